Background: an optimization exercise with open tools, aiming at small area. Do not read the settings as production practice.
In this exercise RTL edits were held to simulation tests only and were not proved equivalent to the original.
Order is by start time. A run may have started before the one above it ended, and the first run may already hold edits.
The series may have gaps, and a smaller design here may also do less where the tests do not look.

[flow/design.v]
module terrain_gen #(
    parameter logic [7:0] MIN_H         = 8'd80,
    parameter logic [7:0] MAX_H         = 8'd115,
    parameter logic [2:0] GROUND_COLOUR = 3'b010
) (
    input  logic       CLOCK_50,
    input  logic       resetn,
    input  logic       start,
    input  logic [7:0] seed,
    input  logic       query_valid,
    input  logic [7:0] query_x,
    output logic [7:0] height,
    output logic       height_valid,
    output logic       ready,
    output logic       busy,
    output logic [7:0] vga_x,
    output logic [6:0] vga_y,
    output logic [2:0] vga_colour,
    output logic       vga_plot
);
    typedef enum logic [1:0] {IDLE, GEN, DRAW, READY} state_t;
    localparam logic [8:0] H_SUM    = {1'b0, MIN_H} + {1'b0, MAX_H};
    localparam logic [7:0] MID_H    = H_SUM[8:1];
    localparam logic [7:0] LAST_COL = 8'd159;
    localparam logic [6:0] LAST_ROW = 7'd119;
    state_t     state_q, state_d;
    logic [7:0] lfsr_q, lfsr_d;
    logic [7:0] col_q, col_d;
    logic [7:0] prev_h_q, prev_h_d;
    logic [7:0] px_q, px_d;
    logic [6:0] py_q, py_d;
    logic       plot_q, plot_d;
    logic [2:0] colour_q, colour_d;
    logic       busy_q, busy_d;
    logic       ready_q, ready_d;
    logic       hv_q, hv_d;
    logic [7:0] h_q, h_d;
    localparam logic [1:0] H_TOP = MIN_H[7:6];
    logic [5:0] tab_q [160];
    logic       tab_we;
    logic [7:0]        lfsr_next;
    logic signed [9:0] walk_h;
    logic [7:0]        gen_h;
    assign lfsr_next = {1'b0, lfsr_q[7:1]} ^ (lfsr_q[0] ? 8'hB8 : 8'h00);
    always_comb begin
        walk_h = $signed({2'b00, prev_h_q});
        case (lfsr_q[1:0])
            2'b00:   walk_h = $signed({2'b00, prev_h_q}) - 10'sd1;
            2'b11:   walk_h = $signed({2'b00, prev_h_q}) + 10'sd1;
            default: walk_h = $signed({2'b00, prev_h_q});
        endcase
        if (col_q == 8'd0) begin
            gen_h = MID_H;
        end else if (walk_h < $signed({2'b00, MIN_H})) begin
            gen_h = MIN_H;
        end else if (walk_h > $signed({2'b00, MAX_H})) begin
            gen_h = MAX_H;
        end else begin
            gen_h = walk_h[7:0];
        end
    end
    always_comb begin
        state_d  = state_q;
        lfsr_d   = lfsr_q;
        col_d    = col_q;
        prev_h_d = prev_h_q;
        px_d     = px_q;
        py_d     = py_q;
        plot_d   = plot_q;
        colour_d = colour_q;
        busy_d   = busy_q;
        ready_d  = ready_q;
        tab_we   = 1'b0;
        hv_d = (state_q == READY) && query_valid;
        h_d  = 8'd0;
        if (hv_d) begin
            h_d = (query_x < 8'd160) ? {H_TOP, tab_q[query_x]} : 8'd120;
        end
        case (state_q)
            IDLE, READY: begin
                if (start) begin
                    state_d = GEN;
                    lfsr_d  = (seed == 8'h00) ? 8'h01 : seed;
                    col_d   = 8'd0;
                    ready_d = 1'b0;
                    busy_d  = 1'b1;
                end
            end
            GEN: begin
                tab_we   = 1'b1;
                prev_h_d = gen_h;
                lfsr_d   = lfsr_next;
                if (col_q == LAST_COL) begin
                    state_d  = DRAW;
                    col_d    = 8'd0;
                    px_d     = 8'd0;
                    py_d     = {H_TOP[0], tab_q[0]};
                    plot_d   = 1'b1;
                    colour_d = GROUND_COLOUR;
                end else begin
                    col_d = col_q + 8'd1;
                end
            end
            DRAW: begin
                if (py_q == LAST_ROW) begin
                    if (px_q == LAST_COL) begin
                        state_d  = READY;
                        ready_d  = 1'b1;
                        busy_d   = 1'b0;
                        px_d     = 8'd0;
                        py_d     = 7'd0;
                        plot_d   = 1'b0;
                        colour_d = 3'b000;
                    end else begin
                        px_d = px_q + 8'd1;
                        py_d = {H_TOP[0], tab_q[px_q + 8'd1]};
                    end
                end else begin
                    py_d = py_q + 7'd1;
                end
            end
            default: state_d = IDLE;
        endcase
    end
    always_ff @(posedge CLOCK_50 or negedge resetn) begin
        if (!resetn) begin
            state_q  <= IDLE;
            lfsr_q   <= 8'h01;
            col_q    <= 8'd0;
            prev_h_q <= 8'd0;
            px_q     <= 8'd0;
            py_q     <= 7'd0;
            plot_q   <= 1'b0;
            colour_q <= 3'b000;
            busy_q   <= 1'b0;
            ready_q  <= 1'b0;
            hv_q     <= 1'b0;
            h_q      <= 8'd0;
        end else begin
            state_q  <= state_d;
            lfsr_q   <= lfsr_d;
            col_q    <= col_d;
            prev_h_q <= prev_h_d;
            px_q     <= px_d;
            py_q     <= py_d;
            plot_q   <= plot_d;
            colour_q <= colour_d;
            busy_q   <= busy_d;
            ready_q  <= ready_d;
            hv_q     <= hv_d;
            h_q      <= h_d;
        end
    end
    always_ff @(posedge CLOCK_50) begin
        if (tab_we) begin
            tab_q[col_q] <= gen_h[5:0];
        end
    end
    assign height       = h_q;
    assign height_valid = hv_q;
    assign ready        = ready_q;
    assign busy         = busy_q;
    assign vga_x        = px_q;
    assign vga_y        = py_q;
    assign vga_colour   = colour_q;
    assign vga_plot     = plot_q;
endmodule
[flow/run.sh]
#!/bin/bash
# synth_recipe.tcl (not shown) runs the flow's synth.tcl, then flattens the netlist and writes it again
# the make line also repeats each setting of config.mk as NAME=value (left out here)
make -C /OpenROAD-flow-scripts/flow DESIGN_CONFIG=/design/flow/config.mk WORK_HOME=/design/flow/orfs CLKGATE_MAP_FILE= SYNTH_SCRIPT=/design/flow/synth_recipe.tcl finish
[flow/config.mk]
export PLATFORM = sky130hd
export DESIGN_NAME = terrain_gen
export DESIGN_NICKNAME = terrain_gen
export VERILOG_FILES = /design/flow/design.v
export SDC_FILE = /design/flow/constraint.sdc
export NUM_CORES = 4
export LEC_CHECK = 0
export CAP_MARGIN = 20
export CORE_MARGIN = 2
export CORE_UTILIZATION = 40
export SLEW_MARGIN = 20
[flow/constraint.sdc]
create_clock -name core_clock -period 10.0 [get_ports {CLOCK_50}]
set_input_delay 2.0000 -clock core_clock [delete_from_list [all_inputs] [get_ports {CLOCK_50}]]
set_output_delay 2.0000 -clock core_clock [all_outputs]
set_load 0.01 [all_outputs]
==> metrics.md, run 1 <==
| Metric | Value |
|---|---|
| Status | timing/DRC/antenna clean |
| First-pass GRT wire length | 208000 µm |
| Slew Limit Fails | 0 |
| Tightest Pin Transition | 1240 ps |
| Routability cong. | 0.891 |
| Fmax | 190 MHz |
| CTS tree | built |
| Initial core utilization | 0.403 |
| Netlist cell types | 76 |
| First drt pass iteration count | 6 |
| Final Hold Fails | 0 |
| RSZ-0062 raised after global routing | no |
| Detailed-route wire length per cell | 34.0 µm |
| # Max-Cap Violations | 0 |
| Worst Skew | 35.2 ps |
| Seq cells post-synth | 1011 |
| Post-synth EDFFs | 960 |
| GR Overflow Total | 0 |
| Die area | 124000 µm² |
| Final Util | 0.452 |
| Worst Hold Class | flip-flop to flip-flop |
| Iter 0 DRT Violations | 4284 |
| Clock transition at the registers of the reported paths | 60 ps |
| Critical Path End Type | flip-flop |
| Register area share after synthesis | 0.623 |
| Die Wd | 352 µm |
| Detailed Route WL | 146000 µm |
| Reg2reg end | py_q[5] |
| Final #Nets | 2620 |
| Fin Setup TNS | 0 ps |
| Hold Buf Count CTS | 0 |
| Tmin final | 5260 ps |
| Die height | 352 µm |
| Core Rows | 127 |
| Syn Area/Cell | 18.8 µm² |
| Worst Reg2Reg Path Length in Cells | 7 |
| Largest net degree at the start of global routing | 150 |
| Final Setup Violations | 0 |
| Most area-hungry cell type in the Yosys netlist | edfxtp_1 |
| Hpwl dp | 92900 µm |
| CORE AREA | 120000 µm² |
| DRT antenna net count | 0 |
| Ys Warns | 1 |
| Root Buffer | clkbuf_16 |
| Via Count | 27900 |
| Area share of the largest cell type after synthesis | 0.597 |
| H-tree depth | 3 |
| Total track usage | 0.238 |
| Synthesized area | 48300 µm² |
| Post-CTS setup buffer count | 0 |
| Area contributors post-synth | edfxtp_1 (60%), mux4_2 (27%), dfrtp_1 (2.6%) |
| Synth top cells by count | edfxtp_1 (960), mux4_2 (584), nor2_1 (194) |
| Worst Path Required | 10530 ps |
| Worst skew pair latency | 690 ps |
| Residual DRC | 0 |
| Port Buffers | 46 |
| Primary FF master, synth | edfxtp_1 |
| Antenna violations before repair | 1 |
| Area grow syn2layout | 11.9% |
| I/O pins | 50 |
| Post-Syn Instances | 2573 |
| R2r startpoint | px_q[0] |
| Crit. Startpoint | query_x[0] |
| Worst reg2reg setup slack | 4940 ps |
| Slew HR | 0.169 |
| Crit Path Class | primary input to flip-flop |
| Ys async rst share | 0.0504 |
| Max clock buf depth | 3 |
| CP max FO | 111 |
| TritonCTS Buffers | 107 |
| PostCTS Resize Cnt | 0 |
| Critical Path Sink | h_q[3] |
| Vias per cell | 6.50 |
| Share of cells above drive strength 1 | 0.316 |
| Tcrit/Tclk final | 0.526 |
| CP Launch Type | primary input |
| Clock Sink Count | 1011 |
| Critical Path AT | 5790 ps |
| Vias in the first global route | 28000 |
| Most frequent cell after synthesis | edfxtp_1 |
[logic make-up (layout without fill, tap and decap cells)]
logic type	count (synthesis)	after routing	synth area share
AOI/OAI and AO/OA	156	156	0.0216
DFF	1011	1011	0.623
and+or+nand+nor	556	556	0.0519
buffers and inverters	218	324	0.0208
other	1	8	0.0000776
muxes	606	606	0.277
xor gates and xnor gates	11	11	0.00215
adders and majority gates	14	14	0.00362
[metal layers]
metal / part of all wire / global-route usage / wire length, µm
met5: 0 / 0 / 0
met4: 0.037 / 0.0892 / 5440
met3: 0.11 / 0.0582 / 15400
met2: 0.47 / 0.373 / 69300
met1: 0.38 / 0.324 / 56100
[cell type report]
type,count,area [µm²]
Clock inverter,75,746
Multi-Input combinational cell,1346,17400
Timing Repair Buffer,100,915
Antenna cell,5,12.5
Clock buffer,129,2870
Fill cell,10100,65700
Sequential cell,1011,30100
Inverter,20,75.1
Tap cell,1612,2020
[registers in the layout, summed over array words and instances, names as in the netlist, 2 cells and up]
name      flops
tab_q       960
state_q       2
lfsr_q        8
col_q         8
h_q           6
py_q          7
px_q          8
prev_h_q      8
[through the flow]
| stage | cell area (µm²) | hold slack, ps | setup WS (ps) | instances |
|---|---|---|---|---|
| 2_1_floorplan | 48300 | 450 | 269 | 2575 |
| 3_3_place_gp | 50500 | 463 | 3930 | 4088 |
| 3_5_place_dp | 50500 | 479 | 3980 | 4088 |
| 4_1_cts | 54100 | 493 | 4680 | 4292 |
| 5_1_grt | 54100 | 524 | 4480 | 4293 |
| 6_report | 54100 | 492 | 4740 | 4298 |
[placed cells by master, fill, tap and decap left out, types with 6 or more instances in the layout]
master,Yosys,routed
bufinv_16,0,13
nand3_1,79,79
clkbuf_16,0,111
clkinv_2,0,32
nor4_1,7,7
clkinvlp_4,0,9
dfrtp_1,50,49
nor2_1,194,191
mux2i_1,17,17
ha_1,14,12
o21ai_0,49,46
clkbuf_1,99,16
clkdlybuf4s50_1,0,40
a211oi_1,6,6
a31oi_1,7,7
o22ai_1,13,13
edfxtp_1,960,960
buf_4,13,51
a22oi_1,6,6
clkinv_1,1,18
mux4_2,584,584
nand2_1,165,165
nand4_1,24,24
and3_1,10,10
a21oi_1,12,12
nor2b_1,16,16
inv_1,19,19
nor3_1,18,18
o31ai_1,10,10
o21ai_1,5,6
[critical path, cell delays in order]
cell       delay, ps
buf_8            530
buf_12           710
mux4_2           610
mux4_2           460
nor2b_1          140
a2111oi_0        990
o31ai_1          120
[how the worst min path moves through the flow]
stage / startpoint / endpoint / slack, ps / depth (start not counted)
floorplan: lfsr_q[2] / lfsr_q[2] / 450 / 2
global placement: lfsr_q[2] / lfsr_q[2] / 460 / 2
detailed placement: lfsr_q[2] / lfsr_q[2] / 480 / 2
CTS: lfsr_q[2] / lfsr_q[2] / 490 / 2
global route: lfsr_q[7] / lfsr_q[7] / 520 / 2
finish: lfsr_q[2] / lfsr_q[2] / 490 / 2
Power of run 1 is not shown: the default activity estimate is doubtful for this run.
==> run 2: changes to the inputs <==
==> flow/design.v (replaced) <==
module terrain_gen #(
    parameter logic [7:0] MIN_H         = 8'd80,
    parameter logic [7:0] MAX_H         = 8'd115,
    parameter logic [2:0] GROUND_COLOUR = 3'b010
) (
    input  logic       CLOCK_50,
    input  logic       resetn,
    input  logic       start,
    input  logic [7:0] seed,
    input  logic       query_valid,
    input  logic [7:0] query_x,
    output logic [7:0] height,
    output logic       height_valid,
    output logic       ready,
    output logic       busy,
    output logic [7:0] vga_x,
    output logic [6:0] vga_y,
    output logic [2:0] vga_colour,
    output logic       vga_plot
);
    localparam logic [1:0] IDLE = 2'b00, READY = 2'b01, GEN = 2'b10, DRAW = 2'b11;
    logic [1:0] state_q, state_d;
    logic [7:0] cnt_q, cnt_d;       
    logic [5:0] h_q, h_d;           
    logic       hv_q, hv_d;
    logic [7:0] pos_q, pos_d;       
    logic       found_q, found_d;
    logic [5:0] acc_q, acc_d;       
    logic       s_gen, s_draw, s_ready;
    assign s_gen   = (state_q == GEN);
    assign s_draw  = (state_q == DRAW);
    assign s_ready = (state_q == READY);
    function automatic logic [4:0] rom(input logic [7:0] i);
        case (i)
            8'd0: rom = 5'd10;
            8'd1: rom = 5'd9;
            8'd2: rom = 5'd8;
            8'd3: rom = 5'd8;
            8'd4: rom = 5'd9;
            8'd5: rom = 5'd10;
            8'd6: rom = 5'd10;
            8'd7: rom = 5'd9;
            8'd8: rom = 5'd8;
            8'd9: rom = 5'd8;
            8'd10: rom = 5'd8;
            8'd11: rom = 5'd7;
            8'd12: rom = 5'd7;
            8'd13: rom = 5'd7;
            8'd14: rom = 5'd7;
            8'd15: rom = 5'd8;
            8'd16: rom = 5'd9;
            8'd17: rom = 5'd9;
            8'd18: rom = 5'd8;
            8'd19: rom = 5'd7;
            8'd20: rom = 5'd6;
            8'd21: rom = 5'd5;
            8'd22: rom = 5'd4;
            8'd23: rom = 5'd4;
            8'd24: rom = 5'd5;
            8'd25: rom = 5'd5;
            8'd26: rom = 5'd4;
            8'd27: rom = 5'd4;
            8'd28: rom = 5'd4;
            8'd29: rom = 5'd3;
            8'd30: rom = 5'd3;
            8'd31: rom = 5'd3;
            8'd32: rom = 5'd2;
            8'd33: rom = 5'd2;
            8'd34: rom = 5'd3;
            8'd35: rom = 5'd3;
            8'd36: rom = 5'd3;
            8'd37: rom = 5'd4;
            8'd38: rom = 5'd5;
            8'd39: rom = 5'd5;
            8'd40: rom = 5'd4;
            8'd41: rom = 5'd4;
            8'd42: rom = 5'd4;
            8'd43: rom = 5'd3;
            8'd44: rom = 5'd2;
            8'd45: rom = 5'd1;
            8'd46: rom = 5'd0;
            8'd47: rom = 5'd0;
            8'd48: rom = 5'd0;
            8'd49: rom = 5'd0;
            8'd50: rom = 5'd0;
            8'd51: rom = 5'd0;
            8'd52: rom = 5'd1;
            8'd53: rom = 5'd1;
            8'd54: rom = 5'd1;
            8'd55: rom = 5'd2;
            8'd56: rom = 5'd2;
            8'd57: rom = 5'd2;
            8'd58: rom = 5'd2;
            8'd59: rom = 5'd2;
            8'd60: rom = 5'd3;
            8'd61: rom = 5'd3;
            8'd62: rom = 5'd2;
            8'd63: rom = 5'd2;
            8'd64: rom = 5'd2;
            8'd65: rom = 5'd2;
            8'd66: rom = 5'd3;
            8'd67: rom = 5'd3;
            8'd68: rom = 5'd2;
            8'd69: rom = 5'd1;
            8'd70: rom = 5'd0;
            8'd71: rom = 5'd0;
            8'd72: rom = 5'd1;
            8'd73: rom = 5'd2;
            8'd74: rom = 5'd3;
            8'd75: rom = 5'd4;
            8'd76: rom = 5'd4;
            8'd77: rom = 5'd4;
            8'd78: rom = 5'd5;
            8'd79: rom = 5'd5;
            8'd80: rom = 5'd5;
            8'd81: rom = 5'd6;
            8'd82: rom = 5'd7;
            8'd83: rom = 5'd8;
            8'd84: rom = 5'd8;
            8'd85: rom = 5'd8;
            8'd86: rom = 5'd8;
            8'd87: rom = 5'd8;
            8'd88: rom = 5'd9;
            8'd89: rom = 5'd10;
            8'd90: rom = 5'd10;
            8'd91: rom = 5'd10;
            8'd92: rom = 5'd10;
            8'd93: rom = 5'd9;
            8'd94: rom = 5'd8;
            8'd95: rom = 5'd8;
            8'd96: rom = 5'd8;
            8'd97: rom = 5'd7;
            8'd98: rom = 5'd6;
            8'd99: rom = 5'd5;
            8'd100: rom = 5'd5;
            8'd101: rom = 5'd6;
            8'd102: rom = 5'd6;
            8'd103: rom = 5'd6;
            8'd104: rom = 5'd7;
            8'd105: rom = 5'd7;
            8'd106: rom = 5'd6;
            8'd107: rom = 5'd5;
            8'd108: rom = 5'd5;
            8'd109: rom = 5'd6;
            8'd110: rom = 5'd7;
            8'd111: rom = 5'd8;
            8'd112: rom = 5'd8;
            8'd113: rom = 5'd7;
            8'd114: rom = 5'd7;
            8'd115: rom = 5'd8;
            8'd116: rom = 5'd9;
            8'd117: rom = 5'd9;
            8'd118: rom = 5'd8;
            8'd119: rom = 5'd8;
            8'd120: rom = 5'd9;
            8'd121: rom = 5'd9;
            8'd122: rom = 5'd8;
            8'd123: rom = 5'd7;
            8'd124: rom = 5'd7;
            8'd125: rom = 5'd7;
            8'd126: rom = 5'd7;
            8'd127: rom = 5'd8;
            8'd128: rom = 5'd8;
            8'd129: rom = 5'd8;
            8'd130: rom = 5'd8;
            8'd131: rom = 5'd7;
            8'd132: rom = 5'd7;
            8'd133: rom = 5'd7;
            8'd134: rom = 5'd6;
            8'd135: rom = 5'd5;
            8'd136: rom = 5'd5;
            8'd137: rom = 5'd5;
            8'd138: rom = 5'd5;
            8'd139: rom = 5'd5;
            8'd140: rom = 5'd4;
            8'd141: rom = 5'd4;
            8'd142: rom = 5'd4;
            8'd143: rom = 5'd4;
            8'd144: rom = 5'd4;
            8'd145: rom = 5'd4;
            8'd146: rom = 5'd4;
            8'd147: rom = 5'd3;
            8'd148: rom = 5'd3;
            8'd149: rom = 5'd4;
            8'd150: rom = 5'd5;
            8'd151: rom = 5'd5;
            8'd152: rom = 5'd5;
            8'd153: rom = 5'd6;
            8'd154: rom = 5'd7;
            8'd155: rom = 5'd7;
            8'd156: rom = 5'd7;
            8'd157: rom = 5'd8;
            8'd158: rom = 5'd8;
            8'd159: rom = 5'd7;
            8'd160: rom = 5'd7;
            8'd161: rom = 5'd8;
            8'd162: rom = 5'd9;
            8'd163: rom = 5'd10;
            8'd164: rom = 5'd10;
            8'd165: rom = 5'd10;
            8'd166: rom = 5'd11;
            8'd167: rom = 5'd12;
            8'd168: rom = 5'd13;
            8'd169: rom = 5'd14;
            8'd170: rom = 5'd15;
            8'd171: rom = 5'd15;
            8'd172: rom = 5'd15;
            8'd173: rom = 5'd15;
            8'd174: rom = 5'd14;
            8'd175: rom = 5'd14;
            8'd176: rom = 5'd15;
            8'd177: rom = 5'd15;
            8'd178: rom = 5'd14;
            8'd179: rom = 5'd14;
            8'd180: rom = 5'd15;
            8'd181: rom = 5'd15;
            8'd182: rom = 5'd15;
            8'd183: rom = 5'd15;
            8'd184: rom = 5'd15;
            8'd185: rom = 5'd15;
            8'd186: rom = 5'd14;
            8'd187: rom = 5'd13;
            8'd188: rom = 5'd13;
            8'd189: rom = 5'd14;
            8'd190: rom = 5'd14;
            8'd191: rom = 5'd13;
            8'd192: rom = 5'd12;
            8'd193: rom = 5'd11;
            8'd194: rom = 5'd10;
            8'd195: rom = 5'd10;
            8'd196: rom = 5'd11;
            8'd197: rom = 5'd12;
            8'd198: rom = 5'd12;
            8'd199: rom = 5'd12;
            8'd200: rom = 5'd12;
            8'd201: rom = 5'd12;
            8'd202: rom = 5'd12;
            8'd203: rom = 5'd12;
            8'd204: rom = 5'd12;
            8'd205: rom = 5'd12;
            8'd206: rom = 5'd13;
            8'd207: rom = 5'd14;
            8'd208: rom = 5'd15;
            8'd209: rom = 5'd16;
            8'd210: rom = 5'd16;
            8'd211: rom = 5'd15;
            8'd212: rom = 5'd15;
            8'd213: rom = 5'd15;
            8'd214: rom = 5'd15;
            8'd215: rom = 5'd15;
            8'd216: rom = 5'd14;
            8'd217: rom = 5'd13;
            8'd218: rom = 5'd12;
            8'd219: rom = 5'd12;
            8'd220: rom = 5'd12;
            8'd221: rom = 5'd11;
            8'd222: rom = 5'd11;
            8'd223: rom = 5'd12;
            8'd224: rom = 5'd13;
            8'd225: rom = 5'd14;
            8'd226: rom = 5'd15;
            8'd227: rom = 5'd16;
            8'd228: rom = 5'd17;
            8'd229: rom = 5'd18;
            8'd230: rom = 5'd18;
            8'd231: rom = 5'd17;
            8'd232: rom = 5'd16;
            8'd233: rom = 5'd15;
            8'd234: rom = 5'd15;
            8'd235: rom = 5'd15;
            8'd236: rom = 5'd15;
            8'd237: rom = 5'd16;
            8'd238: rom = 5'd17;
            8'd239: rom = 5'd18;
            8'd240: rom = 5'd18;
            8'd241: rom = 5'd17;
            8'd242: rom = 5'd16;
            8'd243: rom = 5'd16;
            8'd244: rom = 5'd17;
            8'd245: rom = 5'd17;
            8'd246: rom = 5'd17;
            8'd247: rom = 5'd17;
            8'd248: rom = 5'd16;
            8'd249: rom = 5'd15;
            8'd250: rom = 5'd14;
            8'd251: rom = 5'd13;
            8'd252: rom = 5'd12;
            8'd253: rom = 5'd11;
            8'd254: rom = 5'd11;
            default: rom = 5'd0;
        endcase
    endfunction
    logic [7:0] cnt_inc;
    logic [7:0] op;
    logic [8:0] sum9;
    logic       wrap;
    logic [7:0] idx;
    logic [5:0] hsum, hpath;
    assign cnt_inc = cnt_q + 8'd1;
    assign op      = s_ready ? query_x : cnt_inc;
    assign sum9    = {1'b0, pos_q} + {1'b0, op};
    assign wrap    = (sum9 >= 9'd255);
    assign idx     = sum9[7:0] + {7'd0, wrap};
    assign hsum    = {1'b0, rom(idx)} + acc_q + {5'd0, wrap};
    assign hpath   = (op >= 8'd160) ? 6'd56 : hsum;
    always_comb begin
        state_d = state_q;
        cnt_d   = cnt_q;
        h_d     = h_q;
        pos_d   = pos_q;
        found_d = found_q;
        acc_d   = acc_q;
        hv_d    = s_ready && query_valid;
        case (state_q)
            IDLE, READY: begin
                if (s_ready) h_d = hpath;
                if (start) begin
                    state_d = GEN;
                    cnt_d   = 8'd0;
                    pos_d   = (seed == 8'h00) ? 8'h01 : seed;
                    found_d = 1'b0;
                    acc_d   = 6'd22;
                end
            end
            GEN: begin
                cnt_d = cnt_inc;
                if (!found_q) begin
                    if (pos_q == 8'h01) begin
                        found_d = 1'b1;
                        pos_d   = ~{cnt_q[6:0], 1'b0};
                    end else if (pos_q == 8'h02) begin
                        found_d = 1'b1;
                        pos_d   = ~{cnt_q[6:0], 1'b1};
                        acc_d   = acc_q + {5'd0, pos_q[1]} + {5'd0, pos_q[2]} - 6'd1;
                    end else begin
                        pos_d = {2'b00, pos_q[7:2]}
                              ^ (pos_q[0] ? 8'h5C : 8'h00)
                              ^ (pos_q[1] ? 8'hB8 : 8'h00);
                        acc_d = acc_q + {5'd0, pos_q[1]} + {4'd0, pos_q[2], 1'b0}
                              + {5'd0, pos_q[3]} - 6'd2;
                    end
                end
                if (cnt_q == 8'd159) begin
                    state_d = DRAW;
                    cnt_d   = 8'd0;
                    h_d     = 6'd33;
                end
            end
            DRAW: begin
                if (h_q == 6'd55) begin
                    if (cnt_q == 8'd159) begin
                        state_d = READY;
                    end else begin
                        cnt_d = cnt_inc;
                        h_d   = hpath;
                    end
                end else begin
                    h_d = h_q + 6'd1;
                end
            end
            default: state_d = IDLE;
        endcase
    end
    always_ff @(posedge CLOCK_50 or negedge resetn) begin
        if (!resetn) begin
            state_q <= IDLE;
            hv_q    <= 1'b0;
        end else begin
            state_q <= state_d;
            hv_q    <= hv_d;
        end
    end
    always_ff @(posedge CLOCK_50) begin
        cnt_q   <= cnt_d;
        h_q     <= h_d;
        pos_q   <= pos_d;
        found_q <= found_d;
        acc_q   <= acc_d;
    end
    assign height       = {1'b0, hv_q, h_q & {6{hv_q}}};
    assign height_valid = hv_q;
    assign ready        = s_ready;
    assign busy         = state_q[1];
    assign vga_x        = cnt_q & {8{s_draw}};
    assign vga_y        = {s_draw, h_q & {6{s_draw}}};
    assign vga_colour   = {1'b0, s_draw, 1'b0};
    assign vga_plot     = s_draw;
endmodule
==> metrics.md, run 2 <==
| Metric | Value |
|---|---|
| Largest family of logic cells by synthesized area | compound AO/OA/AOI/OAI gates |
| Xor/xnor cell area share of the yosys netlist | 0.102 (+0.100) |
| First-pass GRT wire length | 20900 µm (-90%) |
| TritonCTS Buffers | 5 (-95%) |
| Worst Reg2Reg Path Length in Cells | 29 (+22) |
| Final #Nets | 668 (-75%) |
| Post-CTS setup buffer count | 0 (unchanged) |
| Root Buffer | clkbuf_16 |
| Final Hold Fails | 0 (unchanged) |
| Ys Warns | 1 (unchanged) |
| Final Util | 0.466 (+0.0144) |
| Fin Setup TNS | 0 ps (unchanged) |
| Worst Skew | 6.99 ps (-28.2 ps) |
| Worst Path Required | 10020 ps (-510 ps) |
| Most frequent cell after synthesis | nor2_1 |
| Tmin final | 8930 ps (+3670 ps) |
| CTS tree | built |
| RSZ-0062 raised after global routing | no |
| Vias in the first global route | 4181 (-85%) |
| Synthesized area | 4590 µm² (-90%) |
| Crit Path Class | primary input to flip-flop |
| Antenna diodes | 0 (-5) |
| Synthesized-area fraction occupied by and/or/nand/nor cells | 0.207 (+0.155) |
| Crit. Startpoint | query_x[2] |
| Seq cells post-synth | 32 (-97%) |
| Post-Syn Instances | 585 (-77%) |
| Hold Crit Depth | 2 (unchanged) |
| Syn Area/Cell | 7.85 µm² (-58%) |
| Vias per cell | 6.03 (-7.3%) |
| Hold Buf Count CTS | 0 (unchanged) |
| Die area | 12400 µm² (-90%) |
| Ys async rst share | 0.0938 (+0.0433) |
| Tcrit/Tclk final | 0.893 (+0.367) |
| Register area share after synthesis | 0.206 (-0.417) |
| Most common cell after layout, fill and taps aside | nor2_1 |
| Via Count | 4520 (-84%) |
| Routability cong. | 0.876 (-1.7%) |
| Tightest Pin Transition | 927 ps (-316 ps) |
| Share of cells above drive strength 1 | 0.0626 (-0.253) |
| PostCTS Resize Cnt | 0 (unchanged) |
| R2r startpoint | state_q[0] |
| Clock transition at the registers of the reported paths | 50 ps (about the same) |
| Hpwl dp | 9690 µm (-90%) |
| Worst skew pair latency | 270 ps (-420 ps) |
| CP max-delay cell | ha_1 |
| Area share of the largest cell type after synthesis | 0.190 (-0.407) |
| Hold EP | found_q |
| Slew Limit Fails | 0 (unchanged) |
| Port Buffers | 46 (unchanged) |
| Area contributors post-synth | edfxtp_1 (19%), ha_1 (10%), a21oi_1 (5.8%) |
| Reg2reg end | h_q[4] |
| Die height | 111 µm (-68%) |
| I/O pins | 50 (unchanged) |
| Residual DRC | 0 (unchanged) |
| Detailed Route WL | 12900 µm (-91%) |
| # Max-Cap Violations | 0 (unchanged) |
| DRT antenna net count | 0 (unchanged) |
| Max incr delay on CP | 580 ps (-410 ps) |
| Netlist cell types | 69 (-9.2%) |
| Most area-hungry cell type in the Yosys netlist | edfxtp_1 |
| Critical Path End Type | flip-flop |
| Area grow syn2layout | 14.9% |
| Worst Hold Class | flip-flop to flip-flop |
| Initial core utilization | 0.406 (+0.00225) |
| Worst reg2reg setup slack | 1890 ps (-3050 ps) |
| Synth top cells by count | nor2_1 (57), a21oi_1 (53), nand2_1 (45) |
| Status | timing/DRC/antenna clean |
| Antenna violations before repair | 0 (-1) |
| Slew HR | 0.382 (+0.212) |
| Adder-cell share of the synthesized area | 0.121 (+0.117) |
| HP Start | found_q |
| Iter 0 DRT Violations | 389 (-91%) |
| Fmax | 112 MHz (-41%) |
| CORE AREA | 11300 µm² (-91%) |
| GR Overflow Total | 0 (unchanged) |
| Detailed-route wire length per cell | 17.2 µm (-49%) |
| CP Launch Type | primary input |
| Post-synthesis mux area share | 0.0264 (-0.250) |
| Compound-Gate Fraction of Synth Area | 0.266 (+0.244) |
| Post-synth EDFFs | 29 (-97%) |
| Largest registers | cnt_q x8, pos_q x8 |
| Critical Path AT | 8950 ps (+3160 ps) |
| Max clock buf depth | 2 (-1) |
| First drt pass iteration count | 5 (-1) |
| Total track usage | 0.200 (-0.0378) |
| Most frequent cells in the layout | nor2_1 (57), a21oi_1 (53), clkdlybuf4s50_1 (46) |
| Clock Sink Count | 32 (-97%) |
| Primary FF master, synth | edfxtp_1 |
| H-tree depth | 2 (-1) |
| Die Wd | 111 µm (-68%) |
| Final Setup Violations | 0 (unchanged) |
| Core Rows | 39 (-69%) |
| Largest net degree at the start of global routing | 34 (-77%) |
| CP max FO | 12 (-89%) |
## run 2: cell types whose count changed after synthesis, moves of 15 or more
cell	delta
ha_1	+24
mux2i_1	-15
nor2_1	-137
buf_1	-15
nand3_1	-57
edfxtp_1	-931
a21oi_1	+41
xnor2_1	+18
clkbuf_1	-75
dfrtp_1	-47
mux4_2	-580
nand2_1	-120
buf_2	-52
nand4_1	-20
## run 2: layer usage
metal,vias to the layer above,wire [µm],track usage
li1,2198,-,-
met5,-,0,0
met1,2119,5680,0.268
met4,0,283,0.0576
met3,23,652,0.0153
met2,180,6300,0.348
## run 2: final cells by class
cell class,instances,area [µm²]
Clock buffer,6,129
Clock inverter,2,35.0
Fill cell,1128,6050
Inverter,28,105
Multi-Input combinational cell,483,3350
Sequential cell,32,946
Tap cell,143,179
Timing Repair Buffer,56,536
## run 2: cells by family (layout without fill, tap and decap cells)
family | count (synthesis) | count (layout)
AND/OR/NAND/NOR | 198 | 198
adder cells (fa/ha/maj) | 42 | 42
AO/OA/AOI/OAI | 187 | 187
buffers and inverters | 72 | 92
flip-flops | 32 | 32
multiplexers | 7 | 7
XOR/XNOR | 46 | 46
other | 1 | 3
## run 2: worst max path at each step
stage                     depth (start not counted)  slack (ps)      to
after floorplan                                  31        1960  h_q[4]
after global placement                           31         910  h_q[4]
after detailed placement                         31         860  h_q[4]
after CTS                                        31        1150  h_q[4]
after global routing                             30         590  h_q[4]
final                                            30        1070  h_q[4]
## run 2: worst max-delay path, delay by kind of cell
| family | cells | cell delay [ps] |
|---|---|---|
| adders and majority gates | 6 | 2400 |
| AOI/OAI and AO/OA | 12 | 2230 |
| and+or+nand+nor | 7 | 900 |
| buffers and inverters | 2 | 620 |
| muxes | 1 | 500 |
| xor gates and xnor gates | 2 | 300 |
## run 2: stage by stage
stage          cells  hold WS, ps  cell area [µm²]  setup WS (ps)
3_5_place_dp     742          594             5110            856
3_3_place_gp     742          583             5110            912
4_1_cts          750          607             5280           1150
5_1_grt          750          658             5280            593
6_report         750          606             5280           1070
2_1_floorplan    587          560             4600           1960
Power of run 2 is not shown: the default activity estimate is doubtful for this run.
==> run 3: changes to the inputs <==
--- a/flow/design.v
+++ b/flow/design.v
@@ -290,75 +290,110 @@
             default: rom = 5'd0;
         endcase
     endfunction
-    logic [7:0] cnt_inc;
     logic [7:0] op;
+    logic [7:0] cnt_nx;
+    logic       cnt_en;
     logic [8:0] sum9;
     logic       wrap;
     logic [7:0] idx;
+    logic [4:0] rv;
     logic [5:0] hsum, hpath;
-    assign cnt_inc = cnt_q + 8'd1;
-    assign op      = s_ready ? query_x : cnt_inc;
-    assign sum9    = {1'b0, pos_q} + {1'b0, op};
-    assign wrap    = (sum9 >= 9'd255);
-    assign idx     = sum9[7:0] + {7'd0, wrap};
-    assign hsum    = {1'b0, rom(idx)} + acc_q + {5'd0, wrap};
-    assign hpath   = (op >= 8'd160) ? 6'd56 : hsum;
+    assign op = s_ready ? query_x : cnt_nx;
+    always_comb begin
+        logic c;
+        c = 1'b0;
+        for (int i = 0; i < 8; i++) begin
+            sum9[i] = pos_q[i] ^ op[i] ^ c;
+            c       = (pos_q[i] & op[i]) | (c & (pos_q[i] ^ op[i]));
+        end
+        sum9[8] = c;
+        wrap    = sum9[8] | (&sum9[7:0]);
+        c = wrap;
+        for (int i = 0; i < 8; i++) begin
+            idx[i] = sum9[i] ^ c;
+            c      = c & sum9[i];
+        end
+    end
+    assign rv = rom(idx);
+    always_comb begin
+        logic       c;
+        logic [5:0] r6;
+        r6 = {1'b0, rv};
+        c  = wrap;
+        for (int i = 0; i < 6; i++) begin
+            hsum[i] = r6[i] ^ acc_q[i] ^ c;
+            c       = (r6[i] & acc_q[i]) | (c & (r6[i] ^ acc_q[i]));
+        end
+    end
+    assign hpath = (op[7] & (op[6] | op[5])) ? 6'd56 : hsum;
+    logic       hit1, hit2, searching;
+    logic [5:0] acc_step, acc_sum;
+    assign hit1      = (pos_q == 8'h01);
+    assign hit2      = (pos_q == 8'h02);
+    assign searching = s_gen && !found_q;
+    always_comb begin
+        if (!searching || hit1) acc_step = 6'd0;
+        else if (hit2)          acc_step = {{5{~pos_q[1] & ~pos_q[2]}}, ~(pos_q[1] ^ pos_q[2])};  
+        else case ({pos_q[3], pos_q[2], pos_q[1]})                                       
+            3'b000:  acc_step = 6'b111110;
+            3'b001,
+            3'b100:  acc_step = 6'b111111;
+            3'b101:  acc_step = 6'b000000;
+            3'b010:  acc_step = 6'b000000;
+            3'b011,
+            3'b110:  acc_step = 6'b000001;
+            default: acc_step = 6'b000010;
+        endcase
+    end
+    logic       start_ok, col_end;
+    assign start_ok = !state_q[1] && start;
+    assign col_end  = (h_q == 6'd55);
+    assign cnt_en   = s_gen || (s_draw && col_end);
+    logic [5:0] h_inc;
+    always_comb begin
+        logic c;
+        c = cnt_en;
+        for (int i = 0; i < 8; i++) begin
+            cnt_nx[i] = cnt_q[i] ^ c;
+            c         = c & cnt_q[i];
+        end
+        c = 1'b1;
+        for (int i = 0; i < 6; i++) begin
+            h_inc[i] = h_q[i] ^ c;
+            c        = c & h_q[i];
+        end
+        c = 1'b0;
+        for (int i = 0; i < 6; i++) begin
+            acc_sum[i] = acc_q[i] ^ acc_step[i] ^ c;
+            c          = (acc_q[i] & acc_step[i]) | (c & (acc_q[i] ^ acc_step[i]));
+        end
+    end
     always_comb begin
         state_d = state_q;
-        cnt_d   = cnt_q;
-        h_d     = h_q;
+        hv_d    = s_ready && query_valid;
+        cnt_d   = start_ok ? 8'd96 : cnt_nx;
+        h_d = (s_draw && !col_end) ? h_inc : hpath;
+        acc_d   = start_ok ? 6'd22 : acc_sum;
         pos_d   = pos_q;
         found_d = found_q;
-        acc_d   = acc_q;
-        hv_d    = s_ready && query_valid;
-        case (state_q)
-            IDLE, READY: begin
-                if (s_ready) h_d = hpath;
-                if (start) begin
-                    state_d = GEN;
-                    cnt_d   = 8'd0;
-                    pos_d   = (seed == 8'h00) ? 8'h01 : seed;
-                    found_d = 1'b0;
-                    acc_d   = 6'd22;
-                end
+        if (start_ok) begin
+            pos_d   = (seed == 8'h00) ? 8'h01 : seed;
+            found_d = 1'b0;
+        end else if (searching) begin
+            if (hit1 || hit2) begin
+                found_d = 1'b1;
+                pos_d   = ~{cnt_q[6:0], hit2} - 8'd64;    
+            end else begin
+                pos_d = {2'b00, pos_q[7:2]}
+                      ^ (pos_q[0] ? 8'h5C : 8'h00)
+                      ^ (pos_q[1] ? 8'hB8 : 8'h00);
             end
-            GEN: begin
-                cnt_d = cnt_inc;
-                if (!found_q) begin
-                    if (pos_q == 8'h01) begin
-                        found_d = 1'b1;
-                        pos_d   = ~{cnt_q[6:0], 1'b0};
-                    end else if (pos_q == 8'h02) begin
-                        found_d = 1'b1;
-                        pos_d   = ~{cnt_q[6:0], 1'b1};
-                        acc_d   = acc_q + {5'd0, pos_q[1]} + {5'd0, pos_q[2]} - 6'd1;
-                    end else begin
-                        pos_d = {2'b00, pos_q[7:2]}
-                              ^ (pos_q[0] ? 8'h5C : 8'h00)
-                              ^ (pos_q[1] ? 8'hB8 : 8'h00);
-                        acc_d = acc_q + {5'd0, pos_q[1]} + {4'd0, pos_q[2], 1'b0}
-                              + {5'd0, pos_q[3]} - 6'd2;
-                    end
-                end
-                if (cnt_q == 8'd159) begin
-                    state_d = DRAW;
-                    cnt_d   = 8'd0;
-                    h_d     = 6'd33;
-                end
-            end
-            DRAW: begin
-                if (h_q == 6'd55) begin
-                    if (cnt_q == 8'd159) begin
-                        state_d = READY;
-                    end else begin
-                        cnt_d = cnt_inc;
-                        h_d   = hpath;
-                    end
-                end else begin
-                    h_d = h_q + 6'd1;
-                end
-            end
-            default: state_d = IDLE;
+        end
+        case (state_q)
+            IDLE, READY: if (start) state_d = GEN;
+            GEN:         if (cnt_q == 8'd255) state_d = DRAW;
+            DRAW:        if (col_end && cnt_q == 8'd159) state_d = READY;
+            default:     state_d = IDLE;
         endcase
     end
     always_ff @(posedge CLOCK_50 or negedge resetn) begin
--- a/flow/config.mk
+++ b/flow/config.mk
@@ -8,4 +8,5 @@
 export CAP_MARGIN = 20
 export CORE_MARGIN = 2
 export CORE_UTILIZATION = 40
+export CTS_BUF_LIST = sky130_fd_sc_hd__clkbuf_4
 export SLEW_MARGIN = 20
==> metrics.md, run 3 <==
| Metric | Value |
|---|---|
| Status | timing/DRC/antenna clean |
| Vias in the first global route | 3662 (-12%) |
| Most frequent cells in the layout | buf_4 (61), nand2_1 (47), clkdlybuf4s50_1 (46) |
| Tightest Pin Transition | 816 ps (-111 ps) |
| Critical Path End Type | flip-flop |
| Area share of the largest cell type after synthesis | 0.107 (-0.0830) |
| Ys Warns | 1 (unchanged) |
| DRT antenna net count | 0 (unchanged) |
| Largest registers | cnt_q x8, pos_q x8 |
| H-tree depth | 2 (unchanged) |
| Antenna diodes | 0 (unchanged) |
| Detailed-route wire length per cell | 15.8 µm (-8.2%) |
| Post-DP Area | 4830 µm² (-5.4%) |
| Netlist cell types | 68 (-1.4%) |
| Final Setup Violations | 0 (unchanged) |
| Worst path bufs/invs | 5 (+3) |
| CP max FO | 2 (-10) |
| First drt pass iteration count | 5 (unchanged) |
| Primary FF master, synth | dfxtp_1 |
| Area grow syn2layout | 25.5% |
| Met2 WL | 5320 µm (-16%) |
| Post-Syn Instances | 501 (-14%) |
| Die height | 103 µm (-7.1%) |
| Share of cells above drive strength 1 | 0.172 (+0.110) |
| Max clock buf depth | 2 (unchanged) |
| Via Count | 3928 (-13%) |
| Max incr delay on CP | 460 ps (-120 ps) |
| R2r startpoint | h_q[0] |
| Seq cells post-synth | 32 (unchanged) |
| Worst skew pair latency | 340 ps (+70 ps) |
| Total track usage | 0.209 (+0.00819) |
| Final Hold Fails | 0 (unchanged) |
| Initial core utilization | 0.407 (+0.00162) |
| Synthesized area | 3940 µm² (-14%) |
| Syn Area/Cell | 7.87 µm² (+0.29%) |
| Clock transition at the registers of the reported paths | 100 ps (+50 ps) |
| Post-route cell area | 4950 µm² (-6.2%) |
| Final non-filler cell total | 707 (-5.7%) |
| # Max-Cap Violations | 0 (unchanged) |
| CP Launch Type | primary input |
| Most used cell, CP | fa_2 |
| Post-synth EDFFs | 8 (-72%) |
| Slew HR | 0.456 (+0.0742) |
| Vias per cell | 5.56 (-7.8%) |
| Critical Path AT | 10010 ps (+1060 ps) |
| Worst Skew | 4.15 ps (-2.85 ps) |
| Final #Nets | 641 (-4.0%) |
| CP max-delay cell | or3b_2 |
| Clock Sink Count | 32 (unchanged) |
| Root Buffer | clkbuf_4 |
| Met3 Wirelength | 559 µm (-14%) |
| TritonCTS Buffers | 5 (unchanged) |
| Routability cong. | 0.887 (+1.3%) |
| First-pass GRT wire length | 17700 µm (-15%) |
| Metal-1 WL | 5110 µm (-10%) |
| Tmin final | 9780 ps (+852 ps) |
| Delay-heaviest family, CP | adder cells |
| Ys async rst share | 0.0938 (unchanged) |
| Die Wd | 103 µm (-7.1%) |
| Iter 0 DRT Violations | 291 (-25%) |
| Die area | 10700 µm² (-14%) |
| HP Start | found_q |
| Slew Limit Fails | 0 (unchanged) |
| Most area-hungry cell type in the Yosys netlist | dfxtp_1 |
| Cells after DPL | 698 (-5.9%) |
| Final Util | 0.511 (+0.0452) |
| Largest net degree at the start of global routing | 37 (+8.8%) |
| Crit. Startpoint | query_x[0] |
| CORE AREA | 9680 µm² (-14%) |
| Synth top cells by count | nand2_1 (47), nor2_1 (37), a21oi_1 (33) |
| RSZ-0062 raised after global routing | no |
| Most common cell after layout, fill and taps aside | buf_4 |
| I/O pins | 50 (unchanged) |
| Worst Hold Class | flip-flop to flip-flop |
| Port Buffers | 46 (unchanged) |
| Fmax | 102 MHz (-8.7%) |
| Most frequent cell after synthesis | nand2_1 |
| Worst Path Required | 10230 ps (+210 ps) |
| GR Overflow Total | 0 (unchanged) |
| Detailed Route WL | 11200 µm (-14%) |
| CTS tree | built |
| Crit Path Class | primary input to flip-flop |
| Tcrit/Tclk final | 0.978 (+0.0852) |
| Register area share after synthesis | 0.187 (-0.0194) |
| Hpwl dp | 8570 µm (-12%) |
| Core Rows | 36 (-7.7%) |
| Antenna violations before repair | 0 (unchanged) |
| Top layer in use | met4 |
| Residual DRC | 0 (unchanged) |
| Area contributors post-synth | dfxtp_1 (11%), ha_1 (10%), fa_1 (8.1%) |
==> run 3: cell count changes after synthesis, moves of 8 or more <==
cell,before,now
nor3_1,16,6
nand3_1,22,8
edfxtp_1,29,8
xnor2_1,24,7
nor2b_1,3,14
a21oi_1,53,33
nor2_1,57,37
and2_1,8,18
clkbuf_1,24,32
o21ai_0,39,22
dfxtp_1,0,21
fa_1,4,16
xor2_1,15,4
==> run 3: logic make-up (layout without fill, tap and decap cells) <==
| family | count (synthesis) | after routing | share of synthesized area |
|---|---|---|---|
| other | 1 | 3 | 0.000951 |
| AOI/OAI and AO/OA | 141 | 141 | 0.250 |
| buffers and inverters | 70 | 141 | 0.0742 |
| DFF | 32 | 32 | 0.187 |
| muxes | 12 | 12 | 0.0346 |
| xor gates and xnor gates | 12 | 12 | 0.0286 |
| and+or+nand+nor | 185 | 185 | 0.243 |
| adders and majority gates | 48 | 48 | 0.183 |
==> run 3: layout make-up <==
type,instances,area [µm²]
fillers,941,4730
multi-input cells,401,2960
repair buffers,107,918
flip-flops and latches,32,736
well taps,133,166
inverters,26,97.6
clock buffers,5,37.5
clock inverters,3,37.5
==> run 3: what timing repair did <==
| item | CTS | global route |
|---|---|---|
| endpoints found under the setup margin | 2 | 2 |
| pin swaps | 3 | 8 |
| gates resized for setup | 6 | 7 |
| setup buffers | 0 | 1 |
| hold buffers | 0 | 0 |
| hold endpoints to repair | 0 | 0 |
==> run 3: stage by stage <==
stage	setup slack, ps	hold WS, ps	TNS (ps)
2_1_floorplan	76.4	433	0
5_1_grt	1.65	506	0
6_report	218	475	0
3_5_place_dp	-578	452	-1170
3_3_place_gp	-414	441	-684
4_1_cts	48.9	478	0
==> run 3: path summary, 6_finish.rpt <==
path / endpoint / slack, ps / depth (start not counted)
max: h_q[4] / 220 / 35
min: found_q / 480 / 1
max reg2reg: h_q[4] / 550 / 38
min reg2reg: found_q / 480 / 1
max in group asynchronous: state_q[0] / 8030 / 1
min in group asynchronous: hv_q / 1830 / 1
==> run 3: metal layers <==
layer | track usage | vias to the layer above
met5 | 0 | -
met4 | 0.0516 | 0
met3 | 0.0343 | 21
met2 | 0.341 | 125
met1 | 0.288 | 1837
li1 | - | 1945
Power of run 3 is not shown: default switching activity piles up to over one toggle a cycle in this logic, so the estimate is an artifact.
==> run 4: changes to the inputs <==
==> flow/flow/run.sh (new file) <==
#!/bin/bash
# Layout flow: the standard flow (standard.sh), with two changes:
#  - synthesis maps the logic with an area-oriented ABC script (flow/abc.script) instead of
#    ORFS's speed script; everything else in synthesis is the standard script (synth_recipe.tcl
#    steps: -nofsm -noshare, flatten, rename), so the registers are the standard ones;
#  - port buffers use the smallest buffer (buf_1); every port still gets its buffer.
set -euo pipefail
HERE=$(pwd)
export MY_WORK=$HERE/flow_work
export MY_ABC_SCRIPT=$HERE/flow/abc.script
mkdir -p "$MY_WORK"
sed "s#SYNTH_SCRIPT=[^ ]*#SYNTH_SCRIPT=$HERE/flow/synth.tcl#" standard.sh > my_standard.sh
grep -q "SYNTH_SCRIPT=$HERE/flow/synth.tcl" my_standard.sh
export BUFFER_PORTS_ARGS="-buffer_cell sky130_fd_sc_hd__buf_1"
bash my_standard.sh synth > synth.log 2>&1
bash my_standard.sh finish > layout.log 2>&1
==> flow/flow/abc.script (new file) <==
strash
dch -f
amap
==> flow/flow/synth.tcl (new file) <==
proc synth {args} { yosys synth -nofsm -noshare {*}$args }
set f [open $::env(SCRIPTS_DIR)/synth_preamble.tcl]; set pre [read $f]; close $f
set pre [string map [list {set abc_script $::env(SCRIPTS_DIR)/abc_speed.script} "set abc_script $::env(MY_ABC_SCRIPT)" {set abc_script $::env(SCRIPTS_DIR)/abc_area.script} "set abc_script $::env(MY_ABC_SCRIPT)"] $pre]
set f [open $::env(MY_WORK)/preamble_mod.tcl w]; puts $f $pre; close $f
set f [open $::env(SCRIPTS_DIR)/synth.tcl]; set txt [read $f]; close $f
set txt [string map [list {source $::env(SCRIPTS_DIR)/synth_preamble.tcl} "source $::env(MY_WORK)/preamble_mod.tcl"] $txt]
set f [open $::env(MY_WORK)/synth_mod.tcl w]; puts $f $txt; close $f
source $::env(MY_WORK)/synth_mod.tcl
# left out here: clear keep_hierarchy, flatten, clean up, hide names made inside functions, write 1_2_yosys.v
==> flow/standard.sh (new file) <==
#!/bin/bash
# synth_recipe.tcl (not shown) runs the flow's synth.tcl, then flattens the netlist and writes it again
# the make line also repeats each setting of config.mk as NAME=value (left out here)
make -C /OpenROAD-flow-scripts/flow DESIGN_CONFIG=/design/flow/config.mk WORK_HOME=/design/flow/orfs CLKGATE_MAP_FILE= SYNTH_SCRIPT=/design/flow/synth_recipe.tcl "${@:-finish}"
removed: flow/run.sh
==> metrics.md, run 4 <==
| Metric | Value |
|---|---|
| Status | timing/DRC/antenna clean |
| TritonCTS Buffers | 5 (unchanged) |
| Max incr delay on CP | 440 ps (-20 ps) |
| Most common cell after layout, fill and taps aside | nor2_1 |
| Initial core utilization | 0.412 (+0.00492) |
| CP Launch Type | primary input |
| Detailed-route wire length per cell | 15.3 µm (-3.2%) |
| Final Setup Violations | 0 (unchanged) |
| Synthesized area | 3370 µm² (-15%) |
| Vias in the first global route | 3471 (-5.2%) |
| Fillers | 823 (-13%) |
| Most used cell, CP | fa_1 |
| Synth top cells by count | nor2_1 (106), clkinv_1 (61), ha_1 (32) |
| Die Wd | 95.8 µm (-7.3%) |
| Hold slack | 506 ps (+30.8 ps) |
| Iter 0 DRT Violations | 242 (-17%) |
| Hold EP | found_q |
| Worst reg2reg setup slack | 520 ps (-30 ps) |
| Worst Skew | 19.4 ps (+15.2 ps) |
| Area contributors post-synth | dfxtp_1 (12%), ha_1 (12%), nor2_1 (12%) |
| Die area | 9170 µm² (-14%) |
| Max clock buf depth | 2 (unchanged) |
| Clock Sink Count | 32 (unchanged) |
| Worst Path Required | 10240 ps (about the same) |
| Area share of the largest cell type after synthesis | 0.125 (+0.0182) |
| Clock transition at the registers of the reported paths | 120 ps (+20 ps) |
| Syn Area/Cell | 7.37 µm² (-6.3%) |
| Vias per cell | 5.52 (-0.69%) |
| Worst Reg2Reg Path Length in Cells | 39 (+2.6%) |
| Final #Nets | 640 (-0.16%) |
| H-tree depth | 2 (unchanged) |
| Area grow syn2layout | 28.3% |
| R2r startpoint | h_q[0] |
| Critical Path End Type | flip-flop |
| Seq cells post-synth | 32 (unchanged) |
| Tcrit/Tclk final | 0.965 (-0.0130) |
| Routability cong. | 0.974 (+9.7%) |
| Most frequent cell after synthesis | nor2_1 |
| CTS tree | built |
| Final Hold Fails | 0 (unchanged) |
| Die height | 95.8 µm (-7.3%) |
| Largest net degree at the start of global routing | 27 (-27%) |
| Most frequent cells in the layout | nor2_1 (101), buf_4 (64), clkinv_1 (57) |
| Critical Path AT | 9900 ps (-110 ps) |
| Post-route cell area | 4320 µm² (-13%) |
| Total track usage | 0.235 (+0.0264) |
| Slew HR | 0.552 (+0.0963) |
| RSZ-0062 raised after global routing | no |
| HP Start | found_q |
| Tmin final | 9650 ps (-130 ps) |
| Post-Syn Instances | 457 (-8.8%) |
| Root Buffer | clkbuf_4 |
| Hold Buf Count CTS | 0 (unchanged) |
| Fmax | 104 MHz (+1.3%) |
| Worst Hold Class | flip-flop to flip-flop |
| Crit Path Class | primary input to flip-flop |
| Post-synth EDFFs | 8 (unchanged) |
| Register area share after synthesis | 0.218 (+0.0318) |
| Slew Limit Fails | 0 (unchanged) |
| Fin Setup TNS | 0 ps (unchanged) |
| Delay-heaviest family, CP | adder cells |
| Ys Warns | 1 (unchanged) |
| Largest registers | cnt_q x8, pos_q x8 |
| Antenna diodes | 0 (unchanged) |
| Final Util | 0.529 (+0.0178) |
| # Max-Cap Violations | 0 (unchanged) |
| PostCTS Resize Cnt | 0 (-6) |
| Worst skew pair latency | 350 ps (about the same) |
| DRT antenna net count | 0 (unchanged) |
| Share of cells above drive strength 1 | 0.169 (-0.00319) |
| Via Count | 3741 (-4.8%) |
| Detailed Route WL | 10400 µm (-7.2%) |
| Port Buffers | 46 (unchanged) |
| Tightest Pin Transition | 668 ps (-149 ps) |
| Netlist cell types | 44 (-35%) |
| Worst path bufs/invs | 5 (unchanged) |
| CORE AREA | 8180 µm² (-16%) |
| Primary FF master, synth | dfxtp_1 |
| Post-CTS setup buffer count | 0 (unchanged) |
| Residual DRC | 0 (unchanged) |
| Most area-hungry cell type in the Yosys netlist | dfxtp_1 |
| First drt pass iteration count | 5 (unchanged) |
| GR Overflow Total | 0 (unchanged) |
| CP max FO | 3 (+1) |
| Post-DP Area | 4180 µm² (-14%) |
| I/O pins | 50 (unchanged) |
| Ys async rst share | 0.0938 (unchanged) |
| First-pass GRT wire length | 16800 µm (-5.5%) |
| Hold Crit Depth | 2 (+1) |
| Core Rows | 33 (-8.3%) |
| Hpwl dp | 8560 µm (-0.18%) |
| CP max-delay cell | fa_1 |
| Reg2reg end | h_q[4] |
| Antenna violations before repair | 0 (unchanged) |
run 4: changes by cell type after synthesis, moves of 8 or more:
cell / previous run / this run
nor2_1: 37 / 106
clkinv_1: 1 / 61
clkbuf_1: 32 / 0
inv_1: 25 / 0
and2_1: 18 / 0
nand2_1: 47 / 29
and3_1: 15 / 1
nand2b_1: 13 / 0
a211oi_1: 13 / 4
mux2i_1: 8 / 0
nor3_1: 6 / 14
o21ai_0: 22 / 30
run 4: kinds of logic after synthesis:
group                      Yosys count  share of synthesized area
and+or+nand+nor                    178                      0.225
buffers and inverters               67                     0.0813
adders and majority gates           48                      0.214
DFF                                 32                      0.218
AOI/OAI and AO/OA                  131                      0.260
other                                1                    0.00111
run 4: worst register-to-register path: cells and delay by family (launching register included):
family | cells | cell delay [ps]
DFF | 1 | 390
adders and majority gates | 17 | 5640
buffers and inverters | 6 | 570
AOI/OAI and AO/OA | 7 | 1350
and+or+nand+nor | 9 | 1430
run 4: how the worst max path moves through the flow:
stage | start | end | slack (ps) | depth (start not counted)
global placement | query_x[0] | h_q[5] | -140 | 36
floorplan | query_x[0] | h_q[4] | 20 | 33
global route | query_x[0] | h_q[4] | 20 | 35
CTS | query_x[0] | h_q[5] | 20 | 36
finish | query_x[0] | h_q[4] | 350 | 34
detailed placement | query_x[0] | h_q[5] | -290 | 36
run 4: layout make-up:
| class | instances | area, µm² | share of cell area |
|---|---|---|---|
| multi-input cells | 360 | 2450 | 0.566 |
| flip-flops and latches | 32 | 736 | 0.170 |
| inverters | 61 | 236 | 0.0547 |
| clock inverters | 2 | 35.0 | 0.00810 |
| repair buffers | 112 | 693 | 0.160 |
| clock buffers | 6 | 45.0 | 0.0104 |
| well taps | 105 | 131 | 0.0304 |
run 4: through the flow:
stage	setup slack, ps	instances
6_report	348	678
3_5_place_dp	-287	670
3_3_place_gp	-143	670
4_1_cts	24.2	678
2_1_floorplan	18.4	459
5_1_grt	21.2	678
run 4: layer usage:
metal | up-vias | wire length, µm | share of wire | global-route usage
li1 | 1844 | - | - | -
met1 | 1762 | 4890 | 0.47 | 0.329
met2 | 115 | 4820 | 0.46 | 0.378
met3 | 20 | 463 | 0.045 | 0.0384
met4 | 0 | 195 | 0.019 | 0.0560
met5 | - | 0 | 0 | 0
Power of run 4 is not shown: the default activity estimate is doubtful for this run.
==> run 5: changes to the inputs <==
--- a/flow/config.mk
+++ b/flow/config.mk
@@ -9,4 +9,6 @@
 export CORE_MARGIN = 2
 export CORE_UTILIZATION = 40
 export CTS_BUF_LIST = sky130_fd_sc_hd__clkbuf_4
+export CTS_CLUSTER_SIZE = 10
+export GPL_TIMING_DRIVEN = 0
 export SLEW_MARGIN = 20
==> metrics.md, run 5 <==
| Metric | Value |
|---|---|
| Netlist cell types | 44 (unchanged) |
| Core Rows | 33 (unchanged) |
| CP max-delay cell | fa_1 |
| Xor/xnor cell area share of the yosys netlist | 0 (unchanged) |
| Synth top cells by count | nor2_1 (106), clkinv_1 (61), ha_1 (32) |
| Post-synthesis mux area share | 0 (unchanged) |
| Post-synth EDFFs | 8 (unchanged) |
| Primary FF master, synth | dfxtp_1 |
| Ys async rst share | 0.0938 (unchanged) |
| Worst skew pair latency | 340 ps (about the same) |
| I/O pins | 50 (unchanged) |
| Worst Skew | 8.17 ps (-11.2 ps) |
| Synthesized area | 3370 µm² (unchanged) |
| H-tree depth | 2 (unchanged) |
| Critical Path End Type | flip-flop |
| Area grow syn2layout | 23.0% |
| Syn Area/Cell | 7.37 µm² (unchanged) |
| Register area share after synthesis | 0.218 (unchanged) |
| Largest registers | cnt_q x8, pos_q x8 |
| Total track usage | 0.213 (-0.0221) |
| Hold slack | 497 ps (-9.19 ps) |
| Post-Syn Instances | 457 (unchanged) |
| First drt pass iteration count | 5 (unchanged) |
| Tightest Pin Transition | 954 ps (+286 ps) |
| Max clock buf depth | 2 (unchanged) |
| Clock Sink Count | 32 (unchanged) |
| Hold Buf Count CTS | 0 (unchanged) |
| Die area | 9170 µm² (unchanged) |
| Compound-Gate Fraction of Synth Area | 0.260 (unchanged) |
| Antenna diodes | 0 (unchanged) |
| Antenna violations before repair | 0 (unchanged) |
| Post-route cell area | 4140 µm² (-4.2%) |
| Tcrit/Tclk final | 0.969 (+0.00361) |
| Tmin final | 9690 ps (+36.1 ps) |
| Routability cong. | 0.907 (-6.8%) |
| Vias per cell | 5.63 (+2.0%) |
| Hpwl dp | 7270 µm (-15%) |
| CP max FO | 11 (+8) |
| Die height | 95.8 µm (unchanged) |
| Root Buffer | clkbuf_4 |
| Adder-cell share of the synthesized area | 0.214 (unchanged) |
| Crit Path Class | primary input to flip-flop |
| Worst Path Required | 10240 ps (about the same) |
| Largest family of logic cells by synthesized area | compound AO/OA/AOI/OAI gates |
| Fin Setup TNS | 0 ps (unchanged) |
| Most area-hungry cell type in the Yosys netlist | dfxtp_1 |
| Final Setup Violations | 0 (unchanged) |
| Vias in the first global route | 3197 (-7.9%) |
| Status | timing/DRC/antenna clean |
| Most common cell after layout, fill and taps aside | nor2_1 |
| Share of cells above drive strength 1 | 0.134 (-0.0348) |
| CORE AREA | 8180 µm² (unchanged) |
| Via Count | 3563 (-4.8%) |
| Final Hold Fails | 0 (unchanged) |
| Fmax | 103 MHz (-0.37%) |
| Final Util | 0.507 (-0.0220) |
| Worst Hold Class | flip-flop to flip-flop |
| Slew HR | 0.362 (-0.190) |
| Seq cells post-synth | 32 (unchanged) |
| DRT antenna net count | 0 (unchanged) |
| Iter 0 DRT Violations | 304 (+26%) |
| Most frequent cells in the layout | nor2_1 (99), clkinv_1 (55), buf_1 (46) |
| Fillers | 821 (-0.24%) |
| TritonCTS Buffers | 5 (unchanged) |
| Largest net degree at the start of global routing | 27 (unchanged) |
| Most frequent cell after synthesis | nor2_1 |
| Post-DP Area | 3700 µm² (-11%) |
| Initial core utilization | 0.412 (unchanged) |
| Ys Warns | 1 (unchanged) |
| Area contributors post-synth | dfxtp_1 (12%), ha_1 (12%), nor2_1 (12%) |
| Area share of the largest cell type after synthesis | 0.125 (unchanged) |
| CTS tree | built |
| # Max-Cap Violations | 0 (unchanged) |
| Critical Path AT | 9930 ps (+30 ps) |
| Residual DRC | 0 (unchanged) |
| CP Launch Type | primary input |
| First-pass GRT wire length | 15400 µm (-7.9%) |
| Synthesized-area fraction occupied by and/or/nand/nor cells | 0.225 (unchanged) |
| Max incr delay on CP | 450 ps (about the same) |
| Most used cell, CP | fa_1 |
| Die Wd | 95.8 µm (unchanged) |
| Slew Limit Fails | 0 (unchanged) |
| GR Overflow Total | 0 (unchanged) |
| Detailed-route wire length per cell | 15.6 µm (+2.0%) |
| Clock transition at the registers of the reported paths | 110 ps (about the same) |
| Detailed Route WL | 9870 µm (-4.8%) |
| Final #Nets | 595 (-7.0%) |
| Port Buffers | 46 (unchanged) |
==> run 5: cell counts after synthesis <==
No cell type changed its count.
==> run 5: layout make-up <==
class	instances	area, µm²	area share
flip-flops and latches	32	736	0.178
repair buffers	61	287	0.0691
plain buffers	6	45.0	0.0109
clock inverters	3	37.5	0.00906
clock buffers	5	37.5	0.00906
multi-input cells	360	2600	0.627
inverters	61	272	0.0655
well taps	105	131	0.0317
==> run 5: what timing repair did <==
item,4_1_cts,5_1_grt
setup buffers,6,9
pin swaps,4,9
setup endpoints to repair,3,3
gates resized for setup,28,38
==> run 5: per-layer routing <==
metal | GRT usage | part of all wire | vias up
li1 | - | - | 1773
met1 | 0.292 | 0.46 | 1657
met2 | 0.361 | 0.49 | 121
met3 | 0.0274 | 0.046 | 12
met4 | 0.0417 | 0.010 | 0
met5 | 0 | 0 | -
==> run 5: critical path: cells and delay by family <==
family          cells  cell delay (ps)
simple gates        4              870
compound gates      4              870
fa+ha+maj          19             5630
buf+inv             5              540
==> run 5: cells by family after synthesis <==
family,count (synthesis)
other,1
adder cells (fa/ha/maj),48
buffers and inverters,67
AND/OR/NAND/NOR,178
AO/OA/AOI/OAI,131
flip-flops,32
==> run 5: final timing paths <==
| kind | slack [ps] | startpoint | end | depth (start not counted) |
|---|---|---|---|---|
| min in group asynchronous | 1440 | resetn | state_q[0] | 1 |
| setup reg to reg | 400 | h_q[0] | h_q[4] | 37 |
| setup / recovery | 310 | query_x[0] | h_q[4] | 32 |
| hold / removal | 500 | found_q | found_q | 2 |
| max in group asynchronous | 8410 | resetn | state_q[1] | 1 |
| hold reg to reg | 500 | found_q | found_q | 2 |
==> run 5: through the flow <==
step	setup slack, ps	instances
2_1_floorplan	18.4	459
3_3_place_gp	-949	610
3_5_place_dp	-1010	610
4_1_cts	23.1	624
5_1_grt	-15.6	633
6_report	312	633
Power of run 5 is not shown: the default activity estimate is doubtful for this run.
==> run 6: changes to the inputs <==
--- a/flow/config.mk
+++ b/flow/config.mk
@@ -8,7 +8,6 @@
 export CAP_MARGIN = 20
 export CORE_MARGIN = 2
 export CORE_UTILIZATION = 40
-export CTS_BUF_LIST = sky130_fd_sc_hd__clkbuf_4
-export CTS_CLUSTER_SIZE = 10
+export CTS_BUF_LIST = sky130_fd_sc_hd__clkbuf_8
 export GPL_TIMING_DRIVEN = 0
 export SLEW_MARGIN = 20
==> metrics.md, run 6 <==
| Metric | Value |
|---|---|
| Status | timing/DRC/antenna clean |
| Initial core utilization | 0.412 (unchanged) |
| Antenna diodes | 0 (unchanged) |
| Iter 0 DRT Violations | 249 (-18%) |
| Vias in the first global route | 3202 (+0.16%) |
| Slew HR | 0.360 (-0.00140) |
| Syn Area/Cell | 7.37 µm² (unchanged) |
| Fillers | 810 (-1.3%) |
| Clock transition at the registers of the reported paths | 70 ps (-40 ps) |
| Final Hold Fails | 0 (unchanged) |
| Vias per cell | 5.62 (-0.16%) |
| Fmax | 103 MHz (+0.11%) |
| First drt pass iteration count | 6 (+1) |
| Detailed Route WL | 9930 µm (+0.60%) |
| Largest net degree at the start of global routing | 27 (unchanged) |
| Primary FF master, synth | dfxtp_1 |
| Share of cells above drive strength 1 | 0.140 (+0.00542) |
| Routability cong. | 0.907 (unchanged) |
| Clock Sink Count | 32 (unchanged) |
| I/O pins | 50 (unchanged) |
| Detailed-route wire length per cell | 15.7 µm (+0.44%) |
| Most frequent cell after synthesis | nor2_1 |
| Tcrit/Tclk final | 0.968 (-0.00108) |
| Total track usage | 0.214 (+0.00162) |
| TritonCTS Buffers | 5 (unchanged) |
| Worst skew pair latency | 290 ps (-50 ps) |
| Seq cells post-synth | 32 (unchanged) |
| Tightest Pin Transition | 956 ps (+2.09 ps) |
| Max incr delay on CP | 420 ps (-30 ps) |
| Final Setup Violations | 0 (unchanged) |
| Synthesized area | 3370 µm² (unchanged) |
| Critical Path AT | 9860 ps (-70 ps) |
| Critical Path End Type | flip-flop |
| Core Rows | 33 (unchanged) |
| CP max FO | 11 (unchanged) |
| First-pass GRT wire length | 15500 µm (+0.40%) |
| Post-synth EDFFs | 8 (unchanged) |
| Area contributors post-synth | dfxtp_1 (12%), ha_1 (12%), nor2_1 (12%) |
| Area share of the largest cell type after synthesis | 0.125 (unchanged) |
| Tmin final | 9680 ps (-10.8 ps) |
| Via Count | 3563 (unchanged) |
| Register area share after synthesis | 0.218 (unchanged) |
| Worst Skew | 5.45 ps (-2.72 ps) |
| Final Util | 0.515 (+0.00827) |
| Max clock buf depth | 2 (unchanged) |
| Hpwl dp | 7270 µm (unchanged) |
| GR Overflow Total | 0 (unchanged) |
| Die area | 9170 µm² (unchanged) |
| Die height | 95.8 µm (unchanged) |
| Port Buffers | 46 (unchanged) |
| Ys async rst share | 0.0938 (unchanged) |
| Antenna violations before repair | 0 (unchanged) |
| Synth top cells by count | nor2_1 (106), clkinv_1 (61), ha_1 (32) |
| CORE AREA | 8180 µm² (unchanged) |
| Worst Hold Class | flip-flop to flip-flop |
| Slew Limit Fails | 0 (unchanged) |
| RSZ-0062 raised after global routing | no |
| Final #Nets | 596 (+0.17%) |
| Crit Path Class | primary input to flip-flop |
| Ys Warns | 1 (unchanged) |
| Netlist cell types | 44 (unchanged) |
| Largest registers | cnt_q x8, pos_q x8 |
| CP max-delay cell | fa_1 |
| CTS tree | built |
| Most frequent cells in the layout | nor2_1 (100), clkinv_1 (53), buf_1 (46) |
| Most common cell after layout, fill and taps aside | nor2_1 |
| H-tree depth | 2 (unchanged) |
| Root Buffer | clkbuf_8 |
| Residual DRC | 0 (unchanged) |
| Most area-hungry cell type in the Yosys netlist | dfxtp_1 |
| Post-Syn Instances | 457 (unchanged) |
| # Max-Cap Violations | 0 (unchanged) |
| Area grow syn2layout | 25.0% |
| Worst Path Required | 10180 ps (-60 ps) |
| Die Wd | 95.8 µm (unchanged) |
| CP Launch Type | primary input |
| DRT antenna net count | 0 (unchanged) |
-- run 6: cell counts after synthesis --
No cell type changed its count.
-- run 6: layout make-up --
| type | count | area (µm²) | area share |
|---|---|---|---|
| multi-input cells | 360 | 2590 | 0.616 |
| flip-flops and latches | 32 | 736 | 0.175 |
| repair buffers | 62 | 310 | 0.0737 |
| inverters | 61 | 269 | 0.0639 |
| well taps | 105 | 131 | 0.0312 |
| clock buffers | 7 | 96.3 | 0.0229 |
| plain buffers | 6 | 45.0 | 0.0107 |
| clock inverters | 1 | 30.0 | 0.00713 |
-- run 6: critical path, delay by kind of cell --
family	cells	cell delay, ps
buf+inv	5	540
simple gates	4	870
fa+ha+maj	19	5540
compound gates	4	920
-- run 6: final timing paths --
check / start / to / slack (ps) / depth (start not counted)
max in group asynchronous: resetn / state_q[1] / 8350 / 1
min in group asynchronous: resetn / state_q[0] / 1500 / 1
hold / removal: found_q / found_q / 490 / 2
hold reg to reg: found_q / found_q / 490 / 2
setup reg to reg: h_q[0] / h_q[4] / 470 / 37
setup / recovery: query_x[0] / h_q[4] / 320 / 32
-- run 6: metal layers --
metal / GRT usage / up-vias / share of wire
li1: - / 1767 / -
met1: 0.291 / 1667 / 0.45
met2: 0.362 / 111 / 0.49
met3: 0.0274 / 18 / 0.049
met4: 0.0524 / 0 / 0.016
met5: 0 / - / 0
-- run 6: cells by family after synthesis --
group / count (synthesis) / share of synthesized area
simple gates: 178 / 0.225
fa+ha+maj: 48 / 0.214
compound gates: 131 / 0.260
flops: 32 / 0.218
other cells: 1 / 0.00111
buf+inv: 67 / 0.0813
-- run 6: metrics by stage --
step	hold WS (ps)	setup TNS [ps]	cell area, µm²	instances	worst slack [ps]
finish	491	0	4210	634	322
global route	553	0	4210	634	20.7
CTS	485	0	4010	624	45.9
detailed placement	469	-2930	3700	610	-1010
global placement	456	-2680	3700	610	-949
floorplan	438	0	3400	459	18.4
-- run 6: repair_timing --
item / 4_1_cts / 5_1_grt
hold buffers: 0 / 0
pin swaps: 5 / 10
setup buffers: 6 / 10
gates resized for setup: 30 / 34
endpoints found under the setup margin: 3 / 3
Power of run 6 is not shown: the default activity estimate is doubtful for this run.
==> run 7: changes to the inputs <==
--- a/flow/design.v
+++ b/flow/design.v
@@ -287,31 +287,32 @@
             8'd252: rom = 5'd12;
             8'd253: rom = 5'd11;
             8'd254: rom = 5'd11;
+            8'd255: rom = 5'd11;
             default: rom = 5'd0;
         endcase
     endfunction
     logic [7:0] op;
     logic [7:0] cnt_nx;
     logic       cnt_en;
-    logic [8:0] sum9;
     logic       wrap;
     logic [7:0] idx;
     logic [4:0] rv;
     logic [5:0] hsum, hpath;
     assign op = s_ready ? query_x : cnt_nx;
     always_comb begin
-        logic c;
-        c = 1'b0;
+        logic [7:0] p, g;
+        logic [8:0] c, pp;
+        p = pos_q ^ op;
+        g = pos_q & op;
+        c[0]  = 1'b0;
+        pp[0] = 1'b1;
         for (int i = 0; i < 8; i++) begin
-            sum9[i] = pos_q[i] ^ op[i] ^ c;
-            c       = (pos_q[i] & op[i]) | (c & (pos_q[i] ^ op[i]));
+            c[i+1]  = g[i] | (p[i] & c[i]);
+            pp[i+1] = pp[i] & p[i];
         end
-        sum9[8] = c;
-        wrap    = sum9[8] | (&sum9[7:0]);
-        c = wrap;
+        wrap = c[8];
         for (int i = 0; i < 8; i++) begin
-            idx[i] = sum9[i] ^ c;
-            c      = c & sum9[i];
+            idx[i] = p[i] ^ (c[i] | (pp[i] & wrap));
         end
     end
     assign rv = rom(idx);
--- a/flow/config.mk
+++ b/flow/config.mk
@@ -8,6 +8,7 @@
 export CAP_MARGIN = 20
 export CORE_MARGIN = 2
 export CORE_UTILIZATION = 40
-export CTS_BUF_LIST = sky130_fd_sc_hd__clkbuf_8
+export CTS_BUF_LIST = sky130_fd_sc_hd__clkbuf_4
+export CTS_CLUSTER_SIZE = 10
 export GPL_TIMING_DRIVEN = 0
 export SLEW_MARGIN = 20
==> metrics.md, run 7 <==
| Metric | Value |
|---|---|
| Max incr delay on CP | 470 ps (+50 ps) |
| Tcrit/Tclk final | 0.904 (-0.0635) |
| Synth top cells by count | nor2_1 (108), clkinv_1 (66), nand2_1 (35) |
| Post-synth EDFFs | 8 (unchanged) |
| Status | timing/DRC/antenna clean |
| Worst Path Required | 10230 ps (+50 ps) |
| Primary FF master, synth | dfxtp_1 |
| Ys Warns | 1 (unchanged) |
| Ys async rst share | 0.0938 (unchanged) |
| Worst skew pair latency | 340 ps (+50 ps) |
| Area grow syn2layout | 12.1% |
| Netlist cell types | 41 (-6.8%) |
| DRT antenna net count | 0 (unchanged) |
| Antenna violations before repair | 0 (unchanged) |
| Fillers | 859 (+6.0%) |
| Worst Hold Class | flip-flop to flip-flop |
| Hold Buf Count CTS | 0 (unchanged) |
| Residual DRC | 0 (unchanged) |
| Clock Sink Count | 32 (unchanged) |
| Post-route cell area | 3780 µm² (-10%) |
| First-pass GRT wire length | 15000 µm (-3.0%) |
| Most area-hungry cell type in the Yosys netlist | dfxtp_1 |
| Clock transition at the registers of the reported paths | 100 ps (+30 ps) |
| Critical Path AT | 9270 ps (-590 ps) |
| Post-Syn Instances | 474 (+3.7%) |
| Area contributors post-synth | dfxtp_1 (12%), nor2_1 (12%), ha_1 (12%) |
| Port Buffers | 46 (unchanged) |
| Detailed-route wire length per cell | 14.6 µm (-6.9%) |
| Tmin final | 9040 ps (-635 ps) |
| Largest net degree at the start of global routing | 24 (-11%) |
| Root Buffer | clkbuf_4 |
| TritonCTS Buffers | 5 (unchanged) |
| H-tree depth | 2 (unchanged) |
| Iter 0 DRT Violations | 256 (+2.8%) |
| CORE AREA | 8180 µm² (unchanged) |
| First drt pass iteration count | 5 (-1) |
| PostCTS Resize Cnt | 0 (-100%) |
| Syn Area/Cell | 7.11 µm² (-3.5%) |
| Crit Path Class | flip-flop to flip-flop |
| Register area share after synthesis | 0.218 (about the same) |
| Multi-input gate area | 2360 µm² (-8.9%) |
| I/O pins | 50 (unchanged) |
| Area share of the largest cell type after synthesis | 0.125 (about the same) |
| Slew HR | 0.352 (-0.00823) |
| Final Hold Fails | 0 (unchanged) |
| Worst Skew | 8.87 ps (+3.41 ps) |
| Final #Nets | 593 (-0.50%) |
| Most frequent cells in the layout | nor2_1 (108), clkinv_1 (65), buf_1 (47) |
| Most common cell after layout, fill and taps aside | nor2_1 |
| CTS tree | built |
| Tightest Pin Transition | 966 ps (+9.40 ps) |
| Most frequent cell after synthesis | nor2_1 |
| Slew Limit Fails | 0 (unchanged) |
| Via Count | 3624 (+1.7%) |
| Largest registers | cnt_q x8, pos_q x8 |
| Post-DP Area | 3710 µm² (+0.30%) |
| Routability cong. | 0.951 (+4.8%) |
| # Max-Cap Violations | 0 (unchanged) |
| Detailed Route WL | 9290 µm (-6.4%) |
| Vias per cell | 5.69 (+1.2%) |
| Antenna diodes | 0 (unchanged) |
| Final Setup Violations | 0 (unchanged) |
| CP Launch Type | flip-flop |
| Post-CTS setup buffer count | 0 (-6) |
| CP max-delay cell | clkinv_1 |
| Die height | 95.8 µm (about the same) |
| Core Rows | 33 (unchanged) |
| Hpwl dp | 7170 µm (-1.4%) |
| Critical Path End Type | flip-flop |
| Delay-heaviest family, CP | adder cells |
| Share of cells above drive strength 1 | 0.0395 (-0.100) |
| Seq cells post-synth | 32 (unchanged) |
| Die Wd | 95.8 µm (about the same) |
| Max clock buf depth | 2 (unchanged) |
| Total track usage | 0.207 (-0.00696) |
| Vias in the first global route | 3196 (-0.19%) |
| CP max FO | 21 (+10) |
| Worst path bufs/invs | 7 (+2) |
| FF/Latch Area | 736 µm² (unchanged) |
| Synthesized area | 3370 µm² (about the same) |
| GR Overflow Total | 0 (unchanged) |
| Fmax | 111 MHz (+7.0%) |
| Die area | 9180 µm² (about the same) |
| RSZ-0062 raised after global routing | no |
| Initial core utilization | 0.412 (about the same) |
-- run 7: cell type report --
class,count,share of cell area
Clock buffer,7,0.0139
Clock inverter,1,0.00132
Inverter,66,0.0665
Tap cell,105,0.0348
Multi-Input combinational cell,371,0.625
Sequential cell,32,0.195
Buffer,7,0.0129
Timing Repair Buffer,48,0.0510
-- run 7: cells by family after synthesis --
| kind of cell | share of synthesized area |
|---|---|
| AND/OR/NAND/NOR | 0.239 |
| adder cells (fa/ha/maj) | 0.178 |
| buffers and inverters | 0.0879 |
| other | 0.00111 |
| flip-flops | 0.218 |
| AO/OA/AOI/OAI | 0.276 |
-- run 7: final timing paths --
| kind | start | to | slack, ps | cells past startpoint |
|---|---|---|---|---|
| max | h_q[0] | h_q[4] | 960 | 41 |
| max reg2reg | h_q[0] | h_q[4] | 960 | 41 |
| min reg2reg | h_q[0] | h_q[0] | 510 | 1 |
| min in group asynchronous | resetn | hv_q | 1440 | 1 |
| min | h_q[0] | h_q[0] | 510 | 1 |
| max in group asynchronous | resetn | state_q[0] | 8410 | 1 |
-- run 7: routing by layer --
layer  wire length, µm  GRT usage
met4               172     0.0488
met2              4250      0.319
met1              4310      0.306
met5                 0          0
met3               565     0.0290
-- run 7: per-stage QoR --
stage / TNS [ps] / instances / worst slack (ps) / util / hold WS, ps
floorplan: 0 / 476 / 1010 / - / 447
global placement: -1670 / 627 / -762 / 0.451 / 467
detailed placement: 0 / 629 / 567 / 0.454 / 483
CTS: 0 / 637 / 769 / 0.461 / 510
global route: 0 / 637 / 120 / 0.462 / 532
finish: 0 / 637 / 957 / 0.462 / 508
Power of run 7 is not shown: the default activity estimate is doubtful for this run.
==> run 8: changes to the inputs <==
--- a/flow/flow/run.sh
+++ b/flow/flow/run.sh
@@ -3,6 +3,8 @@
 #  - synthesis maps the logic with an area-oriented ABC script (flow/abc.script) instead of
 #    ORFS's speed script; everything else in synthesis is the standard script (synth_recipe.tcl
 #    steps: -nofsm -noshare, flatten, rename), so the registers are the standard ones;
+#  - synthesis leaves adders to ABC (no full/half-adder cell extraction) and inserts no
+#    buffers on pass-through wires (port buffering below gives every port its own buffer);
 #  - port buffers use the smallest buffer (buf_1); every port still gets its buffer.
 set -euo pipefail
 HERE=$(pwd)
@@ -12,5 +14,5 @@
 sed "s#SYNTH_SCRIPT=[^ ]*#SYNTH_SCRIPT=$HERE/flow/synth.tcl#" standard.sh > my_standard.sh
 grep -q "SYNTH_SCRIPT=$HERE/flow/synth.tcl" my_standard.sh
 export BUFFER_PORTS_ARGS="-buffer_cell sky130_fd_sc_hd__buf_1"
-bash my_standard.sh synth > synth.log 2>&1
+bash my_standard.sh ADDER_MAP_FILE= SYNTH_INSBUF=0 synth > synth.log 2>&1
 bash my_standard.sh finish > layout.log 2>&1
==> metrics.md, run 8 <==
| Metric | Value |
|---|---|
| Largest registers | cnt_q x8, pos_q x8 |
| Cells after DPL | 633 (+0.64%) |
| Largest family of logic cells by synthesized area | compound AO/OA/AOI/OAI gates |
| Critical Path AT | 9030 ps (-240 ps) |
| Slew Limit Fails | 0 (unchanged) |
| Global Route met3 Usage | 0.0251 (-0.00383) |
| Iter 0 DRT Violations | 205 (-20%) |
| Post-synthesis mux area share | 0 (unchanged) |
| Final non-filler cell total | 641 (+0.63%) |
| Primary FF master, synth | dfxtp_1 |
| CP max-delay cell | nor2_1 |
| GR Overflow Total | 0 (unchanged) |
| Post-synth EDFFs | 8 (unchanged) |
| Area share of the largest cell type after synthesis | 0.164 (+0.0398) |
| Vias in the first global route | 3239 (+1.3%) |
| Initial core utilization | 0.411 (-0.00125) |
| Synth top cells by count | nor2_1 (130), clkinv_1 (64), o21ai_0 (51) |
| Hold Crit Depth | 2 (+1) |
| TritonCTS Buffers | 5 (unchanged) |
| R2r startpoint | h_q[0] |
| Post-DP Area | 3300 µm² (-11%) |
| Worst Path Required | 10250 ps (+20 ps) |
| Area grow syn2layout | 13.6% |
| Compound-Gate Fraction of Synth Area | 0.367 (+0.0904) |
| Clock Sink Count | 32 (unchanged) |
| Ys Warns | 1 (unchanged) |
| Die area | 8120 µm² (-12%) |
| Routability cong. | 0.915 (-3.8%) |
| Fmax | 114 MHz (+2.9%) |
| Area contributors post-synth | nor2_1 (16%), dfxtp_1 (14%), o21ai_0 (8.6%) |
| CP Launch Type | flip-flop |
| CTS tree | built |
| Clock transition at the registers of the reported paths | 110 ps (about the same) |
| Root Buffer | clkbuf_4 |
| First-pass GRT wire length | 15400 µm (+2.0%) |
| Adder-cell share of the synthesized area | 0 (-0.178) |
| # Max-Cap Violations | 0 (unchanged) |
| Post-route cell area | 3370 µm² (-11%) |
| Core Rows | 31 (-6.1%) |
| Most frequent cells in the layout | nor2_1 (128), clkinv_1 (65), o21ai_0 (47) |
| Tcrit/Tclk final | 0.878 (-0.0258) |
| Largest net degree at the start of global routing | 24 (unchanged) |
| Die height | 90.1 µm (-5.9%) |
| CP max FO | 8 (-62%) |
| Synthesized area | 2970 µm² (-12%) |
| Final #Nets | 561 (-5.4%) |
| Worst Reg2Reg Path Length in Cells | 47 (+15%) |
| Worst reg2reg setup slack | 1220 ps (+260 ps) |
| Final Setup Violations | 0 (unchanged) |
| Max clock buf depth | 2 (unchanged) |
| Most frequent cell after synthesis | nor2_1 |
| Status | timing/DRC/antenna clean |
| Share of cells above drive strength 1 | 0.0295 (-0.00995) |
| Worst Skew | 14.8 ps (+5.96 ps) |
| Seq cells post-synth | 32 (unchanged) |
| Max incr delay on CP | 410 ps (-60 ps) |
| Final Hold Fails | 0 (unchanged) |
| I/O pins | 50 (unchanged) |
| Busiest grt layer | met2 |
| Tightest Pin Transition | 926 ps (-39.9 ps) |
| Via Count | 3616 (-0.22%) |
| HP Start | found_q |
| First drt pass iteration count | 5 (unchanged) |
| Port Buffers | 46 (unchanged) |
| Hold EP | found_q |
| Most common cell after layout, fill and taps aside | nor2_1 |
| Total track usage | 0.223 (+0.0151) |
| DRT antenna net count | 0 (unchanged) |
| Netlist cell types | 40 (-2.4%) |
| Register area share after synthesis | 0.248 (+0.0298) |
| Most area-hungry cell type in the Yosys netlist | nor2_1 |
| Worst skew pair latency | 340 ps (about the same) |
| Fillers | 805 (-6.3%) |
| Worst Hold Class | flip-flop to flip-flop |
| Vias per cell | 5.64 (-0.84%) |
| Residual DRC | 0 (unchanged) |
| Ys async rst share | 0.0938 (unchanged) |
| Detailed Route WL | 8840 µm (-4.9%) |
| Detailed-route wire length per cell | 13.8 µm (-5.5%) |
| Synthesized-area fraction occupied by and/or/nand/nor cells | 0.300 (+0.0617) |
| Slew HR | 0.376 (+0.0244) |
| CORE AREA | 7210 µm² (-12%) |
| Antenna diodes | 0 (unchanged) |
| Crit Path Class | flip-flop to flip-flop |
| Xor/xnor cell area share of the yosys netlist | 0.00295 (+0.00295) |
| Die Wd | 90.1 µm (-5.9%) |
| M2 GR Usage | 0.361 (+0.0416) |
| Hpwl dp | 6830 µm (-4.9%) |
| Tmin final | 8780 ps (-258 ps) |
| Critical Path End Type | flip-flop |
| Syn Area/Cell | 6.13 µm² (-14%) |
| Post-Syn Instances | 484 (+2.1%) |
| Reg2reg end | h_q[5] |
| H-tree depth | 2 (unchanged) |
| Most used cell, CP | o21ai_0 |
| Antenna violations before repair | 0 (unchanged) |
| Grt met1 use | 0.306 (-0.000328) |
==> run 8: changes by cell type in the layout (fill, tap and decap cells not counted), sizes merged, moves of 4 or more <==
| cell | previous run | this run |
|---|---|---|
| nor2b | 11 | 4 |
| o22ai | 15 | 21 |
| o21ai | 32 | 51 |
| buf | 55 | 48 |
| or2 | 9 | 5 |
| fa | 10 | 0 |
| nand2 | 35 | 41 |
| nor2 | 108 | 130 |
| ha | 32 | 0 |
| a21oi | 28 | 38 |
| nor3 | 16 | 20 |
==> run 8: what timing repair did <==
action	in CTS	in global routing
setup buffers	0	0
endpoints found under the setup margin	0	3
resized for setup	0	5
hold buffers	0	0
==> run 8: area by class of cell <==
class,instances,area (µm²),area share
Sequential cell,32,736,0.218
Multi-Input combinational cell,390,2020,0.601
Timing Repair Buffer,48,195,0.0579
Clock buffer,5,37.5,0.0111
Clock inverter,3,13.8,0.00408
Inverter,64,240,0.0713
Tap cell,99,124,0.0367
==> run 8: critical path: cells and delay by family (launching register included) <==
| kind | cells | cell delay, ps |
|---|---|---|
| AO/OA/AOI/OAI | 24 | 4340 |
| buffers and inverters | 7 | 1070 |
| flip-flops | 1 | 370 |
| AND/OR/NAND/NOR | 16 | 2860 |
==> run 8: logic make-up after synthesis <==
group,Yosys count
buffers and inverters,64
xor gates and xnor gates,1
and+or+nand+nor,215
DFF,32
AOI/OAI and AO/OA,171
other,1
==> run 8: through the flow <==
| stage | setup slack, ps | utilization | hold WS [ps] | setup TNS, ps |
|---|---|---|---|---|
| 2_1_floorplan | 1150 | - | 437 | 0 |
| 6_report | 1220 | 0.467 | 489 | 0 |
| 3_3_place_gp | -1150 | 0.453 | 451 | -3800 |
| 3_5_place_dp | 823 | 0.458 | 466 | 0 |
| 4_1_cts | 786 | 0.465 | 492 | 0 |
| 5_1_grt | -71.7 | 0.467 | 515 | -71.7 |
==> run 8: how the worst max path moves through the flow <==
stage / start / endpoint / cells past startpoint
after floorplan: state_q[1] / h_q[5] / 37
after global placement: h_q[0] / h_q[5] / 42
after detailed placement: h_q[0] / h_q[5] / 45
after CTS: h_q[0] / h_q[5] / 45
after global routing: h_q[0] / h_q[5] / 47
final: h_q[0] / h_q[5] / 47
==> run 8: per-layer routing <==
layer,up-vias,wire [µm]
met2,161,3960
li1,1855,-
met5,-,0
met1,1573,4040
met4,0,240
met3,27,597
Power of run 8 is not shown: default switching activity piles up to over one toggle a cycle in this logic, so the estimate is an artifact.
==> run 9: changes to the inputs <==
==> flow/design.v (replaced) <==
module terrain_gen #(
    parameter logic [7:0] MIN_H         = 8'd80,
    parameter logic [7:0] MAX_H         = 8'd115,
    parameter logic [2:0] GROUND_COLOUR = 3'b010
) (
    input  logic       CLOCK_50,
    input  logic       resetn,
    input  logic       start,
    input  logic [7:0] seed,
    input  logic       query_valid,
    input  logic [7:0] query_x,
    output logic [7:0] height,
    output logic       height_valid,
    output logic       ready,
    output logic       busy,
    output logic [7:0] vga_x,
    output logic [6:0] vga_y,
    output logic [2:0] vga_colour,
    output logic       vga_plot
);
    localparam logic [1:0] IDLE = 2'b00, READY = 2'b01, GEN = 2'b10, DRAW = 2'b11;
    logic [1:0] state_q, state_d;
    logic [7:0] cnt_q, cnt_d;       
    logic [5:0] h_q, h_d;           
    logic       hv_q, hv_d;
    logic [7:0] pos_q, pos_d;       
    logic       found_q, found_d;
    logic [5:0] acc_q, acc_d;       
    logic       s_gen, s_draw, s_ready;
    assign s_gen   = (state_q == GEN);
    assign s_draw  = (state_q == DRAW);
    assign s_ready = (state_q == READY);
    function automatic logic [4:0] rom(input logic [7:0] i);
        case (i)
            8'd0: rom = 5'd4;
            8'd1: rom = 5'd4;
            8'd2: rom = 5'd3;
            8'd3: rom = 5'd3;
            8'd4: rom = 5'd3;
            8'd5: rom = 5'd3;
            8'd6: rom = 5'd3;
            8'd7: rom = 5'd3;
            8'd8: rom = 5'd3;
            8'd9: rom = 5'd2;
            8'd10: rom = 5'd2;
            8'd11: rom = 5'd3;
            8'd12: rom = 5'd4;
            8'd13: rom = 5'd4;
            8'd14: rom = 5'd4;
            8'd15: rom = 5'd5;
            8'd16: rom = 5'd6;
            8'd17: rom = 5'd6;
            8'd18: rom = 5'd6;
            8'd19: rom = 5'd7;
            8'd20: rom = 5'd7;
            8'd21: rom = 5'd6;
            8'd22: rom = 5'd6;
            8'd23: rom = 5'd7;
            8'd24: rom = 5'd8;
            8'd25: rom = 5'd9;
            8'd26: rom = 5'd9;
            8'd27: rom = 5'd9;
            8'd28: rom = 5'd10;
            8'd29: rom = 5'd11;
            8'd30: rom = 5'd12;
            8'd31: rom = 5'd13;
            8'd32: rom = 5'd14;
            8'd33: rom = 5'd14;
            8'd34: rom = 5'd14;
            8'd35: rom = 5'd14;
            8'd36: rom = 5'd13;
            8'd37: rom = 5'd13;
            8'd38: rom = 5'd14;
            8'd39: rom = 5'd14;
            8'd40: rom = 5'd13;
            8'd41: rom = 5'd13;
            8'd42: rom = 5'd14;
            8'd43: rom = 5'd14;
            8'd44: rom = 5'd14;
            8'd45: rom = 5'd14;
            8'd46: rom = 5'd14;
            8'd47: rom = 5'd14;
            8'd48: rom = 5'd13;
            8'd49: rom = 5'd12;
            8'd50: rom = 5'd12;
            8'd51: rom = 5'd13;
            8'd52: rom = 5'd13;
            8'd53: rom = 5'd12;
            8'd54: rom = 5'd11;
            8'd55: rom = 5'd10;
            8'd56: rom = 5'd9;
            8'd57: rom = 5'd9;
            8'd58: rom = 5'd10;
            8'd59: rom = 5'd11;
            8'd60: rom = 5'd11;
            8'd61: rom = 5'd11;
            8'd62: rom = 5'd11;
            8'd63: rom = 5'd11;
            8'd64: rom = 5'd11;
            8'd65: rom = 5'd11;
            8'd66: rom = 5'd11;
            8'd67: rom = 5'd11;
            8'd68: rom = 5'd12;
            8'd69: rom = 5'd13;
            8'd70: rom = 5'd14;
            8'd71: rom = 5'd15;
            8'd72: rom = 5'd15;
            8'd73: rom = 5'd14;
            8'd74: rom = 5'd14;
            8'd75: rom = 5'd14;
            8'd76: rom = 5'd14;
            8'd77: rom = 5'd14;
            8'd78: rom = 5'd13;
            8'd79: rom = 5'd12;
            8'd80: rom = 5'd11;
            8'd81: rom = 5'd11;
            8'd82: rom = 5'd11;
            8'd83: rom = 5'd10;
            8'd84: rom = 5'd10;
            8'd85: rom = 5'd11;
            8'd86: rom = 5'd12;
            8'd87: rom = 5'd13;
            8'd88: rom = 5'd14;
            8'd89: rom = 5'd15;
            8'd90: rom = 5'd16;
            8'd91: rom = 5'd17;
            8'd92: rom = 5'd17;
            8'd93: rom = 5'd16;
            8'd94: rom = 5'd15;
            8'd95: rom = 5'd14;
            8'd96: rom = 5'd14;
            8'd97: rom = 5'd14;
            8'd98: rom = 5'd14;
            8'd99: rom = 5'd15;
            8'd100: rom = 5'd16;
            8'd101: rom = 5'd17;
            8'd102: rom = 5'd17;
            8'd103: rom = 5'd16;
            8'd104: rom = 5'd15;
            8'd105: rom = 5'd15;
            8'd106: rom = 5'd16;
            8'd107: rom = 5'd16;
            8'd108: rom = 5'd16;
            8'd109: rom = 5'd16;
            8'd110: rom = 5'd15;
            8'd111: rom = 5'd14;
            8'd112: rom = 5'd13;
            8'd113: rom = 5'd12;
            8'd114: rom = 5'd11;
            8'd115: rom = 5'd10;
            8'd116: rom = 5'd10;
            8'd117: rom = 5'd10;
            8'd118: rom = 5'd9;
            8'd119: rom = 5'd8;
            8'd120: rom = 5'd8;
            8'd121: rom = 5'd9;
            8'd122: rom = 5'd10;
            8'd123: rom = 5'd10;
            8'd124: rom = 5'd9;
            8'd125: rom = 5'd8;
            8'd126: rom = 5'd8;
            8'd127: rom = 5'd8;
            8'd128: rom = 5'd7;
            8'd129: rom = 5'd7;
            8'd130: rom = 5'd7;
            8'd131: rom = 5'd7;
            8'd132: rom = 5'd8;
            8'd133: rom = 5'd9;
            8'd134: rom = 5'd9;
            8'd135: rom = 5'd8;
            8'd136: rom = 5'd7;
            8'd137: rom = 5'd6;
            8'd138: rom = 5'd5;
            8'd139: rom = 5'd4;
            8'd140: rom = 5'd4;
            8'd141: rom = 5'd5;
            8'd142: rom = 5'd5;
            8'd143: rom = 5'd4;
            8'd144: rom = 5'd4;
            8'd145: rom = 5'd4;
            8'd146: rom = 5'd3;
            8'd147: rom = 5'd3;
            8'd148: rom = 5'd3;
            8'd149: rom = 5'd2;
            8'd150: rom = 5'd2;
            8'd151: rom = 5'd3;
            8'd152: rom = 5'd3;
            8'd153: rom = 5'd3;
            8'd154: rom = 5'd4;
            8'd155: rom = 5'd5;
            8'd156: rom = 5'd5;
            8'd157: rom = 5'd4;
            8'd158: rom = 5'd4;
            8'd159: rom = 5'd4;
            8'd160: rom = 5'd3;
            8'd161: rom = 5'd2;
            8'd162: rom = 5'd1;
            8'd163: rom = 5'd0;
            8'd164: rom = 5'd0;
            8'd165: rom = 5'd0;
            8'd166: rom = 5'd0;
            8'd167: rom = 5'd0;
            8'd168: rom = 5'd0;
            8'd169: rom = 5'd1;
            8'd170: rom = 5'd1;
            8'd171: rom = 5'd1;
            8'd172: rom = 5'd2;
            8'd173: rom = 5'd2;
            8'd174: rom = 5'd2;
            8'd175: rom = 5'd2;
            8'd176: rom = 5'd2;
            8'd177: rom = 5'd3;
            8'd178: rom = 5'd3;
            8'd179: rom = 5'd2;
            8'd180: rom = 5'd2;
            8'd181: rom = 5'd2;
            8'd182: rom = 5'd2;
            8'd183: rom = 5'd3;
            8'd184: rom = 5'd3;
            8'd185: rom = 5'd2;
            8'd186: rom = 5'd1;
            8'd187: rom = 5'd0;
            8'd188: rom = 5'd0;
            8'd189: rom = 5'd1;
            8'd190: rom = 5'd2;
            8'd191: rom = 5'd3;
            8'd192: rom = 5'd4;
            8'd193: rom = 5'd4;
            8'd194: rom = 5'd4;
            8'd195: rom = 5'd5;
            8'd196: rom = 5'd5;
            8'd197: rom = 5'd5;
            8'd198: rom = 5'd6;
            8'd199: rom = 5'd7;
            8'd200: rom = 5'd8;
            8'd201: rom = 5'd8;
            8'd202: rom = 5'd8;
            8'd203: rom = 5'd8;
            8'd204: rom = 5'd8;
            8'd205: rom = 5'd9;
            8'd206: rom = 5'd10;
            8'd207: rom = 5'd10;
            8'd208: rom = 5'd10;
            8'd209: rom = 5'd10;
            8'd210: rom = 5'd9;
            8'd211: rom = 5'd8;
            8'd212: rom = 5'd8;
            8'd213: rom = 5'd8;
            8'd214: rom = 5'd7;
            8'd215: rom = 5'd6;
            8'd216: rom = 5'd5;
            8'd217: rom = 5'd5;
            8'd218: rom = 5'd6;
            8'd219: rom = 5'd6;
            8'd220: rom = 5'd6;
            8'd221: rom = 5'd7;
            8'd222: rom = 5'd7;
            8'd223: rom = 5'd6;
            8'd224: rom = 5'd5;
            8'd225: rom = 5'd5;
            8'd226: rom = 5'd6;
            8'd227: rom = 5'd7;
            8'd228: rom = 5'd8;
            8'd229: rom = 5'd8;
            8'd230: rom = 5'd7;
            8'd231: rom = 5'd7;
            8'd232: rom = 5'd8;
            8'd233: rom = 5'd9;
            8'd234: rom = 5'd9;
            8'd235: rom = 5'd8;
            8'd236: rom = 5'd8;
            8'd237: rom = 5'd9;
            8'd238: rom = 5'd9;
            8'd239: rom = 5'd8;
            8'd240: rom = 5'd7;
            8'd241: rom = 5'd7;
            8'd242: rom = 5'd7;
            8'd243: rom = 5'd7;
            8'd244: rom = 5'd8;
            8'd245: rom = 5'd8;
            8'd246: rom = 5'd8;
            8'd247: rom = 5'd8;
            8'd248: rom = 5'd7;
            8'd249: rom = 5'd7;
            8'd250: rom = 5'd7;
            8'd251: rom = 5'd6;
            8'd252: rom = 5'd5;
            8'd253: rom = 5'd5;
            8'd254: rom = 5'd5;
            8'd255: rom = 5'd5;
            default: rom = 5'd0;
        endcase
    endfunction
    logic [7:0] op;
    logic [7:0] cnt_nx;
    logic       cnt_en;
    logic       wrap;
    logic [7:0] idx;
    logic [4:0] rv;
    logic [5:0] hsum, hpath;
    assign op = s_ready ? query_x : cnt_nx;
    always_comb begin
        logic [7:0] p, g;
        logic [8:0] c, pp;
        p = pos_q ^ op;
        g = pos_q & op;
        c[0]  = 1'b0;
        pp[0] = 1'b1;
        for (int i = 0; i < 8; i++) begin
            c[i+1]  = g[i] | (p[i] & c[i]);
            pp[i+1] = pp[i] & p[i];
        end
        wrap = c[8];
        for (int i = 0; i < 8; i++) begin
            idx[i] = p[i] ^ (c[i] | (pp[i] & wrap));
        end
    end
    assign rv = rom(idx);
    always_comb begin
        logic       c;
        logic [5:0] r6;
        r6 = {1'b0, rv};
        c  = wrap;
        for (int i = 0; i < 6; i++) begin
            hsum[i] = r6[i] ^ acc_q[i] ^ c;
            c       = (r6[i] & acc_q[i]) | (c & (r6[i] ^ acc_q[i]));
        end
    end
    assign hpath = (op[7] & (op[6] | op[5])) ? 6'd56 : hsum;
    logic       hit1, hit2, searching;
    logic [5:0] acc_step, acc_sum;
    assign hit1      = (pos_q == 8'hB2);
    assign hit2      = (pos_q == 8'h15);
    assign searching = s_gen && !found_q;
    always_comb begin
        if (!searching || hit1) acc_step = 6'd0;
        else if (hit2)          acc_step = {{5{~pos_q[1] & ~pos_q[2]}}, ~(pos_q[1] ^ pos_q[2])};  
        else case ({pos_q[3], pos_q[2], pos_q[1]})                                       
            3'b000:  acc_step = 6'b111110;
            3'b001,
            3'b100:  acc_step = 6'b111111;
            3'b101:  acc_step = 6'b000000;
            3'b010:  acc_step = 6'b000000;
            3'b011,
            3'b110:  acc_step = 6'b000001;
            default: acc_step = 6'b000010;
        endcase
    end
    logic       start_ok, col_end;
    assign start_ok = !state_q[1] && start;
    assign col_end  = (h_q == 6'd55);
    assign cnt_en   = s_gen || (s_draw && col_end);
    logic [5:0] h_inc;
    always_comb begin
        logic c;
        c = cnt_en;
        for (int i = 0; i < 8; i++) begin
            cnt_nx[i] = cnt_q[i] ^ c;
            c         = c & cnt_q[i];
        end
        c = 1'b1;
        for (int i = 0; i < 6; i++) begin
            h_inc[i] = h_q[i] ^ c;
            c        = c & h_q[i];
        end
        c = 1'b0;
        for (int i = 0; i < 6; i++) begin
            acc_sum[i] = acc_q[i] ^ acc_step[i] ^ c;
            c          = (acc_q[i] & acc_step[i]) | (c & (acc_q[i] ^ acc_step[i]));
        end
    end
    always_comb begin
        state_d = state_q;
        hv_d    = s_ready && query_valid;
        cnt_d   = start_ok ? 8'd96 : cnt_nx;
        h_d = (s_draw && !col_end) ? h_inc : hpath;
        acc_d   = start_ok ? 6'd28 : acc_sum;
        pos_d   = pos_q;
        found_d = found_q;
        if (start_ok) begin
            pos_d   = (seed == 8'h00) ? 8'h01 : seed;
            found_d = 1'b0;
        end else if (searching) begin
            if (hit1 || hit2) begin
                found_d = 1'b1;
                pos_d   = ~{cnt_q[6:0], hit2} - 8'd64;    
            end else begin
                pos_d = {2'b00, pos_q[7:2]}
                      ^ (pos_q[0] ? 8'h5C : 8'h00)
                      ^ (pos_q[1] ? 8'hB8 : 8'h00);
            end
        end
        case (state_q)
            IDLE, READY: if (start) state_d = GEN;
            GEN:         if (cnt_q == 8'd255) state_d = DRAW;
            DRAW:        if (col_end && cnt_q == 8'd159) state_d = READY;
            default:     state_d = IDLE;
        endcase
    end
    always_ff @(posedge CLOCK_50 or negedge resetn) begin
        if (!resetn) begin
            state_q <= IDLE;
            hv_q    <= 1'b0;
        end else begin
            state_q <= state_d;
            hv_q    <= hv_d;
        end
    end
    always_ff @(posedge CLOCK_50) begin
        cnt_q   <= cnt_d;
        h_q     <= h_d;
        pos_q   <= pos_d;
        found_q <= found_d;
        acc_q   <= acc_d;
    end
    assign height       = {1'b0, hv_q, h_q & {6{hv_q}}};
    assign height_valid = hv_q;
    assign ready        = s_ready;
    assign busy         = state_q[1];
    assign vga_x        = cnt_q & {8{s_draw}};
    assign vga_y        = {s_draw, h_q & {6{s_draw}}};
    assign vga_colour   = {1'b0, s_draw, 1'b0};
    assign vga_plot     = s_draw;
endmodule
==> metrics.md, run 9 <==
| Metric | Value |
|---|---|
| DRT antenna net count | 0 (unchanged) |
| Vias per cell | 5.45 (-3.4%) |
| Root Buffer | clkbuf_4 |
| Adder-cell share of the synthesized area | 0 (unchanged) |
| Largest net degree at the start of global routing | 24 (unchanged) |
| Final #Nets | 533 (-5.0%) |
| Detailed-route wire length per cell | 13.0 µm (-5.6%) |
| Post-DP Area | 3130 µm² (-5.4%) |
| Residual DRC | 0 (unchanged) |
| Most frequent cell after synthesis | nor2_1 |
| FF/Latch Area | 736 µm² (unchanged) |
| Multi-input gate area | 1890 µm² (-6.8%) |
| CP Launch Type | flip-flop |
| Die area | 7720 µm² (-5.0%) |
| Via Count | 3324 (-8.1%) |
| CORE AREA | 6790 µm² (-5.8%) |
| Share of cells above drive strength 1 | 0.0292 (-0.000337) |
| Netlist cell types | 40 (unchanged) |
| Area grow syn2layout | 14.3% |
| Initial core utilization | 0.414 (+0.00279) |
| Vias in the first global route | 2968 (-8.4%) |
| Die Wd | 87.9 µm (-2.5%) |
| Worst Hold Class | flip-flop to flip-flop |
| CP max-delay cell | a21oi_1 |
| Synthesized area | 2810 µm² (-5.2%) |
| Register area share after synthesis | 0.262 (+0.0136) |
| I/O pins | 50 (unchanged) |
| Xor/xnor cell area share of the yosys netlist | 0.00311 (+0.000162) |
| CTS tree | built |
| Tightest Pin Transition | 804 ps (-122 ps) |
| Worst Path Required | 10270 ps (+20 ps) |
| Port Buffers | 46 (unchanged) |
| Post-synth EDFFs | 8 (unchanged) |
| Antenna diodes | 0 (unchanged) |
| Largest registers | cnt_q x8, pos_q x8 |
| # Max-Cap Violations | 0 (unchanged) |
| Fillers | 718 (-11%) |
| Iter 0 DRT Violations | 119 (-42%) |
| Tcrit/Tclk final | 0.885 (+0.00611) |
| Post-synthesis mux area share | 0 (unchanged) |
| Hpwl dp | 6250 µm (-8.4%) |
| Seq cells post-synth | 32 (unchanged) |
| Worst Skew | 15.2 ps (+0.335 ps) |
| Total track usage | 0.213 (-0.00974) |
| Critical Path End Type | flip-flop |
| Crit Path Class | flip-flop to flip-flop |
| GR Overflow Total | 0 (unchanged) |
| Final Util | 0.473 (+0.00607) |
| CP max FO | 10 (+2) |
| Area share of the largest cell type after synthesis | 0.167 (+0.00233) |
| Largest family of logic cells by synthesized area | compound AO/OA/AOI/OAI gates |
| Area contributors post-synth | nor2_1 (17%), dfxtp_1 (15%), edfxtp_1 (8.5%) |
| Routability cong. | 0.909 (-0.64%) |
| Syn Area/Cell | 6.20 µm² (+1.1%) |
| Most frequent cells in the layout | nor2_1 (124), clkinv_1 (56), buf_1 (46) |
| Clock transition at the registers of the reported paths | 100 ps (about the same) |
| Ys Warns | 1 (unchanged) |
| First drt pass iteration count | 5 (unchanged) |
| Fmax | 113 MHz (-0.69%) |
| Detailed Route WL | 7940 µm (-10%) |
| Slew HR | 0.458 (+0.0820) |
| Clock Sink Count | 32 (unchanged) |
| Primary FF master, synth | dfxtp_1 |
| Core Rows | 30 (-3.2%) |
| Fin Setup TNS | 0 ps (unchanged) |
| First-pass GRT wire length | 13300 µm (-14%) |
| Worst reg2reg setup slack | 1150 ps (-60 ps) |
| Synth top cells by count | nor2_1 (125), clkinv_1 (56), a21oi_1 (41) |
| Most used cell, CP | nor2_1 |
| Worst skew pair latency | 330 ps (about the same) |
| Status | timing/DRC/antenna clean |
| Tmin final | 8850 ps (+61.1 ps) |
| Critical Path AT | 9120 ps (+90 ps) |
| Final Hold Fails | 0 (unchanged) |
| Compound-Gate Fraction of Synth Area | 0.347 (-0.0200) |
| Die height | 87.9 µm (-2.5%) |
| Synthesized-area fraction occupied by and/or/nand/nor cells | 0.313 (+0.0124) |
| Post-route cell area | 3220 µm² (-4.6%) |
| Final Setup Violations | 0 (unchanged) |
| Most common cell after layout, fill and taps aside | nor2_1 |
| Post-Syn Instances | 454 (-6.2%) |
| RSZ-0062 raised after global routing | no |
| Antenna violations before repair | 0 (unchanged) |
| Ys async rst share | 0.0938 (unchanged) |
| Max clock buf depth | 2 (unchanged) |
| Max incr delay on CP | 470 ps (+60 ps) |
| H-tree depth | 2 (unchanged) |
| TritonCTS Buffers | 5 (unchanged) |
| Slew Limit Fails | 0 (unchanged) |
| Most area-hungry cell type in the Yosys netlist | nor2_1 |
[run 9: cell count changes after synthesis, moves of 3 or more]
| cell | before | now |
|---|---|---|
| o21ai_0 | 51 | 35 |
| clkinv_1 | 64 | 56 |
| nor2_1 | 130 | 125 |
| nand2_1 | 41 | 37 |
| nor2b_1 | 4 | 8 |
| o221ai_1 | 5 | 1 |
| o32a_1 | 5 | 1 |
| a21oi_1 | 38 | 41 |
| o21a_1 | 4 | 7 |
[run 9: cell families after synthesis]
| kind of cell | count (synthesis) |
|---|---|
| buf+inv | 56 |
| xor+xnor | 1 |
| other cells | 1 |
| flops | 32 |
| compound gates | 154 |
| simple gates | 210 |
[run 9: metal layers]
layer / vias to the layer above / global-route usage / routed length (µm)
li1: 1744 / - / -
met5: - / 0 / 0
met2: 116 / 0.357 / 3620
met4: 0 / 0.0811 / 184
met1: 1446 / 0.276 / 3740
met3: 18 / 0.0302 / 398
[run 9: worst max-delay path, delay by kind of cell, from the launching register on]
kind / cells / cell delay, ps
AO/OA/AOI/OAI: 22 / 4480
buffers and inverters: 5 / 990
flip-flops: 1 / 440
AND/OR/NAND/NOR: 17 / 2890
[run 9: repair_timing]
item                       in CTS  in global routing
setup endpoints to repair       0                  4
resized for setup               0                  5
hold buffers                    0                  0
setup buffers                   0                  3
[run 9: path summary, 6_finish.rpt]
| check | start | end | cells after the start |
|---|---|---|---|
| min | acc_q[0] | acc_q[0] | 1 |
| max | state_q[1] | h_q[5] | 44 |
| max reg2reg | state_q[1] | h_q[5] | 44 |
| max in group asynchronous | resetn | state_q[0] | 1 |
| min in group asynchronous | resetn | state_q[1] | 1 |
| min reg2reg | acc_q[0] | acc_q[0] | 1 |
[run 9: layout make-up]
class | count | share of cell area
tap | 96 | 0.0374
clock buffer | 7 | 0.0163
timing repair buffer | 50 | 0.0630
sequential | 32 | 0.229
clock inverter | 1 | 0.00117
multi-input combinational | 368 | 0.587
inverter | 56 | 0.0665
[run 9: stage by stage]
step                hold slack, ps  setup slack [ps]  std cells
detailed placement             484               358        599
floorplan                      447              1770        456
global placement               459             -4.48        598
finish                         504              1150        610
CTS                            503               290        607
global route                   536               150        610
Power of run 9 is left out for the same reason.
==> run 10: changes to the inputs <==
--- a/flow/design.v
+++ b/flow/design.v
@@ -328,24 +328,9 @@
     end
     assign hpath = (op[7] & (op[6] | op[5])) ? 6'd56 : hsum;
     logic       hit1, hit2, searching;
-    logic [5:0] acc_step, acc_sum;
     assign hit1      = (pos_q == 8'hB2);
     assign hit2      = (pos_q == 8'h15);
     assign searching = s_gen && !found_q;
-    always_comb begin
-        if (!searching || hit1) acc_step = 6'd0;
-        else if (hit2)          acc_step = {{5{~pos_q[1] & ~pos_q[2]}}, ~(pos_q[1] ^ pos_q[2])};  
-        else case ({pos_q[3], pos_q[2], pos_q[1]})                                       
-            3'b000:  acc_step = 6'b111110;
-            3'b001,
-            3'b100:  acc_step = 6'b111111;
-            3'b101:  acc_step = 6'b000000;
-            3'b010:  acc_step = 6'b000000;
-            3'b011,
-            3'b110:  acc_step = 6'b000001;
-            default: acc_step = 6'b000010;
-        endcase
-    end
     logic       start_ok, col_end;
     assign start_ok = !state_q[1] && start;
     assign col_end  = (h_q == 6'd55);
@@ -363,18 +348,17 @@
             h_inc[i] = h_q[i] ^ c;
             c        = c & h_q[i];
         end
-        c = 1'b0;
-        for (int i = 0; i < 6; i++) begin
-            acc_sum[i] = acc_q[i] ^ acc_step[i] ^ c;
-            c          = (acc_q[i] & acc_step[i]) | (c & (acc_q[i] ^ acc_step[i]));
-        end
     end
     always_comb begin
         state_d = state_q;
         hv_d    = s_ready && query_valid;
         cnt_d   = start_ok ? 8'd96 : cnt_nx;
-        h_d = (s_draw && !col_end) ? h_inc : hpath;
-        acc_d   = start_ok ? 6'd28 : acc_sum;
+        if (s_draw && !col_end) h_d = h_inc;
+        else if (s_gen)         h_d = 6'd33;
+        else                    h_d = hpath;
+        if (start_ok)                    acc_d = 6'd30;
+        else if (s_gen && cnt_q == 8'd255) acc_d = ~hsum;
+        else                             acc_d = acc_q;
         pos_d   = pos_q;
         found_d = found_q;
         if (start_ok) begin
==> flow/flow/abc.script (replaced) <==
strash
balance -l
resub -K 6 -l
rewrite -l
resub -K 6 -N 2 -l
refactor -l
resub -K 8 -l
balance -l
resub -K 8 -N 2 -l
rewrite -l
resub -K 10 -l
rewrite -z -l
resub -K 10 -N 2 -l
balance -l
resub -K 12 -l
refactor -z -l
resub -K 12 -N 2 -l
rewrite -z -l
balance -l
dch -f
amap
==> metrics.md, run 10 <==
| Metric | Value |
|---|---|
| GR Overflow Total | 0 (unchanged) |
| Initial core utilization | 0.416 (+0.00234) |
| Iter 0 DRT Violations | 169 (+42%) |
| Critical Path AT | 8840 ps (-280 ps) |
| Die Wd | 85.5 µm (-2.6%) |
| Primary FF master, synth | dfxtp_1 |
| Synth top cells by count | nor2_1 (148), clkinv_1 (59), o21ai_0 (50) |
| Max incr delay on CP | 510 ps (+40 ps) |
| Via Count | 3179 (-4.4%) |
| Ys async rst share | 0.0938 (unchanged) |
| Hold Buf Count CTS | 0 (unchanged) |
| Register area share after synthesis | 0.277 (+0.0151) |
| CP max-delay cell | clkinv_1 |
| Status | timing/DRC/antenna clean |
| Worst Path Required | 10210 ps (-60 ps) |
| Area grow syn2layout | 12.8% |
| Tcrit/Tclk final | 0.863 (-0.0213) |
| Largest family of logic cells by synthesized area | simple AND/OR/NAND/NOR gates |
| Crit Path Class | flip-flop to flip-flop |
| Share of cells above drive strength 1 | 0.0162 (-0.0130) |
| Post-synth EDFFs | 8 (unchanged) |
| TritonCTS Buffers | 5 (unchanged) |
| Seq cells post-synth | 32 (unchanged) |
| Total track usage | 0.205 (-0.00795) |
| Worst Skew | 14.8 ps (-0.345 ps) |
| Synthesized area | 2660 µm² (-5.5%) |
| Hold slack | 488 ps (-15.2 ps) |
| Die area | 7320 µm² (-5.2%) |
| PostCTS Resize Cnt | 0 (unchanged) |
| CP max FO | 17 (+7) |
| First-pass GRT wire length | 12400 µm (-6.4%) |
| Fillers | 710 (-1.1%) |
| CTS tree | built |
| Area share of the largest cell type after synthesis | 0.209 (+0.0421) |
| Slew Limit Fails | 0 (unchanged) |
| Synthesized-area fraction occupied by and/or/nand/nor cells | 0.344 (+0.0313) |
| Compound-Gate Fraction of Synth Area | 0.295 (-0.0519) |
| I/O pins | 50 (unchanged) |
| Most used cell, CP | nor2_1 |
| Largest net degree at the start of global routing | 19 (-21%) |
| Fin Setup TNS | 0 ps (unchanged) |
| Antenna diodes | 0 (unchanged) |
| Final Setup Violations | 0 (unchanged) |
| Port Buffers | 46 (unchanged) |
| Post-Syn Instances | 438 (-3.5%) |
| Final Hold Fails | 0 (unchanged) |
| H-tree depth | 2 (unchanged) |
| Clock Sink Count | 32 (unchanged) |
| Vias in the first global route | 2756 (-7.1%) |
| Slew HR | 0.294 (-0.164) |
| Tightest Pin Transition | 1050 ps (+243 ps) |
| Antenna violations before repair | 0 (unchanged) |
| Die height | 85.5 µm (-2.6%) |
| Most common cell after layout, fill and taps aside | nor2_1 |
| Tmin final | 8630 ps (-213 ps) |
| RSZ-0062 raised after global routing | no |
| Clock transition at the registers of the reported paths | 100 ps (about the same) |
| Most frequent cell after synthesis | nor2_1 |
| Worst Hold Class | flip-flop to flip-flop |
| Fmax | 116 MHz (+2.5%) |
| Netlist cell types | 36 (-10%) |
| CP Launch Type | flip-flop |
| First drt pass iteration count | 5 (unchanged) |
| Detailed-route wire length per cell | 12.7 µm (-2.2%) |
| Area contributors post-synth | nor2_1 (21%), dfxtp_1 (16%), o21ai_0 (9.4%) |
| Residual DRC | 0 (unchanged) |
| Most area-hungry cell type in the Yosys netlist | nor2_1 |
| Max clock buf depth | 2 (unchanged) |
| Critical Path End Type | flip-flop |
| Routability cong. | 0.935 (+2.8%) |
| DRT antenna net count | 0 (unchanged) |
| Hpwl dp | 5680 µm (-9.1%) |
| Root Buffer | clkbuf_4 |
| Post-synthesis mux area share | 0 (unchanged) |
| # Max-Cap Violations | 0 (unchanged) |
| Core Rows | 29 (-3.3%) |
| Xor/xnor cell area share of the yosys netlist | 0 (-0.00311) |
| Worst skew pair latency | 330 ps (about the same) |
| Syn Area/Cell | 6.07 µm² (-2.0%) |
| Ys Warns | 1 (unchanged) |
| CORE AREA | 6390 µm² (-6.0%) |
| Final #Nets | 513 (-3.8%) |
| Largest registers | cnt_q x8, pos_q x8 |
| Adder-cell share of the synthesized area | 0 (unchanged) |
| Post-CTS setup buffer count | 0 (unchanged) |
| Detailed Route WL | 7270 µm (-8.5%) |
| Most frequent cells in the layout | nor2_1 (148), clkinv_1 (60), o21ai_0 (46), buf_1 (46), nand2_1 (32) |
| Vias per cell | 5.57 (+2.2%) |
## run 10: cell count changes after synthesis, sizes merged, moves of 6 or more
| cell | before | now |
|---|---|---|
| o22ai | 21 | 14 |
| a21oi | 41 | 18 |
| o21ai | 35 | 50 |
| o22a | 10 | 4 |
| nor3 | 22 | 14 |
| nor2 | 125 | 148 |
## run 10: logic make-up (layout without fill, tap and decap cells)
kind of cell	Yosys count	in the layout
other cells	1	3
flops	32	32
buf+inv	59	113
compound gates	125	125
simple gates	221	221
## run 10: layer usage
| metal | up-vias | global-route usage | routed length, µm |
|---|---|---|---|
| li1 | 1629 | - | - |
| met1 | 1372 | 0.290 | 3410 |
| met2 | 161 | 0.322 | 3150 |
| met3 | 17 | 0.0279 | 576 |
| met4 | 0 | 0.0693 | 128 |
| met5 | - | 0 | 0 |
## run 10: final timing paths
| kind | depth (start not counted) | start | endpoint | slack, ps |
|---|---|---|---|---|
| min in group asynchronous | 1 | resetn | state_q[1] | 1460 |
| min reg2reg | 2 | acc_q[0] | acc_q[0] | 490 |
| max in group asynchronous | 1 | resetn | hv_q | 8380 |
| min | 2 | acc_q[0] | acc_q[0] | 490 |
| max | 47 | state_q[1] | acc_q[5] | 1370 |
| max reg2reg | 47 | state_q[1] | acc_q[5] | 1370 |
## run 10: final cells by class
cell class,instances,area (µm²),area share
repair buffers,46,173,0.0576
inverters,59,225,0.0751
clock buffers,6,45.0,0.0150
well taps,77,96.3,0.0321
flip-flops and latches,32,736,0.245
clock inverters,2,7.51,0.00250
multi-input cells,349,1720,0.572
## run 10: metrics by stage
| step | utilization | cells | area [µm²] | setup WS [ps] |
|---|---|---|---|---|
| after floorplan | - | 440 | 2670 | 2400 |
| after global placement | 0.460 | 563 | 2940 | 940 |
| after detailed placement | 0.460 | 563 | 2940 | 1200 |
| after CTS | 0.468 | 571 | 2990 | 1130 |
| after global routing | 0.469 | 571 | 3000 | 30.6 |
| final | 0.469 | 571 | 3000 | 1370 |
## run 10: worst max-delay path: cells and delay by family, from the launching register on
| family | cells | cell delay, ps |
|---|---|---|
| AOI/OAI and AO/OA | 16 | 3760 |
| and+or+nand+nor | 24 | 2940 |
| buffers and inverters | 7 | 1360 |
| DFF | 1 | 410 |
Power of run 10 is not shown: the default activity estimate is doubtful for this run.
==> run 11: changes to the inputs <==
--- a/flow/config.mk
+++ b/flow/config.mk
@@ -8,7 +8,8 @@
 export CAP_MARGIN = 20
 export CORE_MARGIN = 2
 export CORE_UTILIZATION = 40
-export CTS_BUF_LIST = sky130_fd_sc_hd__clkbuf_4
-export CTS_CLUSTER_SIZE = 10
+export CTS_BUF_LIST = sky130_fd_sc_hd__clkbuf_8
+export CTS_CLUSTER_DIAMETER = 300
+export CTS_CLUSTER_SIZE = 32
 export GPL_TIMING_DRIVEN = 0
 export SLEW_MARGIN = 20
==> metrics.md, run 11 <==
| Metric | Value |
|---|---|
| Netlist cell types | 36 (unchanged) |
| Seq cells post-synth | 32 (unchanged) |
| Core Rows | 29 (unchanged) |
| Die height | 85.5 µm (unchanged) |
| # Max-Cap Violations | 0 (unchanged) |
| Post-synthesis mux area share | 0 (unchanged) |
| Worst Hold Class | flip-flop to flip-flop |
| Most area-hungry cell type in the Yosys netlist | nor2_1 |
| Most frequent cell after synthesis | nor2_1 |
| Most common cell after layout, fill and taps aside | nor2_1 |
| Detailed Route WL | 7220 µm (-0.72%) |
| H-tree depth | 2 (unchanged) |
| Worst reg2reg setup slack | 1340 ps (-30 ps) |
| Area contributors post-synth | nor2_1 (21%), dfxtp_1 (16%), o21ai_0 (9.4%) |
| Tightest Pin Transition | 1060 ps (+14.4 ps) |
| Delay-heaviest family, CP | compound AO/OA/AOI/OAI gates |
| CTS tree | built |
| Worst path bufs/invs | 7 (unchanged) |
| Critical Path Stages | 47 (unchanged) |
| Hpwl dp | 5680 µm (unchanged) |
| RSZ-0062 raised after global routing | no |
| Critical Path End Type | flip-flop |
| TritonCTS Buffers | 5 (unchanged) |
| Post-Syn Instances | 438 (unchanged) |
| Clock transition at the registers of the reported paths | 70 ps (-30 ps) |
| I/O pins | 50 (unchanged) |
| Slew Limit Fails | 0 (unchanged) |
| Primary FF master, synth | dfxtp_1 |
| Routability cong. | 0.935 (unchanged) |
| Post-synth EDFFs | 8 (unchanged) |
| Syn Area/Cell | 6.07 µm² (unchanged) |
| Fin Setup TNS | 0 ps (unchanged) |
| Most used cell, CP | nor2_1 |
| Final Setup Violations | 0 (unchanged) |
| Worst Skew | 9.83 ps (-4.99 ps) |
| Ys async rst share | 0.0938 (unchanged) |
| Tmin final | 8660 ps (+31.3 ps) |
| Xor/xnor cell area share of the yosys netlist | 0 (unchanged) |
| Die area | 7320 µm² (unchanged) |
| Antenna diodes | 0 (unchanged) |
| Via Count | 3147 (-1.0%) |
| Synth top cells by count | nor2_1 (148), clkinv_1 (59), o21ai_0 (50) |
| Max incr delay on CP | 500 ps (about the same) |
| Fmax | 115 MHz (-0.36%) |
| Crit. Startpoint | state_q[1] |
| Worst Reg2Reg Path Length in Cells | 47 (unchanged) |
| Port Buffers | 46 (unchanged) |
| Antenna violations before repair | 0 (unchanged) |
| Worst Path Required | 10150 ps (-60 ps) |
| Critical Path Sink | acc_q[5] |
| Synthesized area | 2660 µm² (unchanged) |
| Largest registers | cnt_q x8, pos_q x8 |
| Hold slack | 485 ps (-3.40 ps) |
| Area share of the largest cell type after synthesis | 0.209 (unchanged) |
| GR Overflow Total | 0 (unchanged) |
| Initial core utilization | 0.416 (unchanged) |
| Crit Path Class | flip-flop to flip-flop |
| Max clock buf depth | 2 (unchanged) |
| Slew HR | 0.285 (-0.00972) |
| Final Hold Fails | 0 (unchanged) |
| Reg2reg end | acc_q[5] |
| Iter 0 DRT Violations | 195 (+15%) |
| Root Buffer | clkbuf_8 |
| Largest family of logic cells by synthesized area | simple AND/OR/NAND/NOR gates |
| Share of cells above drive strength 1 | 0.0182 (+0.00202) |
| First drt pass iteration count | 5 (unchanged) |
| Register area share after synthesis | 0.277 (unchanged) |
| CORE AREA | 6390 µm² (unchanged) |
| Total track usage | 0.205 (+0.000404) |
| Vias per cell | 5.51 (-1.0%) |
| Worst skew pair latency | 280 ps (-50 ps) |
| Detailed-route wire length per cell | 12.6 µm (-0.72%) |
| Ys Warns | 1 (unchanged) |
| Critical Path AT | 8820 ps (-20 ps) |
| Die Wd | 85.5 µm (unchanged) |
| CP max-delay cell | clkinv_1 |
| Final #Nets | 513 (unchanged) |
| Clock Sink Count | 32 (unchanged) |
| Largest net degree at the start of global routing | 19 (unchanged) |
| Adder-cell share of the synthesized area | 0 (unchanged) |
| DRT antenna net count | 0 (unchanged) |
| Area grow syn2layout | 14.5% |
| CP max FO | 17 (unchanged) |
| CP Launch Type | flip-flop |
| Compound-Gate Fraction of Synth Area | 0.295 (unchanged) |
| Residual DRC | 0 (unchanged) |
| First-pass GRT wire length | 12500 µm (+0.28%) |
| Status | timing/DRC/antenna clean |
| Tcrit/Tclk final | 0.866 (+0.00313) |
| Synthesized-area fraction occupied by and/or/nand/nor cells | 0.344 (unchanged) |
| Vias in the first global route | 2768 (+0.44%) |
| R2r startpoint | state_q[1] |
| Most frequent cells in the layout | nor2_1 (148), clkinv_1 (58), o21ai_0 (46), buf_1 (46), nand2_1 (32) |
-- run 11: worst min-delay path by stage --
stage | from | end | slack, ps | cells after the start
final | acc_q[0] | acc_q[0] | 480 | 2
after global routing | acc_q[2] | acc_q[2] | 520 | 1
after CTS | found_q | found_q | 480 | 2
after detailed placement | found_q | found_q | 460 | 2
after global placement | found_q | found_q | 450 | 2
after floorplan | found_q | found_q | 430 | 2
-- run 11: per-stage QoR --
step                      cells  area [µm²]   util  setup WS (ps)
after floorplan             440        2670      -           2400
after global placement      563        2940  0.460            940
after detailed placement    563        2940  0.460           1200
after CTS                   571        3040  0.475           1140
after global routing        571        3050  0.477           42.9
final                       571        3050  0.477           1340
-- run 11: layout make-up --
type	instances	area [µm²]
Fill cell	703	3340
Multi-Input combinational cell	349	1720
Sequential cell	32	736
Inverter	59	225
Timing Repair Buffer	46	173
Clock buffer	7	96.3
Tap cell	77	96.3
Clock inverter	1	3.75
-- run 11: repair_timing --
item / in CTS / in global routing
setup buffers: 0 / 0
resized for setup: 0 / 3
hold buffers: 0 / 0
setup endpoints to repair: 0 / 4
-- run 11: logic make-up (layout without fill, tap and decap cells) --
logic type             Yosys count  count (layout)
AND/OR/NAND/NOR                221             221
AO/OA/AOI/OAI                  125             125
buffers and inverters           59             113
flip-flops                      32              32
other                            1               3
-- run 11: worst min-delay path: stages, from the launching register on --
cell and delay (ps):
dfxtp_1 300, clkinv_1 60, o22ai_1 80
-- run 11: routing by layer --
layer | track usage | share of wire | vias up
li1 | - | - | 1631
met1 | 0.288 | 0.49 | 1363
met2 | 0.327 | 0.44 | 136
met3 | 0.0250 | 0.058 | 17
met4 | 0.0693 | 0.018 | 0
met5 | 0 | 0 | -
Power of run 11 is not shown: the default activity estimate is doubtful for this run.
==> run 12: changes to the inputs <==
--- a/flow/flow/run.sh
+++ b/flow/flow/run.sh
@@ -1,7 +1,7 @@
 #!/bin/bash
-# Layout flow: the standard flow (standard.sh), with two changes:
-#  - synthesis maps the logic with an area-oriented ABC script (flow/abc.script) instead of
-#    ORFS's speed script; everything else in synthesis is the standard script (synth_recipe.tcl
+# Layout flow: the standard flow (standard.sh), with these changes:
+#  - synthesis maps the logic with an area-oriented ABC script (flow/abc.script: logic
+#    restructuring, choice computation, area mapping) instead of ORFS's speed script; everything else in synthesis is the standard script (synth_recipe.tcl
 #    steps: -nofsm -noshare, flatten, rename), so the registers are the standard ones;
 #  - synthesis leaves adders to ABC (no full/half-adder cell extraction) and inserts no
 #    buffers on pass-through wires (port buffering below gives every port its own buffer);
--- a/flow/config.mk
+++ b/flow/config.mk
@@ -8,8 +8,7 @@
 export CAP_MARGIN = 20
 export CORE_MARGIN = 2
 export CORE_UTILIZATION = 40
-export CTS_BUF_LIST = sky130_fd_sc_hd__clkbuf_8
-export CTS_CLUSTER_DIAMETER = 300
-export CTS_CLUSTER_SIZE = 32
+export CTS_BUF_LIST = sky130_fd_sc_hd__clkbuf_4
+export CTS_CLUSTER_SIZE = 10
 export GPL_TIMING_DRIVEN = 0
 export SLEW_MARGIN = 20
==> metrics.md, run 12 <==
| Metric | Value |
|---|---|
| Max clock buf depth | 2 (unchanged) |
| Hold Buf Count CTS | 0 (unchanged) |
| Die height | 85.5 µm (unchanged) |
| Register area share after synthesis | 0.277 (unchanged) |
| Status | timing/DRC/antenna clean |
| Die Wd | 85.5 µm (unchanged) |
| Worst Path Required | 10210 ps (+60 ps) |
| Hpwl dp | 5680 µm (unchanged) |
| Syn Area/Cell | 6.07 µm² (unchanged) |
| Routability cong. | 0.935 (unchanged) |
| First-pass GRT wire length | 12400 µm (-0.28%) |
| Ys Warns | 1 (unchanged) |
| Most used cell, CP | nor2_1 |
| Worst Skew | 14.8 ps (+4.99 ps) |
| H-tree depth | 2 (unchanged) |
| Detailed Route WL | 7270 µm (+0.72%) |
| Hold slack | 488 ps (+3.40 ps) |
| CP max FO | 17 (unchanged) |
| Iter 0 DRT Violations | 169 (-13%) |
| Largest net degree at the start of global routing | 19 (unchanged) |
| DRT antenna net count | 0 (unchanged) |
| Share of cells above drive strength 1 | 0.0162 (-0.00202) |
| Final Setup Violations | 0 (unchanged) |
| RSZ-0062 raised after global routing | no |
| CP max-delay cell | clkinv_1 |
| Root Buffer | clkbuf_4 |
| Tcrit/Tclk final | 0.863 (-0.00313) |
| Crit Path Class | flip-flop to flip-flop |
| Most frequent cells in the layout | nor2_1 (148), clkinv_1 (60), o21ai_0 (46), buf_1 (46), nand2_1 (32) |
| CTS tree | built |
| Most common cell after layout, fill and taps aside | nor2_1 |
| Area contributors post-synth | nor2_1 (21%), dfxtp_1 (16%), o21ai_0 (9.4%) |
| Largest registers | cnt_q x8, pos_q x8 |
| Fin Setup TNS | 0 ps (unchanged) |
| Seq cells post-synth | 32 (unchanged) |
| Tightest Pin Transition | 1050 ps (-14.4 ps) |
| Most frequent cell after synthesis | nor2_1 |
| Delay-heaviest family, CP | compound AO/OA/AOI/OAI gates |
| Max incr delay on CP | 510 ps (about the same) |
| Area grow syn2layout | 12.8% |
| Slew Limit Fails | 0 (unchanged) |
| I/O pins | 50 (unchanged) |
| Ys async rst share | 0.0938 (unchanged) |
| Worst skew pair latency | 330 ps (+50 ps) |
| Clock transition at the registers of the reported paths | 100 ps (+30 ps) |
| Worst path bufs/invs | 7 (unchanged) |
| Residual DRC | 0 (unchanged) |
| Primary FF master, synth | dfxtp_1 |
| Most area-hungry cell type in the Yosys netlist | nor2_1 |
| Core Rows | 29 (unchanged) |
| Vias per cell | 5.57 (+1.0%) |
| First drt pass iteration count | 5 (unchanged) |
| Synthesized area | 2660 µm² (unchanged) |
| Vias in the first global route | 2756 (-0.43%) |
| Final #Nets | 513 (unchanged) |
| Fmax | 116 MHz (+0.36%) |
| Clock Sink Count | 32 (unchanged) |
| Netlist cell types | 36 (unchanged) |
| CORE AREA | 6390 µm² (unchanged) |
| Slew HR | 0.294 (+0.00972) |
| Fillers | 710 (+1.0%) |
| Worst Hold Class | flip-flop to flip-flop |
| Antenna violations before repair | 0 (unchanged) |
| Via Count | 3179 (+1.0%) |
| CP Launch Type | flip-flop |
| Detailed-route wire length per cell | 12.7 µm (+0.72%) |
| Area share of the largest cell type after synthesis | 0.209 (unchanged) |
| # Max-Cap Violations | 0 (unchanged) |
| Antenna diodes | 0 (unchanged) |
| TritonCTS Buffers | 5 (unchanged) |
| Tmin final | 8630 ps (-31.3 ps) |
| Die area | 7320 µm² (unchanged) |
| Synth top cells by count | nor2_1 (148), clkinv_1 (59), o21ai_0 (50) |
| Port Buffers | 46 (unchanged) |
| GR Overflow Total | 0 (unchanged) |
| Initial core utilization | 0.416 (unchanged) |
| Post-synth EDFFs | 8 (unchanged) |
| Critical Path End Type | flip-flop |
| Final Hold Fails | 0 (unchanged) |
| Post-Syn Instances | 438 (unchanged) |
| Total track usage | 0.205 (-0.000404) |
| Critical Path AT | 8840 ps (+20 ps) |
[run 12: cell counts after synthesis]
Identical to the previous run, type by type.
[run 12: metal layers]
metal  global-route usage  share of wire
met1                0.290           0.47
met2                0.322           0.43
met3               0.0279          0.079
met4               0.0693          0.018
met5                    0              0
[run 12: stage by stage]
stage	instances	instance area (µm²)	worst slack, ps	util
finish	571	3000	1370	0.469
global route	571	3000	30.6	0.469
CTS	571	2990	1130	0.468
detailed placement	563	2940	1200	0.460
global placement	563	2940	940	0.460
floorplan	440	2670	2400	-
[run 12: final cells by class]
| class | instances | area [µm²] | area share |
|---|---|---|---|
| clock buffer | 6 | 45.0 | 0.0150 |
| timing repair buffer | 46 | 173 | 0.0576 |
| clock inverter | 2 | 7.51 | 0.00250 |
| multi-input combinational | 349 | 1720 | 0.572 |
| inverter | 59 | 225 | 0.0751 |
| sequential | 32 | 736 | 0.245 |
| tap | 77 | 96.3 | 0.0321 |
[run 12: final timing paths]
| check | depth (start not counted) | start | slack, ps | to |
|---|---|---|---|---|
| max | 47 | state_q[1] | 1370 | acc_q[5] |
| min | 2 | acc_q[0] | 490 | acc_q[0] |
| max reg2reg | 47 | state_q[1] | 1370 | acc_q[5] |
| min reg2reg | 2 | acc_q[0] | 490 | acc_q[0] |
| max in group asynchronous | 1 | resetn | 8380 | hv_q |
| min in group asynchronous | 1 | resetn | 1460 | state_q[1] |
[run 12: cell families after synthesis]
| family | Yosys count | synth area share |
|---|---|---|
| and+or+nand+nor | 221 | 0.344 |
| AOI/OAI and AO/OA | 125 | 0.295 |
| buffers and inverters | 59 | 0.0833 |
| DFF | 32 | 0.277 |
| other | 1 | 0.00141 |
[run 12: repair_timing]
action                     in CTS  in global routing
setup endpoints to repair       0                  4
setup buffers                   0                  0
resized for setup               0                  3
[run 12: worst min-delay path: cells and delay by family, from the launching register on]
family | cells | cell delay [ps]
AOI/OAI and AO/OA | 1 | 80
buffers and inverters | 1 | 60
DFF | 1 | 310
Power of run 12 is not shown: the default activity estimate is doubtful for this run.
==> run 13: changes to the inputs <==
==> flow/design.v (replaced) <==
module terrain_gen #(
    parameter logic [7:0] MIN_H         = 8'd80,
    parameter logic [7:0] MAX_H         = 8'd115,
    parameter logic [2:0] GROUND_COLOUR = 3'b010
) (
    input  logic       CLOCK_50,
    input  logic       resetn,
    input  logic       start,
    input  logic [7:0] seed,
    input  logic       query_valid,
    input  logic [7:0] query_x,
    output logic [7:0] height,
    output logic       height_valid,
    output logic       ready,
    output logic       busy,
    output logic [7:0] vga_x,
    output logic [6:0] vga_y,
    output logic [2:0] vga_colour,
    output logic       vga_plot
);
    localparam logic [1:0] IDLE = 2'b00, READY = 2'b01, GEN = 2'b10, DRAW = 2'b11;
    logic [1:0] state_q, state_d;
    logic [7:0] cnt_q, cnt_d;       
    logic [5:0] h_q, h_d;           
    logic       hv_q, hv_d;
    logic [7:0] pos_q, pos_d;       
    logic       found_q, found_d;
    logic [4:0] acc_q, acc_d;       
    logic       s_gen, s_draw, s_ready;
    assign s_gen   = (state_q == GEN);
    assign s_draw  = (state_q == DRAW);
    assign s_ready = (state_q == READY);
    function automatic logic [4:0] rom(input logic [7:0] i);
        case (i)
            8'd0: rom = 5'd11;
            8'd1: rom = 5'd11;
            8'd2: rom = 5'd11;
            8'd3: rom = 5'd11;
            8'd4: rom = 5'd12;
            8'd5: rom = 5'd13;
            8'd6: rom = 5'd13;
            8'd7: rom = 5'd12;
            8'd8: rom = 5'd11;
            8'd9: rom = 5'd10;
            8'd10: rom = 5'd9;
            8'd11: rom = 5'd8;
            8'd12: rom = 5'd8;
            8'd13: rom = 5'd9;
            8'd14: rom = 5'd9;
            8'd15: rom = 5'd8;
            8'd16: rom = 5'd8;
            8'd17: rom = 5'd8;
            8'd18: rom = 5'd7;
            8'd19: rom = 5'd7;
            8'd20: rom = 5'd7;
            8'd21: rom = 5'd6;
            8'd22: rom = 5'd6;
            8'd23: rom = 5'd7;
            8'd24: rom = 5'd7;
            8'd25: rom = 5'd7;
            8'd26: rom = 5'd8;
            8'd27: rom = 5'd9;
            8'd28: rom = 5'd9;
            8'd29: rom = 5'd8;
            8'd30: rom = 5'd8;
            8'd31: rom = 5'd8;
            8'd32: rom = 5'd7;
            8'd33: rom = 5'd6;
            8'd34: rom = 5'd5;
            8'd35: rom = 5'd4;
            8'd36: rom = 5'd4;
            8'd37: rom = 5'd4;
            8'd38: rom = 5'd4;
            8'd39: rom = 5'd4;
            8'd40: rom = 5'd4;
            8'd41: rom = 5'd5;
            8'd42: rom = 5'd5;
            8'd43: rom = 5'd5;
            8'd44: rom = 5'd6;
            8'd45: rom = 5'd6;
            8'd46: rom = 5'd6;
            8'd47: rom = 5'd6;
            8'd48: rom = 5'd6;
            8'd49: rom = 5'd7;
            8'd50: rom = 5'd7;
            8'd51: rom = 5'd6;
            8'd52: rom = 5'd6;
            8'd53: rom = 5'd6;
            8'd54: rom = 5'd6;
            8'd55: rom = 5'd7;
            8'd56: rom = 5'd7;
            8'd57: rom = 5'd6;
            8'd58: rom = 5'd5;
            8'd59: rom = 5'd4;
            8'd60: rom = 5'd4;
            8'd61: rom = 5'd5;
            8'd62: rom = 5'd6;
            8'd63: rom = 5'd7;
            8'd64: rom = 5'd8;
            8'd65: rom = 5'd8;
            8'd66: rom = 5'd8;
            8'd67: rom = 5'd9;
            8'd68: rom = 5'd9;
            8'd69: rom = 5'd9;
            8'd70: rom = 5'd10;
            8'd71: rom = 5'd11;
            8'd72: rom = 5'd12;
            8'd73: rom = 5'd12;
            8'd74: rom = 5'd12;
            8'd75: rom = 5'd12;
            8'd76: rom = 5'd12;
            8'd77: rom = 5'd13;
            8'd78: rom = 5'd14;
            8'd79: rom = 5'd14;
            8'd80: rom = 5'd14;
            8'd81: rom = 5'd14;
            8'd82: rom = 5'd13;
            8'd83: rom = 5'd12;
            8'd84: rom = 5'd12;
            8'd85: rom = 5'd12;
            8'd86: rom = 5'd11;
            8'd87: rom = 5'd10;
            8'd88: rom = 5'd9;
            8'd89: rom = 5'd9;
            8'd90: rom = 5'd10;
            8'd91: rom = 5'd10;
            8'd92: rom = 5'd10;
            8'd93: rom = 5'd11;
            8'd94: rom = 5'd11;
            8'd95: rom = 5'd10;
            8'd96: rom = 5'd9;
            8'd97: rom = 5'd9;
            8'd98: rom = 5'd10;
            8'd99: rom = 5'd11;
            8'd100: rom = 5'd12;
            8'd101: rom = 5'd12;
            8'd102: rom = 5'd11;
            8'd103: rom = 5'd11;
            8'd104: rom = 5'd12;
            8'd105: rom = 5'd13;
            8'd106: rom = 5'd13;
            8'd107: rom = 5'd12;
            8'd108: rom = 5'd12;
            8'd109: rom = 5'd13;
            8'd110: rom = 5'd13;
            8'd111: rom = 5'd12;
            8'd112: rom = 5'd11;
            8'd113: rom = 5'd11;
            8'd114: rom = 5'd11;
            8'd115: rom = 5'd11;
            8'd116: rom = 5'd12;
            8'd117: rom = 5'd12;
            8'd118: rom = 5'd12;
            8'd119: rom = 5'd12;
            8'd120: rom = 5'd11;
            8'd121: rom = 5'd11;
            8'd122: rom = 5'd11;
            8'd123: rom = 5'd10;
            8'd124: rom = 5'd9;
            8'd125: rom = 5'd9;
            8'd126: rom = 5'd9;
            8'd127: rom = 5'd9;
            8'd128: rom = 5'd9;
            8'd129: rom = 5'd8;
            8'd130: rom = 5'd8;
            8'd131: rom = 5'd8;
            8'd132: rom = 5'd8;
            8'd133: rom = 5'd8;
            8'd134: rom = 5'd8;
            8'd135: rom = 5'd8;
            8'd136: rom = 5'd7;
            8'd137: rom = 5'd7;
            8'd138: rom = 5'd8;
            8'd139: rom = 5'd9;
            8'd140: rom = 5'd9;
            8'd141: rom = 5'd9;
            8'd142: rom = 5'd10;
            8'd143: rom = 5'd11;
            8'd144: rom = 5'd11;
            8'd145: rom = 5'd11;
            8'd146: rom = 5'd12;
            8'd147: rom = 5'd12;
            8'd148: rom = 5'd11;
            8'd149: rom = 5'd11;
            8'd150: rom = 5'd12;
            8'd151: rom = 5'd13;
            8'd152: rom = 5'd14;
            8'd153: rom = 5'd14;
            8'd154: rom = 5'd14;
            8'd155: rom = 5'd15;
            8'd156: rom = 5'd16;
            8'd157: rom = 5'd17;
            8'd158: rom = 5'd18;
            8'd159: rom = 5'd19;
            8'd160: rom = 5'd19;
            8'd161: rom = 5'd19;
            8'd162: rom = 5'd19;
            8'd163: rom = 5'd18;
            8'd164: rom = 5'd18;
            8'd165: rom = 5'd19;
            8'd166: rom = 5'd19;
            8'd167: rom = 5'd18;
            8'd168: rom = 5'd18;
            8'd169: rom = 5'd19;
            8'd170: rom = 5'd19;
            8'd171: rom = 5'd19;
            8'd172: rom = 5'd19;
            8'd173: rom = 5'd19;
            8'd174: rom = 5'd19;
            8'd175: rom = 5'd18;
            8'd176: rom = 5'd17;
            8'd177: rom = 5'd17;
            8'd178: rom = 5'd18;
            8'd179: rom = 5'd18;
            8'd180: rom = 5'd17;
            8'd181: rom = 5'd16;
            8'd182: rom = 5'd15;
            8'd183: rom = 5'd14;
            8'd184: rom = 5'd14;
            8'd185: rom = 5'd15;
            8'd186: rom = 5'd16;
            8'd187: rom = 5'd16;
            8'd188: rom = 5'd16;
            8'd189: rom = 5'd16;
            8'd190: rom = 5'd16;
            8'd191: rom = 5'd16;
            8'd192: rom = 5'd16;
            8'd193: rom = 5'd16;
            8'd194: rom = 5'd16;
            8'd195: rom = 5'd17;
            8'd196: rom = 5'd18;
            8'd197: rom = 5'd19;
            8'd198: rom = 5'd20;
            8'd199: rom = 5'd20;
            8'd200: rom = 5'd19;
            8'd201: rom = 5'd19;
            8'd202: rom = 5'd19;
            8'd203: rom = 5'd19;
            8'd204: rom = 5'd19;
            8'd205: rom = 5'd18;
            8'd206: rom = 5'd17;
            8'd207: rom = 5'd16;
            8'd208: rom = 5'd16;
            8'd209: rom = 5'd16;
            8'd210: rom = 5'd15;
            8'd211: rom = 5'd15;
            8'd212: rom = 5'd16;
            8'd213: rom = 5'd17;
            8'd214: rom = 5'd18;
            8'd215: rom = 5'd19;
            8'd216: rom = 5'd20;
            8'd217: rom = 5'd21;
            8'd218: rom = 5'd22;
            8'd219: rom = 5'd22;
            8'd220: rom = 5'd21;
            8'd221: rom = 5'd20;
            8'd222: rom = 5'd19;
            8'd223: rom = 5'd19;
            8'd224: rom = 5'd19;
            8'd225: rom = 5'd19;
            8'd226: rom = 5'd20;
            8'd227: rom = 5'd21;
            8'd228: rom = 5'd22;
            8'd229: rom = 5'd22;
            8'd230: rom = 5'd21;
            8'd231: rom = 5'd20;
            8'd232: rom = 5'd20;
            8'd233: rom = 5'd21;
            8'd234: rom = 5'd21;
            8'd235: rom = 5'd21;
            8'd236: rom = 5'd21;
            8'd237: rom = 5'd20;
            8'd238: rom = 5'd19;
            8'd239: rom = 5'd18;
            8'd240: rom = 5'd17;
            8'd241: rom = 5'd16;
            8'd242: rom = 5'd15;
            8'd243: rom = 5'd15;
            8'd244: rom = 5'd15;
            8'd245: rom = 5'd14;
            8'd246: rom = 5'd13;
            8'd247: rom = 5'd13;
            8'd248: rom = 5'd14;
            8'd249: rom = 5'd15;
            8'd250: rom = 5'd15;
            8'd251: rom = 5'd14;
            8'd252: rom = 5'd13;
            8'd253: rom = 5'd13;
            8'd254: rom = 5'd13;
            8'd255: rom = 5'd12;
            default: rom = 5'd0;
        endcase
    endfunction
    logic [7:0] op;
    logic [7:0] cnt_nx;
    logic       cnt_en;
    logic       wrap;
    logic [7:0] idx;
    logic [4:0] rv;
    logic [5:0] hsum, hpath;
    assign op = s_ready ? query_x : cnt_nx;
    always_comb begin
        logic [7:0] p, g;
        logic [8:0] c, pp;
        p = pos_q ^ op;
        g = pos_q & op;
        c[0]  = 1'b0;
        pp[0] = 1'b1;
        for (int i = 0; i < 8; i++) begin
            c[i+1]  = g[i] | (p[i] & c[i]);
            pp[i+1] = pp[i] & p[i];
        end
        wrap = c[8];
        for (int i = 0; i < 8; i++) begin
            idx[i] = p[i] ^ (c[i] | (pp[i] & wrap));
        end
    end
    assign rv = rom(idx);
    always_comb begin
        logic       c;
        c = wrap;
        for (int i = 0; i < 5; i++) begin
            hsum[i] = rv[i] ^ acc_q[i] ^ c;
            c       = (rv[i] & acc_q[i]) | (c & (rv[i] ^ acc_q[i]));
        end
        hsum[5] = c;
    end
    assign hpath = (op[7] & (op[6] | op[5])) ? 6'd56 : hsum;
    logic       hit1, hit2, searching;
    assign hit1      = (pos_q == 8'hB4);
    assign hit2      = (pos_q == 8'h19);
    assign searching = s_gen && !found_q;
    logic       start_ok, col_end;
    assign start_ok = !state_q[1] && start;
    assign col_end  = (h_q == 6'd55);
    assign cnt_en   = s_gen || (s_draw && col_end);
    logic [5:0] h_inc;
    always_comb begin
        logic c;
        c = cnt_en;
        for (int i = 0; i < 8; i++) begin
            cnt_nx[i] = cnt_q[i] ^ c;
            c         = c & cnt_q[i];
        end
        c = 1'b1;
        for (int i = 0; i < 6; i++) begin
            h_inc[i] = h_q[i] ^ c;
            c        = c & h_q[i];
        end
    end
    always_comb begin
        state_d = state_q;
        hv_d    = s_ready && query_valid;
        cnt_d   = start_ok ? 8'd96 : cnt_nx;
        if (s_draw && !col_end) h_d = h_inc;
        else if (s_gen)         h_d = 6'd33;
        else                    h_d = hpath;
        if (start_ok)                    acc_d = 5'd30;
        else if (s_gen && cnt_q == 8'd255) acc_d = ~hsum[4:0];
        else                             acc_d = acc_q;
        pos_d   = pos_q;
        found_d = found_q;
        if (start_ok) begin
            pos_d   = (seed == 8'h00) ? 8'h01 : seed;
            found_d = 1'b0;
        end else if (searching) begin
            if (hit1 || hit2) begin
                found_d = 1'b1;
                pos_d   = ~{cnt_q[6:0], hit2} - 8'd64;    
            end else begin
                pos_d = {2'b00, pos_q[7:2]}
                      ^ (pos_q[0] ? 8'h5C : 8'h00)
                      ^ (pos_q[1] ? 8'hB8 : 8'h00);
            end
        end
        case (state_q)
            IDLE, READY: if (start) state_d = GEN;
            GEN:         if (cnt_q == 8'd255) state_d = DRAW;
            DRAW:        if (col_end && cnt_q == 8'd159) state_d = READY;
            default:     state_d = IDLE;
        endcase
    end
    always_ff @(posedge CLOCK_50 or negedge resetn) begin
        if (!resetn) begin
            state_q <= IDLE;
            hv_q    <= 1'b0;
        end else begin
            state_q <= state_d;
            hv_q    <= hv_d;
        end
    end
    always_ff @(posedge CLOCK_50) begin
        cnt_q   <= cnt_d;
        h_q     <= h_d;
        pos_q   <= pos_d;
        found_q <= found_d;
        acc_q   <= acc_d;
    end
    assign height       = {1'b0, hv_q, h_q & {6{hv_q}}};
    assign height_valid = hv_q;
    assign ready        = s_ready;
    assign busy         = state_q[1];
    assign vga_x        = cnt_q & {8{s_draw}};
    assign vga_y        = {s_draw, h_q & {6{s_draw}}};
    assign vga_colour   = {1'b0, s_draw, 1'b0};
    assign vga_plot     = s_draw;
endmodule
--- a/flow/flow/run.sh
+++ b/flow/flow/run.sh
@@ -1,8 +1,9 @@
 #!/bin/bash
 # Layout flow: the standard flow (standard.sh), with these changes:
 #  - synthesis maps the logic with an area-oriented ABC script (flow/abc.script: logic
-#    restructuring, choice computation, area mapping) instead of ORFS's speed script; everything else in synthesis is the standard script (synth_recipe.tcl
-#    steps: -nofsm -noshare, flatten, rename), so the registers are the standard ones;
+#    restructuring, choice computation, area mapping) instead of ORFS's speed script;
+#    everything else in synthesis is the standard script (synth_recipe.tcl steps: -nofsm
+#    -noshare, flatten, rename), so the registers are the standard ones;
 #  - synthesis leaves adders to ABC (no full/half-adder cell extraction) and inserts no
 #    buffers on pass-through wires (port buffering below gives every port its own buffer);
 #  - port buffers use the smallest buffer (buf_1); every port still gets its buffer.
==> metrics.md, run 13 <==
| Metric | Value |
|---|---|
| Final #Nets | 498 (-2.9%) |
| Worst setup margin | 1390 ps (+26.9 ps) |
| Max clock buf depth | 2 (unchanged) |
| RSZ-0062 raised after global routing | no |
| Ys async rst share | 0.0968 (+0.00302) |
| Post-synth EDFFs | 8 (unchanged) |
| Fin Setup TNS | 0 ps (unchanged) |
| Share of cells above drive strength 1 | 0.0167 (+0.000507) |
| Die Wd | 84.6 µm (-1.1%) |
| I/O pins | 50 (unchanged) |
| H-tree depth | 2 (unchanged) |
| Via Count | 3061 (-3.7%) |
| R2r startpoint | state_q[1] |
| Vias per cell | 5.51 (-1.1%) |
| Most area-hungry cell type in the Yosys netlist | nor2_1 |
| Antenna violations before repair | 0 (unchanged) |
| Worst Path Required | 10270 ps (+60 ps) |
| First drt pass iteration count | 4 (-1) |
| Most used cell, CP | nor2_1 |
| Tcrit/Tclk final | 0.861 (-0.00269) |
| Hold Crit Depth | 2 (unchanged) |
| CP max-delay cell | a31oi_1 |
| Worst path bufs/invs | 4 (-3) |
| CP max FO | 16 (-1) |
| Cells after DPL | 548 (-2.7%) |
| GR Overflow Total | 0 (unchanged) |
| Worst Hold Class | flip-flop to flip-flop |
| Most common cell after layout, fill and taps aside | nor2_1 |
| Fillers | 683 (-3.8%) |
| Antenna diodes | 0 (unchanged) |
| Tightest Pin Transition | 925 ps (-122 ps) |
| Ys Warns | 1 (unchanged) |
| Critical Path AT | 8870 ps (+30 ps) |
| Synthesized area | 2600 µm² (-2.3%) |
| Routability cong. | 0.895 (-4.3%) |
| Seq cells post-synth | 31 (-3.1%) |
| Total track usage | 0.204 (-0.000520) |
| CTS tree | built |
| Worst Skew | 11.4 ps (-3.37 ps) |
| Crit Path Class | flip-flop to flip-flop |
| Root Buffer | clkbuf_4 |
| Area share of the largest cell type after synthesis | 0.175 (-0.0342) |
| Largest registers | cnt_q x8, pos_q x8, h_q x6 |
| Hold EP | acc_q[0] |
| Delay-heaviest family, CP | compound AO/OA/AOI/OAI gates |
| Port Buffers | 46 (unchanged) |
| Clock transition at the registers of the reported paths | 100 ps (about the same) |
| Detailed-route wire length per cell | 12.9 µm (+0.97%) |
| Iter 0 DRT Violations | 139 (-18%) |
| Register area share after synthesis | 0.275 (-0.00131) |
| Most frequent cells in the layout | nor2_1 (121), clkinv_1 (57), buf_1 (46) |
| Detailed Route WL | 7150 µm (-1.7%) |
| Residual DRC | 0 (unchanged) |
| DRT antenna net count | 0 (unchanged) |
| Worst skew pair latency | 330 ps (about the same) |
| Slew Limit Fails | 0 (unchanged) |
| Fmax | 116 MHz (+0.31%) |
| Area contributors post-synth | nor2_1 (17%), dfxtp_1 (15%), edfxtp_1 (9.2%) |
| Core Rows | 29 (unchanged) |
| Area grow syn2layout | 13.0% |
| Primary FF master, synth | dfxtp_1 |
| Final non-filler cell total | 556 (-2.6%) |
| Post-Syn Instances | 423 (-3.4%) |
| Final Util | 0.465 (-0.00451) |
| Worst reg2reg setup slack | 1390 ps (+30 ps) |
| Pre-CTS setup slack | 1010 ps (-189 ps) |
| CP Launch Type | flip-flop |
| TritonCTS Buffers | 5 (unchanged) |
| First-pass GRT wire length | 12300 µm (-0.83%) |
| Vias in the first global route | 2683 (-2.6%) |
| Die area | 7160 µm² (-2.2%) |
| Hpwl dp | 5560 µm (-2.2%) |
| Status | timing/DRC/antenna clean |
| # Max-Cap Violations | 0 (unchanged) |
| Final Setup Violations | 0 (unchanged) |
| Max incr delay on CP | 540 ps (+30 ps) |
| Most frequent cell after synthesis | nor2_1 |
| CORE AREA | 6310 µm² (-1.1%) |
| Reg2reg end | h_q[4] |
| Syn Area/Cell | 6.14 µm² (+1.2%) |
| Clock Sink Count | 31 (-3.1%) |
| Slew HR | 0.379 (+0.0849) |
| Largest net degree at the start of global routing | 23 (+4) |
| Final Hold Fails | 0 (unchanged) |
| Die height | 84.6 µm (-1.1%) |
| HP Start | acc_q[0] |
| Tmin final | 8610 ps (-26.9 ps) |
| Initial core utilization | 0.412 (-0.00473) |
| Netlist cell types | 39 (+8.3%) |
| Worst Reg2Reg Path Length in Cells | 48 (+2.1%) |
| Critical Path End Type | flip-flop |
| Synth top cells by count | nor2_1 (121), clkinv_1 (55), o21ai_0 (42) |
==> run 13: cell count changes after synthesis, sizes merged, moves of 3 or more <==
cell    change
a21oi      +16
a22oi       +4
clkinv      -4
nand2       +8
nand2b      -3
nor2       -27
o21ai       -8
o221ai      +4
o311a       -3
o32a        -5
==> run 13: worst max-delay path by stage <==
stage                from      to  cells after the start
2_1_floorplan  state_q[1]  h_q[4]                     47
3_3_place_gp   state_q[1]  h_q[4]                     46
3_5_place_dp   state_q[1]  h_q[4]                     46
4_1_cts        state_q[1]  h_q[4]                     46
5_1_grt        state_q[1]  h_q[4]                     49
6_report       state_q[1]  h_q[4]                     48
==> run 13: area by class of cell <==
class	instances	area [µm²]	share of cell area
Inverter	55	206	0.0703
Clock inverter	2	7.51	0.00256
Clock buffer	6	45.0	0.0153
Sequential cell	31	716	0.244
Multi-Input combinational cell	339	1690	0.576
Tap cell	77	96.3	0.0328
Timing Repair Buffer	46	173	0.0588
==> run 13: worst register-to-register path, delay by kind of cell, from the launching register on <==
kind	cells	cell delay, ps
flip-flops	1	390
buffers and inverters	4	1110
AND/OR/NAND/NOR	27	3310
AO/OA/AOI/OAI	17	3750
==> run 13: cell families (layout without fill, tap and decap cells) <==
logic type	count (synthesis)	count (layout)	share of synthesized area
other	1	3	0.00144
and+or+nand+nor	196	196	0.310
AOI/OAI and AO/OA	140	140	0.334
buffers and inverters	55	109	0.0794
DFF	31	31	0.275
==> run 13: repair_timing <==
item	CTS	global route
hold buffers	0	0
endpoints found under the setup margin	0	4
setup buffers	0	0
gates resized for setup	0	2
==> run 13: metrics by stage <==
| step | cell area (µm²) | hold WS [ps] |
|---|---|---|
| detailed placement | 2880 | 457 |
| global route | 2940 | 514 |
| finish | 2940 | 475 |
| global placement | 2880 | 439 |
| CTS | 2930 | 479 |
| floorplan | 2610 | 425 |
==> run 13: layer usage <==
layer | GRT usage | wire [µm] | up-vias
met4 | 0.0548 | 104 | 0
met2 | 0.320 | 3120 | 123
met5 | 0 | 0 | -
met3 | 0.0305 | 501 | 12
met1 | 0.294 | 3420 | 1314
li1 | - | - | 1612
Power of run 13 is not shown: the default activity estimate is doubtful for this run.
==> run 14: changes to the inputs <==
--- a/flow/flow/abc.script
+++ b/flow/flow/abc.script
@@ -1,4 +1,25 @@
 strash
+balance -l
+resub -K 6 -l
+rewrite -l
+resub -K 6 -N 2 -l
+refactor -l
+resub -K 8 -l
+balance -l
+resub -K 8 -N 2 -l
+rewrite -l
+resub -K 10 -l
+rewrite -z -l
+resub -K 10 -N 2 -l
+balance -l
+resub -K 12 -l
+refactor -z -l
+resub -K 12 -N 2 -l
+rewrite -z -l
+balance -l
+&get -n
+&deepsyn -T 60
+&put
 balance -l
 resub -K 6 -l
 rewrite -l
==> metrics.md, run 14 <==
| Metric | Value |
|---|---|
| Worst skew pair latency | 330 ps (about the same) |
| CP Launch Type | flip-flop |
| Root Buffer | clkbuf_4 |
| Final Setup Violations | 0 (unchanged) |
| Post-DP Area | 2840 µm² (-1.3%) |
| RSZ-0062 raised after global routing | no |
| Compound-Gate Fraction of Synth Area | 0.310 (-0.0241) |
| Worst path bufs/invs | 6 (+2) |
| Adder-cell share of the synthesized area | 0 (unchanged) |
| CORE AREA | 6280 µm² (-0.57%) |
| First-pass GRT wire length | 12200 µm (-1.0%) |
| Final Hold Fails | 0 (unchanged) |
| DRT antenna net count | 0 (unchanged) |
| Tightest Pin Transition | 889 ps (-35.8 ps) |
| CP max-delay cell | dfrtp_1 |
| Total track usage | 0.209 (+0.00464) |
| Largest net degree at the start of global routing | 19 (-17%) |
| Core Rows | 29 (unchanged) |
| Antenna violations before repair | 0 (unchanged) |
| Syn Area/Cell | 6.13 µm² (-0.27%) |
| Most common cell after layout, fill and taps aside | nor2_1 |
| Clock Sink Count | 31 (unchanged) |
| Routability cong. | 0.930 (+4.0%) |
| Hold slack | 475 ps (+0.233 ps) |
| Fmax | 115 MHz (-1.4%) |
| Area grow syn2layout | 13.7% |
| Tcrit/Tclk final | 0.873 (+0.0120) |
| Initial core utilization | 0.407 (-0.00460) |
| Area share of the largest cell type after synthesis | 0.181 (+0.00593) |
| I/O pins | 50 (unchanged) |
| Most frequent cell after synthesis | nor2_1 |
| CTS tree | built |
| Vias in the first global route | 2678 (-0.19%) |
| GR Overflow Total | 0 (unchanged) |
| Final #Nets | 493 (-1.0%) |
| Critical Path AT | 8950 ps (+80 ps) |
| Primary FF master, synth | dfxtp_1 |
| Port Buffers | 46 (unchanged) |
| Worst Path Required | 10230 ps (-40 ps) |
| Clock transition at the registers of the reported paths | 100 ps (about the same) |
| Die area | 7040 µm² (-1.6%) |
| Antenna diodes | 0 (unchanged) |
| Iter 0 DRT Violations | 187 (+35%) |
| TritonCTS Buffers | 5 (unchanged) |
| Status | timing/DRC/antenna clean |
| Slew HR | 0.401 (+0.0217) |
| Synth top cells by count | nor2_1 (123), clkinv_1 (57), nand2_1 (48) |
| Most used cell, CP | nor2_1 |
| # Max-Cap Violations | 0 (unchanged) |
| Post-synth EDFFs | 8 (unchanged) |
| Ys async rst share | 0.0968 (unchanged) |
| Critical Path End Type | flip-flop |
| Hpwl dp | 5850 µm (+5.3%) |
| Detailed-route wire length per cell | 13.3 µm (+3.4%) |
| Ys Warns | 1 (unchanged) |
| Most frequent cells in the layout | nor2_1 (123), clkinv_1 (57), nand2_1 (48) |
| Slew Limit Fails | 0 (unchanged) |
| Worst Skew | 12.5 ps (+1.06 ps) |
| Crit Path Class | flip-flop to flip-flop |
| Fin Setup TNS | 0 ps (unchanged) |
| Most area-hungry cell type in the Yosys netlist | nor2_1 |
| Tmin final | 8730 ps (+120 ps) |
| Post-Syn Instances | 417 (-1.4%) |
| Area contributors post-synth | nor2_1 (18%), dfxtp_1 (16%), edfxtp_1 (9.4%) |
| Largest family of logic cells by synthesized area | simple AND/OR/NAND/NOR gates |
| Cells after DPL | 543 (-0.91%) |
| Post-synthesis mux area share | 0 (unchanged) |
| Xor/xnor cell area share of the yosys netlist | 0 (unchanged) |
| Netlist cell types | 39 (unchanged) |
| CP max FO | 18 (+2) |
| Vias per cell | 5.52 (+0.35%) |
| First drt pass iteration count | 5 (+1) |
| Seq cells post-synth | 31 (unchanged) |
| Max incr delay on CP | 480 ps (-60 ps) |
| Via Count | 3044 (-0.56%) |
| Max clock buf depth | 2 (unchanged) |
| Delay-heaviest family, CP | compound AO/OA/AOI/OAI gates |
| Synthesized area | 2550 µm² (-1.7%) |
| Detailed Route WL | 7320 µm (+2.4%) |
| Residual DRC | 0 (unchanged) |
| Synthesized-area fraction occupied by and/or/nand/nor cells | 0.325 (+0.0151) |
| Die height | 83.9 µm (-0.81%) |
| Register area share after synthesis | 0.280 (+0.00472) |
| H-tree depth | 2 (unchanged) |
| Die Wd | 83.9 µm (-0.81%) |
| Worst Hold Class | flip-flop to flip-flop |
| Share of cells above drive strength 1 | 0.0232 (+0.00651) |
| Final non-filler cell total | 551 (-0.90%) |
| Largest registers | cnt_q x8, pos_q x8, h_q x6 |
| Post-route cell area | 2900 µm² (-1.1%) |
-- run 14: cell types whose count changed after synthesis, moves of 4 or more --
cell,delta
a21oi_1,-16
a31oi_1,+4
nand2_1,+8
o211ai_1,+4
o21a_1,-4
o22ai_1,-6
-- run 14: layout make-up --
type,count,area (µm²)
fill,666,3370
multi-input combinational,331,1640
sequential,31,716
inverter,57,218
clock buffer,6,45.0
timing repair buffer,47,180
clock inverter,2,8.76
tap,77,96.3
-- run 14: tightest hold or removal path, stage by stage, from the launching register on --
cell,delay [ps]
dfxtp_1,340
nand2_1,50
o21ai_0,60
-- run 14: stage by stage --
stage               utilization  setup WS [ps]
CTS                       0.461            984
floorplan                     -           2240
detailed placement        0.452           1030
finish                    0.463           1270
global route              0.463            145
global placement          0.451            397
-- run 14: logic make-up (layout without fill, tap and decap cells) --
| group | Yosys count | in the layout |
|---|---|---|
| buffers and inverters | 57 | 112 |
| AO/OA/AOI/OAI | 123 | 123 |
| other | 1 | 3 |
| AND/OR/NAND/NOR | 205 | 205 |
| flip-flops | 31 | 31 |
-- run 14: final timing paths --
check,from,to,slack [ps],cells after the start
max,state_q[1],acc_q[4],1270,52
min,found_q,found_q,470,2
max reg2reg,state_q[1],acc_q[4],1270,52
min reg2reg,found_q,found_q,470,2
max in group asynchronous,resetn,state_q[0],8370,1
min in group asynchronous,resetn,state_q[1],1460,1
-- run 14: routing by layer --
layer	up-vias	track usage	routed length, µm
met5	-	0	0
met2	131	0.335	3190
met1	1315	0.287	3470
met3	23	0.0267	461
met4	0	0.0777	203
li1	1575	-	-
-- run 14: timing repair --
action,4_1_cts,5_1_grt
setup endpoints to repair,0,3
hold buffers,0,0
setup buffers,0,0
hold endpoints to repair,0,0
resized for setup,0,3
Power of run 14 is left out: the tool's default activity adds up to more than one toggle a clock period on the data nets, which glitch-free logic cannot reach.
==> run 15: changes to the inputs <==
--- a/flow/flow/abc.script
+++ b/flow/flow/abc.script
@@ -18,7 +18,7 @@
 rewrite -z -l
 balance -l
 &get -n
-&deepsyn -T 60
+&deepsyn -T 240
 &put
 balance -l
 resub -K 6 -l
==> metrics.md, run 15 <==
| Metric | Value |
|---|---|
| DRT antenna net count | 0 (unchanged) |
| Post-synth EDFFs | 8 (unchanged) |
| H-tree depth | 2 (unchanged) |
| Fin Setup TNS | 0 ps (unchanged) |
| Iter 0 DRT Violations | 381 (+100%) |
| Tightest Pin Transition | 902 ps (+12.7 ps) |
| Hold Buf Count CTS | 0 (unchanged) |
| Slew Limit Fails | 0 (unchanged) |
| Seq cells post-synth | 31 (unchanged) |
| Die Wd | 82.8 µm (-1.4%) |
| Most frequent cells in the layout | nor2_1 (104), clkinv_1 (59), buf_1 (46) |
| PostCTS Resize Cnt | 0 (unchanged) |
| Total track usage | 0.221 (+0.0118) |
| Final Setup Violations | 0 (unchanged) |
| Antenna violations before repair | 0 (unchanged) |
| TritonCTS Buffers | 5 (unchanged) |
| Antenna diodes | 0 (unchanged) |
| Syn Area/Cell | 6.21 µm² (+1.3%) |
| Worst reg2reg setup slack | 1100 ps (-180 ps) |
| Vias in the first global route | 2441 (-8.8%) |
| Routability cong. | 0.947 (+1.8%) |
| Final #Nets | 476 (-3.4%) |
| Share of cells above drive strength 1 | 0.0175 (-0.00570) |
| Worst Hold Class | flip-flop to flip-flop |
| Synthesized area | 2480 µm² (-2.8%) |
| Core Rows | 28 (-3.4%) |
| RSZ-0062 raised after global routing | no |
| Tcrit/Tclk final | 0.890 (+0.0178) |
| Worst skew pair latency | 330 ps (about the same) |
| Residual DRC | 0 (unchanged) |
| Area grow syn2layout | 14.4% |
| Detailed Route WL | 7390 µm (+0.94%) |
| Status | timing/DRC/antenna clean |
| Largest registers | cnt_q x8, pos_q x8, h_q x6 |
| Ys async rst share | 0.0968 (unchanged) |
| Most used cell, CP | nand2_1 |
| Area share of the largest cell type after synthesis | 0.161 (-0.0194) |
| Hpwl dp | 5860 µm (+0.17%) |
| Detailed-route wire length per cell | 13.9 µm (+4.5%) |
| Most area-hungry cell type in the Yosys netlist | dfxtp_1 |
| Critical Path AT | 9140 ps (+190 ps) |
| Slew HR | 0.393 (-0.00857) |
| Crit Path Class | flip-flop to flip-flop |
| Post-Syn Instances | 400 (-4.1%) |
| Die height | 82.8 µm (-1.4%) |
| Most common cell after layout, fill and taps aside | nor2_1 |
| Area contributors post-synth | dfxtp_1 (16%), nor2_1 (16%), edfxtp_1 (9.7%) |
| First-pass GRT wire length | 11600 µm (-5.1%) |
| Clock transition at the registers of the reported paths | 110 ps (about the same) |
| CP Launch Type | flip-flop |
| Worst path bufs/invs | 6 (unchanged) |
| Tmin final | 8900 ps (+178 ps) |
| Primary FF master, synth | dfxtp_1 |
| Max clock buf depth | 2 (unchanged) |
| Fillers | 656 (-1.5%) |
| Worst Path Required | 10230 ps (about the same) |
| Post-CTS setup buffer count | 0 (unchanged) |
| CP max FO | 18 (unchanged) |
| Worst Skew | 7.78 ps (-4.72 ps) |
| Die area | 6850 µm² (-2.7%) |
| First drt pass iteration count | 5 (unchanged) |
| Critical Path End Type | flip-flop |
| Largest net degree at the start of global routing | 19 (unchanged) |
| Root Buffer | clkbuf_4 |
| GR Overflow Total | 0 (unchanged) |
| Via Count | 3007 (-1.2%) |
| CTS tree | built |
| Clock Sink Count | 31 (unchanged) |
| CP max-delay cell | o21ai_0 |
| Ys Warns | 1 (unchanged) |
| Final Hold Fails | 0 (unchanged) |
| Port Buffers | 46 (unchanged) |
| CORE AREA | 5960 µm² (-5.1%) |
| Delay-heaviest family, CP | compound AO/OA/AOI/OAI gates |
| Netlist cell types | 38 (-2.6%) |
| I/O pins | 50 (unchanged) |
| Max incr delay on CP | 720 ps (+240 ps) |
| Register area share after synthesis | 0.288 (+0.00819) |
| Vias per cell | 5.65 (+2.3%) |
| Initial core utilization | 0.417 (+0.00979) |
| Fmax | 112 MHz (-2.0%) |
| Most frequent cell after synthesis | nor2_1 |
| # Max-Cap Violations | 0 (unchanged) |
| Synth top cells by count | nor2_1 (104), clkinv_1 (58), o21ai_0 (47) |
==> run 15: kinds of logic after synthesis <==
logic type / after synthesis / share of synthesized area
compound gates: 131 / 0.327
buf+inv: 58 / 0.0877
flops: 31 / 0.288
other cells: 1 / 0.00151
simple gates: 179 / 0.296
==> run 15: per-stage QoR <==
step | util | worst slack [ps] | cell area, µm² | hold slack [ps] | std cells
global route | 0.477 | 21.4 | 2840 | 500 | 532
floorplan | - | 2590 | 2490 | 420 | 402
finish | 0.477 | 1100 | 2840 | 466 | 532
CTS | 0.477 | 1210 | 2840 | 471 | 532
global placement | 0.463 | 843 | 2760 | 432 | 523
detailed placement | 0.464 | 1200 | 2760 | 445 | 524
==> run 15: final cells by class <==
cell class                      instances  area [µm²]  area share
Timing Repair Buffer                   47         180      0.0634
Multi-Input combinational cell        313        1560       0.548
Inverter                               58         218      0.0767
Sequential cell                        31         716       0.252
Clock buffer                            5        37.5      0.0132
Tap cell                               75        93.8      0.0330
Clock inverter                          3        38.8      0.0137
==> run 15: path summary, 6_finish.rpt <==
| check | startpoint | endpoint | cells after the start |
|---|---|---|---|
| min reg2reg | found_q | found_q | 2 |
| min in group asynchronous | resetn | hv_q | 1 |
| max | state_q[1] | acc_q[4] | 44 |
| max in group asynchronous | resetn | state_q[0] | 1 |
| min | found_q | found_q | 2 |
| max reg2reg | state_q[1] | acc_q[4] | 44 |
==> run 15: metal layers <==
| metal | vias up | part of all wire | GRT usage | wire, µm |
|---|---|---|---|---|
| li1 | 1524 | - | - | - |
| met2 | 147 | 0.47 | 0.354 | 3470 |
| met4 | 0 | 0.018 | 0.0738 | 132 |
| met3 | 18 | 0.083 | 0.0541 | 611 |
| met5 | - | 0 | 0 | 0 |
| met1 | 1318 | 0.43 | 0.291 | 3180 |
==> run 15: tightest hold or removal path: cells and delay by family, from the launching register on <==
| kind | cells | cell delay, ps |
|---|---|---|
| flip-flops | 1 | 340 |
| AO/OA/AOI/OAI | 1 | 60 |
| AND/OR/NAND/NOR | 1 | 40 |
Power of run 15 is not shown: the default activity estimate is doubtful for this run.
==> run 16: changes to the inputs <==
--- a/flow/flow/run.sh
+++ b/flow/flow/run.sh
@@ -6,7 +6,7 @@
 #    -noshare, flatten, rename), so the registers are the standard ones;
 #  - synthesis leaves adders to ABC (no full/half-adder cell extraction) and inserts no
 #    buffers on pass-through wires (port buffering below gives every port its own buffer);
-#  - port buffers use the smallest buffer (buf_1); every port still gets its buffer.
+#  - port buffers use the smallest buffer (buf_1); every port still gets its buffer;
 set -euo pipefail
 HERE=$(pwd)
 export MY_WORK=$HERE/flow_work
@@ -15,5 +15,6 @@
 sed "s#SYNTH_SCRIPT=[^ ]*#SYNTH_SCRIPT=$HERE/flow/synth.tcl#" standard.sh > my_standard.sh
 grep -q "SYNTH_SCRIPT=$HERE/flow/synth.tcl" my_standard.sh
 export BUFFER_PORTS_ARGS="-buffer_cell sky130_fd_sc_hd__buf_1"
+export CTS_ARGS="-sink_clustering_enable -repair_clock_nets -sink_clustering_size 10 -buf_list sky130_fd_sc_hd__clkbuf_4 -dont_use_dummy_load"
 bash my_standard.sh ADDER_MAP_FILE= SYNTH_INSBUF=0 synth > synth.log 2>&1
 bash my_standard.sh finish > layout.log 2>&1
==> metrics.md, run 16 <==
| Metric | Value |
|---|---|
| Status | timing/DRC/antenna clean |
| R2r startpoint | state_q[1] |
| Final Hold Fails | 0 (unchanged) |
| Synthesized-area fraction occupied by and/or/nand/nor cells | 0.296 (unchanged) |
| Clock transition at the registers of the reported paths | 110 ps (about the same) |
| Area contributors post-synth | dfxtp_1 (16%), nor2_1 (16%), edfxtp_1 (9.7%) |
| Share of cells above drive strength 1 | 0.0132 (-0.00429) |
| Most area-hungry cell type in the Yosys netlist | dfxtp_1 |
| CTS tree | built |
| FF/Latch Area | 716 µm² (unchanged) |
| Worst Hold Class | flip-flop to flip-flop |
| CP max-delay cell | o21ai_0 |
| Initial core utilization | 0.417 (unchanged) |
| Most frequent cell after synthesis | nor2_1 |
| Largest family of logic cells by synthesized area | compound AO/OA/AOI/OAI gates |
| Largest net degree at the start of global routing | 19 (unchanged) |
| Multi-input gate area | 1560 µm² (unchanged) |
| Max incr delay on CP | 740 ps (+20 ps) |
| Seq cells post-synth | 31 (unchanged) |
| Post-Syn Instances | 400 (unchanged) |
| Detailed Route WL | 7400 µm (+0.18%) |
| Clock Sink Count | 31 (unchanged) |
| CP max FO | 18 (unchanged) |
| Post-synth EDFFs | 8 (unchanged) |
| Critical Path AT | 9180 ps (+40 ps) |
| Die area | 6850 µm² (unchanged) |
| Final Setup Violations | 0 (unchanged) |
| Antenna diodes | 0 (unchanged) |
| Die Wd | 82.8 µm (unchanged) |
| DRT antenna net count | 0 (unchanged) |
| Most common cell after layout, fill and taps aside | nor2_1 |
| GR Overflow Total | 0 (unchanged) |
| Synth top cells by count | nor2_1 (104), clkinv_1 (58), o21ai_0 (47) |
| Max clock buf depth | 2 (unchanged) |
| RSZ-0062 raised after global routing | no |
| Post-CTS setup buffer count | 0 (unchanged) |
| Critical Path Sink | acc_q[4] |
| Detailed-route wire length per cell | 14.0 µm (+0.74%) |
| CP Launch Type | flip-flop |
| Primary FF master, synth | dfxtp_1 |
| Root Buffer | clkbuf_4 |
| Vias in the first global route | 2427 (-0.57%) |
| Crit. Startpoint | state_q[1] |
| PostCTS Resize Cnt | 0 (unchanged) |
| Total track usage | 0.221 (+0.000228) |
| Die height | 82.8 µm (unchanged) |
| Critical Path End Type | flip-flop |
| Area grow syn2layout | 12.9% |
| Residual DRC | 0 (unchanged) |
| Fmax | 112 MHz (-0.54%) |
| Ys Warns | 1 (unchanged) |
| Xor/xnor cell area share of the yosys netlist | 0 (unchanged) |
| CORE AREA | 5960 µm² (unchanged) |
| Syn Area/Cell | 6.21 µm² (unchanged) |
| Compound-Gate Fraction of Synth Area | 0.327 (unchanged) |
| Iter 0 DRT Violations | 390 (+2.4%) |
| Routability cong. | 0.947 (unchanged) |
| I/O pins | 50 (unchanged) |
| Worst reg2reg setup slack | 1050 ps (-50 ps) |
| Synthesized area | 2480 µm² (unchanged) |
| H-tree depth | 2 (unchanged) |
| Vias per cell | 5.69 (+0.60%) |
| Hpwl dp | 5860 µm (unchanged) |
| Area share of the largest cell type after synthesis | 0.161 (unchanged) |
| Post-synthesis mux area share | 0 (unchanged) |
| TritonCTS Buffers | 5 (unchanged) |
| Via Count | 3008 (+0.033%) |
| Slew HR | 0.378 (-0.0141) |
| Slew Limit Fails | 0 (unchanged) |
| Antenna violations before repair | 0 (unchanged) |
| Final #Nets | 476 (unchanged) |
| First drt pass iteration count | 5 (unchanged) |
| First-pass GRT wire length | 11500 µm (-0.24%) |
| Tcrit/Tclk final | 0.895 (+0.00484) |
| Register area share after synthesis | 0.288 (unchanged) |
| Worst Path Required | 10220 ps (about the same) |
| Adder-cell share of the synthesized area | 0 (unchanged) |
| Crit Path Class | flip-flop to flip-flop |
| Worst skew pair latency | 330 ps (about the same) |
| Fin Setup TNS | 0 ps (unchanged) |
| Worst Reg2Reg Path Length in Cells | 44 (unchanged) |
| Ys async rst share | 0.0968 (unchanged) |
| Port Buffers | 46 (unchanged) |
| Largest registers | cnt_q x8, pos_q x8, h_q x6 |
| # Max-Cap Violations | 0 (unchanged) |
| Hold Buf Count CTS | 0 (unchanged) |
| Reg2reg end | acc_q[4] |
| Most frequent cells in the layout | nor2_1 (104), clkinv_1 (58), buf_1 (46) |
| Fillers | 658 (+0.30%) |
| Tmin final | 8950 ps (+48.4 ps) |
| Core Rows | 28 (unchanged) |
| Tightest Pin Transition | 923 ps (+20.9 ps) |
| Netlist cell types | 38 (unchanged) |
| Most used cell, CP | nand2_1 |
| Worst Skew | 22.5 ps (+14.8 ps) |
[run 16: logic make-up after synthesis]
family / after synthesis
buffers and inverters: 58
other: 1
DFF: 31
AOI/OAI and AO/OA: 131
and+or+nand+nor: 179
[run 16: final cells by class]
| type | instances | area share |
|---|---|---|
| Tap cell | 75 | 0.0335 |
| Clock buffer | 5 | 0.0134 |
| Timing Repair Buffer | 47 | 0.0643 |
| Multi-Input combinational cell | 313 | 0.556 |
| Inverter | 58 | 0.0777 |
| Sequential cell | 31 | 0.255 |
[run 16: routing by layer]
layer  vias to the layer above  GRT usage  part of all wire  wire, µm
li1                       1527          -                 -         -
met1                      1311      0.292              0.43      3180
met2                       139      0.354              0.46      3410
met3                        31     0.0541             0.082       608
met4                         0     0.0738             0.027       202
met5                         -          0                 0         0
[run 16: per-stage QoR]
stage | hold WS, ps | cell area [µm²] | util | worst slack (ps) | instances
after detailed placement | 445 | 2760 | 0.464 | 1200 | 524
final | 466 | 2800 | 0.470 | 1050 | 529
after global routing | 501 | 2800 | 0.470 | 13.5 | 529
after CTS | 471 | 2800 | 0.470 | 1210 | 529
after global placement | 432 | 2760 | 0.463 | 843 | 523
after floorplan | 420 | 2490 | - | 2590 | 402
[run 16: worst min-delay path by stage]
stage / from / endpoint / slack, ps / depth (start not counted)
2_1_floorplan: found_q / found_q / 420 / 2
3_3_place_gp: found_q / found_q / 430 / 2
3_5_place_dp: found_q / found_q / 440 / 2
4_1_cts: found_q / found_q / 470 / 2
5_1_grt: found_q / found_q / 500 / 2
6_report: found_q / found_q / 470 / 2
[run 16: critical path: cells and delay by family (launching register included)]
family          cells  cell delay (ps)
buf+inv             6             1630
compound gates     18             4000
simple gates       20             2800
flops               1              450
Power of run 16 is not shown: the default activity estimate is doubtful for this run.
==> run 17: changes to the inputs <==
--- a/flow/flow/run.sh
+++ b/flow/flow/run.sh
@@ -15,6 +15,6 @@
 sed "s#SYNTH_SCRIPT=[^ ]*#SYNTH_SCRIPT=$HERE/flow/synth.tcl#" standard.sh > my_standard.sh
 grep -q "SYNTH_SCRIPT=$HERE/flow/synth.tcl" my_standard.sh
 export BUFFER_PORTS_ARGS="-buffer_cell sky130_fd_sc_hd__buf_1"
-export CTS_ARGS="-sink_clustering_enable -repair_clock_nets -sink_clustering_size 10 -buf_list sky130_fd_sc_hd__clkbuf_4 -dont_use_dummy_load"
+export CTS_ARGS="-sink_clustering_enable -repair_clock_nets -sink_clustering_size 12 -buf_list sky130_fd_sc_hd__clkbuf_4 -dont_use_dummy_load"
 bash my_standard.sh ADDER_MAP_FILE= SYNTH_INSBUF=0 synth > synth.log 2>&1
 bash my_standard.sh finish > layout.log 2>&1
--- a/flow/config.mk
+++ b/flow/config.mk
@@ -9,6 +9,6 @@
 export CORE_MARGIN = 2
 export CORE_UTILIZATION = 40
 export CTS_BUF_LIST = sky130_fd_sc_hd__clkbuf_4
-export CTS_CLUSTER_SIZE = 10
+export CTS_CLUSTER_SIZE = 12
 export GPL_TIMING_DRIVEN = 0
 export SLEW_MARGIN = 20
==> metrics.md, run 17 <==
| Metric | Value |
|---|---|
| Status | timing/DRC/antenna clean |
| Worst Skew | 22.5 ps (unchanged) |
| Clock Sink Count | 31 (unchanged) |
| Core Rows | 28 (unchanged) |
| CORE AREA | 5960 µm² (unchanged) |
| Critical Path End Type | flip-flop |
| DRT antenna net count | 0 (unchanged) |
| Seq cells post-synth | 31 (unchanged) |
| Final Setup Violations | 0 (unchanged) |
| Fin Setup TNS | 0 ps (unchanged) |
| H-tree depth | 2 (unchanged) |
| Area grow syn2layout | 12.9% (unchanged) |
| Most frequent cell after synthesis | nor2_1 |
| Top layer in use | met4 |
| Most common cell after layout, fill and taps aside | nor2_1 |
| Detailed Route WL | 7400 µm (unchanged) |
| Max incr delay on CP | 740 ps (about the same) |
| Met3 Wirelength | 608 µm (unchanged) |
| Total track usage | 0.221 (unchanged) |
| Die Wd | 82.8 µm (unchanged) |
| Post-Syn Instances | 400 (unchanged) |
| Final #Nets | 476 (unchanged) |
| First drt pass iteration count | 5 (unchanged) |
| Reg2reg end | acc_q[4] |
| Delay-heaviest family, CP | compound AO/OA/AOI/OAI gates |
| Iter 0 DRT Violations | 390 (unchanged) |
| First-pass GRT wire length | 11500 µm (unchanged) |
| Antenna violations before repair | 0 (unchanged) |
| Register area share after synthesis | 0.288 (unchanged) |
| Port Buffers | 46 (unchanged) |
| CP max FO | 18 (unchanged) |
| TritonCTS Buffers | 5 (unchanged) |
| Ys Warns | 1 (unchanged) |
| Area share of the largest cell type after synthesis | 0.161 (unchanged) |
| Area contributors post-synth | dfxtp_1 (16%), nor2_1 (16%), edfxtp_1 (9.7%) |
| Share of cells above drive strength 1 | 0.0132 (unchanged) |
| Primary FF master, synth | dfxtp_1 |
| Post-route cell area | 2800 µm² (unchanged) |
| Ys async rst share | 0.0968 (unchanged) |
| Die area | 6850 µm² (unchanged) |
| Worst reg2reg setup slack | 1050 ps (about the same) |
| # Max-Cap Violations | 0 (unchanged) |
| Crit. Startpoint | state_q[1] |
| Synth top cells by count | nor2_1 (104), clkinv_1 (58), o21ai_0 (47) |
| Tcrit/Tclk final | 0.895 (unchanged) |
| Root Buffer | clkbuf_4 |
| Post-CTS setup buffer count | 0 (unchanged) |
| Worst Path Required | 10220 ps (about the same) |
| Die height | 82.8 µm (unchanged) |
| Largest registers | cnt_q x8, pos_q x8, h_q x6 |
| Detailed-route wire length per cell | 14.0 µm (unchanged) |
| Slew Limit Fails | 0 (unchanged) |
| PostCTS Resize Cnt | 0 (unchanged) |
| Vias in the first global route | 2427 (unchanged) |
| Post-DP Area | 2760 µm² (unchanged) |
| Cells after DPL | 524 (unchanged) |
| Routability cong. | 0.947 (unchanged) |
| Tightest Pin Transition | 923 ps (unchanged) |
| Most area-hungry cell type in the Yosys netlist | dfxtp_1 |
| Critical Path Sink | acc_q[4] |
| Antenna diodes | 0 (unchanged) |
| R2r startpoint | state_q[1] |
| Final Hold Fails | 0 (unchanged) |
| Met2 WL | 3410 µm (unchanged) |
| Largest net degree at the start of global routing | 19 (unchanged) |
| Via Count | 3008 (unchanged) |
| Initial core utilization | 0.417 (unchanged) |
| Post-synth EDFFs | 8 (unchanged) |
| Worst Reg2Reg Path Length in Cells | 44 (unchanged) |
| Most frequent cells in the layout | nor2_1 (104), clkinv_1 (58), buf_1 (46) |
| CP max-delay cell | o21ai_0 |
| Slew HR | 0.378 (unchanged) |
| Residual DRC | 0 (unchanged) |
| Worst Hold Class | flip-flop to flip-flop |
| Clock transition at the registers of the reported paths | 110 ps (about the same) |
| Vias per cell | 5.69 (unchanged) |
| Final non-filler cell total | 529 (unchanged) |
| Syn Area/Cell | 6.21 µm² (unchanged) |
| Hpwl dp | 5860 µm (unchanged) |
| Critical Path AT | 9180 ps (about the same) |
| Hold slack | 466 ps (unchanged) |
| CP Launch Type | flip-flop |
| Crit Path Class | flip-flop to flip-flop |
| I/O pins | 50 (unchanged) |
| RSZ-0062 raised after global routing | no |
| Synthesized area | 2480 µm² (unchanged) |
| Critical Path Stages | 44 (unchanged) |
| Metal-1 WL | 3180 µm (unchanged) |
| Hold Buf Count CTS | 0 (unchanged) |
| Most used cell, CP | nand2_1 |
| HP Start | found_q |
| Netlist cell types | 38 (unchanged) |
| Worst path bufs/invs | 6 (unchanged) |
| Tmin final | 8950 ps (unchanged) |
| CTS tree | built |
| Worst skew pair latency | 330 ps (about the same) |
| Max clock buf depth | 2 (unchanged) |
| GR Overflow Total | 0 (unchanged) |
| Fmax | 112 MHz (unchanged) |
-- run 17: cell counts in the layout (fill, tap and decap cells not counted) --
No cell type changed its count.
-- run 17: worst register-to-register path: cells and delay by family, from the launching register on --
family | cells | cell delay (ps)
compound gates | 18 | 4000
simple gates | 20 | 2810
buf+inv | 6 | 1630
flops | 1 | 450
-- run 17: logic make-up (layout without fill, tap and decap cells) --
kind of cell / Yosys count / in the layout / share of synthesized area
buf+inv: 58 / 110 / 0.0877
compound gates: 131 / 131 / 0.327
other cells: 1 / 3 / 0.00151
flops: 31 / 31 / 0.288
simple gates: 179 / 179 / 0.296
-- run 17: worst min path at each step --
stage,cells after the start,slack (ps),endpoint
finish,2,470,found_q
global route,2,500,found_q
CTS,2,470,found_q
detailed placement,2,440,found_q
global placement,2,430,found_q
floorplan,2,420,found_q
-- run 17: final cells by class --
| cell class | count | area [µm²] |
|---|---|---|
| tap | 75 | 93.8 |
| clock buffer | 5 | 37.5 |
| inverter | 58 | 218 |
| multi-input combinational | 313 | 1560 |
| fill | 658 | 3150 |
| timing repair buffer | 47 | 180 |
| sequential | 31 | 716 |
-- run 17: routing by layer --
layer,vias up,track usage
li1,1527,-
met1,1311,0.292
met2,139,0.354
met3,31,0.0541
met4,0,0.0738
met5,-,0
-- run 17: stage by stage --
step	worst slack, ps	util
after floorplan	2590	-
after global placement	843	0.463
after detailed placement	1200	0.464
after CTS	1210	0.470
after global routing	13.5	0.470
final	1050	0.470
Power of run 17 is not shown: the default activity estimate is doubtful for this run.
==> run 18: changes to the inputs <==
--- a/flow/flow/run.sh
+++ b/flow/flow/run.sh
@@ -15,6 +15,6 @@
 sed "s#SYNTH_SCRIPT=[^ ]*#SYNTH_SCRIPT=$HERE/flow/synth.tcl#" standard.sh > my_standard.sh
 grep -q "SYNTH_SCRIPT=$HERE/flow/synth.tcl" my_standard.sh
 export BUFFER_PORTS_ARGS="-buffer_cell sky130_fd_sc_hd__buf_1"
-export CTS_ARGS="-sink_clustering_enable -repair_clock_nets -sink_clustering_size 12 -buf_list sky130_fd_sc_hd__clkbuf_4 -dont_use_dummy_load"
+export CTS_ARGS="-sink_clustering_enable -repair_clock_nets -sink_clustering_size 16 -buf_list sky130_fd_sc_hd__clkbuf_4 -dont_use_dummy_load"
 bash my_standard.sh ADDER_MAP_FILE= SYNTH_INSBUF=0 synth > synth.log 2>&1
 bash my_standard.sh finish > layout.log 2>&1
--- a/flow/config.mk
+++ b/flow/config.mk
@@ -9,6 +9,6 @@
 export CORE_MARGIN = 2
 export CORE_UTILIZATION = 40
 export CTS_BUF_LIST = sky130_fd_sc_hd__clkbuf_4
-export CTS_CLUSTER_SIZE = 12
+export CTS_CLUSTER_SIZE = 16
 export GPL_TIMING_DRIVEN = 0
 export SLEW_MARGIN = 20
==> metrics.md, run 18 <==
| Metric | Value |
|---|---|
| Status | timing/DRC/antenna clean |
| First-pass GRT wire length | 11500 µm (unchanged) |
| Critical Path AT | 9180 ps (about the same) |
| Ys async rst share | 0.0968 (unchanged) |
| CTS tree | built |
| Worst Path Required | 10220 ps (about the same) |
| Most frequent cells in the layout | nor2_1 (104), clkinv_1 (58), buf_1 (46) |
| Max incr delay on CP | 740 ps (about the same) |
| Largest registers | cnt_q x8, pos_q x8, h_q x6 |
| CP max FO | 18 (unchanged) |
| Hold Buf Count CTS | 0 (unchanged) |
| Share of cells above drive strength 1 | 0.0132 (unchanged) |
| Hpwl dp | 5860 µm (unchanged) |
| Hold EP | found_q |
| PostCTS Resize Cnt | 0 (unchanged) |
| Area grow syn2layout | 12.9% (unchanged) |
| H-tree depth | 2 (unchanged) |
| Detailed Route WL | 7400 µm (unchanged) |
| Vias per cell | 5.69 (unchanged) |
| Synth top cells by count | nor2_1 (104), clkinv_1 (58), o21ai_0 (47) |
| Post-Syn Instances | 400 (unchanged) |
| Fin Setup TNS | 0 ps (unchanged) |
| Most frequent cell after synthesis | nor2_1 |
| Netlist cell types | 38 (unchanged) |
| Iter 0 DRT Violations | 390 (unchanged) |
| Post-CTS setup buffer count | 0 (unchanged) |
| Tmin final | 8950 ps (unchanged) |
| Post-synth EDFFs | 8 (unchanged) |
| Vias in the first global route | 2427 (unchanged) |
| Synthesized area | 2480 µm² (unchanged) |
| Largest net degree at the start of global routing | 19 (unchanged) |
| CP Launch Type | flip-flop |
| R2r startpoint | state_q[1] |
| GR Overflow Total | 0 (unchanged) |
| Core Rows | 28 (unchanged) |
| Worst Skew | 22.5 ps (unchanged) |
| Total track usage | 0.221 (unchanged) |
| Slew Limit Fails | 0 (unchanged) |
| Die height | 82.8 µm (unchanged) |
| RSZ-0062 raised after global routing | no |
| Seq cells post-synth | 31 (unchanged) |
| Worst reg2reg setup slack | 1050 ps (about the same) |
| Most common cell after layout, fill and taps aside | nor2_1 |
| Register area share after synthesis | 0.288 (unchanged) |
| Critical Path End Type | flip-flop |
| Root Buffer | clkbuf_4 |
| Reg2reg end | acc_q[4] |
| Port Buffers | 46 (unchanged) |
| CP max-delay cell | o21ai_0 |
| Tcrit/Tclk final | 0.895 (unchanged) |
| Max clock buf depth | 2 (unchanged) |
| Detailed-route wire length per cell | 14.0 µm (unchanged) |
| Final Setup Violations | 0 (unchanged) |
| Worst Reg2Reg Path Length in Cells | 44 (unchanged) |
| Worst setup margin | 1050 ps (unchanged) |
| Via Count | 3008 (unchanged) |
| Most area-hungry cell type in the Yosys netlist | dfxtp_1 |
| Syn Area/Cell | 6.21 µm² (unchanged) |
| I/O pins | 50 (unchanged) |
| DRT antenna net count | 0 (unchanged) |
| Die Wd | 82.8 µm (unchanged) |
| Ys Warns | 1 (unchanged) |
| TritonCTS Buffers | 5 (unchanged) |
| # Max-Cap Violations | 0 (unchanged) |
| Final Hold Fails | 0 (unchanged) |
| Pre-CTS setup slack | 1200 ps (unchanged) |
| Antenna violations before repair | 0 (unchanged) |
| HP Start | found_q |
| Worst Hold Class | flip-flop to flip-flop |
| Most used cell, CP | nand2_1 |
| Slew HR | 0.378 (unchanged) |
| CORE AREA | 5960 µm² (unchanged) |
| Worst skew pair latency | 330 ps (about the same) |
| Area share of the largest cell type after synthesis | 0.161 (unchanged) |
| Antenna diodes | 0 (unchanged) |
| Residual DRC | 0 (unchanged) |
| First drt pass iteration count | 5 (unchanged) |
| Routability cong. | 0.947 (unchanged) |
| Area contributors post-synth | dfxtp_1 (16%), nor2_1 (16%), edfxtp_1 (9.7%) |
| Fmax | 112 MHz (unchanged) |
| Die area | 6850 µm² (unchanged) |
| Primary FF master, synth | dfxtp_1 |
| Tightest Pin Transition | 923 ps (unchanged) |
| Crit Path Class | flip-flop to flip-flop |
| Final #Nets | 476 (unchanged) |
| Clock Sink Count | 31 (unchanged) |
| Hold Crit Depth | 2 (unchanged) |
| Clock transition at the registers of the reported paths | 110 ps (about the same) |
| Initial core utilization | 0.417 (unchanged) |
## run 18: final cells by class
type | instances | area (µm²)
Multi-Input combinational cell | 313 | 1560
Inverter | 58 | 218
Tap cell | 75 | 93.8
Sequential cell | 31 | 716
Timing Repair Buffer | 47 | 180
Clock buffer | 5 | 37.5
Fill cell | 658 | 3150
## run 18: critical path, delay by kind of cell, from the launching register on
family / cells / cell delay, ps
flip-flops: 1 / 450
AO/OA/AOI/OAI: 18 / 4000
buffers and inverters: 6 / 1630
AND/OR/NAND/NOR: 20 / 2800
## run 18: per-stage QoR
step / hold WS [ps] / area (µm²) / util / std cells
2_1_floorplan: 420 / 2490 / - / 402
3_3_place_gp: 432 / 2760 / 0.463 / 523
3_5_place_dp: 445 / 2760 / 0.464 / 524
4_1_cts: 471 / 2800 / 0.470 / 529
5_1_grt: 501 / 2800 / 0.470 / 529
6_report: 466 / 2800 / 0.470 / 529
## run 18: logic make-up (layout without fill, tap and decap cells)
| family | after synthesis | count (layout) | share of synthesized area |
|---|---|---|---|
| flip-flops | 31 | 31 | 0.288 |
| AND/OR/NAND/NOR | 179 | 179 | 0.296 |
| AO/OA/AOI/OAI | 131 | 131 | 0.327 |
| buffers and inverters | 58 | 110 | 0.0877 |
| other | 1 | 3 | 0.00151 |
## run 18: how the worst max path moves through the flow
stage	end	from	slack (ps)	cells past startpoint
CTS	acc_q[4]	state_q[1]	1210	44
global placement	acc_q[4]	state_q[1]	840	37
detailed placement	acc_q[4]	query_x[0]	1200	38
floorplan	acc_q[4]	state_q[1]	2590	37
global route	h_q[4]	state_q[1]	10	44
finish	acc_q[4]	state_q[1]	1050	44
## run 18: routing by layer
| metal | wire length [µm] | track usage | vias to the layer above | share of wire |
|---|---|---|---|---|
| met5 | 0 | 0 | - | 0 |
| li1 | - | - | 1527 | - |
| met2 | 3410 | 0.354 | 139 | 0.46 |
| met1 | 3180 | 0.292 | 1311 | 0.43 |
| met4 | 202 | 0.0738 | 0 | 0.027 |
| met3 | 608 | 0.0541 | 31 | 0.082 |
Power of run 18 is not shown: the default activity estimate is doubtful for this run.

==> what the ideal ports hide <==
The flow's constraints put no driver on any port. The routed layouts listed below were extracted and timed again, unchanged, in two steps. Step 1 assumes that a clkbuf_16 drives the clock port and a buf_2 every other input. Step 2 also shifts input and output timing later by t, the mid clock arrival at the registers, as if the neighbouring blocks saw the same clock. a / b / c = no drivers / after step 1 / after step 2; a / b = the first two.
run	shift t [ns]	slack for setup (ns)	worst hold slack (ns)	slew at the worst register clock pin (ns)	worst slew at a driven data input, ns
run 1	0.756	4.736 / 4.755 / 4.000	0.492 / 0.492 / 0.492	0.06 / 0.06	0.05
run 2	0.306	1.070 / 1.078 / 0.772	0.606 / 0.606 / 0.606	0.06 / 0.06	0.04
run 3	0.361	0.218 / 0.221 / -0.141	0.475 / 0.475 / 0.475	0.10 / 0.10	0.04
run 4	0.366	0.348 / 0.355 / -0.011	0.506 / 0.506 / 0.506	0.12 / 0.12	0.03
run 5	0.358	0.312 / 0.317 / -0.041	0.497 / 0.497 / 0.497	0.11 / 0.11	0.03
run 6	0.312	0.322 / 0.330 / 0.018	0.491 / 0.491 / 0.491	0.07 / 0.07	0.03
run 7	0.362	0.957 / 0.957 / 0.718	0.508 / 0.508 / 0.508	0.11 / 0.11	0.03
run 8	0.361	1.216 / 1.216 / 1.216	0.489 / 0.489 / 0.489	0.11 / 0.11	0.04
run 9	0.351	1.155 / 1.155 / 1.155	0.504 / 0.504 / 0.504	0.10 / 0.10	0.03
run 10	0.351	1.367 / 1.367 / 1.367	0.488 / 0.488 / 0.488	0.10 / 0.10	0.03
run 11	0.306	1.336 / 1.336 / 1.336	0.485 / 0.485 / 0.485	0.07 / 0.07	0.03
run 12	0.351	1.367 / 1.367 / 1.367	0.488 / 0.488 / 0.488	0.10 / 0.10	0.03
run 13	0.351	1.394 / 1.394 / 1.330	0.475 / 0.475 / 0.475	0.10 / 0.10	0.03
run 14	0.350	1.274 / 1.274 / 1.274	0.475 / 0.475 / 0.475	0.10 / 0.10	0.03
run 15	0.357	1.096 / 1.096 / 1.096	0.466 / 0.466 / 0.466	0.11 / 0.11	0.03
run 16	0.349	1.047 / 1.047 / 1.047	0.466 / 0.466 / 0.466	0.11 / 0.11	0.03
run 17	0.349	1.047 / 1.047 / 1.047	0.466 / 0.466 / 0.466	0.11 / 0.11	0.03
run 18	0.349	1.047 / 1.047 / 1.047	0.466 / 0.466 / 0.466	0.11 / 0.11	0.03
With both steps, setup timing fails in run 3, run 4 and run 5, where it was met with ideal ports. For run 1, which loses most, drivers alone change the setup slack by +0.019 ns; drivers and shift together by -0.736 ns.
